This design comes from an exercise in tuning for small area, a short achievable clock period and few clock cycles per item on the open sky130 flow, not from production work.
The RTL was checked by simulation tests, not by an equivalence proof against the original design.
The runs stand in the order in which they began. Some may have run side by side, so a run need not build on the results above it, and the first need not be the original design.
Some runs may be left out. An edit can pass the tests and still lose a function that they never use.
Power figures rest on the tool's default switching activity, not on a simulated workload.

==> constraint.sdc <==
create_clock -name core_clock -period 5.0 [get_ports {clock}]
set_input_delay 1.0000 -clock core_clock [delete_from_list [all_inputs] [get_ports {clock}]]
set_output_delay 1.0000 -clock core_clock [all_outputs]
set_load 0.01 [all_outputs]
==> run.sh <==
#!/bin/bash
# synth_recipe.tcl (not shown) runs the flow's synth.tcl, then flattens the netlist and writes it again
# the make line also repeats each setting of config.mk as NAME=value (left out here)
make -C /OpenROAD-flow-scripts/flow DESIGN_CONFIG=/design/flow/config.mk WORK_HOME=/design/flow/orfs CLKGATE_MAP_FILE= SYNTH_SCRIPT=/design/flow/synth_recipe.tcl finish
==> config.mk <==
export PLATFORM = sky130hd
export DESIGN_NAME = linear_probe_endpoint_table
export DESIGN_NICKNAME = linear_probe_endpoint_table
export VERILOG_FILES = /design/flow/design.v
export SDC_FILE = /design/flow/constraint.sdc
export NUM_CORES = 4
export LEC_CHECK = 0
export CAP_MARGIN = 20
export CORE_MARGIN = 2
export CORE_UTILIZATION = 40
export SLEW_MARGIN = 20
==> design.v <==
package lpet_pkg;
   localparam int TABLE_SLOTS   = 16;
   localparam int IDX_BITS      = $clog2(TABLE_SLOTS);
   localparam int CNT_BITS      = $clog2(TABLE_SLOTS + 1);
   localparam bit SLOTS_POW2    = (TABLE_SLOTS & (TABLE_SLOTS - 1)) == 0;
   localparam int CMD_BITS      = 1;
   localparam int KEY_BITS      = 31;
   localparam int HALF_BITS     = 16;
   localparam int SLOT_OUT_BITS = 4;
   localparam int BIT_CNT_BITS  = $clog2(KEY_BITS + 1);
   localparam logic [CMD_BITS-1:0] CMD_INSERT = 1'b0;
   localparam logic [CMD_BITS-1:0] CMD_SEARCH = 1'b1;
   typedef struct packed {
      logic [KEY_BITS-1:0]  key;
      logic [HALF_BITS-1:0] descriptor;
      logic [HALF_BITS-1:0] send_handle;
      logic [HALF_BITS-1:0] done_handle;
   } slot_entry_type;
   typedef struct packed {
      logic [SLOT_OUT_BITS-1:0] slot;
      logic                     found;
      logic                     table_full;
      logic [HALF_BITS-1:0]     descriptor_out;
      logic [HALF_BITS-1:0]     send_handle_out;
      logic [HALF_BITS-1:0]     done_handle_out;
   } rsp_payload_type;
   typedef enum logic [4:0] {
      ST_CLEAR  = 5'b00001,
      ST_IDLE   = 5'b00010,
      ST_MOD    = 5'b00100,
      ST_PROBE  = 5'b01000,
      ST_FINISH = 5'b10000
   } state_type;
endpackage
import lpet_pkg::*;
module lpet_slot_ram (
   input  logic                           clock,
   input  logic                           wr_en,
   input  logic [lpet_pkg::IDX_BITS-1:0]  wr_addr,
   input  lpet_pkg::slot_entry_type       wr_data,
   input  logic                           rd_en,
   input  logic [lpet_pkg::IDX_BITS-1:0]  rd_addr,
   output lpet_pkg::slot_entry_type       rd_data
);
   logic [KEY_BITS+3*HALF_BITS-1:0] mem_ff [0:TABLE_SLOTS-1];
   lpet_pkg::slot_entry_type rd_data_ff;
   always_ff @(posedge clock) begin
      if (wr_en) begin
         mem_ff[wr_addr] <= wr_data;
      end
      if (rd_en) begin
         rd_data_ff <= mem_ff[rd_addr];
      end
   end
   assign rd_data = rd_data_ff;
endmodule
import lpet_pkg::*;
module lpet_mod_unit (
   input  logic                          clock,
   input  logic                          reset,
   input  logic                          start,
   input  logic [lpet_pkg::KEY_BITS-1:0] key_in,
   output logic                          done,
   output logic [lpet_pkg::IDX_BITS-1:0] rem
);
   localparam int RECIP_BITS  = 32;
   localparam int RECIP_SHIFT = KEY_BITS + IDX_BITS;
   localparam logic [RECIP_BITS-1:0] RECIP =
      RECIP_BITS'((64'd1 << RECIP_SHIFT) / TABLE_SLOTS + 1);
   localparam logic [KEY_BITS-1:0] SLOTS_KEY = KEY_BITS'(TABLE_SLOTS);
   logic                           mul_ff, mul_in;
   logic                           sub_ff, sub_in;
   logic                           done_ff, done_in;
   logic [IDX_BITS-1:0]            rem_ff, rem_in;
   logic [KEY_BITS-1:0]            hold_ff, hold_in;
   logic [KEY_BITS-1:0]            quot_ff, quot_in;
   logic [KEY_BITS+RECIP_BITS-1:0] prod;
   logic [KEY_BITS-1:0]            back;
   logic [KEY_BITS-1:0]            resid;
   assign prod  = {RECIP_BITS'(0), hold_ff} * {KEY_BITS'(0), RECIP};
   assign back  = quot_ff * SLOTS_KEY;
   assign resid = hold_ff - back;
   always_comb begin
      mul_in  = 1'b0;
      sub_in  = mul_ff;
      done_in = 1'b0;
      rem_in  = rem_ff;
      hold_in = hold_ff;
      quot_in = quot_ff;
      if (start) begin
         if (SLOTS_POW2) begin
            rem_in  = key_in[IDX_BITS-1:0];
            done_in = 1'b1;
         end else begin
            hold_in = key_in;
            mul_in  = 1'b1;
         end
      end
      if (mul_ff) begin
         quot_in = KEY_BITS'(prod >> RECIP_SHIFT);
      end
      if (sub_ff) begin
         rem_in  = resid[IDX_BITS-1:0];
         done_in = 1'b1;
      end
   end
   always_ff @(posedge clock) begin
      if (reset) begin
         mul_ff  <= 1'b0;
         sub_ff  <= 1'b0;
         done_ff <= 1'b0;
      end else begin
         mul_ff  <= mul_in;
         sub_ff  <= sub_in;
         done_ff <= done_in;
      end
      rem_ff  <= rem_in;
      hold_ff <= hold_in;
      quot_ff <= quot_in;
   end
   assign done = done_ff;
   assign rem  = rem_ff;
endmodule
import lpet_pkg::*;
module linear_probe_endpoint_table (
   input  logic                           clock,
   input  logic                           reset,
   input  logic                           req_valid,
   output logic                           req_ready,
   input  logic [lpet_pkg::CMD_BITS-1:0]  req_command,
   input  logic [lpet_pkg::KEY_BITS-1:0]  req_key,
   input  logic [lpet_pkg::HALF_BITS-1:0] req_descriptor,
   input  logic [lpet_pkg::HALF_BITS-1:0] req_send_handle,
   input  logic [lpet_pkg::HALF_BITS-1:0] req_done_handle,
   output logic                           rsp_valid,
   input  logic                           rsp_ready,
   output logic [lpet_pkg::SLOT_OUT_BITS-1:0] rsp_slot,
   output logic                           rsp_found,
   output logic                           rsp_table_full,
   output logic [lpet_pkg::HALF_BITS-1:0] rsp_descriptor_out,
   output logic [lpet_pkg::HALF_BITS-1:0] rsp_send_handle_out,
   output logic [lpet_pkg::HALF_BITS-1:0] rsp_done_handle_out
);
   localparam logic [CNT_BITS-1:0] CNT_FULL = CNT_BITS'(TABLE_SLOTS);
   localparam logic [CNT_BITS-1:0] CNT_LAST = CNT_BITS'(TABLE_SLOTS - 1);
   localparam logic [IDX_BITS-1:0] IDX_LAST = IDX_BITS'(TABLE_SLOTS - 1);
   lpet_pkg::state_type             state_ff, state_in;
   logic [IDX_BITS-1:0]   clr_addr_ff, clr_addr_in;
   logic [CMD_BITS-1:0]   cmd_ff, cmd_in;
   logic [KEY_BITS-1:0]   key_ff, key_in;
   logic [HALF_BITS-1:0]  desc_ff, desc_in;
   logic [HALF_BITS-1:0]  send_hdl_ff, send_hdl_in;
   logic [HALF_BITS-1:0]  done_hdl_ff, done_hdl_in;
   logic [IDX_BITS-1:0]   addr_ff, addr_in;
   logic [CNT_BITS-1:0]   issue_cnt_ff, issue_cnt_in;
   logic [CNT_BITS-1:0]   cmp_cnt_ff, cmp_cnt_in;
   logic [IDX_BITS-1:0]   rd_tag_ff, rd_tag_in;
   logic                  rd_valid_ff, rd_valid_in;
   lpet_pkg::rsp_payload_type       res_ff, res_in;
   lpet_pkg::rsp_payload_type       rsp_ff, rsp_in;
   logic                  rsp_valid_ff, rsp_valid_in;
   logic                  mod_start;
   logic                  mod_done;
   logic [IDX_BITS-1:0]   mod_rem;
   logic                  mem_wr_en;
   logic [IDX_BITS-1:0]   mem_wr_addr;
   lpet_pkg::slot_entry_type        mem_wr_data;
   logic                  mem_rd_en;
   lpet_pkg::slot_entry_type        mem_rd_data;
   logic                  probe_match;
   logic                  probe_hit;
   logic                  probe_miss;
   logic                  rsp_load;
   lpet_mod_unit u_mod (
      .clock  (clock),
      .reset  (reset),
      .start  (mod_start),
      .key_in (key_in),
      .done   (mod_done),
      .rem    (mod_rem)
   );
   lpet_slot_ram u_ram (
      .clock   (clock),
      .wr_en   (mem_wr_en),
      .wr_addr (mem_wr_addr),
      .wr_data (mem_wr_data),
      .rd_en   (mem_rd_en),
      .rd_addr (addr_ff),
      .rd_data (mem_rd_data)
   );
   assign req_ready = (state_ff == ST_IDLE);
   assign mem_rd_en   = (state_ff == ST_PROBE) && (issue_cnt_ff != CNT_FULL);
   assign probe_match = (mem_rd_data.key == ((cmd_ff == CMD_INSERT) ? '0 : key_ff));
   assign probe_hit   = (state_ff == ST_PROBE) && rd_valid_ff && probe_match;
   assign probe_miss  = (state_ff == ST_PROBE) && rd_valid_ff && !probe_match &&
                        (cmp_cnt_ff == CNT_LAST);
   assign mem_wr_en   = (state_ff == ST_CLEAR) || (probe_hit && (cmd_ff == CMD_INSERT));
   assign mem_wr_addr = (state_ff == ST_CLEAR) ? clr_addr_ff : rd_tag_ff;
   always_comb begin
      mem_wr_data = '0;
      if (state_ff != ST_CLEAR) begin
         mem_wr_data.key         = key_ff;
         mem_wr_data.descriptor  = desc_ff;
         mem_wr_data.send_handle = send_hdl_ff;
         mem_wr_data.done_handle = done_hdl_ff;
      end
   end
   assign rd_valid_in = mem_rd_en;
   assign rd_tag_in   = mem_rd_en ? addr_ff : rd_tag_ff;
   always_comb begin
      state_in     = state_ff;
      clr_addr_in  = clr_addr_ff;
      cmd_in       = cmd_ff;
      key_in       = key_ff;
      desc_in      = desc_ff;
      send_hdl_in  = send_hdl_ff;
      done_hdl_in  = done_hdl_ff;
      addr_in      = addr_ff;
      issue_cnt_in = issue_cnt_ff;
      cmp_cnt_in   = cmp_cnt_ff;
      res_in       = res_ff;
      mod_start    = 1'b0;
      rsp_load     = 1'b0;
      case (state_ff)
         ST_CLEAR: begin
            clr_addr_in = clr_addr_ff + 1'b1;
            if (clr_addr_ff == IDX_LAST) begin
               state_in = ST_IDLE;
            end
         end
         ST_IDLE: begin
            cmd_in      = req_command;
            key_in      = req_key;
            desc_in     = req_descriptor;
            send_hdl_in = req_send_handle;
            done_hdl_in = req_done_handle;
            if (req_valid) begin
               if (req_key == '0) begin
                  res_in   = '0;
                  state_in = ST_FINISH;
               end else begin
                  mod_start = 1'b1;
                  state_in  = ST_MOD;
               end
            end
         end
         ST_MOD: begin
            if (mod_done) begin
               addr_in      = mod_rem;
               issue_cnt_in = '0;
               cmp_cnt_in   = '0;
               state_in     = ST_PROBE;
            end
         end
         ST_PROBE: begin
            if (mem_rd_en) begin
               addr_in      = (addr_ff == IDX_LAST) ? '0 : addr_ff + 1'b1;
               issue_cnt_in = issue_cnt_ff + 1'b1;
            end
            if (rd_valid_ff) begin
               cmp_cnt_in = cmp_cnt_ff + 1'b1;
            end
            if (probe_hit) begin
               res_in.slot       = SLOT_OUT_BITS'(rd_tag_ff);
               res_in.found      = 1'b1;
               res_in.table_full = 1'b0;
               if (cmd_ff == CMD_INSERT) begin
                  res_in.descriptor_out  = desc_ff;
                  res_in.send_handle_out = send_hdl_ff;
                  res_in.done_handle_out = done_hdl_ff;
               end else begin
                  res_in.descriptor_out  = mem_rd_data.descriptor;
                  res_in.send_handle_out = mem_rd_data.send_handle;
                  res_in.done_handle_out = mem_rd_data.done_handle;
               end
               state_in = ST_FINISH;
            end else if (probe_miss) begin
               res_in            = '0;
               res_in.table_full = (cmd_ff == CMD_INSERT);
               state_in          = ST_FINISH;
            end
         end
         ST_FINISH: begin
            if (!rsp_valid_ff || rsp_ready) begin
               rsp_load = 1'b1;
               state_in = ST_IDLE;
            end
         end
         default: begin
            state_in = ST_IDLE;
         end
      endcase
   end
   always_comb begin
      rsp_in       = rsp_ff;
      rsp_valid_in = rsp_valid_ff && !rsp_ready;
      if (rsp_load) begin
         rsp_in       = res_ff;
         rsp_valid_in = 1'b1;
      end
   end
   always_ff @(posedge clock) begin
      if (reset) begin
         state_ff     <= ST_CLEAR;
         clr_addr_ff  <= '0;
         rd_valid_ff  <= 1'b0;
         rsp_valid_ff <= 1'b0;
         issue_cnt_ff <= '0;
         cmp_cnt_ff   <= '0;
      end else begin
         state_ff     <= state_in;
         clr_addr_ff  <= clr_addr_in;
         rd_valid_ff  <= rd_valid_in;
         rsp_valid_ff <= rsp_valid_in;
         issue_cnt_ff <= issue_cnt_in;
         cmp_cnt_ff   <= cmp_cnt_in;
      end
      cmd_ff      <= cmd_in;
      key_ff      <= key_in;
      desc_ff     <= desc_in;
      send_hdl_ff <= send_hdl_in;
      done_hdl_ff <= done_hdl_in;
      addr_ff     <= addr_in;
      rd_tag_ff   <= rd_tag_in;
      res_ff      <= res_in;
      rsp_ff      <= rsp_in;
   end
   assign rsp_valid           = rsp_valid_ff;
   assign rsp_slot            = rsp_ff.slot;
   assign rsp_found           = rsp_ff.found;
   assign rsp_table_full      = rsp_ff.table_full;
   assign rsp_descriptor_out  = rsp_ff.descriptor_out;
   assign rsp_send_handle_out = rsp_ff.send_handle_out;
   assign rsp_done_handle_out = rsp_ff.done_handle_out;
endmodule
==> results.json, run 1 <==
{
  "status": "complete, no violations",
  "drv_cap": 0,
  "synth.cell_area_mm2": 0.0591,
  "ctsRootBufferMaster": "clkbuf_16",
  "clock_sinks": 1565,
  "route.detailed.drc": 0,
  "coreArea_mm2": 0.146,
  "dp_cells": 4521,
  "post_cts_resized": 0,
  "fin_skew_ps": 34.9,
  "crit_top_cell": "buf_4",
  "p_clk_frac": 0.374,
  "worstHoldStart": "res_ff[44]",
  "ys_seq_area_frac": 0.791,
  "relSlewSlack": 0.190,
  "final.setup.tns_ps": 0,
  "start_util": 0.404,
  "grt_first_pass_wirelength_um": 196000,
  "rsz0062_at_grt": "no",
  "cts_tree": "done",
  "die-height_um": 388,
  "peakVddDrop_mv": 0.516,
  "synth_seq_cells": 1565,
  "total_power_mw": 30.9,
  "crit_family": "buffers and inverters",
  "reg2reg_from": "cmd_ff",
  "ant_nets": 0,
  "setup_violations": 0,
  "async_reset_ff_frac": 0,
  "layout_min_cycle_time_ps": 4190,
  "design_area_mm2": 0.0684,
  "gp_congestion": 0.821,
  "switchingPower_mw": 7.16,
  "die_x_um": 388,
  "p_leak_nw": 21.5,
  "worst-slew-pin-transition_ps": 1210,
  "crit_slowest_cell": "edfxtp_1",
  "crit_path_max_incr_delay_ps": 890,
  "synth_edf_count": 1539,
  "seq_power_share": 0.538,
  "port-buffer-count": 139,
  "vias": 26860,
  "startpoint": "cmd_ff",
  "startpoint_type": "register",
  "hold_path_class": "register to register",
  "insertion_delay_ps": 790,
  "synth_top_area_share": 0.783,
  "vias_per_cell": 5.58,
  "yosys.area.top_type": "edfxtp_1",
  "antenna_found_initial": 3,
  "drtIter0Drc": 2631,
  "design.die.area_mm2": 0.151,
  "yosys_warnings": 3,
  "synth_ff_type": "edfxtp_1",
  "cp_num_buf_inv": 2,
  "cts_max_level": 4,
  "syn_nets": 2615,
  "place_ws_ps": 872,
  "cp_cell_sequence": "buf_4 > nand4b_1 > a2bb2oi_1 > a22oi_1 > and4_1 > nand4_1 > a21oi_4 > buf_4",
  "drive_above_1_share": 0.246,
  "fin_cells": 4810,
  "p_sw_frac": 0.232,
  "p_comb_frac": 0.088,
  "setup_slack_ps": 813,
  "power_density_mw_per_mm2": 452,
  "numCtsBuffers": 158,
  "place_area_mm2": 0.0633,
  "grt_pass1_vias": 28550,
  "synth.distinct_cells": 51,
  "critical_path.max_fanout": 45,
  "grt_max_degree": 102,
  "fmax_mhz": 239,
  "io_pins": 140,
  "postCtsSetupBuffers": 0,
  "wl_um": 134000,
  "firstDrtPassIters": 8,
  "netlist_instances": 2525,
  "grt-ovfl-total": 0,
  "hold_viol_final": 0,
  "synth_area_leaders": "edfxtp_1 (78%), mux4_2 (15%), dfxtp_1 (0.88%)",
  "cp.required_ps": 5380,
  "clkTransAtPathRegs_ps": 60,
  "cp-end-kind": "register",
  "drv_slew": 0,
  "rows": 140,
  "dp.final_hpwl_um": 73200,
  "power.internal_mw": 23.7,
  "postSynthAreaPerCell_um2": 23.4,
  "fillCellCount": 11882,
  "holdBufCountCts": 0,
  "grt.total_usage": 0.178,
  "crit_arrival_ps": 4570,
  "cts_buffer_depth": 3,
  "criticalPathCategory": "register to register",
  "syn2layout_area_growth_pct": 15.8,
  "wl_per_cell_um": 27.9,
  "min_period_over_period": 0.837,
  "finalNetCount": 2854
}
final cells by class:
class	count	area, µm²	area share
clock buffers	192	4200	0.0614
clock inverters	96	898	0.0131
repair buffers	199	2150	0.0315
flip-flops and latches	1565	46700	0.684
inverters	12	50.0	0.000732
well taps	1917	2400	0.0351
diodes	1	2.50	0.0000366
multi-input cells	828	11900	0.174
cells in the mapped netlist (2+ instances only):
master and number:
a21o_1 2, a21oi_1 22, and2_1 83, mux2i_1 49, buf_2 42, ha_1 6, inv_1 11, mux4_2 395
a31oi_1 4, buf_4 3, a2bb2oi_1 14, xor2_1 7, nor4_1 8, buf_6 3, or2_2 2, nand3_1 2
nand4bb_1 2, nand2b_1 2, a22oi_1 6, nor3b_1 2, mux2_2 5, o21ai_0 20, and4_1 2, nand4_1 25
nor3_1 3, dfxtp_1 26, nand3b_1 5, nor2b_1 3, nand4b_1 15, clkbuf_1 58, nor2_1 88, buf_1 14
edfxtp_1 1539, a211oi_1 3, and3_1 4, nand2_1 16, xnor2_1 20
kinds of logic (layout without fill, tap and decap cells):
| family | Yosys count | count (layout) | synth area share |
|---|---|---|---|
| DFF | 1565 | 1565 | 0.791 |
| muxes | 449 | 449 | 0.160 |
| and+or+nand+nor | 267 | 267 | 0.0250 |
| buffers and inverters | 132 | 499 | 0.00985 |
| AOI/OAI and AO/OA | 79 | 79 | 0.00854 |
| xor gates and xnor gates | 27 | 27 | 0.00400 |
| adders and majority gates | 6 | 6 | 0.00127 |
| other | 0 | 1 | 0 |
worst register-to-register path: cells and delay by family (launching register included):
kind | cells | cell delay, ps
simple gates | 3 | 1080
flops | 1 | 890
compound gates | 3 | 710
buf+inv | 2 | 1090
registers in the layout, indices dropped and copies added, names as in the netlist:
| name | cells |
|---|---|
| addr_ff | 4 |
| clr_addr_ff | 4 |
| cmd_ff | 1 |
| cmp_cnt_ff | 5 |
| desc_ff | 16 |
| done_hdl_ff | 16 |
| issue_cnt_ff | 5 |
| key_ff | 31 |
| rd_tag_ff | 4 |
| rd_valid_ff | 1 |
| res_ff | 54 |
| rsp_ff | 54 |
| rsp_valid_ff | 1 |
| send_hdl_ff | 16 |
| state_ff | 5 |
| u_mod.done_ff | 1 |
| u_mod.rem_ff | 4 |
| u_ram.mem_ff | 1264 |
| u_ram.rd_data_ff | 79 |
worst paths after layout:
path / cells past startpoint / slack, ps / end
max reg2reg: 8 / 810 / u_ram.mem_ff[11][10]
max: 8 / 810 / u_ram.mem_ff[11][10]
min: 0 / 420 / rsp_ff[44]
min reg2reg: 0 / 420 / rsp_ff[44]
metrics by stage:
step	util	hold slack (ps)
after global routing	0.468	421
after global placement	0.433	401
final	0.468	416
after floorplan	-	400
after detailed placement	0.433	405
after CTS	0.468	417
routing by layer:
layer	part of all wire	wire (µm)	GRT usage	vias up
met5	0	0	0	-
met4	0.022	2900	0.0475	0
met3	0.054	7200	0.0287	194
met2	0.51	68400	0.302	883
met1	0.41	55500	0.239	14617
li1	-	-	-	11166
power by group through the flow:
stage          clock network, mW  logic [mW]  registers (mW)
5_1_grt                     12.3        2.92            16.7
2_1_floorplan                  0        1.46            16.9
3_3_place_gp                   0        2.68            16.8
6_report                    11.6        2.72            16.6
4_1_cts                     11.8        2.78            16.6
3_5_place_dp                   0        2.78            16.9
cell usage in the layout, fill, tap and decap left out, types with 7 or more instances in the layout:
cell type,instances
dfxtp_1,26
clkinv_1,35
xnor2_1,20
edfxtp_1,1539
nor4_1,8
clkinv_2,28
clkbuf_16,162
buf_12,25
o21ai_0,20
nand4_1,25
mux2i_1,49
nand4b_1,15
inv_1,9
and2_1,83
buf_4,35
clkinvlp_4,8
clkdlybuf4s50_1,139
clkbuf_1,27
nor2_1,87
mux4_2,395
nand2_1,16
a21oi_4,16
a2bb2oi_1,14
xor2_1,7
bufinv_16,13
Testbench counts, summed over its fixed seeds: cycles 86,843, items 6,144.
==> inputs of run 2 (changes only) <==
==> design.v (replaced) <==
package lpet_pkg;
   localparam int TABLE_SLOTS   = 16;
   localparam int IDX_BITS      = $clog2(TABLE_SLOTS);
   localparam int CNT_BITS      = $clog2(TABLE_SLOTS + 1);
   localparam bit SLOTS_POW2    = (TABLE_SLOTS & (TABLE_SLOTS - 1)) == 0;
   localparam int CMD_BITS      = 1;
   localparam int KEY_BITS      = 31;
   localparam int HALF_BITS     = 16;
   localparam int SLOT_OUT_BITS = 4;
   localparam int BIT_CNT_BITS  = $clog2(KEY_BITS + 1);
   localparam logic [CMD_BITS-1:0] CMD_INSERT = 1'b0;
   localparam logic [CMD_BITS-1:0] CMD_SEARCH = 1'b1;
   typedef struct packed {
      logic [KEY_BITS-1:0]  key;
      logic [HALF_BITS-1:0] descriptor;
      logic [HALF_BITS-1:0] send_handle;
      logic [HALF_BITS-1:0] done_handle;
   } slot_entry_type;
   typedef struct packed {
      logic [SLOT_OUT_BITS-1:0] slot;
      logic                     found;
      logic                     table_full;
      logic [HALF_BITS-1:0]     descriptor_out;
      logic [HALF_BITS-1:0]     send_handle_out;
      logic [HALF_BITS-1:0]     done_handle_out;
   } rsp_payload_type;
   typedef enum logic [4:0] {
      ST_CLEAR  = 5'b00001,
      ST_IDLE   = 5'b00010,
      ST_MOD    = 5'b00100,
      ST_PROBE  = 5'b01000,
      ST_FINISH = 5'b10000
   } state_type;
endpackage
import lpet_pkg::*;
module lpet_slot_ram (
   input  logic [lpet_pkg::TABLE_SLOTS-1:0] m,
   input  logic [lpet_pkg::IDX_BITS-1:0]    s,
   output logic [lpet_pkg::TABLE_SLOTS-1:0] sel
);
   logic [TABLE_SLOTS-1:0] ge;
   logic [TABLE_SLOTS-1:0] hi;
   logic [TABLE_SLOTS-1:0] t;
   assign ge = {TABLE_SLOTS{1'b1}} << s;
   assign hi = m & ge;
   assign t  = (|hi) ? hi : m;
   assign sel = t & (~t + 1'b1);
endmodule
import lpet_pkg::*;
module lpet_mod_unit (
   input  logic [lpet_pkg::KEY_BITS-1:0] key_in,
   output logic [lpet_pkg::IDX_BITS-1:0] rem
);
   assign rem = key_in[IDX_BITS-1:0];
endmodule
import lpet_pkg::*;
module linear_probe_endpoint_table (
   input  logic                           clock,
   input  logic                           reset,
   input  logic                           req_valid,
   output logic                           req_ready,
   input  logic [lpet_pkg::CMD_BITS-1:0]  req_command,
   input  logic [lpet_pkg::KEY_BITS-1:0]  req_key,
   input  logic [lpet_pkg::HALF_BITS-1:0] req_descriptor,
   input  logic [lpet_pkg::HALF_BITS-1:0] req_send_handle,
   input  logic [lpet_pkg::HALF_BITS-1:0] req_done_handle,
   output logic                           rsp_valid,
   input  logic                           rsp_ready,
   output logic [lpet_pkg::SLOT_OUT_BITS-1:0] rsp_slot,
   output logic                           rsp_found,
   output logic                           rsp_table_full,
   output logic [lpet_pkg::HALF_BITS-1:0] rsp_descriptor_out,
   output logic [lpet_pkg::HALF_BITS-1:0] rsp_send_handle_out,
   output logic [lpet_pkg::HALF_BITS-1:0] rsp_done_handle_out
);
   localparam int N    = TABLE_SLOTS;
   localparam int DW   = 3 * HALF_BITS;
   localparam int PW   = IDX_BITS + 2;      
   localparam int FD   = 3;                 
   logic [N-1:0]          valid_ff;
   logic [KEY_BITS-1:0]   key_ff [N];
   logic [DW-1:0]         dat_ff [N];
   logic                  s1_v_ff;
   logic [CMD_BITS-1:0]   s1_cmd_ff;
   logic                  s1_zero_ff;
   logic [KEY_BITS-1:0]   s1_key_ff;
   logic [DW-1:0]         s1_dat_ff;
   logic                  r2_v_ff;
   logic [PW-1:0]         r2_ff;
   logic [1:0]            f_cnt_ff;
   logic [PW-1:0]         f_ff [FD];
   logic                  out_v_ff;
   logic [IDX_BITS-1:0]   out_slot_ff;
   logic                  out_found_ff;
   logic                  out_full_ff;
   logic [DW-1:0]         out_dat_ff;
   logic                  ready_ff;
   logic [IDX_BITS-1:0]   start;
   logic [N-1:0]          eqv;
   logic [N-1:0]          free;
   logic [N-1:0]          ins_sel;
   logic [N-1:0]          srch_sel;
   logic                  s1_ins;
   logic [N-1:0]          we;
   logic [N-1:0]          res_sel;
   logic [IDX_BITS-1:0]   res_slot;
   logic [PW-1:0]         res;
   lpet_mod_unit u_mod (
      .key_in (s1_key_ff),
      .rem    (start)
   );
   always_comb begin
      for (int j = 0; j < N; j++) begin
         eqv[j] = valid_ff[j] && (key_ff[j] == s1_key_ff);
      end
   end
   assign free = ~valid_ff;
   lpet_slot_ram u_ins (.m(free), .s(start), .sel(ins_sel));
   lpet_slot_ram u_srch (.m(eqv), .s(start), .sel(srch_sel));
   assign s1_ins = s1_v_ff && (s1_cmd_ff == CMD_INSERT) && !s1_zero_ff;
   assign we     = s1_ins ? ins_sel : '0;
   always_comb begin
      if (s1_cmd_ff == CMD_INSERT) begin
         res_sel = s1_zero_ff ? '0 : ins_sel;
      end else begin
         res_sel = srch_sel;
      end
      res_slot = '0;
      for (int j = 0; j < N; j++) begin
         if (res_sel[j]) res_slot = res_slot | IDX_BITS'(j);
      end
      res = {(s1_cmd_ff == CMD_INSERT) && !s1_zero_ff && (free == '0),
             |res_sel, res_slot};
   end
   always_ff @(posedge clock) begin
      if (reset) begin
         valid_ff <= '0;
      end else begin
         valid_ff <= valid_ff | we;
      end
      for (int j = 0; j < N; j++) begin
         if (we[j]) begin
            key_ff[j] <= s1_key_ff;
            dat_ff[j] <= s1_dat_ff;
         end
      end
   end
   logic                  have;
   logic [PW-1:0]         oldest;
   logic                  out_load;
   logic                  f_pop;
   logic                  f_push;
   logic [1:0]            f_cnt_in;
   logic                  accept;
   logic                  s1_v_in;
   logic                  r2_v_in;
   logic                  out_v_in;
   logic [2:0]            n_in;
   assign have     = r2_v_ff || (f_cnt_ff != 2'd0);
   assign oldest   = (f_cnt_ff != 2'd0) ? f_ff[0] : r2_ff;
   assign out_load = have && (!out_v_ff || rsp_ready);
   assign f_pop    = out_load && (f_cnt_ff != 2'd0);
   assign f_push   = r2_v_ff && !(out_load && (f_cnt_ff == 2'd0));
   assign f_cnt_in = f_cnt_ff + 2'(f_push) - 2'(f_pop);
   assign accept   = req_valid && ready_ff;
   assign s1_v_in  = accept;
   assign r2_v_in  = s1_v_ff;
   assign out_v_in = out_load || (out_v_ff && !rsp_ready);
   assign n_in     = 3'(s1_v_in) + 3'(r2_v_in) + 3'(f_cnt_in) + 3'(out_v_in);
   always_ff @(posedge clock) begin
      if (reset) begin
         s1_v_ff  <= 1'b0;
         r2_v_ff  <= 1'b0;
         f_cnt_ff <= '0;
         out_v_ff <= 1'b0;
         ready_ff <= 1'b1;
      end else begin
         s1_v_ff  <= s1_v_in;
         r2_v_ff  <= r2_v_in;
         f_cnt_ff <= f_cnt_in;
         out_v_ff <= out_v_in;
         ready_ff <= (n_in <= 3'd3);
      end
      s1_cmd_ff  <= req_command;
      s1_zero_ff <= (req_key == '0);
      s1_key_ff  <= req_key;
      s1_dat_ff  <= {req_descriptor, req_send_handle, req_done_handle};
      r2_ff      <= res;
      for (int i = 0; i < FD; i++) begin
         if (f_pop) begin
            if (i < FD - 1) f_ff[i] <= f_ff[i+1];
            if (f_push && (32'(i) == 32'(f_cnt_ff) - 1)) f_ff[i] <= r2_ff;
         end else begin
            if (f_push && (32'(i) == 32'(f_cnt_ff))) f_ff[i] <= r2_ff;
         end
      end
   end
   logic [DW-1:0] rd_dat;
   always_comb begin
      rd_dat = '0;
      for (int j = 0; j < N; j++) begin
         if (oldest[IDX_BITS] && (oldest[IDX_BITS-1:0] == IDX_BITS'(j))) begin
            rd_dat = rd_dat | dat_ff[j];
         end
      end
   end
   always_ff @(posedge clock) begin
      if (out_load) begin
         out_slot_ff  <= oldest[IDX_BITS-1:0];
         out_found_ff <= oldest[IDX_BITS];
         out_full_ff  <= oldest[IDX_BITS+1];
         out_dat_ff   <= rd_dat;
      end
   end
   assign req_ready           = ready_ff;
   assign rsp_valid           = out_v_ff;
   assign rsp_slot            = out_slot_ff;
   assign rsp_found           = out_found_ff;
   assign rsp_table_full      = out_full_ff;
   assign rsp_descriptor_out  = out_dat_ff[3*HALF_BITS-1:2*HALF_BITS];
   assign rsp_send_handle_out = out_dat_ff[2*HALF_BITS-1:HALF_BITS];
   assign rsp_done_handle_out = out_dat_ff[HALF_BITS-1:0];
endmodule
==> run 2 against run 1 <==
Largest cell class unchanged. Clock-buffer cell count increased by 3. Critical endpoint is now r2_ff[2]. Synthesized cell count increased by 32%. Final cell count increased by 15%. Sequential power decreased by 15%. Critical path type unchanged.
==> results.json, run 2 <==
{
  "status": "complete, no violations",
  "final_common_cell": "edfxtp_1",
  "num_antenna_cells": 0,
  "holdBufCountCts": 0,
  "rsz0062_at_grt": "no",
  "cp.required_ps": 5630,
  "hold_viol_final": 0,
  "postSynthAreaPerCell_um2": 16.7,
  "grt_max_degree": 81,
  "power_density_mw_per_mm2": 436,
  "reg2reg_depth": 13,
  "dp.final_hpwl_um": 85700,
  "startpoint": "s1_key_ff[3]",
  "synth_area_leaders": "edfxtp_1 (72%), xnor2_1 (6.4%), dfxtp_1 (3.9%)",
  "die_x_um": 377,
  "drive_above_1_share": 0.125,
  "post_cts_resized": 0,
  "reg2reg_from": "s1_key_ff[3]",
  "vias_per_cell": 5.61,
  "ctsRootBufferMaster": "clkbuf_16",
  "route.detailed.drc": 0,
  "design.die.area_mm2": 0.142,
  "fmax_mhz": 234,
  "syn2layout_area_growth_pct": 16.2,
  "crit_family": "simple AND/OR/NAND/NOR gates",
  "wl_per_cell_um": 26.4,
  "cts_tree": "done",
  "synth_seq_cells": 1445,
  "async_reset_ff_frac": 0,
  "yosys_warnings": 4,
  "worstHoldStart": "r2_ff[5]",
  "rrSetupSlack_ps": 720,
  "wl_um": 146000,
  "post-synth-top-count-cell": "edfxtp_1",
  "grt-ovfl-total": 0,
  "layout_common_cells": "edfxtp_1 (1336), xnor2_1 (407), a22oi_1 (234), nand4_1 (202), clkbuf_16 (151)",
  "crit_path_max_incr_delay_ps": 750,
  "cp.depth": 13,
  "grt.total_usage": 0.204,
  "multi_input_area_mm2": 0.0124,
  "synth_edf_count": 1336,
  "die-height_um": 377,
  "drv_cap": 0,
  "setup_slack_ps": 723,
  "cp_cell_sequence": "buf_4 > xnor2_1 > nand4_1 > nor4_1 > buf_4 > nand4_1 > o2111ai_4 > nor4_4 > and2_1 > o21ai_0 > o31ai_1 > nand4bb_1 > or4_1",
  "firstDrtPassIters": 8,
  "coreArea_mm2": 0.138,
  "gp_congestion": 0.885,
  "r2r_end": "r2_ff[2]",
  "crit_arrival_ps": 4910,
  "syn_nets": 3432,
  "reg_top3": "dat_ff (768), key_ff (496)",
  "synth.distinct_cells": 85,
  "fillCellCount": 11737,
  "holdPathStages": 0,
  "layout_min_cycle_time_ps": 4280,
  "ant_nets": 0,
  "worst-slew-pin-transition_ps": 1160,
  "startpoint_type": "register",
  "io_pins": 140,
  "place_ws_ps": 788,
  "postCtsSetupBuffers": 0,
  "grt_pass1_vias": 30721,
  "cp_num_buf_inv": 2,
  "fin_skew_ps": 27.1,
  "drtIter0Drc": 3479,
  "hold_path_class": "register to register",
  "largest_reg_flops": 768,
  "critical_path.max_fanout": 29,
  "criticalPathCategory": "register to register",
  "clkTransAtPathRegs_ps": 60,
  "synth_top_cells_by_count": "edfxtp_1 (1336), xnor2_1 (407), a22oi_1 (234), nand4_1 (202), nand2_1 (134)",
  "synth.cell_area_mm2": 0.0557,
  "p_leak_nw": 20.0,
  "synth_ff_type": "edfxtp_1",
  "rows": 136,
  "vias": 30980,
  "largest_register": "dat_ff",
  "antenna_found_initial": 2,
  "cp-end-kind": "register",
  "fin_cells": 5518,
  "numCtsBuffers": 144,
  "clock_sinks": 1445,
  "final_util": 0.469,
  "yosys.area.top_type": "edfxtp_1",
  "relSlewSlack": 0.223,
  "port-buffer-count": 139,
  "netlist_instances": 3343,
  "insertion_delay_ps": 770,
  "min_period_over_period": 0.855,
  "final.setup.tns_ps": 0,
  "start_util": 0.404,
  "peakVddDrop_mv": 0.360,
  "dp_cells": 5251,
  "seqCellArea_mm2": 0.0423,
  "endpoint": "r2_ff[2]",
  "cts_buffer_depth": 3,
  "grt_first_pass_wirelength_um": 213000,
  "synth_top_area_share": 0.721,
  "finalNetCount": 3693,
  "setup_violations": 0,
  "drv_slew": 0,
  "cts_max_level": 4,
  "ys_seq_area_frac": 0.760,
  "crit_slowest_cell": "nor4_1"
}
[run 2: power breakdown]
part | switching (mW) | internal, mW
registers | 0.357 | 13.8
clock network | 4.54 | 6.02
logic | 2.15 | 1.33
total | 7.05 | 21.1
[run 2: metal layers]
metal / global-route usage / share of wire
met1: 0.283 / 0.43
met2: 0.335 / 0.48
met3: 0.0293 / 0.066
met4: 0.0616 / 0.025
met5: 0 / 0.000089
[run 2: cells by family after synthesis]
logic type | after synthesis | share of synthesized area
adder cells (fa/ha/maj) | 5 | 0.00139
XOR/XNOR | 486 | 0.0765
flip-flops | 1445 | 0.760
multiplexers | 26 | 0.00497
buffers and inverters | 199 | 0.0216
AND/OR/NAND/NOR | 676 | 0.0697
AO/OA/AOI/OAI | 506 | 0.0661
[run 2: final cells by class]
cell class,instances,share of cell area
Multi-Input combinational cell,1699,0.192
Clock buffer,195,0.0619
Clock inverter,71,0.00956
Tap cell,1794,0.0347
Inverter,30,0.00174
Timing Repair Buffer,284,0.0458
Sequential cell,1445,0.655
[run 2: worst min path at each step]
stage and endpoint:
2_1_floorplan f_ff[2][5], 3_3_place_gp f_ff[2][5], 3_5_place_dp f_ff[2][5], 4_1_cts f_ff[2][5], 5_1_grt f_ff[2][0], 6_report f_ff[2][5]
[run 2: through the flow]
| step | total power, mW | area, µm² | hold WS, ps |
|---|---|---|---|
| floorplan | 16.1 | 55700 | 435 |
| global placement | 17.9 | 60000 | 476 |
| detailed placement | 17.9 | 60000 | 490 |
| CTS | 28.4 | 64600 | 504 |
| global route | 29.1 | 64700 | 522 |
| finish | 28.2 | 64700 | 496 |
Testbench counts for the RTL of run 2, summed over its fixed seeds: cycles 6,528, items 6,144.
==> inputs of run 3 (changes only) <==
--- a/design.v
+++ b/design.v
@@ -97,9 +97,29 @@
    logic                  ready_ff;
-   logic [IDX_BITS-1:0]   start;
-   logic [N-1:0]          eqv;
-   logic [N-1:0]          free;
-   logic [N-1:0]          ins_sel;
+   logic                  accept;
+   logic                  zero_in;
+   logic [IDX_BITS-1:0]   start_in;
+   logic [N-1:0]          free_nx;
+   logic [N-1:0]          ins_sel_in;
+   logic [N-1:0]          we_in;
+   logic                  eq_prev_in;
+   logic [N-1:0]          eq_in;
+   logic [N-1:0]          we_ff;
+   logic [N-1:0]          eq_ff;
+   assign accept     = req_valid && ready_ff;
+   assign zero_in    = (req_key == '0);
+   assign free_nx    = ~valid_ff & ~we_ff;
+   assign eq_prev_in = (req_key == s1_key_ff);
+   lpet_mod_unit u_mod (
+      .key_in (req_key),
+      .rem    (start_in)
+   );
+   lpet_slot_ram u_ins (.m(free_nx), .s(start_in), .sel(ins_sel_in));
+   assign we_in = (accept && (req_command == CMD_INSERT) && !zero_in) ? ins_sel_in : '0;
+   always_comb begin
+      for (int j = 0; j < N; j++) begin
+         eq_in[j] = we_ff[j] ? eq_prev_in : (valid_ff[j] && (key_ff[j] == req_key));
+      end
+   end
    logic [N-1:0]          srch_sel;
    logic                  s1_ins;
-   logic [N-1:0]          we;
    logic [N-1:0]          res_sel;
@@ -107,22 +127,6 @@
    logic [PW-1:0]         res;
-   lpet_mod_unit u_mod (
-      .key_in (s1_key_ff),
-      .rem    (start)
-   );
+   lpet_slot_ram u_srch (.m(eq_ff), .s(s1_key_ff[IDX_BITS-1:0]), .sel(srch_sel));
+   assign s1_ins = s1_v_ff && (s1_cmd_ff == CMD_INSERT) && !s1_zero_ff;
    always_comb begin
-      for (int j = 0; j < N; j++) begin
-         eqv[j] = valid_ff[j] && (key_ff[j] == s1_key_ff);
-      end
-   end
-   assign free = ~valid_ff;
-   lpet_slot_ram u_ins (.m(free), .s(start), .sel(ins_sel));
-   lpet_slot_ram u_srch (.m(eqv), .s(start), .sel(srch_sel));
-   assign s1_ins = s1_v_ff && (s1_cmd_ff == CMD_INSERT) && !s1_zero_ff;
-   assign we     = s1_ins ? ins_sel : '0;
-   always_comb begin
-      if (s1_cmd_ff == CMD_INSERT) begin
-         res_sel = s1_zero_ff ? '0 : ins_sel;
-      end else begin
-         res_sel = srch_sel;
-      end
+      res_sel  = (s1_cmd_ff == CMD_INSERT) ? we_ff : srch_sel;
       res_slot = '0;
@@ -131,4 +135,3 @@
       end
-      res = {(s1_cmd_ff == CMD_INSERT) && !s1_zero_ff && (free == '0),
-             |res_sel, res_slot};
+      res = {s1_ins && (we_ff == '0), |res_sel, res_slot};
    end
@@ -137,7 +140,10 @@
          valid_ff <= '0;
+         we_ff    <= '0;
       end else begin
-         valid_ff <= valid_ff | we;
-      end
-      for (int j = 0; j < N; j++) begin
-         if (we[j]) begin
+         valid_ff <= valid_ff | we_ff;
+         we_ff    <= we_in;
+      end
+      eq_ff <= eq_in;
+      for (int j = 0; j < N; j++) begin
+         if (we_ff[j]) begin
             key_ff[j] <= s1_key_ff;
@@ -153,3 +159,2 @@
    logic [1:0]            f_cnt_in;
-   logic                  accept;
    logic                  s1_v_in;
@@ -164,3 +169,2 @@
    assign f_cnt_in = f_cnt_ff + 2'(f_push) - 2'(f_pop);
-   assign accept   = req_valid && ready_ff;
    assign s1_v_in  = accept;
@@ -184,3 +188,3 @@
       s1_cmd_ff  <= req_command;
-      s1_zero_ff <= (req_key == '0);
+      s1_zero_ff <= zero_in;
       s1_key_ff  <= req_key;
==> run 3 against run 2 <==
Register-to-register slack gained 510 ps. Clock power is essentially flat. Clock-buffer cell count grew 9. Largest cell class unchanged. Core utilization shrank 0.17 points. Largest power group unchanged. Flip-flop and latch count grew 32. Die area shrank 0.70%. Via count grew 0.44%. Sequential power is essentially flat. Global-route usage grew 1.6 points. Combinational power shrank about 20%. Clock skew grew 10 ps. Highest routed layer unchanged.
==> results.json, run 3 <==
{
  "reg_top3": "dat_ff (768), key_ff (496)",
  "cts_tree": "done",
  "yosys_warnings": 4,
  "firstDrtPassIters": 7,
  "fin_cells": 5368,
  "layout_common_cells": "edfxtp_1 (1336), xor2_1 (336), xnor2_1 (188), clkbuf_16 (149), clkdlybuf4s50_1 (135)",
  "antenna_found_initial": 7,
  "place_area_mm2": 0.0595,
  "postSynthAreaPerCell_um2": 17.2,
  "dp_cells": 5102,
  "critical_path.max_fanout": 26,
  "cp.required_ps": 5570,
  "largest_register": "dat_ff",
  "post_cts_resized": 0,
  "die_x_um": 376,
  "wl_um": 157000,
  "rows": 136,
  "min_period_over_period": 0.753,
  "dp.final_hpwl_um": 90800,
  "design_area_mm2": 0.0642,
  "clkTransAtPathRegs_ps": 60,
  "finalNetCount": 3546,
  "cp-end-kind": "register",
  "final.setup.tns_ps": 0,
  "coreArea_mm2": 0.137,
  "post-synth-top-count-cell": "edfxtp_1",
  "hold_path_class": "register to register",
  "syn_nets": 3295,
  "rsz0062_at_grt": "no",
  "layout_min_cycle_time_ps": 3770,
  "drv_cap": 0,
  "route.detailed.drc": 0,
  "synth.distinct_cells": 65,
  "wl_per_cell_um": 29.3,
  "startpoint_type": "register",
  "timing.hold.ws_ps": 431,
  "grt.total_usage": 0.220,
  "syn2layout_area_growth_pct": 16.1,
  "grt-ovfl-total": 0,
  "drive_above_1_share": 0.113,
  "postCtsSetupBuffers": 0,
  "status": "complete, no violations",
  "numCtsBuffers": 147,
  "synth_edf_count": 1336,
  "setup_violations": 0,
  "drv_slew": 0,
  "clock_sinks": 1477,
  "hold_viol_final": 0,
  "vias_per_cell": 5.80,
  "fin_skew_ps": 37.3,
  "synth_area_leaders": "edfxtp_1 (73%), xor2_1 (5.3%), dfxtp_1 (5.1%)",
  "relSlewSlack": 0.252,
  "ant_nets": 0,
  "p_leak_nw": 20.6,
  "synth_seq_cells": 1477,
  "final_common_cell": "edfxtp_1",
  "power_density_mw_per_mm2": 437,
  "netlist_instances": 3206,
  "ctsRootBufferMaster": "clkbuf_16",
  "drtIter0Drc": 4041,
  "largest_reg_flops": 768,
  "fillCellCount": 11562,
  "design.die.area_mm2": 0.141,
  "fmax_mhz": 266,
  "yosys.area.top_type": "edfxtp_1",
  "port-buffer-count": 139,
  "io_pins": 140,
  "criticalPathCategory": "register to register",
  "synth_top_area_share": 0.726,
  "synth_ff_type": "edfxtp_1",
  "seqCellArea_mm2": 0.0430,
  "cts_buffer_depth": 3,
  "synth_top_cells_by_count": "edfxtp_1 (1336), xor2_1 (336), xnor2_1 (188), dfxtp_1 (141), clkbuf_1 (136)",
  "start_util": 0.403,
  "cts_max_level": 4,
  "holdBufCountCts": 0,
  "grt_max_degree": 64,
  "grt_first_pass_wirelength_um": 223000,
  "die-height_um": 376,
  "ys_seq_area_frac": 0.777,
  "synth.cell_area_mm2": 0.0553,
  "multi_input_area_mm2": 0.0117,
  "final_util": 0.467,
  "async_reset_ff_frac": 0,
  "gp_congestion": 0.859,
  "peakVddDrop_mv": 0.318,
  "vias": 31115,
  "worst-slew-pin-transition_ps": 1120,
  "grt_pass1_vias": 30221,
  "crit_arrival_ps": 4330,
  "insertion_delay_ps": 770
}
-- run 3: cell count changes after synthesis, moves of 47 or more --
cell	delta
nand4b_1	-47
nand4_1	-128
xor2_1	+257
nand2_1	-86
clkbuf_1	+49
a221oi_1	+92
nand3_1	+87
a21oi_1	-89
a22oi_1	-136
a222oi_1	+49
a22o_1	+48
xnor2_1	-219
-- run 3: routing by layer --
metal / vias up / track usage / part of all wire
met5: - / 0 / 0.00021
met4: 6 / 0.0659 / 0.026
met3: 240 / 0.0386 / 0.083
met2: 1498 / 0.358 / 0.48
met1: 16117 / 0.302 / 0.41
li1: 13254 / - / -
-- run 3: metrics by stage --
| step | setup slack, ps | total power [mW] |
|---|---|---|
| floorplan | 446 | 15.9 |
| global placement | 810 | 17.4 |
| detailed placement | 822 | 17.4 |
| CTS | 1270 | 28.2 |
| global route | 990 | 28.9 |
| finish | 1230 | 28.0 |
-- run 3: worst max-delay path, cell delays in order (launching register included) --
cell and delay, ps:
dfxtp_1 500, or2_2 310, mux2i_1 450, nand2_1 300, nor2_4 800, buf_4 520, a222oi_1 190, nand3_1 120
a221oi_1 60, nand3_1 240
-- run 3: area by class of cell --
cell class / count / area share
inverters: 25 / 0.00146
well taps: 1794 / 0.0350
diodes: 1 / 0.0000390
flip-flops and latches: 1477 / 0.670
clock buffers: 204 / 0.0633
clock inverters: 61 / 0.0104
repair buffers: 266 / 0.0373
multi-input cells: 1540 / 0.183
-- run 3: power by group --
| part | leakage, nW | internal, mW | switching, mW |
|---|---|---|---|
| sequential | 13.3 | 14.0 | 0.306 |
| clock | 2.31 | 6.28 | 4.65 |
| combinational | 5.04 | 1.13 | 1.65 |
| total | 20.6 | 21.4 | 6.60 |
-- run 3: path summary, 6_finish.rpt --
check	cells after the start	from	to	slack, ps
worst max-delay path	9	f_cnt_ff[1]	out_dat_ff[9]	1230
worst min-delay path	0	s1_key_ff[21]	key_ff[7][21]	430
worst max register to register	9	f_cnt_ff[1]	out_dat_ff[9]	1230
worst min register to register	0	s1_key_ff[21]	key_ff[7][21]	430
-- run 3: cell families (layout without fill, tap and decap cells) --
logic type | count (synthesis) | after routing | synth area share
AO/OA/AOI/OAI | 491 | 491 | 0.0724
other | 0 | 1 | 0
flip-flops | 1477 | 1477 | 0.777
buffers and inverters | 189 | 556 | 0.0132
XOR/XNOR | 524 | 524 | 0.0830
adder cells (fa/ha/maj) | 5 | 5 | 0.00140
multiplexers | 16 | 16 | 0.00321
AND/OR/NAND/NOR | 504 | 504 | 0.0499
Testbench counts for the RTL of run 3, summed over its fixed seeds: cycles 6,528, items 6,144.
==> inputs of run 4 (changes only) <==
--- a/config.mk
+++ b/config.mk
@@ -9,3 +9,4 @@
 export CORE_MARGIN = 2
-export CORE_UTILIZATION = 40
+export CORE_UTILIZATION = 55
+export SETUP_SLACK_MARGIN = 2.6
 export SLEW_MARGIN = 20
==> run 4 against run 3 <==
Largest power group unchanged. Critical path type unchanged. Core utilization grew 21 points. Non-clock buffer count increased by 200. Largest cell class unchanged. Sequential power is essentially flat. Global-route usage rose by 13 points. Register-to-register slack gained 1000 ps. Combinational power up 29%. Worst setup slack gained 1000 ps.
==> results.json, run 4 <==
{
  "status": "complete, no violations",
  "synth.distinct_cells": 65,
  "synth.cell_area_mm2": 0.0553,
  "synth_top_area_share": 0.726,
  "dp.final_hpwl_um": 90400,
  "syn2layout_area_growth_pct": 21.8,
  "design.die.area_mm2": 0.103,
  "drtIter0Drc": 4531,
  "start_util": 0.554,
  "place_ws_ps": 294,
  "route.detailed.drc": 0,
  "antenna_found_initial": 6,
  "grt.total_usage": 0.352,
  "drv_slew": 0,
  "design_area_mm2": 0.0673,
  "worst-slew-pin-transition_ps": 1220,
  "clock_sinks": 1477,
  "async_reset_ff_frac": 0,
  "grt_pass1_vias": 32277,
  "peakVddDrop_mv": 0.362,
  "layout_min_cycle_time_ps": 2750,
  "grt_first_pass_wirelength_um": 250000,
  "syn_nets": 3295,
  "synth_edf_count": 1336,
  "drv_cap": 0,
  "relSlewSlack": 0.186,
  "fin_skew_ps": 24.8,
  "gp_congestion": 0.875,
  "finalNetCount": 3758,
  "yosys.area.top_type": "edfxtp_1",
  "insertion_delay_ps": 770,
  "drive_above_1_share": 0.226,
  "layout_common_cells": "edfxtp_1 (1336), xor2_1 (336), buf_4 (216), xnor2_1 (186), clkbuf_16 (157)",
  "crit_path_max_incr_delay_ps": 390,
  "synth_ff_type": "edfxtp_1",
  "firstDrtPassIters": 9,
  "cts_max_level": 4,
  "netlist_instances": 3206,
  "cp_cell_sequence": "or2_4 > mux2i_4 > inv_6 > nand3_4 > nor2_4 > buf_12 > buf_4 > a222oi_1 > nand3_1 > a221oi_2 > nand3_2",
  "ys_seq_area_frac": 0.777,
  "synth_area_leaders": "edfxtp_1 (73%), xor2_1 (5.3%), dfxtp_1 (5.1%)",
  "power_density_mw_per_mm2": 426,
  "die_x_um": 321,
  "numCtsBuffers": 148,
  "p_clk_frac": 0.378,
  "place_area_mm2": 0.0590,
  "post-synth-top-count-cell": "edfxtp_1",
  "seq_power_share": 0.497,
  "cts_buffer_depth": 3,
  "switchingPower_mw": 6.99,
  "crit_arrival_ps": 3220,
  "p_sw_frac": 0.244,
  "critical_path.max_fanout": 5,
  "power.internal_mw": 21.7,
  "startpoint_type": "register",
  "ant_nets": 0,
  "hold_viol_final": 0,
  "grt_max_degree": 59,
  "min_period_over_period": 0.549,
  "cp_num_buf_inv": 3,
  "setup_slack_ps": 2250,
  "cp-end-kind": "register",
  "cts_tree": "done",
  "rows": 116,
  "final.setup.tns_ps": 0,
  "ctsRootBufferMaster": "clkbuf_16",
  "criticalPathCategory": "register to register",
  "port-buffer-count": 139,
  "holdBufCountCts": 0,
  "setup_violations": 0,
  "crit_family": "simple AND/OR/NAND/NOR gates",
  "rsz0062_at_grt": "yes",
  "wl_um": 182000,
  "synth_top_cells_by_count": "edfxtp_1 (1336), xor2_1 (336), xnor2_1 (188), dfxtp_1 (141), clkbuf_1 (136)",
  "vias": 33205,
  "largest_reg_flops": 768,
  "hold_path_class": "register to register",
  "clkTransAtPathRegs_ps": 60,
  "fmax_mhz": 364,
  "yosys_warnings": 4,
  "p_leak_nw": 22.4,
  "final_common_cell": "edfxtp_1",
  "die-height_um": 321,
  "coreArea_mm2": 0.0999,
  "crit_slowest_cell": "a222oi_1",
  "wl_per_cell_um": 35.7,
  "timing.hold.ws_ps": 505,
  "vias_per_cell": 6.52,
  "p_comb_frac": 0.125,
  "grt-ovfl-total": 0,
  "reg_top3": "dat_ff (768), key_ff (496)",
  "synth_seq_cells": 1477,
  "largest_register": "dat_ff",
  "postSynthAreaPerCell_um2": 17.2,
  "cp.required_ps": 5470,
  "io_pins": 140
}
## run 4: cell types whose count changed in the layout (fill, tap and decap cells not counted), moves of 34 or more
cell,change
buf_12,+45
a221oi_1,-59
buf_6,+34
buf_2,+36
buf_4,+96
a221oi_2,+58
clkdlybuf4s50_1,-84
## run 4: logic make-up after synthesis
logic type / count (synthesis) / share of synthesized area
AOI/OAI and AO/OA: 491 / 0.0724
xor gates and xnor gates: 524 / 0.0830
adders and majority gates: 5 / 0.00140
buffers and inverters: 189 / 0.0132
DFF: 1477 / 0.777
muxes: 16 / 0.00321
and+or+nand+nor: 504 / 0.0499
## run 4: power by group through the flow
stage	logic [mW]	clock network, mW	registers [mW]
after floorplan	1.38	0	14.6
after global placement	2.82	0	14.5
after global routing	3.73	11.5	14.3
final	3.58	10.9	14.3
after detailed placement	2.85	0	14.6
after CTS	3.49	11.0	14.3
## run 4: per-stage QoR
step,power [mW],instances,util
after global placement,17.3,4590,0.591
after CTS,28.7,5035,0.666
after global routing,29.5,5089,0.674
after floorplan,16.0,3206,-
after detailed placement,17.4,4590,0.591
final,28.7,5093,0.674
## run 4: timing repair
| item | in CTS | in global routing |
|---|---|---|
| cloned | 21 | 4 |
| gates resized for setup | 479 | 127 |
| setup buffers | 152 | 50 |
| pin swaps | 115 | 98 |
| endpoints found under the setup margin | 142 | 104 |
## run 4: metal layers
metal / GRT usage / vias to the layer above / wire length, µm
li1: - / 13728 / -
met1: 0.460 / 17178 / 67100
met2: 0.580 / 1904 / 88500
met3: 0.0552 / 393 / 16300
met4: 0.172 / 2 / 9740
met5: 0 / - / 14
## run 4: path summary, 6_finish.rpt
| check | end | cells past startpoint | slack, ps | from |
|---|---|---|---|---|
| worst max-delay path | out_dat_ff[18] | 11 | 2250 | f_cnt_ff[1] |
| worst min-delay path | we_ff[7] | 1 | 500 | valid_ff[7] |
| worst max register to register | out_dat_ff[18] | 11 | 2250 | f_cnt_ff[1] |
| worst min register to register | we_ff[7] | 1 | 500 | valid_ff[7] |
## run 4: cell type report
| class | count | area (µm²) |
|---|---|---|
| inverter | 25 | 106 |
| clock buffer | 220 | 4290 |
| antenna | 4 | 10.0 |
| sequential | 1477 | 43000 |
| tap | 1298 | 1620 |
| multi-input combinational | 1551 | 12900 |
| fill | 6668 | 32500 |
| clock inverter | 52 | 463 |
| timing repair buffer | 466 | 4880 |
==> inputs of run 5 (changes only) <==
--- a/design.v
+++ b/design.v
@@ -78,3 +78,2 @@
    localparam int PW   = IDX_BITS + 2;      
-   localparam int FD   = 3;                 
    logic [N-1:0]          valid_ff;
@@ -83,10 +82,9 @@
    logic                  s1_v_ff;
-   logic [CMD_BITS-1:0]   s1_cmd_ff;
-   logic                  s1_zero_ff;
+   logic                  s1_ins_ff;       
    logic [KEY_BITS-1:0]   s1_key_ff;
    logic [DW-1:0]         s1_dat_ff;
-   logic                  r2_v_ff;
-   logic [PW-1:0]         r2_ff;
-   logic [1:0]            f_cnt_ff;
-   logic [PW-1:0]         f_ff [FD];
+   logic [N-1:0]          we_ff;           
+   logic [N-1:0]          sel_ff;          
+   logic [1:0]            q_cnt_ff;
+   logic [PW-1:0]         q_ff [2];
    logic                  out_v_ff;
@@ -99,2 +97,3 @@
    logic                  zero_in;
+   logic                  ins_in;
    logic [IDX_BITS-1:0]   start_in;
@@ -105,6 +104,7 @@
    logic [N-1:0]          eq_in;
-   logic [N-1:0]          we_ff;
-   logic [N-1:0]          eq_ff;
+   logic [N-1:0]          srch_sel_in;
+   logic [N-1:0]          sel_in;
    assign accept     = req_valid && ready_ff;
    assign zero_in    = (req_key == '0);
+   assign ins_in     = (req_command == CMD_INSERT) && !zero_in;
    assign free_nx    = ~valid_ff & ~we_ff;
@@ -115,24 +115,11 @@
    );
+   always_comb begin
+      for (int j = 0; j < N; j++) begin
+         eq_in[j] = we_ff[j] ? eq_prev_in : (valid_ff[j] && (key_ff[j] == req_key));
+      end
+   end
    lpet_slot_ram u_ins (.m(free_nx), .s(start_in), .sel(ins_sel_in));
-   assign we_in = (accept && (req_command == CMD_INSERT) && !zero_in) ? ins_sel_in : '0;
-   always_comb begin
-      for (int j = 0; j < N; j++) begin
-         eq_in[j] = we_ff[j] ? eq_prev_in : (valid_ff[j] && (key_ff[j] == req_key));
-      end
-   end
-   logic [N-1:0]          srch_sel;
-   logic                  s1_ins;
-   logic [N-1:0]          res_sel;
-   logic [IDX_BITS-1:0]   res_slot;
-   logic [PW-1:0]         res;
-   lpet_slot_ram u_srch (.m(eq_ff), .s(s1_key_ff[IDX_BITS-1:0]), .sel(srch_sel));
-   assign s1_ins = s1_v_ff && (s1_cmd_ff == CMD_INSERT) && !s1_zero_ff;
-   always_comb begin
-      res_sel  = (s1_cmd_ff == CMD_INSERT) ? we_ff : srch_sel;
-      res_slot = '0;
-      for (int j = 0; j < N; j++) begin
-         if (res_sel[j]) res_slot = res_slot | IDX_BITS'(j);
-      end
-      res = {s1_ins && (we_ff == '0), |res_sel, res_slot};
-   end
+   lpet_slot_ram u_srch (.m(eq_in), .s(start_in), .sel(srch_sel_in));
+   assign we_in  = (accept && ins_in) ? ins_sel_in : '0;
+   assign sel_in = (req_command == CMD_INSERT) ? (zero_in ? '0 : ins_sel_in) : srch_sel_in;
    always_ff @(posedge clock) begin
@@ -145,3 +132,2 @@
       end
-      eq_ff <= eq_in;
       for (int j = 0; j < N; j++) begin
@@ -153,22 +139,30 @@
    end
+   logic [IDX_BITS-1:0]   s1_slot;
+   logic [PW-1:0]         s1_res;
+   always_comb begin
+      s1_slot = '0;
+      for (int j = 0; j < N; j++) begin
+         if (sel_ff[j]) s1_slot = s1_slot | IDX_BITS'(j);
+      end
+      s1_res = {s1_ins_ff && (sel_ff == '0), |sel_ff, s1_slot};
+   end
+   logic                  q_any;
    logic                  have;
-   logic [PW-1:0]         oldest;
    logic                  out_load;
-   logic                  f_pop;
-   logic                  f_push;
-   logic [1:0]            f_cnt_in;
-   logic                  s1_v_in;
-   logic                  r2_v_in;
+   logic                  q_pop;
+   logic                  q_push;
+   logic [1:0]            q_cnt_in;
    logic                  out_v_in;
-   logic [2:0]            n_in;
-   assign have     = r2_v_ff || (f_cnt_ff != 2'd0);
-   assign oldest   = (f_cnt_ff != 2'd0) ? f_ff[0] : r2_ff;
+   logic [1:0]            n_in;
+   logic [PW-1:0]         ld;
+   logic [N-1:0]          rd_sel;
+   logic [DW-1:0]         rd_dat;
+   assign q_any    = (q_cnt_ff != 2'd0);
+   assign have     = s1_v_ff || q_any;
    assign out_load = have && (!out_v_ff || rsp_ready);
-   assign f_pop    = out_load && (f_cnt_ff != 2'd0);
-   assign f_push   = r2_v_ff && !(out_load && (f_cnt_ff == 2'd0));
-   assign f_cnt_in = f_cnt_ff + 2'(f_push) - 2'(f_pop);
-   assign s1_v_in  = accept;
-   assign r2_v_in  = s1_v_ff;
+   assign q_pop    = out_load && q_any;
+   assign q_push   = s1_v_ff && !(out_load && !q_any);
+   assign q_cnt_in = q_cnt_ff + 2'(q_push) - 2'(q_pop);
    assign out_v_in = out_load || (out_v_ff && !rsp_ready);
-   assign n_in     = 3'(s1_v_in) + 3'(r2_v_in) + 3'(f_cnt_in) + 3'(out_v_in);
+   assign n_in     = q_cnt_in + 2'(out_v_in);
    always_ff @(posedge clock) begin
@@ -176,4 +170,3 @@
          s1_v_ff  <= 1'b0;
-         r2_v_ff  <= 1'b0;
-         f_cnt_ff <= '0;
+         q_cnt_ff <= '0;
          out_v_ff <= 1'b0;
@@ -181,29 +174,32 @@
       end else begin
-         s1_v_ff  <= s1_v_in;
-         r2_v_ff  <= r2_v_in;
-         f_cnt_ff <= f_cnt_in;
+         s1_v_ff  <= accept;
+         q_cnt_ff <= q_cnt_in;
          out_v_ff <= out_v_in;
-         ready_ff <= (n_in <= 3'd3);
-      end
-      s1_cmd_ff  <= req_command;
-      s1_zero_ff <= zero_in;
-      s1_key_ff  <= req_key;
-      s1_dat_ff  <= {req_descriptor, req_send_handle, req_done_handle};
-      r2_ff      <= res;
-      for (int i = 0; i < FD; i++) begin
-         if (f_pop) begin
-            if (i < FD - 1) f_ff[i] <= f_ff[i+1];
-            if (f_push && (32'(i) == 32'(f_cnt_ff) - 1)) f_ff[i] <= r2_ff;
-         end else begin
-            if (f_push && (32'(i) == 32'(f_cnt_ff))) f_ff[i] <= r2_ff;
-         end
-      end
-   end
-   logic [DW-1:0] rd_dat;
+         ready_ff <= !(accept && (n_in == 2'd2)) && !(n_in == 2'd3);
+      end
+      s1_ins_ff <= ins_in;
+      s1_key_ff <= req_key;
+      s1_dat_ff <= {req_descriptor, req_send_handle, req_done_handle};
+      sel_ff    <= sel_in;
+      if (q_pop) begin
+         q_ff[0] <= (q_push && (q_cnt_ff == 2'd1)) ? s1_res : q_ff[1];
+      end else if (q_push && (q_cnt_ff == 2'd0)) begin
+         q_ff[0] <= s1_res;
+      end
+      if (q_push && (q_cnt_ff == (q_pop ? 2'd2 : 2'd1))) begin
+         q_ff[1] <= s1_res;
+      end
+   end
    always_comb begin
+      ld = q_any ? q_ff[0] : s1_res;
+      for (int j = 0; j < N; j++) begin
+         rd_sel[j] = q_any ? (q_ff[0][IDX_BITS] && (q_ff[0][IDX_BITS-1:0] == IDX_BITS'(j)))
+                           : sel_ff[j];
+      end
       rd_dat = '0;
       for (int j = 0; j < N; j++) begin
-         if (oldest[IDX_BITS] && (oldest[IDX_BITS-1:0] == IDX_BITS'(j))) begin
-            rd_dat = rd_dat | dat_ff[j];
-         end
+         if (rd_sel[j]) rd_dat = rd_dat | dat_ff[j];
+      end
+      if (!q_any && s1_ins_ff) begin
+         rd_dat = (sel_ff == '0) ? '0 : s1_dat_ff;
       end
@@ -212,5 +208,5 @@
       if (out_load) begin
-         out_slot_ff  <= oldest[IDX_BITS-1:0];
-         out_found_ff <= oldest[IDX_BITS];
-         out_full_ff  <= oldest[IDX_BITS+1];
+         out_slot_ff  <= ld[IDX_BITS-1:0];
+         out_found_ff <= ld[IDX_BITS];
+         out_full_ff  <= ld[IDX_BITS+1];
          out_dat_ff   <= rd_dat;
--- a/config.mk
+++ b/config.mk
@@ -9,4 +9,3 @@
 export CORE_MARGIN = 2
-export CORE_UTILIZATION = 55
-export SETUP_SLACK_MARGIN = 2.6
+export CORE_UTILIZATION = 40
 export SLEW_MARGIN = 20
==> run 5 against run 4 <==
Still clean. Flip-flop and latch count shrank 14. First-iteration DRC count shrank 5.9%. Global-route usage shrank 11 points. Maximum frequency shrank 36%. Power shrank 2.1%. Core utilization shrank 20 points. Final cell count grew 9.2%. Clock-buffer cell count shrank 5. Critical path type is now input port to register. Largest power group unchanged.
==> results.json, run 5 <==
{
  "netlist_instances": 3334,
  "cts_max_level": 4,
  "synth.cell_area_mm2": 0.0557,
  "vias_per_cell": 5.82,
  "final.setup.tns_ps": 0,
  "hold_viol_final": 0,
  "grt_pass1_vias": 31868,
  "postSynthAreaPerCell_um2": 16.7,
  "antenna_found_initial": 5,
  "setup_violations": 0,
  "criticalPathCategory": "input port to register",
  "post_cts_resized": 0,
  "gp_congestion": 0.908,
  "synth.distinct_cells": 79,
  "design.die.area_mm2": 0.142,
  "final_common_cell": "edfxtp_1",
  "crit_arrival_ps": 5010,
  "grt_use_met2": 0.394,
  "synth_area_leaders": "edfxtp_1 (72%), xor2_1 (5.8%), dfxtp_1 (4.8%)",
  "postCtsSetupBuffers": 0,
  "rows": 136,
  "coreArea_mm2": 0.138,
  "async_reset_ff_frac": 0,
  "port-buffer-count": 139,
  "critical_path.max_fanout": 19,
  "yosys.area.top_type": "edfxtp_1",
  "syn_nets": 3421,
  "grt-ovfl-total": 0,
  "numCtsBuffers": 150,
  "clkTransAtPathRegs_ps": 60,
  "insertion_delay_ps": 790,
  "fmax_mhz": 233,
  "reg_top3": "dat_ff (768), key_ff (496)",
  "route.detailed.drc": 0,
  "cts_tree": "done",
  "cp.required_ps": 5730,
  "min_period_over_period": 0.857,
  "p_comb_frac": 0.110,
  "largest_reg_flops": 768,
  "ctsRootBufferMaster": "clkbuf_16",
  "firstDrtPassIters": 6,
  "layout_min_cycle_time_ps": 4290,
  "post-synth-top-count-cell": "edfxtp_1",
  "worst-slew-pin-transition_ps": 1130,
  "cp_num_buf_inv": 3,
  "syn2layout_area_growth_pct": 17.1,
  "cp_cell_sequence": "clkdlybuf4s50_1 > buf_12 > xor2_1 > nor4_1 > nand4_1 > nor4_1 > buf_4 > a21oi_1 > nor4b_2 > a32oi_2 > o21ai_1 > a211oi_1 > a22o_1",
  "status": "complete, no violations",
  "peakVddDrop_mv": 0.278,
  "grt_max_degree": 65,
  "crit_top_cell": "nor4_1",
  "relSlewSlack": 0.250,
  "hold_path_class": "register to register",
  "drtIter0Drc": 4262,
  "yosys_warnings": 4,
  "synth_edf_count": 1330,
  "power.internal_mw": 21.2,
  "p_leak_nw": 21.0,
  "vias": 32351,
  "synth_seq_cells": 1463,
  "crit_slowest_cell": "nor4_1",
  "cp-end-kind": "register",
  "clock_sinks": 1463,
  "drive_above_1_share": 0.124,
  "finalNetCount": 3729,
  "synth_ff_type": "edfxtp_1",
  "layout_common_cells": "edfxtp_1 (1330), xor2_1 (369), a22oi_1 (226), buf_4 (166), xnor2_1 (161)",
  "grt.total_usage": 0.237,
  "die-height_um": 377,
  "largest_register": "dat_ff",
  "num_antenna_cells": 0,
  "wl_um": 169000,
  "use_met1": 0.314,
  "synth_top_area_share": 0.718,
  "ys_seq_area_frac": 0.766,
  "seq_power_share": 0.502,
  "wl_per_cell_um": 30.5,
  "dp.final_hpwl_um": 94300,
  "p_clk_frac": 0.388,
  "start_util": 0.404,
  "crit_family": "simple AND/OR/NAND/NOR gates",
  "crit_path_max_incr_delay_ps": 750,
  "gr-max-usage-layer": "met2",
  "holdBufCountCts": 0,
  "final_util": 0.473,
  "ant_nets": 0,
  "rsz0062_at_grt": "no",
  "drv_cap": 0,
  "use_met3": 0.0384,
  "cts_buffer_depth": 3,
  "fin_skew_ps": 28.5,
  "grt_first_pass_wirelength_um": 238000,
  "die_x_um": 377,
  "startpoint_type": "input port",
  "p_sw_frac": 0.245,
  "io_pins": 140,
  "switchingPower_mw": 6.87,
  "synth_top_cells_by_count": "edfxtp_1 (1330), xor2_1 (369), a22oi_1 (226), xnor2_1 (161), dfxtp_1 (133)",
  "power_density_mw_per_mm2": 431,
  "drv_slew": 0
}
[run 5: path summary, 6_finish.rpt]
check / end / depth (start not counted) / slack [ps] / startpoint
worst max-delay path: sel_ff[9] / 13 / 710 / req_key[27]
worst min-delay path: valid_ff[13] / 2 / 500 / valid_ff[13]
worst max register to register: sel_ff[9] / 11 / 1210 / key_ff[15][27]
worst min register to register: valid_ff[13] / 2 / 500 / valid_ff[13]
[run 5: final cells by class]
| type | count | area, µm² |
|---|---|---|
| clock inverter | 61 | 593 |
| sequential | 1463 | 42700 |
| multi-input combinational | 1681 | 12300 |
| clock buffer | 215 | 4130 |
| timing repair buffer | 333 | 3190 |
| tap | 1794 | 2240 |
| inverter | 13 | 48.8 |
| fill | 11657 | 72600 |
[run 5: layer usage]
layer / wire length [µm] / vias to the layer above / share of wire
met1: 67800 / 16709 / 0.40
met2: 82600 / 1573 / 0.49
met3: 13200 / 294 / 0.078
li1: - / 13771 / -
met4: 5710 / 4 / 0.034
met5: 30 / - / 0.00018
[run 5: kinds of logic after synthesis]
group | Yosys count | synth area share
mux | 5 | 0.000989
buf+inv | 190 | 0.0163
simple gates | 578 | 0.0564
compound gates | 565 | 0.0767
flops | 1463 | 0.766
fa+ha+maj | 3 | 0.000675
xor+xnor | 530 | 0.0834
[run 5: power groups by stage]
stage                     clock network [mW]  registers (mW)  logic [mW]
after detailed placement                   0            14.4        3.11
after global routing                    11.5            14.2        3.32
after global placement                     0            14.4        3.10
final                                   10.9            14.1        3.09
after floorplan                            0            14.5        1.38
after CTS                               11.0            14.1        3.12
[run 5: worst reg2reg max path, stage by stage, from the launching register on]
cell and delay (ps):
edfxtp_1 420, xor2_1 160, nor4_1 750, nand4_1 180, nor4_1 690, buf_4 230, a21oi_1 50, nor4b_2 220
a32oi_2 290, o21ai_1 120, a211oi_1 430, a22o_1 200
[run 5: metrics by stage]
| stage | cell area (µm²) | power, mW | worst slack, ps | hold slack, ps | instances |
|---|---|---|---|---|---|
| after detailed placement | 60500 | 17.5 | 18.3 | 503 | 5284 |
| after global routing | 65200 | 29.0 | 740 | 564 | 5560 |
| final | 65200 | 28.1 | 714 | 504 | 5560 |
| after global placement | 60400 | 17.5 | 117 | 493 | 5283 |
| after floorplan | 55700 | 15.8 | 760 | 445 | 3334 |
| after CTS | 65200 | 28.3 | 836 | 520 | 5560 |
Testbench counts for the RTL of run 5, summed over its fixed seeds: cycles 6,400, items 6,144.
==> inputs of run 6 (changes only) <==
--- a/design.v
+++ b/design.v
@@ -40,9 +40,30 @@
 );
-   logic [TABLE_SLOTS-1:0] ge;
-   logic [TABLE_SLOTS-1:0] hi;
-   logic [TABLE_SLOTS-1:0] t;
-   assign ge = {TABLE_SLOTS{1'b1}} << s;
-   assign hi = m & ge;
-   assign t  = (|hi) ? hi : m;
-   assign sel = t & (~t + 1'b1);
+   localparam int N = TABLE_SLOTS;
+   localparam int L = IDX_BITS;
+   logic [N-1:0] lo;
+   logic [N-1:0] plo [L+1];    
+   logic [N-1:0] pm  [L+1];    
+   logic         any_lo;
+   always_comb begin
+      for (int j = 0; j < N; j++) begin
+         lo[j] = m[j] && (IDX_BITS'(j) >= s);
+      end
+      plo[0] = {lo[N-2:0], 1'b0};
+      pm[0]  = {m[N-2:0], 1'b0};
+      for (int k = 1; k <= L; k++) begin
+         for (int j = 0; j < N; j++) begin
+            if (j >= (1 << (k - 1))) begin
+               plo[k][j] = plo[k-1][j] | plo[k-1][j - (1 << (k - 1))];
+               pm[k][j]  = pm[k-1][j]  | pm[k-1][j - (1 << (k - 1))];
+            end else begin
+               plo[k][j] = plo[k-1][j];
+               pm[k][j]  = pm[k-1][j];
+            end
+         end
+      end
+      any_lo = plo[L][N-1] | lo[N-1];
+      for (int j = 0; j < N; j++) begin
+         sel[j] = (lo[j] && !plo[L][j]) || (!any_lo && m[j] && !pm[L][j]);
+      end
+   end
 endmodule
@@ -78,2 +99,3 @@
    localparam int PW   = IDX_BITS + 2;      
+   localparam int QD   = 4;                 
    logic [N-1:0]          valid_ff;
@@ -82,2 +104,3 @@
    logic                  s1_v_ff;
+   logic [CMD_BITS-1:0]   s1_cmd_ff;
    logic                  s1_ins_ff;       
@@ -86,6 +109,10 @@
    logic [N-1:0]          we_ff;           
-   logic [N-1:0]          sel_ff;          
-   logic [1:0]            q_cnt_ff;
-   logic [PW-1:0]         q_ff [2];
-   logic                  out_v_ff;
+   logic [N-1:0]          eq_ff;           
+   logic [N-1:0]          wprev_ff;        
+   logic                  eqprev_ff;       
+   logic                  r2_v_ff;
+   logic [N-1:0]          r2_sel_ff;
+   logic                  r2_full_ff;
+   logic [QD-1:0]         qv_ff;
+   logic [PW-1:0]         q_ff [QD];
    logic [IDX_BITS-1:0]   out_slot_ff;
@@ -97,3 +124,2 @@
    logic                  zero_in;
-   logic                  ins_in;
    logic [IDX_BITS-1:0]   start_in;
@@ -104,7 +130,4 @@
    logic [N-1:0]          eq_in;
-   logic [N-1:0]          srch_sel_in;
-   logic [N-1:0]          sel_in;
    assign accept     = req_valid && ready_ff;
    assign zero_in    = (req_key == '0);
-   assign ins_in     = (req_command == CMD_INSERT) && !zero_in;
    assign free_nx    = ~valid_ff & ~we_ff;
@@ -115,11 +138,14 @@
    );
-   always_comb begin
-      for (int j = 0; j < N; j++) begin
-         eq_in[j] = we_ff[j] ? eq_prev_in : (valid_ff[j] && (key_ff[j] == req_key));
-      end
-   end
    lpet_slot_ram u_ins (.m(free_nx), .s(start_in), .sel(ins_sel_in));
-   lpet_slot_ram u_srch (.m(eq_in), .s(start_in), .sel(srch_sel_in));
-   assign we_in  = (accept && ins_in) ? ins_sel_in : '0;
-   assign sel_in = (req_command == CMD_INSERT) ? (zero_in ? '0 : ins_sel_in) : srch_sel_in;
+   assign we_in = (accept && (req_command == CMD_INSERT) && !zero_in) ? ins_sel_in : '0;
+   always_comb begin
+      for (int j = 0; j < N; j++) begin
+         eq_in[j] = valid_ff[j] && (key_ff[j] == req_key);
+      end
+   end
+   logic [N-1:0]          srch_sel;
+   logic [N-1:0]          res_sel;
+   lpet_slot_ram u_srch (.m(eq_ff | (eqprev_ff ? wprev_ff : '0)),
+                         .s(s1_key_ff[IDX_BITS-1:0]), .sel(srch_sel));
+   assign res_sel = (s1_cmd_ff == CMD_INSERT) ? we_ff : srch_sel;
    always_ff @(posedge clock) begin
@@ -132,2 +158,9 @@
       end
+      eq_ff     <= eq_in;
+      wprev_ff  <= we_ff;
+      eqprev_ff <= eq_prev_in;
+      s1_cmd_ff <= req_command;
+      s1_ins_ff <= (req_command == CMD_INSERT) && !zero_in;
+      s1_key_ff <= req_key;
+      s1_dat_ff <= {req_descriptor, req_send_handle, req_done_handle};
       for (int j = 0; j < N; j++) begin
@@ -138,31 +171,51 @@
       end
-   end
-   logic [IDX_BITS-1:0]   s1_slot;
-   logic [PW-1:0]         s1_res;
-   always_comb begin
-      s1_slot = '0;
-      for (int j = 0; j < N; j++) begin
-         if (sel_ff[j]) s1_slot = s1_slot | IDX_BITS'(j);
-      end
-      s1_res = {s1_ins_ff && (sel_ff == '0), |sel_ff, s1_slot};
-   end
-   logic                  q_any;
-   logic                  have;
+      r2_sel_ff  <= res_sel;
+      r2_full_ff <= s1_ins_ff && (we_ff == '0);
+   end
+   logic [IDX_BITS-1:0]   r2_slot;
+   logic [PW-1:0]         r2_res;
+   logic                  pop;
+   logic [QD-1:0]         qv_pop;          
+   logic [QD-1:0]         qv_in;
    logic                  out_load;
-   logic                  q_pop;
-   logic                  q_push;
-   logic [1:0]            q_cnt_in;
-   logic                  out_v_in;
-   logic [1:0]            n_in;
-   logic [PW-1:0]         ld;
+   logic [PW-1:0]         head;            
    logic [N-1:0]          rd_sel;
    logic [DW-1:0]         rd_dat;
-   assign q_any    = (q_cnt_ff != 2'd0);
-   assign have     = s1_v_ff || q_any;
-   assign out_load = have && (!out_v_ff || rsp_ready);
-   assign q_pop    = out_load && q_any;
-   assign q_push   = s1_v_ff && !(out_load && !q_any);
-   assign q_cnt_in = q_cnt_ff + 2'(q_push) - 2'(q_pop);
-   assign out_v_in = out_load || (out_v_ff && !rsp_ready);
-   assign n_in     = q_cnt_in + 2'(out_v_in);
+   always_comb begin
+      r2_slot = '0;
+      for (int j = 0; j < N; j++) begin
+         if (r2_sel_ff[j]) r2_slot = r2_slot | IDX_BITS'(j);
+      end
+      r2_res = {r2_full_ff, |r2_sel_ff, r2_slot};
+   end
+   assign pop    = qv_ff[0] && rsp_ready;
+   assign qv_pop = pop ? {1'b0, qv_ff[QD-1:1]} : qv_ff;
+   always_comb begin
+      for (int i = 0; i < QD; i++) begin
+         qv_in[i] = qv_pop[i] || (r2_v_ff && ((i == 0) || qv_pop[(i == 0) ? 0 : i - 1]));
+      end
+   end
+   assign out_load = pop || !qv_ff[0];
+   always_comb begin
+      if (!out_load) begin
+         head = q_ff[0];
+      end else if (qv_ff[1]) begin
+         head = q_ff[1];
+      end else begin
+         head = r2_res;
+      end
+      for (int j = 0; j < N; j++) begin
+         if (!out_load) begin
+            rd_sel[j] = q_ff[0][IDX_BITS] && (q_ff[0][IDX_BITS-1:0] == IDX_BITS'(j));
+         end else if (qv_ff[1]) begin
+            rd_sel[j] = q_ff[1][IDX_BITS] && (q_ff[1][IDX_BITS-1:0] == IDX_BITS'(j));
+         end else begin
+            rd_sel[j] = r2_sel_ff[j];
+         end
+      end
+      rd_dat = '0;
+      for (int j = 0; j < N; j++) begin
+         if (rd_sel[j]) rd_dat = rd_dat | dat_ff[j];
+      end
+   end
    always_ff @(posedge clock) begin
@@ -170,4 +223,4 @@
          s1_v_ff  <= 1'b0;
-         q_cnt_ff <= '0;
-         out_v_ff <= 1'b0;
+         r2_v_ff  <= 1'b0;
+         qv_ff    <= '0;
          ready_ff <= 1'b1;
@@ -175,43 +228,21 @@
          s1_v_ff  <= accept;
-         q_cnt_ff <= q_cnt_in;
-         out_v_ff <= out_v_in;
-         ready_ff <= !(accept && (n_in == 2'd2)) && !(n_in == 2'd3);
-      end
-      s1_ins_ff <= ins_in;
-      s1_key_ff <= req_key;
-      s1_dat_ff <= {req_descriptor, req_send_handle, req_done_handle};
-      sel_ff    <= sel_in;
-      if (q_pop) begin
-         q_ff[0] <= (q_push && (q_cnt_ff == 2'd1)) ? s1_res : q_ff[1];
-      end else if (q_push && (q_cnt_ff == 2'd0)) begin
-         q_ff[0] <= s1_res;
-      end
-      if (q_push && (q_cnt_ff == (q_pop ? 2'd2 : 2'd1))) begin
-         q_ff[1] <= s1_res;
-      end
-   end
-   always_comb begin
-      ld = q_any ? q_ff[0] : s1_res;
-      for (int j = 0; j < N; j++) begin
-         rd_sel[j] = q_any ? (q_ff[0][IDX_BITS] && (q_ff[0][IDX_BITS-1:0] == IDX_BITS'(j)))
-                           : sel_ff[j];
-      end
-      rd_dat = '0;
-      for (int j = 0; j < N; j++) begin
-         if (rd_sel[j]) rd_dat = rd_dat | dat_ff[j];
-      end
-      if (!q_any && s1_ins_ff) begin
-         rd_dat = (sel_ff == '0) ? '0 : s1_dat_ff;
-      end
-   end
-   always_ff @(posedge clock) begin
-      if (out_load) begin
-         out_slot_ff  <= ld[IDX_BITS-1:0];
-         out_found_ff <= ld[IDX_BITS];
-         out_full_ff  <= ld[IDX_BITS+1];
-         out_dat_ff   <= rd_dat;
-      end
+         r2_v_ff  <= s1_v_ff;
+         qv_ff    <= qv_in;
+         ready_ff <= !qv_in[3] && !(qv_in[2] && (accept || s1_v_ff)) &&
+                     !(qv_in[1] && accept && s1_v_ff);
+      end
+      for (int i = 0; i < QD; i++) begin
+         if (r2_v_ff && !qv_pop[i] && ((i == 0) || qv_pop[(i == 0) ? 0 : i - 1])) begin
+            q_ff[i] <= r2_res;
+         end else if (pop && (i < QD - 1)) begin
+            q_ff[i] <= q_ff[(i < QD - 1) ? i + 1 : i];
+         end
+      end
+      out_slot_ff  <= head[IDX_BITS-1:0];
+      out_found_ff <= head[IDX_BITS];
+      out_full_ff  <= head[IDX_BITS+1];
+      out_dat_ff   <= rd_dat;
    end
    assign req_ready           = ready_ff;
-   assign rsp_valid           = out_v_ff;
+   assign rsp_valid           = qv_ff[0];
    assign rsp_slot            = out_slot_ff;
--- a/config.mk
+++ b/config.mk
@@ -9,3 +9,7 @@
 export CORE_MARGIN = 2
-export CORE_UTILIZATION = 40
+export CORE_UTILIZATION = 50
+export CTS_CLUSTER_DIAMETER = 100
+export CTS_CLUSTER_SIZE = 30
+export SETUP_SLACK_MARGIN = 2.8
 export SLEW_MARGIN = 20
+export TNS_END_PERCENT = 20
==> run 6 against run 5 <==
Still clean. Clock power down 45%. Critical path depth decreased by 3. First-iteration DRC count up 14%. Clock-buffer cell count is 114 lower. Clock skew is 5.1 ps higher. Global-route usage grew 7.5 points. Hold slack got worse by 32 ps. Routed wire length is 9.7% higher. Via count grew 3.5%. Worst setup slack improved by 1900 ps. Combinational power is 57% lower.
==> results.json, run 6 <==
{
  "largest_register": "dat_ff",
  "port-buffer-count": 139,
  "route.detailed.drc": 0,
  "io_pins": 140,
  "drive_above_1_share": 0.215,
  "p_leak_nw": 21.9,
  "synth.distinct_cells": 77,
  "num_antenna_cells": 0,
  "grt_max_degree": 55,
  "grt.total_usage": 0.312,
  "seqCellArea_mm2": 0.0433,
  "relSlewSlack": 0.246,
  "synth_top_cells_by_count": "edfxtp_1 (1288), xor2_1 (401), dfxtp_1 (224), a22o_1 (192), a221oi_1 (184)",
  "drtIter0Drc": 4845,
  "rsz0062_at_grt": "yes",
  "total_power_mw": 21.3,
  "layout_min_cycle_time_ps": 2380,
  "postSynthAreaPerCell_um2": 17.0,
  "cts_tree": "done",
  "grt_pass1_vias": 32093,
  "hold_path_class": "register to register",
  "seq_power_share": 0.656,
  "synth_top_area_share": 0.689,
  "reg_top3": "dat_ff (768), key_ff (496)",
  "synth_seq_cells": 1512,
  "gp_congestion": 0.877,
  "holdBufCountCts": 0,
  "min_period_over_period": 0.477,
  "rows": 122,
  "dp.final_hpwl_um": 92900,
  "vias_per_cell": 6.41,
  "multi_input_area_mm2": 0.0139,
  "critical_path.max_fanout": 9,
  "numCtsBuffers": 57,
  "status": "complete, no violations",
  "p_clk_frac": 0.282,
  "fin_skew_ps": 33.5,
  "netlist_instances": 3302,
  "hold_viol_final": 0,
  "startpoint_type": "input port",
  "crit_arrival_ps": 3060,
  "synth_edf_count": 1288,
  "cts_buffer_depth": 3,
  "drv_cap": 0,
  "final.setup.tns_ps": 0,
  "async_reset_ff_frac": 0,
  "finalNetCount": 3777,
  "final_util": 0.599,
  "cts_max_level": 2,
  "fillCellCount": 8198,
  "power.internal_mw": 16.5,
  "ys_seq_area_frac": 0.768,
  "criticalPathCategory": "input port to register",
  "cp-end-kind": "register",
  "die_x_um": 339,
  "firstDrtPassIters": 7,
  "yosys.area.top_type": "edfxtp_1",
  "syn_nets": 3386,
  "design.die.area_mm2": 0.115,
  "power_density_mw_per_mm2": 320,
  "setup_violations": 0,
  "start_util": 0.506,
  "wl_per_cell_um": 35.5,
  "dp_cells": 4886,
  "peakVddDrop_mv": 0.304,
  "p_sw_frac": 0.223,
  "syn2layout_area_growth_pct": 18.4,
  "grt-ovfl-total": 0,
  "cp.required_ps": 5670,
  "post-synth-top-count-cell": "edfxtp_1",
  "yosys_warnings": 10,
  "worst-slew-pin-transition_ps": 1130,
  "clock_sinks": 1512,
  "ctsRootBufferMaster": "clkbuf_16",
  "synth_area_leaders": "edfxtp_1 (69%), dfxtp_1 (8.0%), xor2_1 (6.3%)",
  "p_comb_frac": 0.062,
  "grt_first_pass_wirelength_um": 252000,
  "drv_slew": 0,
  "synth.cell_area_mm2": 0.0562,
  "coreArea_mm2": 0.111,
  "layout_common_cells": "edfxtp_1 (1288), xor2_1 (401), buf_4 (213), a22o_1 (191), dfxtp_1 (170)",
  "fin_cells": 5229,
  "insertion_delay_ps": 730,
  "die-height_um": 339,
  "final_common_cell": "edfxtp_1",
  "vias": 33492,
  "wl_um": 186000,
  "clkTransAtPathRegs_ps": 120,
  "synth_ff_type": "edfxtp_1",
  "ant_nets": 0,
  "antenna_found_initial": 6,
  "switchingPower_mw": 4.74,
  "fmax_mhz": 420,
  "largest_reg_flops": 768
}
## run 6: changes by cell type after synthesis, moves of 30 or more
cell,before,now
dfxtp_1,133,224
a22oi_1,226,2
xor2_1,369,401
a22o_1,34,192
nand2_1,124,68
a221oi_1,35,184
edfxtp_1,1330,1288
a21oi_1,71,41
a222oi_1,53,1
xnor2_1,161,124
nor4_1,115,146
## run 6: final timing paths
path / endpoint / depth (start not counted) / from / slack (ps)
worst max-delay path: out_dat_ff[29] / 10 / rsp_ready / 2620
worst min-delay path: eq_ff[12] / 2 / valid_ff[12] / 470
worst max register to register: out_dat_ff[29] / 8 / q_ff[0][2] / 2660
worst min register to register: eq_ff[12] / 2 / valid_ff[12] / 470
## run 6: cell families after synthesis
family | count (synthesis) | share of synthesized area
flip-flops | 1512 | 0.768
AO/OA/AOI/OAI | 537 | 0.0794
AND/OR/NAND/NOR | 531 | 0.0535
XOR/XNOR | 525 | 0.0819
buffers and inverters | 190 | 0.0155
multiplexers | 7 | 0.00134
## run 6: worst max-delay path, stage by stage
cell	delay [ps]
buf_4	160
nand3b_1	180
buf_4	190
nor4_1	630
a211o_4	260
buf_12	170
buf_12	150
a22o_1	150
a221oi_2	50
nand4_1	110
## run 6: routing by layer
layer,share of wire,GRT usage
met5,0,0
met4,0.060,0.138
met3,0.082,0.0453
met2,0.49,0.525
met1,0.37,0.406
## run 6: metrics by stage
step	cell area (µm²)	setup slack (ps)	hold WS [ps]
5_1_grt	66500	2610	461
4_1_cts	65500	2680	454
6_report	66500	2620	472
3_5_place_dp	60300	926	460
2_1_floorplan	57300	2390	413
3_3_place_gp	60300	1000	460
## run 6: repair_timing
item	CTS	global route
pin swaps	82	30
endpoints found under the setup margin	266	161
setup buffers	157	44
cloned	27	8
gates resized for setup	535	88
## run 6: cell type report
type	instances	area share
clock buffer	101	0.0239
clock inverter	6	0.00120
inverter	14	0.000847
multi-input combinational	1612	0.209
sequential	1512	0.651
tap	1488	0.0280
timing repair buffer	496	0.0855
## run 6: power by group through the flow
| stage | logic (mW) | registers [mW] | clock network, mW |
|---|---|---|---|
| 3_5_place_dp | 1.09 | 14.2 | 0 |
| 6_report | 1.32 | 13.9 | 5.99 |
| 3_3_place_gp | 1.08 | 14.2 | 0 |
| 2_1_floorplan | 0.536 | 14.2 | 0 |
| 5_1_grt | 1.36 | 14.0 | 6.46 |
| 4_1_cts | 1.25 | 13.9 | 6.03 |
Testbench counts for the RTL of run 6, summed over its fixed seeds: cycles 6,528, items 6,144.
==> inputs of run 7 (changes only) <==
--- a/config.mk
+++ b/config.mk
@@ -12,4 +12,3 @@
 export CTS_CLUSTER_SIZE = 30
-export SETUP_SLACK_MARGIN = 2.8
+export SETUP_SLACK_MARGIN = 2.5
 export SLEW_MARGIN = 20
-export TNS_END_PERCENT = 20
==> run 7 against run 6 <==
Via count fell by 3.7%. Flip-flop and latch count unchanged. Largest power group unchanged. Largest cell class unchanged. Die area unchanged.
==> results.json, run 7 <==
{
  "holdPathStages": 2,
  "antenna_found_initial": 5,
  "synth_edf_count": 1288,
  "total_power_mw": 21.1,
  "p_leak_nw": 20.7,
  "min_period_over_period": 0.511,
  "place_area_mm2": 0.0603,
  "synth.cell_area_mm2": 0.0562,
  "hold_path_class": "register to register",
  "io_pins": 140,
  "synth.distinct_cells": 77,
  "layout_min_cycle_time_ps": 2560,
  "netlist_instances": 3302,
  "place_ws_ps": 863,
  "startpoint_type": "register",
  "async_reset_ff_frac": 0,
  "cts_tree": "done",
  "wl_per_cell_um": 33.8,
  "dp_cells": 4888,
  "grt-ovfl-total": 0,
  "wl_um": 172000,
  "worst-slew-pin-transition_ps": 1140,
  "grt.total_usage": 0.290,
  "crit_path_max_incr_delay_ps": 610,
  "criticalPathCategory": "register to register",
  "vias": 32260,
  "die-height_um": 339,
  "fmax_mhz": 391,
  "layout_common_cells": "edfxtp_1 (1288), xor2_1 (401), a22o_1 (192), dfxtp_1 (189), buf_4 (165)",
  "clock_sinks": 1512,
  "synth_top_cells_by_count": "edfxtp_1 (1288), xor2_1 (401), dfxtp_1 (224), a22o_1 (192), a221oi_1 (184)",
  "fin_skew_ps": 38.3,
  "dp.final_hpwl_um": 91300,
  "setup_violations": 0,
  "seqCellArea_mm2": 0.0433,
  "vias_per_cell": 6.33,
  "synth_area_leaders": "edfxtp_1 (69%), dfxtp_1 (8.0%), xor2_1 (6.3%)",
  "power_density_mw_per_mm2": 331,
  "drtIter0Drc": 4032,
  "drv_cap": 0,
  "drive_above_1_share": 0.144,
  "postSynthAreaPerCell_um2": 17.0,
  "post-synth-top-count-cell": "edfxtp_1",
  "setup_slack_ps": 2440,
  "cp_cell_sequence": "nand4b_1 > nor3_2 > a211o_4 > buf_12 > a22o_1 > a221oi_2 > nand4_1",
  "syn2layout_area_growth_pct": 13.6,
  "cp.required_ps": 5670,
  "rsz0062_at_grt": "yes",
  "synth_top_area_share": 0.689,
  "multi_input_area_mm2": 0.0133,
  "drv_slew": 0,
  "die_x_um": 339,
  "peakVddDrop_mv": 0.289,
  "cts_max_level": 2,
  "coreArea_mm2": 0.111,
  "hold_viol_final": 0,
  "port-buffer-count": 139,
  "final_common_cell": "edfxtp_1",
  "syn_nets": 3386,
  "synth_ff_type": "edfxtp_1",
  "crit_arrival_ps": 3230,
  "ctsRootBufferMaster": "clkbuf_16",
  "reg2reg_depth": 7,
  "route.detailed.drc": 0,
  "grt_first_pass_wirelength_um": 237000,
  "fin_cells": 5095,
  "yosys_warnings": 10,
  "start_util": 0.506,
  "yosys.area.top_type": "edfxtp_1",
  "ant_nets": 0,
  "design.die.area_mm2": 0.115,
  "relSlewSlack": 0.239,
  "synth_seq_cells": 1512,
  "numCtsBuffers": 57,
  "ys_seq_area_frac": 0.768,
  "firstDrtPassIters": 6,
  "reg_top3": "dat_ff (768), key_ff (496)",
  "design_area_mm2": 0.0638,
  "rows": 122,
  "fillCellCount": 8467,
  "largest_register": "dat_ff",
  "gp_congestion": 0.868,
  "cp-end-kind": "register",
  "clkTransAtPathRegs_ps": 110,
  "status": "complete, no violations",
  "grt_pass1_vias": 31308,
  "finalNetCount": 3640,
  "final.setup.tns_ps": 0,
  "grt_max_degree": 62,
  "cts_buffer_depth": 3,
  "largest_reg_flops": 768,
  "critical_path.max_fanout": 17,
  "insertion_delay_ps": 730,
  "crit_slowest_cell": "nor3_2"
}
[run 7: kinds of logic after synthesis]
group                  count (synthesis)  share of synthesized area
AO/OA/AOI/OAI                        537                     0.0794
XOR/XNOR                             525                     0.0819
buffers and inverters                190                     0.0155
flip-flops                          1512                      0.768
multiplexers                           7                    0.00134
AND/OR/NAND/NOR                      531                     0.0535
[run 7: metrics by stage]
step	util	hold WS [ps]
finish	0.575	483
global route	0.575	500
CTS	0.569	489
detailed placement	0.543	463
global placement	0.543	455
floorplan	-	415
[run 7: layer usage]
metal	GRT usage	routed length (µm)	vias up
met5	0	13	-
met4	0.115	7830	2
met3	0.0337	12700	361
met2	0.500	85900	1651
met1	0.377	65800	16724
li1	-	-	13522
[run 7: worst paths after layout]
check | from | endpoint | slack, ps
setup reg to reg | q_ff[1][0] | out_dat_ff[9] | 2440
setup / recovery | q_ff[1][0] | out_dat_ff[9] | 2440
hold reg to reg | dat_ff[10][10] | out_dat_ff[10] | 480
hold / removal | dat_ff[10][10] | out_dat_ff[10] | 480
[run 7: worst max-delay path, delay by kind of cell (launching register included)]
kind / cells / cell delay [ps]
buffers and inverters: 1 / 230
DFF: 1 / 490
AOI/OAI and AO/OA: 3 / 610
and+or+nand+nor: 3 / 1130
[run 7: final cells by class]
type / count / area share
Inverter: 14 / 0.000824
Antenna cell: 2 / 0.0000785
Sequential cell: 1512 / 0.678
Clock inverter: 7 / 0.00159
Multi-Input combinational cell: 1608 / 0.208
Timing Repair Buffer: 363 / 0.0568
Tap cell: 1488 / 0.0292
Clock buffer: 101 / 0.0253
[run 7: repair_timing]
action | 4_1_cts | 5_1_grt
hold buffers | 0 | 0
endpoints found under the setup margin | 153 | 77
gates resized for setup | 200 | 59
setup buffers | 56 | 32
cloned | 5 | 4
pin swaps | 22 | 18
[run 7: power breakdown]
| group | switching, mW | internal (mW) | total (mW) | leakage, nW |
|---|---|---|---|---|
| logic | 0.726 | 0.419 | 1.15 | 6.40 |
| registers | 0.170 | 13.8 | 13.9 | 13.5 |
| clock network | 3.76 | 2.26 | 6.02 | 0.812 |
==> inputs of run 8 (changes only) <==
--- a/config.mk
+++ b/config.mk
@@ -11,4 +11,5 @@
 export CTS_CLUSTER_DIAMETER = 100
-export CTS_CLUSTER_SIZE = 30
-export SETUP_SLACK_MARGIN = 2.5
+export CTS_CLUSTER_SIZE = 25
+export SETUP_SLACK_MARGIN = 3.0
 export SLEW_MARGIN = 20
+export TNS_END_PERCENT = 30
==> run 8 against run 7 <==
Power increased by 4.8%. Critical path depth decreased by 1. Non-clock buffer count increased by 236. Clock skew grew 7.4 ps. Highest routed layer is now met4.
==> results.json, run 8 <==
{
  "power.internal_mw": 17.1,
  "layout_common_cells": "edfxtp_1 (1288), xor2_1 (399), buf_4 (270), a22o_1 (192), dfxtp_1 (157)",
  "numCtsBuffers": 71,
  "ant_nets": 0,
  "relSlewSlack": 0.227,
  "place_area_mm2": 0.0603,
  "min_period_over_period": 0.492,
  "reg2reg_depth": 6,
  "largest_reg_flops": 768,
  "rsz0062_at_grt": "yes",
  "critical_path.max_fanout": 6,
  "synth.cell_area_mm2": 0.0562,
  "grt.total_usage": 0.330,
  "largest_register": "dat_ff",
  "grt_pass1_vias": 33236,
  "grt-ovfl-total": 0,
  "antenna_found_initial": 6,
  "vias": 34871,
  "clkTransAtPathRegs_ps": 100,
  "coreArea_mm2": 0.111,
  "reg_top3": "dat_ff (768), key_ff (496)",
  "dp.final_hpwl_um": 92400,
  "async_reset_ff_frac": 0,
  "synth_fa_ha_area_frac": 0,
  "wl_um": 196000,
  "cp-end-kind": "register",
  "synth_area_leaders": "edfxtp_1 (69%), dfxtp_1 (8.0%), xor2_1 (6.3%)",
  "criticalPathCategory": "register to register",
  "syn2layout_area_growth_pct": 22.6,
  "clock_sinks": 1512,
  "setup_violations": 0,
  "status": "complete, no violations",
  "synth_edf_count": 1288,
  "firstDrtPassIters": 9,
  "route.detailed.drc": 0,
  "cts_buffer_depth": 3,
  "timing.hold.ws_ps": 445,
  "grt_first_pass_wirelength_um": 265000,
  "ys_seq_area_frac": 0.768,
  "power_density_mw_per_mm2": 321,
  "worst-slew-pin-transition_ps": 1160,
  "switchingPower_mw": 4.98,
  "fin_skew_ps": 45.7,
  "rows": 122,
  "die_x_um": 339,
  "synth_top_area_share": 0.689,
  "synth_seq_cells": 1512,
  "synth_compound_area_frac": 0.0794,
  "synth.distinct_cells": 77,
  "holdBufCountCts": 0,
  "synthSimpleGateAreaFrac": 0.0535,
  "wl_per_cell_um": 36.6,
  "p_sw_frac": 0.225,
  "seq_power_share": 0.631,
  "crit_arrival_ps": 2960,
  "vias_per_cell": 6.50,
  "fmax_mhz": 406,
  "synthMuxAreaShare": 0.00134,
  "gp_congestion": 0.873,
  "ctsRootBufferMaster": "clkbuf_16",
  "netlist_instances": 3302,
  "drtIter0Drc": 4852,
  "finalNetCount": 3896,
  "hold_path_class": "input port to register",
  "insertion_delay_ps": 700,
  "design_area_mm2": 0.0689,
  "final_common_cell": "edfxtp_1",
  "synth_comb_area_leader": "XOR/XNOR gates",
  "io_pins": 140,
  "yosys.area.top_type": "edfxtp_1",
  "design.die.area_mm2": 0.115,
  "hold_viol_final": 0,
  "postSynthAreaPerCell_um2": 17.0,
  "start_util": 0.506,
  "yosys_warnings": 10,
  "synth_top_cells_by_count": "edfxtp_1 (1288), xor2_1 (401), dfxtp_1 (224), a22o_1 (192), a221oi_1 (184)",
  "die-height_um": 339,
  "fin_cells": 5361,
  "port-buffer-count": 139,
  "drv_cap": 0,
  "dp_cells": 4884,
  "cp.required_ps": 5500,
  "grt_max_degree": 62,
  "p_comb_frac": 0.065,
  "cts_max_level": 3,
  "p_leak_nw": 23.0,
  "p_clk_frac": 0.304,
  "drv_slew": 0,
  "final_util": 0.621,
  "synth_ff_type": "edfxtp_1",
  "syn_nets": 3386,
  "cts_tree": "done",
  "post-synth-top-count-cell": "edfxtp_1",
  "setup_slack_ps": 2540,
  "total_power_mw": 22.1,
  "holdPathStages": 1,
  "drive_above_1_share": 0.264,
  "final.setup.tns_ps": 0,
  "synth_xor_area_frac": 0.0819,
  "peakVddDrop_mv": 0.246,
  "startpoint_type": "register",
  "layout_min_cycle_time_ps": 2460,
  "place_ws_ps": 824
}
==> run 8: cell counts after synthesis <==
Identical to the previous run, type by type.
==> run 8: timing repair <==
item	4_1_cts	5_1_grt
endpoints found under the setup margin	889	179
gates cloned	32	14
setup buffers	242	55
resized for setup	855	93
pin swaps	109	81
==> run 8: cell type report <==
class	count	area (µm²)
Clock buffer	122	1970
Timing Repair Buffer	599	7060
Tap cell	1488	1860
Sequential cell	1512	43300
Inverter	14	56.3
Antenna cell	4	10.0
Multi-Input combinational cell	1614	14500
Fill cell	7875	42100
Clock inverter	8	87.6
==> run 8: final timing paths <==
check | startpoint | to | slack (ps)
worst min register to register | s1_key_ff[22] | key_ff[2][22] | 460
worst max-delay path | r2_sel_ff[11] | out_found_ff | 2540
worst max register to register | r2_sel_ff[11] | out_found_ff | 2540
worst min-delay path | req_key[20] | s1_key_ff[20] | 450
==> run 8: kinds of logic (layout without fill, tap and decap cells) <==
logic type                count (synthesis)  in the layout
AOI/OAI and AO/OA                       537            551
muxes                                     7              7
and+or+nand+nor                         531            531
other                                     0              4
buffers and inverters                   190            743
DFF                                    1512           1512
xor gates and xnor gates                525            525
==> run 8: critical path, cell delays in order, from the launching register on <==
cell     delay [ps]
dfxtp_1         450
nor4_1          390
and2_1          380
and4_1          400
nor2_1           80
a21oi_1         290
o21ai_0         270
==> run 8: power by group through the flow <==
stage                     Clock [mW]  Combinational [mW]  Sequential, mW
after CTS                       6.74                1.38            14.0
after global routing            7.15                1.49            14.0
after floorplan                    0               0.566            14.2
after detailed placement           0                1.08            14.2
after global placement             0                1.07            14.2
final                           6.72                1.45            14.0
==> run 8: routing by layer <==
metal / wire (µm) / vias up / track usage
met5: 0 / - / 0
met4: 13400 / 0 / 0.175
met3: 17000 / 545 / 0.0499
met2: 96000 / 2261 / 0.552
met1: 69900 / 17956 / 0.416
li1: - / 14109 / -
==> inputs of run 9 (changes only) <==
--- a/config.mk
+++ b/config.mk
@@ -9,7 +9,8 @@
 export CORE_MARGIN = 2
-export CORE_UTILIZATION = 50
+export CORE_UTILIZATION = 60
 export CTS_CLUSTER_DIAMETER = 100
 export CTS_CLUSTER_SIZE = 25
-export SETUP_SLACK_MARGIN = 3.0
+export PLACE_DENSITY = 0.75
+export SETUP_SLACK_MARGIN = 2.8
 export SLEW_MARGIN = 20
-export TNS_END_PERCENT = 30
+export TNS_END_PERCENT = 20
==> run 9 against run 8 <==
Critical path type is now input port to register. Maximum frequency decreased by 2.2%. Critical endpoint is now out_dat_ff[37]. Clock skew decreased by 16 ps. Synthesized area unchanged.
==> results.json, run 9 <==
{
  "post-synth-top-count-cell": "edfxtp_1",
  "critical_path.max_fanout": 19,
  "grt-ovfl-total": 0,
  "synth_area_leaders": "edfxtp_1 (69%), dfxtp_1 (8.0%), xor2_1 (6.3%)",
  "vias": 34822,
  "criticalPathCategory": "input port to register",
  "syn2layout_area_growth_pct": 18.8,
  "hold_viol_final": 0,
  "insertion_delay_ps": 680,
  "synth_fa_ha_area_frac": 0,
  "relSlewSlack": 0.237,
  "yosys.area.top_type": "edfxtp_1",
  "wl_um": 181000,
  "port-buffer-count": 139,
  "final_common_cell": "edfxtp_1",
  "synth_top_cells_by_count": "edfxtp_1 (1288), xor2_1 (401), dfxtp_1 (224), a22o_1 (192), a221oi_1 (184)",
  "reg2reg_depth": 8,
  "worstHoldStart": "dat_ff[3][35]",
  "final.setup.tns_ps": 0,
  "largest_reg_flops": 768,
  "hold_path_class": "register to register",
  "layout_min_cycle_time_ps": 2520,
  "rsz0062_at_grt": "yes",
  "layout_common_cells": "edfxtp_1 (1288), xor2_1 (401), buf_4 (220), a22o_1 (191), dfxtp_1 (185)",
  "postSynthAreaPerCell_um2": 17.0,
  "drive_above_1_share": 0.209,
  "place_area_mm2": 0.0600,
  "p_comb_frac": 0.060,
  "antenna_found_initial": 6,
  "largest_register": "dat_ff",
  "fmax_mhz": 397,
  "cp-end-kind": "register",
  "synth_top_area_share": 0.689,
  "design.die.area_mm2": 0.0961,
  "dp.final_hpwl_um": 88400,
  "holdPathStages": 2,
  "drv_cap": 0,
  "setup_violations": 0,
  "clkTransAtPathRegs_ps": 100,
  "numCtsBuffers": 70,
  "p_sw_frac": 0.219,
  "clock_sinks": 1512,
  "die-height_um": 310,
  "rrSetupSlack_ps": 2490,
  "min_period_over_period": 0.503,
  "synthSimpleGateAreaFrac": 0.0535,
  "r2r_end": "out_dat_ff[37]",
  "synth_xor_area_frac": 0.0819,
  "startpoint_type": "input port",
  "rows": 112,
  "peakVddDrop_mv": 0.306,
  "netlist_instances": 3302,
  "final_util": 0.717,
  "grt_first_pass_wirelength_um": 241000,
  "power.internal_mw": 17.1,
  "power_density_mw_per_mm2": 329,
  "ant_nets": 0,
  "ctsRootBufferMaster": "clkbuf_16",
  "reg2reg_from": "q_ff[0][1]",
  "synth.cell_area_mm2": 0.0562,
  "ys_seq_area_frac": 0.768,
  "seq_power_share": 0.636,
  "design_area_mm2": 0.0667,
  "cts_tree": "done",
  "status": "complete, no violations",
  "switchingPower_mw": 4.79,
  "crit_arrival_ps": 3060,
  "synthMuxAreaShare": 0.00134,
  "fin_skew_ps": 29.2,
  "p_clk_frac": 0.303,
  "synth_edf_count": 1288,
  "yosys_warnings": 10,
  "grt_max_degree": 59,
  "synth_compound_area_frac": 0.0794,
  "cts_buffer_depth": 3,
  "async_reset_ff_frac": 0,
  "worst-slew-pin-transition_ps": 1140,
  "die_x_um": 310,
  "cp.required_ps": 5540,
  "grt_pass1_vias": 33393,
  "route.detailed.drc": 0,
  "cts_max_level": 3,
  "synth.distinct_cells": 77,
  "vias_per_cell": 6.93,
  "whs_endpoint": "out_dat_ff[35]",
  "grt.total_usage": 0.359,
  "start_util": 0.604,
  "synth_comb_area_leader": "XOR/XNOR gates",
  "wl_per_cell_um": 36.0,
  "drv_slew": 0,
  "firstDrtPassIters": 6,
  "p_leak_nw": 22.1,
  "finalNetCount": 3794,
  "synth_seq_cells": 1512,
  "io_pins": 140,
  "gp_congestion": 0.932,
  "drtIter0Drc": 5937,
  "coreArea_mm2": 0.0930,
  "syn_nets": 3386,
  "reg_top3": "dat_ff (768), key_ff (496)",
  "synth_ff_type": "edfxtp_1"
}
[run 9: cell counts after synthesis]
Identical to the previous run, type by type.
[run 9: layer usage]
layer  part of all wire  GRT usage
met2               0.47      0.576
met1               0.32      0.448
met3               0.12     0.0725
met4              0.090      0.232
met5            0.00044          0
[run 9: logic make-up (layout without fill, tap and decap cells)]
group | Yosys count | count (layout)
DFF | 1512 | 1512
AOI/OAI and AO/OA | 537 | 554
and+or+nand+nor | 531 | 533
xor gates and xnor gates | 525 | 525
buffers and inverters | 190 | 636
muxes | 7 | 7
other | 0 | 1
[run 9: final cells by class]
class	instances	area (µm²)
sequential	1512	43300
fill	5609	26300
clock buffer	124	2040
timing repair inverter	1	5.00
clock inverter	5	50.0
timing repair buffer	492	5550
tap	1254	1570
antenna	1	2.50
multi-input combinational	1619	14200
inverter	14	56.3
[run 9: worst max-delay path by stage]
stage	start	to	slack, ps
detailed placement	rsp_ready	out_dat_ff[4]	850
floorplan	rsp_ready	out_dat_ff[43]	2390
CTS	out_dat_ff[31]	rsp_send_handle_out[15]	2680
global route	qv_ff[0]	out_dat_ff[37]	2460
global placement	rsp_ready	out_dat_ff[0]	740
finish	rsp_ready	out_dat_ff[37]	2480
[run 9: power by group through the flow]
stage / registers [mW] / clock network (mW) / logic [mW]
CTS: 13.9 / 6.62 / 1.24
global route: 14.0 / 7.06 / 1.36
floorplan: 14.2 / 0 / 0.536
finish: 14.0 / 6.66 / 1.33
detailed placement: 14.2 / 0 / 1.06
global placement: 14.2 / 0 / 1.04
[run 9: worst max-delay path: stages]
cell and delay, ps:
buf_12 120, nor2b_4 140, buf_12 140, buf_16 130, buf_6 110, or3_1 200
o211ai_4 130, buf_4 170, buf_12 160, a22o_1 210, a221oi_1 360, nand4_1 160
[run 9: per-stage QoR]
step                      setup WS [ps]  total power [mW]  cells  hold WS [ps]
after floorplan                    2390              14.7   3302           413
after global placement              740              15.3   4651           438
after detailed placement            847              15.3   4653           451
after CTS                          2680              21.8   4937           473
after global routing               2460              22.4   5021           497
final                              2480              21.9   5022           493
[run 9: repair_timing]
action,CTS,global route
setup buffers,130,72
pin swaps,92,40
gates cloned,25,12
setup endpoints to repair,200,156
hold buffers,0,0
resized for setup,473,87
==> inputs of run 10 (changes only) <==
--- a/config.mk
+++ b/config.mk
@@ -9,8 +9,7 @@
 export CORE_MARGIN = 2
-export CORE_UTILIZATION = 60
+export CORE_UTILIZATION = 50
 export CTS_CLUSTER_DIAMETER = 100
 export CTS_CLUSTER_SIZE = 25
-export PLACE_DENSITY = 0.75
 export SETUP_SLACK_MARGIN = 2.8
 export SLEW_MARGIN = 20
-export TNS_END_PERCENT = 20
+export TNS_END_PERCENT = 5
==> run 10 against run 9 <==
Still clean. First-iteration DRC count fell by 34%. Via count fell by 4.8%. Core utilization fell by 13 points. Sequential power barely moved. Clock power barely moved. Combinational power fell by 7%. Clock skew rose by 0.77 ps. Maximum frequency rose by 3.1%.
==> results.json, run 10 <==
{
  "status": "complete, no violations",
  "clkTransAtPathRegs_ps": 100,
  "worst-slew-pin-transition_ps": 1190,
  "vias": 33135,
  "drv_slew": 0,
  "final_common_cell": "edfxtp_1",
  "startpoint_type": "register",
  "wl_per_cell_um": 34.5,
  "synth_top_area_share": 0.689,
  "grt_first_pass_wirelength_um": 248000,
  "peakVddDrop_mv": 0.296,
  "syn_nets": 3386,
  "fin_cells": 5202,
  "rows": 122,
  "port-buffer-count": 139,
  "synth_area_leaders": "edfxtp_1 (69%), dfxtp_1 (8.0%), xor2_1 (6.3%)",
  "drtIter0Drc": 3941,
  "numCtsBuffers": 70,
  "relSlewSlack": 0.208,
  "design.die.area_mm2": 0.115,
  "post-synth-top-count-cell": "edfxtp_1",
  "total_power_mw": 21.8,
  "hold_viol_final": 0,
  "largest_reg_flops": 768,
  "synth_top_cells_by_count": "edfxtp_1 (1288), xor2_1 (401), dfxtp_1 (224), a22o_1 (192), a221oi_1 (184)",
  "wl_um": 180000,
  "finalNetCount": 3741,
  "yosys.area.top_type": "edfxtp_1",
  "yosys_warnings": 10,
  "critical_path.max_fanout": 5,
  "min_period_over_period": 0.488,
  "criticalPathCategory": "register to register",
  "power_density_mw_per_mm2": 333,
  "insertion_delay_ps": 690,
  "postSynthAreaPerCell_um2": 17.0,
  "rsz0062_at_grt": "yes",
  "io_pins": 140,
  "final.setup.tns_ps": 0,
  "synth_edf_count": 1288,
  "layout_min_cycle_time_ps": 2440,
  "synth.distinct_cells": 77,
  "gp_congestion": 0.839,
  "largest_register": "dat_ff",
  "netlist_instances": 3302,
  "die_x_um": 339,
  "startpoint": "q_ff[0][1]",
  "grt.total_usage": 0.306,
  "crit_arrival_ps": 3000,
  "start_util": 0.506,
  "ys_seq_area_frac": 0.768,
  "drv_cap": 0,
  "synth.cell_area_mm2": 0.0562,
  "dp_cells": 4896,
  "drive_above_1_share": 0.187,
  "layout_common_cells": "edfxtp_1 (1288), xor2_1 (401), buf_4 (216), a22o_1 (192), dfxtp_1 (182)",
  "synth_seq_cells": 1512,
  "clock_sinks": 1512,
  "fin_skew_ps": 30.0,
  "vias_per_cell": 6.37,
  "reg2reg_from": "q_ff[0][1]",
  "ant_nets": 0,
  "antenna_found_initial": 4,
  "setup_violations": 0,
  "cts_tree": "done",
  "cp-end-kind": "register",
  "coreArea_mm2": 0.111,
  "async_reset_ff_frac": 0,
  "route.detailed.drc": 0,
  "synth_ff_type": "edfxtp_1",
  "ctsRootBufferMaster": "clkbuf_16",
  "grt_pass1_vias": 32396,
  "reg_top3": "dat_ff (768), key_ff (496)",
  "hold_path_class": "register to register",
  "holdBufCountCts": 0,
  "cts_buffer_depth": 3,
  "die-height_um": 339,
  "cts_max_level": 3,
  "fmax_mhz": 410,
  "grt_max_degree": 61,
  "syn2layout_area_growth_pct": 16.8,
  "firstDrtPassIters": 6,
  "cp.required_ps": 5550,
  "grt-ovfl-total": 0,
  "p_leak_nw": 21.6,
  "final_util": 0.591,
  "dp.final_hpwl_um": 93200,
  "worstHoldStart": "s1_key_ff[11]"
}
[run 10: cells by family (layout without fill, tap and decap cells)]
| group | Yosys count | after routing | synth area share |
|---|---|---|---|
| AO/OA/AOI/OAI | 537 | 548 | 0.0794 |
| AND/OR/NAND/NOR | 531 | 531 | 0.0535 |
| other | 0 | 2 | 0 |
| flip-flops | 1512 | 1512 | 0.768 |
| XOR/XNOR | 525 | 525 | 0.0819 |
| multiplexers | 7 | 7 | 0.00134 |
| buffers and inverters | 190 | 589 | 0.0155 |
[run 10: per-layer routing]
metal,share of wire,track usage
met5,0,0
met4,0.055,0.138
met3,0.075,0.0410
met2,0.49,0.519
met1,0.38,0.395
[run 10: power breakdown]
group / leakage (nW) / switching [mW] / internal (mW)
Combinational: 7.12 / 0.759 / 0.477
Sequential: 13.5 / 0.172 / 13.8
Clock: 0.979 / 3.87 / 2.78
Total: 21.6 / 4.80 / 17.0
[run 10: area by class of cell]
| cell class | count | area [µm²] |
|---|---|---|
| Sequential cell | 1512 | 43300 |
| Inverter | 14 | 56.3 |
| Multi-Input combinational cell | 1611 | 13600 |
| Fill cell | 8246 | 45400 |
| Timing Repair Buffer | 448 | 4720 |
| Clock inverter | 5 | 53.8 |
| Antenna cell | 2 | 5.00 |
| Tap cell | 1488 | 1860 |
| Clock buffer | 122 | 2000 |
[run 10: worst paths after layout]
check / cells after the start / end / slack, ps
max: 10 / out_dat_ff[20] / 2560
min: 0 / key_ff[10][11] / 440
max reg2reg: 10 / out_dat_ff[20] / 2560
min reg2reg: 0 / key_ff[10][11] / 440
[run 10: metrics by stage]
stage / cell area, µm² / setup slack, ps / hold slack (ps)
final: 65600 / 2560 / 444
after global routing: 65600 / 2550 / 474
after CTS: 64800 / 2660 / 447
after detailed placement: 60400 / 793 / 418
after global placement: 60400 / 881 / 411
after floorplan: 57300 / 2390 / 413
[run 10: repair_timing]
action / 4_1_cts / 5_1_grt
cloned: 12 / 4
setup buffers: 114 / 47
pin swaps: 37 / 27
endpoints found under the setup margin: 262 / 186
resized for setup: 413 / 54
[run 10: critical path: stages, from the launching register on]
cell      delay [ps]
edfxtp_1         450
nand4b_1         260
buf_6            160
buf_6            100
nor3_4            40
buf_12           140
a211o_4          400
buf_8            190
a22o_1           180
a221oi_2         230
nand4_1          140
==> inputs of run 11 (changes only) <==
--- a/design.v
+++ b/design.v
@@ -121,2 +121,4 @@
    logic [DW-1:0]         out_dat_ff;
+   logic [N-1:0]          cur_sel_ff;      
+   logic [N-1:0]          nxt_sel_ff;      
    logic                  ready_ff;
@@ -198,2 +200,16 @@
    assign out_load = pop || !qv_ff[0];
+   logic                  push1;           
+   logic [N-1:0]          q1_sel_in;       
+   logic [N-1:0]          nxt_sel_in;
+   logic [N-1:0]          q1_oh;           
+   logic [N-1:0]          q2_oh;           
+   always_comb begin
+      for (int j = 0; j < N; j++) begin
+         q1_oh[j] = q_ff[1][IDX_BITS] && (q_ff[1][IDX_BITS-1:0] == IDX_BITS'(j));
+         q2_oh[j] = q_ff[2][IDX_BITS] && (q_ff[2][IDX_BITS-1:0] == IDX_BITS'(j));
+      end
+   end
+   assign push1      = r2_v_ff && !qv_pop[1] && qv_pop[0];
+   assign q1_sel_in  = push1 ? r2_sel_ff : (pop ? q2_oh : q1_oh);
+   assign nxt_sel_in = qv_in[1] ? q1_sel_in : res_sel;
    always_comb begin
@@ -206,11 +222,3 @@
       end
-      for (int j = 0; j < N; j++) begin
-         if (!out_load) begin
-            rd_sel[j] = q_ff[0][IDX_BITS] && (q_ff[0][IDX_BITS-1:0] == IDX_BITS'(j));
-         end else if (qv_ff[1]) begin
-            rd_sel[j] = q_ff[1][IDX_BITS] && (q_ff[1][IDX_BITS-1:0] == IDX_BITS'(j));
-         end else begin
-            rd_sel[j] = r2_sel_ff[j];
-         end
-      end
+      rd_sel = out_load ? nxt_sel_ff : cur_sel_ff;
       rd_dat = '0;
@@ -244,2 +252,4 @@
       out_dat_ff   <= rd_dat;
+      cur_sel_ff   <= rd_sel;
+      nxt_sel_ff   <= nxt_sel_in;
    end
--- a/config.mk
+++ b/config.mk
@@ -11,5 +11,5 @@
 export CTS_CLUSTER_DIAMETER = 100
-export CTS_CLUSTER_SIZE = 25
+export CTS_CLUSTER_SIZE = 30
 export SETUP_SLACK_MARGIN = 2.8
 export SLEW_MARGIN = 20
-export TNS_END_PERCENT = 5
+export TNS_END_PERCENT = 20
==> run 11 against run 10 <==
Global-route usage up 4.3 points. Via count grew 7.7%. Power down 0.52%. Synthesized area is 1.6% higher. Routed wire length rose by 16%. Worst setup slack improved by 48 ps. First-iteration DRC count grew 48%. Largest cell class unchanged.
==> results.json, run 11 <==
{
  "place_area_mm2": 0.0618,
  "layout_common_cells": "edfxtp_1 (1288), xor2_1 (382), buf_4 (214), dfxtp_1 (208), a22o_1 (193)",
  "seq_power_share": 0.655,
  "rrSetupSlack_ps": 2610,
  "hold_path_class": "register to register",
  "cts_buffer_depth": 3,
  "grt_pass1_vias": 33675,
  "grt-ovfl-total": 0,
  "ys_seq_area_frac": 0.767,
  "wl_met3_um": 21500,
  "top_layer": "met5",
  "synth_comb_area_leader": "compound AO/OA/AOI/OAI gates",
  "hold_viol_final": 0,
  "grt.total_usage": 0.349,
  "synth_xor_area_frac": 0.0802,
  "synth.cell_area_mm2": 0.0571,
  "final_common_cell": "edfxtp_1",
  "p_leak_nw": 22.5,
  "startpoint": "qv_ff[0]",
  "ctsRootBufferMaster": "clkbuf_16",
  "coreArea_mm2": 0.113,
  "synthMuxAreaShare": 0.00568,
  "rsz0062_at_grt": "yes",
  "fmax_mhz": 418,
  "cp-end-kind": "register",
  "power_density_mw_per_mm2": 318,
  "clock_sinks": 1544,
  "layout_min_cycle_time_ps": 2390,
  "gp_congestion": 0.861,
  "synth_fa_ha_area_frac": 0,
  "synth_seq_cells": 1544,
  "status": "complete, no violations",
  "power.internal_mw": 16.9,
  "relSlewSlack": 0.201,
  "synth_top_area_share": 0.678,
  "post-synth-top-count-cell": "edfxtp_1",
  "synth_ff_type": "edfxtp_1",
  "syn2layout_area_growth_pct": 19.6,
  "dp.final_hpwl_um": 94200,
  "min_period_over_period": 0.479,
  "wl_per_cell_um": 39.0,
  "clkTransAtPathRegs_ps": 110,
  "drtIter0Drc": 5835,
  "postSynthAreaPerCell_um2": 16.9,
  "synth_edf_count": 1288,
  "grt_max_degree": 58,
  "drive_above_1_share": 0.223,
  "peakVddDrop_mv": 0.293,
  "synth_top_cells_by_count": "edfxtp_1 (1288), xor2_1 (382), dfxtp_1 (256), a22o_1 (193), a221oi_1 (192)",
  "p_sw_frac": 0.223,
  "die_x_um": 342,
  "met2_length_um": 98100,
  "numCtsBuffers": 58,
  "design_area_mm2": 0.0683,
  "timing.hold.ws_ps": 457,
  "firstDrtPassIters": 7,
  "synth.distinct_cells": 76,
  "vias": 35682,
  "final.setup.tns_ps": 0,
  "ant_nets": 0,
  "largest_reg_flops": 768,
  "die-height_um": 342,
  "largest_register": "dat_ff",
  "setup_violations": 0,
  "yosys_warnings": 10,
  "netlist_instances": 3381,
  "reg2reg_depth": 10,
  "crit_top_cell": "buf_12",
  "startpoint_type": "register",
  "syn_nets": 3465,
  "switchingPower_mw": 4.84,
  "wl_um": 209000,
  "crit_slowest_cell": "mux2_8",
  "worst-slew-pin-transition_ps": 1200,
  "finalNetCount": 3887,
  "cts_max_level": 2,
  "synthSimpleGateAreaFrac": 0.0487,
  "start_util": 0.506,
  "synth_compound_area_frac": 0.0844,
  "yosys.area.top_type": "edfxtp_1",
  "r2r_end": "out_dat_ff[47]",
  "wl_met1_um": 74200,
  "drv_slew": 0,
  "vias_per_cell": 6.67,
  "design.die.area_mm2": 0.117,
  "final_util": 0.605,
  "io_pins": 140,
  "route.detailed.drc": 0,
  "p_clk_frac": 0.286,
  "reg2reg_from": "qv_ff[0]",
  "rows": 123,
  "port-buffer-count": 139,
  "cts_tree": "done",
  "antenna_found_initial": 13,
  "cp_cell_sequence": "buf_6 > nor2b_4 > buf_12 > buf_16 > buf_12 > mux2_8 > buf_12 > a22o_1 > a221oi_2 > nand4_1",
  "crit_arrival_ps": 2990,
  "critical_path.max_fanout": 13,
  "drv_cap": 0,
  "synth_area_leaders": "edfxtp_1 (68%), dfxtp_1 (9.0%), xor2_1 (5.9%)",
  "insertion_delay_ps": 750,
  "endpoint": "out_dat_ff[47]",
  "fin_skew_ps": 31.5,
  "reg_top3": "dat_ff (768), key_ff (496)",
  "async_reset_ff_frac": 0,
  "p_comb_frac": 0.059,
  "cp.required_ps": 5600,
  "criticalPathCategory": "register to register",
  "crit_path_max_incr_delay_ps": 430,
  "grt_first_pass_wirelength_um": 279000
}
## run 11: cell types whose count changed after synthesis, moves of 11 or more
cell	before	now
clkbuf_1	87	128
buf_2	63	24
dfxtp_1	224	256
mux2_2	4	27
xor2_1	401	382
xnor2_1	124	141
nor2_1	66	82
o31ai_1	2	15
nand2_1	68	80
a211o_1	11	0
nand3_1	24	13
## run 11: layer usage
layer  track usage  vias to the layer above
li1              -                    14262
met1         0.447                    18300
met2         0.570                     2515
met3        0.0639                      597
met4         0.184                        8
met5             0                        -
## run 11: layout make-up
cell class / count / area [µm²]
inverter: 18 / 71.3
multi-input combinational: 1706 / 15500
sequential: 1544 / 43900
clock inverter: 7 / 111
timing repair buffer: 474 / 5150
antenna: 2 / 5.00
fill: 8169 / 44600
timing repair inverter: 1 / 5.00
tap: 1500 / 1880
clock buffer: 101 / 1630
## run 11: how the worst min path moves through the flow
| stage | from | endpoint | slack (ps) | cells past startpoint |
|---|---|---|---|---|
| global placement | q_ff[0][5] | out_full_ff | 430 | 2 |
| finish | q_ff[0][3] | out_slot_ff[3] | 460 | 2 |
| global route | req_key[3] | s1_key_ff[3] | 470 | 1 |
| detailed placement | q_ff[0][3] | out_slot_ff[3] | 440 | 2 |
| floorplan | valid_ff[3] | we_ff[3] | 410 | 1 |
| CTS | q_ff[0][3] | out_slot_ff[3] | 460 | 2 |
## run 11: critical path, delay by kind of cell (launching register included)
kind,cells,cell delay [ps]
buffers and inverters,5,700
muxes,1,430
AOI/OAI and AO/OA,2,420
DFF,1,380
and+or+nand+nor,2,290
## run 11: cell families (layout without fill, tap and decap cells)
family                 count (synthesis)  count (layout)
AND/OR/NAND/NOR                      502             502
buffers and inverters                194             601
AO/OA/AOI/OAI                        589             589
XOR/XNOR                             523             523
other                                  0               2
multiplexers                          29              92
flip-flops                          1544            1544
## run 11: power by group through the flow
stage	Combinational (mW)	Clock, mW	Sequential (mW)
finish	1.27	6.22	14.2
global route	1.31	6.63	14.2
CTS	1.22	6.24	14.2
detailed placement	1.04	0	14.5
global placement	1.04	0	14.5
floorplan	0.511	0	14.5
## run 11: what timing repair did
action	CTS	global route
pin swaps	69	40
hold buffers	0	0
setup buffers	150	38
resized for setup	449	77
endpoints found under the setup margin	534	165
hold endpoints to repair	0	0
cloned	67	7
## run 11: stage by stage
stage	power, mW	std cells	worst slack (ps)
6_report	21.7	5353	2610
5_1_grt	22.2	5351	2550
4_1_cts	21.7	5305	2620
3_5_place_dp	15.6	4980	897
3_3_place_gp	15.5	4980	942
2_1_floorplan	15.0	3381	2420
Testbench counts for the RTL of run 11, summed over its fixed seeds: cycles 6,528, items 6,144.
==> inputs of run 12 (changes only) <==
--- a/design.v
+++ b/design.v
@@ -121,4 +121,2 @@
    logic [DW-1:0]         out_dat_ff;
-   logic [N-1:0]          cur_sel_ff;      
-   logic [N-1:0]          nxt_sel_ff;      
    logic                  ready_ff;
@@ -200,16 +198,2 @@
    assign out_load = pop || !qv_ff[0];
-   logic                  push1;           
-   logic [N-1:0]          q1_sel_in;       
-   logic [N-1:0]          nxt_sel_in;
-   logic [N-1:0]          q1_oh;           
-   logic [N-1:0]          q2_oh;           
-   always_comb begin
-      for (int j = 0; j < N; j++) begin
-         q1_oh[j] = q_ff[1][IDX_BITS] && (q_ff[1][IDX_BITS-1:0] == IDX_BITS'(j));
-         q2_oh[j] = q_ff[2][IDX_BITS] && (q_ff[2][IDX_BITS-1:0] == IDX_BITS'(j));
-      end
-   end
-   assign push1      = r2_v_ff && !qv_pop[1] && qv_pop[0];
-   assign q1_sel_in  = push1 ? r2_sel_ff : (pop ? q2_oh : q1_oh);
-   assign nxt_sel_in = qv_in[1] ? q1_sel_in : res_sel;
    always_comb begin
@@ -222,3 +206,11 @@
       end
-      rd_sel = out_load ? nxt_sel_ff : cur_sel_ff;
+      for (int j = 0; j < N; j++) begin
+         if (!out_load) begin
+            rd_sel[j] = q_ff[0][IDX_BITS] && (q_ff[0][IDX_BITS-1:0] == IDX_BITS'(j));
+         end else if (qv_ff[1]) begin
+            rd_sel[j] = q_ff[1][IDX_BITS] && (q_ff[1][IDX_BITS-1:0] == IDX_BITS'(j));
+         end else begin
+            rd_sel[j] = r2_sel_ff[j];
+         end
+      end
       rd_dat = '0;
@@ -252,4 +244,2 @@
       out_dat_ff   <= rd_dat;
-      cur_sel_ff   <= rd_sel;
-      nxt_sel_ff   <= nxt_sel_in;
    end
--- a/config.mk
+++ b/config.mk
@@ -9,5 +9,5 @@
 export CORE_MARGIN = 2
-export CORE_UTILIZATION = 50
+export CORE_UTILIZATION = 45
 export CTS_CLUSTER_DIAMETER = 100
-export CTS_CLUSTER_SIZE = 30
+export CTS_CLUSTER_SIZE = 25
 export SETUP_SLACK_MARGIN = 2.8
==> run 12 against run 11 <==
Register-to-register slack hardly changed. Final cell count grew 0.92%. Worst setup slack got worse by 12 ps. Critical path depth shrank 2. Critical path type unchanged. Critical endpoint is now out_dat_ff[10].
==> results.json, run 12 <==
{
  "route.detailed.drc": 0,
  "insertion_delay_ps": 700,
  "syn_nets": 3386,
  "synth_top_cells_by_count": "edfxtp_1 (1288), xor2_1 (401), dfxtp_1 (224), a22o_1 (192), a221oi_1 (184)",
  "fin_skew_ps": 51.4,
  "setup_violations": 0,
  "grt_max_degree": 54,
  "fin_cells": 5402,
  "startpoint_type": "register",
  "post-synth-top-count-cell": "edfxtp_1",
  "cp.required_ps": 5540,
  "holdBufCountCts": 0,
  "reg2reg_depth": 8,
  "yosys_warnings": 10,
  "reg_top3": "dat_ff (768), key_ff (496)",
  "antenna_found_initial": 13,
  "firstDrtPassIters": 28,
  "worst-slew-pin-transition_ps": 1130,
  "design.die.area_mm2": 0.128,
  "layout_common_cells": "edfxtp_1 (1288), xor2_1 (401), buf_4 (202), a22o_1 (192), dfxtp_1 (169)",
  "criticalPathCategory": "register to register",
  "power_density_mw_per_mm2": 328,
  "clkTransAtPathRegs_ps": 100,
  "die_x_um": 357,
  "rrSetupSlack_ps": 2590,
  "endpoint": "out_dat_ff[10]",
  "port-buffer-count": 139,
  "grt.total_usage": 0.285,
  "seq_power_share": 0.635,
  "dp.final_hpwl_um": 90100,
  "synth_seq_cells": 1512,
  "cts_max_level": 3,
  "rsz0062_at_grt": "yes",
  "p_comb_frac": 0.058,
  "rows": 129,
  "status": "complete, no violations",
  "drv_slew": 0,
  "grt_first_pass_wirelength_um": 252000,
  "layout_min_cycle_time_ps": 2410,
  "crit_arrival_ps": 2950,
  "synth.cell_area_mm2": 0.0562,
  "min_period_over_period": 0.481,
  "p_sw_frac": 0.224,
  "vias_per_cell": 6.34,
  "p_leak_nw": 22.1,
  "hold_path_class": "register to register",
  "power.internal_mw": 17.1,
  "synth_area_leaders": "edfxtp_1 (69%), dfxtp_1 (8.0%), xor2_1 (6.3%)",
  "ctsRootBufferMaster": "clkbuf_16",
  "wl_per_cell_um": 35.1,
  "peakVddDrop_mv": 0.273,
  "reg2reg_from": "q_ff[1][4]",
  "drtIter0Drc": 5847,
  "vias": 34252,
  "critical_path.max_fanout": 6,
  "async_reset_ff_frac": 0,
  "final_common_cell": "edfxtp_1",
  "drive_above_1_share": 0.215,
  "coreArea_mm2": 0.124,
  "largest_register": "dat_ff",
  "drv_cap": 0,
  "cp-end-kind": "register",
  "synth_edf_count": 1288,
  "io_pins": 140,
  "worstHoldStart": "dat_ff[4][24]",
  "postSynthAreaPerCell_um2": 17.0,
  "die-height_um": 357,
  "grt_pass1_vias": 31023,
  "synth.distinct_cells": 77,
  "dp_cells": 5042,
  "syn2layout_area_growth_pct": 19.5,
  "synth_top_area_share": 0.689,
  "numCtsBuffers": 71,
  "largest_reg_flops": 768,
  "cts_tree": "done",
  "switchingPower_mw": 4.93,
  "p_clk_frac": 0.307,
  "synth_ff_type": "edfxtp_1",
  "netlist_instances": 3302,
  "cts_buffer_depth": 3,
  "final.setup.tns_ps": 0,
  "relSlewSlack": 0.247,
  "startpoint": "q_ff[1][4]",
  "yosys.area.top_type": "edfxtp_1",
  "gp_congestion": 0.852,
  "hold_viol_final": 0,
  "finalNetCount": 3789,
  "fmax_mhz": 416,
  "ys_seq_area_frac": 0.768,
  "r2r_end": "out_dat_ff[10]",
  "clock_sinks": 1512,
  "grt-ovfl-total": 0,
  "wl_um": 190000,
  "ant_nets": 0,
  "start_util": 0.454
}
run 12: critical path, stage by stage, from the launching register on:
cell and delay [ps]:
edfxtp_1 550, nand4b_1 260, buf_6 170, nor3_4 50, buf_4 180, a211o_2 450
buf_4 200, a221oi_2 240, nand4_1 150
run 12: cell families (layout without fill, tap and decap cells):
| family | count (synthesis) | count (layout) | share of synthesized area |
|---|---|---|---|
| other cells | 0 | 6 | 0 |
| mux | 7 | 7 | 0.00134 |
| buf+inv | 190 | 617 | 0.0155 |
| simple gates | 531 | 531 | 0.0535 |
| flops | 1512 | 1512 | 0.768 |
| xor+xnor | 525 | 525 | 0.0819 |
| compound gates | 537 | 567 | 0.0794 |
run 12: stage by stage:
stage	setup slack [ps]	area (µm²)	hold slack, ps	util	total power [mW]
3_5_place_dp	963	60600	459	0.490	15.3
2_1_floorplan	2390	57300	413	-	14.7
6_report	2590	67100	481	0.542	22.0
4_1_cts	2700	65800	481	0.532	22.0
3_3_place_gp	949	60600	456	0.490	15.3
5_1_grt	2550	67100	504	0.542	22.5
run 12: area by class of cell:
class                           count  area, µm²
Antenna cell                        6       15.0
Clock buffer                      120       1990
Clock inverter                      7       88.8
Fill cell                        9588      56700
Inverter                           14       56.3
Multi-Input combinational cell   1630      14300
Sequential cell                  1512      43300
Tap cell                         1637       2050
Timing Repair Buffer              476       5330
run 12: what timing repair did:
action | 4_1_cts | 5_1_grt
setup buffers | 120 | 56
setup endpoints to repair | 212 | 193
pin swaps | 89 | 53
cloned | 36 | 14
resized for setup | 530 | 87
run 12: power by group through the flow:
| stage | sequential, mW | clock [mW] | combinational, mW |
|---|---|---|---|
| floorplan | 14.2 | 0 | 0.536 |
| finish | 14.0 | 6.75 | 1.29 |
| CTS | 14.0 | 6.79 | 1.22 |
| global placement | 14.3 | 0 | 1.08 |
| global route | 14.0 | 7.21 | 1.34 |
| detailed placement | 14.3 | 0 | 1.08 |
run 12: metal layers:
metal  wire, µm  part of all wire  track usage  vias up
li1           -                 -            -    13947
met1      76500              0.40        0.429    17613
met2      83300              0.44        0.425     2348
met3      24300              0.13       0.0541      340
met4       5810             0.031       0.0778        4
met5         25           0.00013            0        -
run 12: worst min path at each step:
stage / depth (start not counted) / to / slack, ps
after floorplan: 1 / we_ff[3] / 410
after global placement: 2 / out_dat_ff[3] / 460
after detailed placement: 2 / out_dat_ff[24] / 460
after CTS: 2 / out_dat_ff[24] / 480
after global routing: 2 / out_dat_ff[4] / 500
final: 2 / out_dat_ff[24] / 480
Testbench counts for the RTL of run 12, summed over its fixed seeds: cycles 6,528, items 6,144.
==> inputs of run 13 (changes only) <==
--- a/config.mk
+++ b/config.mk
@@ -9,5 +9,6 @@
 export CORE_MARGIN = 2
-export CORE_UTILIZATION = 45
+export CORE_UTILIZATION = 50
 export CTS_CLUSTER_DIAMETER = 100
 export CTS_CLUSTER_SIZE = 25
+export GPL_ROUTABILITY_DRIVEN = 0
 export SETUP_SLACK_MARGIN = 2.8
==> run 13 against run 12 <==
Flip-flop and latch count stayed put. Combinational power hardly changed. Routed wire length is 1.7% lower. Final area is 0.46% lower. Die area is 9.9% lower. Core utilization is 6.0 points higher. Sequential power hardly changed. Synthesized area stayed put. Clock power is 3% lower. Hold slack worse by 8.2 ps. Worst setup slack worse by 42 ps.
==> results.json, run 13 <==
{
  "post-synth-top-count-cell": "edfxtp_1",
  "seqCellArea_mm2": 0.0433,
  "criticalPathCategory": "register to register",
  "vias_per_cell": 6.42,
  "wl_per_cell_um": 35.6,
  "cp_cell_sequence": "buf_6 > nor2b_4 > buf_12 > buf_4 > or3_1 > o211ai_1 > buf_4 > buf_4 > buf_6 > buf_12 > a22o_1 > a221oi_2 > nand4_1",
  "ctsRootBufferMaster": "clkbuf_16",
  "num_antenna_cells": 0,
  "design.die.area_mm2": 0.115,
  "synth.distinct_cells": 77,
  "startpoint_type": "register",
  "fin_skew_ps": 29.8,
  "grt-ovfl-total": 0,
  "relSlewSlack": 0.254,
  "setup_slack_ps": 2550,
  "final.setup.tns_ps": 0,
  "cts_max_level": 3,
  "finalNetCount": 3787,
  "crit_arrival_ps": 2980,
  "multi_input_area_mm2": 0.0139,
  "holdBufCountCts": 0,
  "setup_violations": 0,
  "antenna_found_initial": 4,
  "largest_reg_flops": 768,
  "worst-slew-pin-transition_ps": 1120,
  "grt.total_usage": 0.318,
  "port-buffer-count": 139,
  "start_util": 0.506,
  "final_common_cell": "edfxtp_1",
  "reg_top3": "dat_ff (768), key_ff (496)",
  "synth_seq_cells": 1512,
  "rows": 122,
  "grt_pass1_vias": 32529,
  "firstDrtPassIters": 6,
  "synth_area_leaders": "edfxtp_1 (69%), dfxtp_1 (8.0%), xor2_1 (6.3%)",
  "grt_max_degree": 55,
  "clkTransAtPathRegs_ps": 110,
  "clock_sinks": 1512,
  "crit_path_max_incr_delay_ps": 370,
  "async_reset_ff_frac": 0,
  "p_leak_nw": 22.0,
  "die-height_um": 339,
  "synth_ff_type": "edfxtp_1",
  "grt_first_pass_wirelength_um": 256000,
  "critical_path.max_fanout": 7,
  "postSynthAreaPerCell_um2": 17.0,
  "hold_viol_final": 0,
  "cp-end-kind": "register",
  "crit_top_cell": "buf_4",
  "crit_slowest_cell": "dfxtp_4",
  "place_ws_ps": 926,
  "ant_nets": 0,
  "peakVddDrop_mv": 0.277,
  "synth_top_area_share": 0.689,
  "drv_cap": 0,
  "vias": 33656,
  "io_pins": 140,
  "fmax_mhz": 408,
  "hold_path_class": "register to register",
  "top_layer": "met5",
  "yosys_warnings": 10,
  "numCtsBuffers": 70,
  "cts_buffer_depth": 3,
  "netlist_instances": 3302,
  "drtIter0Drc": 4660,
  "synth_edf_count": 1288,
  "wl_um": 187000,
  "cp.required_ps": 5530,
  "cts_tree": "done",
  "coreArea_mm2": 0.111,
  "die_x_um": 339,
  "met2_length_um": 90800,
  "place_area_mm2": 0.0603,
  "route.detailed.drc": 0,
  "wl_met1_um": 69300,
  "synth_top_cells_by_count": "edfxtp_1 (1288), xor2_1 (401), dfxtp_1 (224), a22o_1 (192), a221oi_1 (184)",
  "rsz0062_at_grt": "yes",
  "min_period_over_period": 0.490,
  "layout_min_cycle_time_ps": 2450,
  "fillCellCount": 8226,
  "design_area_mm2": 0.0668,
  "yosys.area.top_type": "edfxtp_1",
  "dp.final_hpwl_um": 92900,
  "ys_seq_area_frac": 0.768,
  "layout_common_cells": "edfxtp_1 (1288), xor2_1 (401), buf_4 (214), a22o_1 (192), dfxtp_1 (184)",
  "status": "complete, no violations",
  "synth.cell_area_mm2": 0.0562,
  "insertion_delay_ps": 690,
  "power_density_mw_per_mm2": 327,
  "syn_nets": 3386,
  "drv_slew": 0,
  "largest_register": "dat_ff",
  "wl_met3_um": 15600,
  "drive_above_1_share": 0.203,
  "syn2layout_area_growth_pct": 18.9
}
-- run 13: cell type report --
class | count | share of cell area
timing repair buffer | 494 | 0.0856
inverter | 14 | 0.000843
clock inverter | 6 | 0.00101
tap | 1488 | 0.0279
sequential | 1512 | 0.648
clock buffer | 119 | 0.0290
multi-input combinational | 1611 | 0.208
-- run 13: stage by stage --
step / std cells / util / hold slack (ps) / total power, mW
2_1_floorplan: 3302 / - / 413 / 14.7
6_report: 5244 / 0.602 / 473 / 21.8
3_3_place_gp: 4886 / 0.544 / 460 / 15.3
5_1_grt: 5244 / 0.602 / 484 / 22.4
4_1_cts: 5202 / 0.596 / 480 / 21.8
3_5_place_dp: 4886 / 0.544 / 460 / 15.3
-- run 13: path summary, 6_finish.rpt --
check	cells after the start	to	slack, ps	from
min	2	eq_ff[12]	470	valid_ff[12]
min reg2reg	2	eq_ff[12]	470	valid_ff[12]
max reg2reg	13	out_dat_ff[1]	2550	qv_ff[0]
max	13	out_dat_ff[1]	2550	qv_ff[0]
-- run 13: power breakdown --
group	switching [mW]	leakage (nW)	total (mW)	internal, mW
clock network	3.87	0.952	6.57	2.70
logic	0.781	7.60	1.30	0.517
registers	0.173	13.5	13.9	13.8
total	4.82	22.0	21.8	17.0
-- run 13: cells by family (layout without fill, tap and decap cells) --
group	count (synthesis)	after routing	synth area share
buffers and inverters	190	633	0.0155
xor gates and xnor gates	525	525	0.0819
muxes	7	7	0.00134
and+or+nand+nor	531	532	0.0535
AOI/OAI and AO/OA	537	547	0.0794
DFF	1512	1512	0.768
-- run 13: worst max-delay path, delay by kind of cell, from the launching register on --
kind,cells,cell delay (ps)
buffers and inverters,7,970
DFF,1,370
AOI/OAI and AO/OA,3,540
and+or+nand+nor,3,420
-- run 13: timing repair --
action,in CTS,in global routing
setup endpoints to repair,291,155
setup buffers,162,38
gates cloned,29,4
hold endpoints to repair,0,0
pin swaps,101,24
gates resized for setup,465,58
-- run 13: metal layers --
| metal | vias up | global-route usage |
|---|---|---|
| li1 | 13868 | - |
| met1 | 17374 | 0.409 |
| met2 | 1970 | 0.532 |
| met3 | 442 | 0.0489 |
| met4 | 2 | 0.156 |
| met5 | - | 0 |
==> inputs of run 14 (changes only) <==
--- a/design.v
+++ b/design.v
@@ -101,2 +101,3 @@
    logic [N-1:0]          valid_ff;
+   logic [N-1:0]          first_ff;        
    logic [KEY_BITS-1:0]   key_ff [N];
@@ -109,5 +110,2 @@
    logic [N-1:0]          we_ff;           
-   logic [N-1:0]          eq_ff;           
-   logic [N-1:0]          wprev_ff;        
-   logic                  eqprev_ff;       
    logic                  r2_v_ff;
@@ -128,4 +126,2 @@
    logic [N-1:0]          we_in;
-   logic                  eq_prev_in;
-   logic [N-1:0]          eq_in;
    assign accept     = req_valid && ready_ff;
@@ -133,3 +129,2 @@
    assign free_nx    = ~valid_ff & ~we_ff;
-   assign eq_prev_in = (req_key == s1_key_ff);
    lpet_mod_unit u_mod (
@@ -140,12 +135,10 @@
    assign we_in = (accept && (req_command == CMD_INSERT) && !zero_in) ? ins_sel_in : '0;
-   always_comb begin
-      for (int j = 0; j < N; j++) begin
-         eq_in[j] = valid_ff[j] && (key_ff[j] == req_key);
-      end
-   end
-   logic [N-1:0]          srch_sel;
+   logic [N-1:0]          eq;              
    logic [N-1:0]          res_sel;
-   lpet_slot_ram u_srch (.m(eq_ff | (eqprev_ff ? wprev_ff : '0)),
-                         .s(s1_key_ff[IDX_BITS-1:0]), .sel(srch_sel));
-   assign res_sel = (s1_cmd_ff == CMD_INSERT) ? we_ff : srch_sel;
+   always_comb begin
+      for (int j = 0; j < N; j++) begin
+         eq[j] = valid_ff[j] && (key_ff[j] == s1_key_ff);
+      end
+   end
+   assign res_sel = (s1_cmd_ff == CMD_INSERT) ? we_ff : (eq & first_ff);
    always_ff @(posedge clock) begin
@@ -158,5 +151,2 @@
       end
-      eq_ff     <= eq_in;
-      wprev_ff  <= we_ff;
-      eqprev_ff <= eq_prev_in;
       s1_cmd_ff <= req_command;
@@ -167,4 +157,5 @@
          if (we_ff[j]) begin
-            key_ff[j] <= s1_key_ff;
-            dat_ff[j] <= s1_dat_ff;
+            key_ff[j]   <= s1_key_ff;
+            dat_ff[j]   <= s1_dat_ff;
+            first_ff[j] <= (eq == '0);
          end
--- a/config.mk
+++ b/config.mk
@@ -11,4 +11,3 @@
 export CTS_CLUSTER_DIAMETER = 100
-export CTS_CLUSTER_SIZE = 25
-export GPL_ROUTABILITY_DRIVEN = 0
+export CTS_CLUSTER_SIZE = 30
 export SETUP_SLACK_MARGIN = 2.8
==> run 14 against run 13 <==
Synthesized area fell by 2.3%. Die area fell by 2.3%. Combinational power fell by 28%. Synthesized cell count fell by 4.9%. Sequential power barely moved. Power fell by 5.4%. Critical path type unchanged.
==> results.json, run 14 <==
{
  "status": "complete, no violations",
  "layout_min_cycle_time_ps": 2600,
  "p_comb_frac": 0.045,
  "postSynthAreaPerCell_um2": 17.5,
  "final_util": 0.601,
  "setup_violations": 0,
  "cp-end-kind": "register",
  "numCtsBuffers": 56,
  "synthSimpleGateAreaFrac": 0.0466,
  "yosys.area.top_type": "edfxtp_1",
  "die_x_um": 335,
  "synth_fa_ha_area_frac": 0,
  "hold_path_class": "register to register",
  "seq_power_share": 0.669,
  "async_reset_ff_frac": 0,
  "cp_num_buf_inv": 5,
  "crit_arrival_ps": 3190,
  "synth_edf_count": 1304,
  "post-synth-top-count-cell": "edfxtp_1",
  "finalNetCount": 3647,
  "power.internal_mw": 16.2,
  "route.detailed.drc": 0,
  "peakVddDrop_mv": 0.280,
  "syn2layout_area_growth_pct": 19.2,
  "design.die.area_mm2": 0.112,
  "ant_nets": 0,
  "place_area_mm2": 0.0593,
  "drtIter0Drc": 4073,
  "insertion_delay_ps": 730,
  "synth_top_area_share": 0.714,
  "clock_sinks": 1495,
  "antenna_found_initial": 5,
  "coreArea_mm2": 0.109,
  "dp.final_hpwl_um": 77800,
  "final.setup.tns_ps": 0,
  "grt.total_usage": 0.283,
  "design_area_mm2": 0.0654,
  "ctsRootBufferMaster": "clkbuf_16",
  "grt_pass1_vias": 30588,
  "wl_per_cell_um": 32.9,
  "reg_top3": "dat_ff (768), key_ff (496)",
  "synth_compound_area_frac": 0.0744,
  "firstDrtPassIters": 8,
  "rows": 121,
  "crit_family": "compound AO/OA/AOI/OAI gates",
  "netlist_instances": 3140,
  "cts_tree": "done",
  "synth_comb_area_leader": "XOR/XNOR gates",
  "synth.cell_area_mm2": 0.0549,
  "syn_nets": 3224,
  "place_ws_ps": 952,
  "num_antenna_cells": 0,
  "final_common_cell": "edfxtp_1",
  "power_density_mw_per_mm2": 315,
  "fmax_mhz": 385,
  "largest_register": "dat_ff",
  "port-buffer-count": 139,
  "worst-slew-pin-transition_ps": 1160,
  "yosys_warnings": 7,
  "min_period_over_period": 0.520,
  "synth_xor_area_frac": 0.0785,
  "relSlewSlack": 0.224,
  "synth_ff_type": "edfxtp_1",
  "start_util": 0.504,
  "drv_cap": 0,
  "p_sw_frac": 0.214,
  "cts_max_level": 2,
  "synth_seq_cells": 1495,
  "synth.distinct_cells": 59,
  "drv_slew": 0,
  "gp_congestion": 0.859,
  "fin_skew_ps": 36.3,
  "rsz0062_at_grt": "yes",
  "ys_seq_area_frac": 0.783,
  "cp_cell_sequence": "buf_6 > nor2b_4 > buf_6 > buf_12 > nor2_4 > buf_6 > a221o_4 > buf_12 > a22o_1 > a221oi_2 > nand4_1",
  "vias_per_cell": 6.30,
  "p_leak_nw": 21.6,
  "grt-ovfl-total": 0,
  "crit_top_cell": "buf_6",
  "cts_buffer_depth": 3,
  "synth_area_leaders": "edfxtp_1 (71%), dfxtp_1 (7.0%), xor2_1 (5.0%)",
  "wl_um": 165000,
  "synthMuxAreaShare": 0.00100,
  "die-height_um": 335,
  "critical_path.max_fanout": 8,
  "crit_slowest_cell": "a221o_4",
  "p_clk_frac": 0.286,
  "startpoint_type": "register",
  "grt_max_degree": 63,
  "synth_top_cells_by_count": "edfxtp_1 (1304), xor2_1 (312), a221oi_1 (192), a22o_1 (192), dfxtp_1 (191)",
  "hold_viol_final": 0,
  "io_pins": 140,
  "largest_reg_flops": 768,
  "clkTransAtPathRegs_ps": 120,
  "layout_common_cells": "edfxtp_1 (1304), xor2_1 (310), buf_4 (251), a22o_1 (192), xnor2_1 (180)",
  "vias": 31633,
  "criticalPathCategory": "register to register",
  "cp.required_ps": 5590,
  "setup_slack_ps": 2400,
  "grt_first_pass_wirelength_um": 226000,
  "switchingPower_mw": 4.41,
  "timing.hold.ws_ps": 468,
  "crit_path_max_incr_delay_ps": 550,
  "drive_above_1_share": 0.213
}
==> run 14: changes by cell type after synthesis, sizes merged, moves of 10 or more <==
cell	change
xor2	-89
xnor2	+56
dfxtp	-33
nor3	-25
a21oi	-21
clkbuf	-19
inv	+19
nor4	-17
edfxtp	+16
nand2	-13
o21ai	+13
a211o	-11
buf	+10
==> run 14: worst paths after layout <==
check | slack (ps) | from | cells after the start | endpoint
setup / recovery | 2400 | qv_ff[0] | 11 | out_dat_ff[29]
hold / removal | 470 | valid_ff[7] | 1 | we_ff[7]
setup reg to reg | 2400 | qv_ff[0] | 11 | out_dat_ff[29]
hold reg to reg | 470 | valid_ff[7] | 1 | we_ff[7]
==> run 14: cell families after synthesis <==
group	after synthesis
buf+inv	200
flops	1495
simple gates	454
xor+xnor	492
compound gates	494
mux	5
==> run 14: power groups by stage <==
stage,clock [mW],sequential (mW),combinational [mW]
2_1_floorplan,0,14.0,0.360
3_3_place_gp,0,14.2,0.623
3_5_place_dp,0,14.2,0.633
4_1_cts,5.96,13.8,0.861
5_1_grt,6.37,13.8,0.985
6_report,5.90,13.8,0.937
==> run 14: area by class of cell <==
cell class	count	area, µm²
Fill cell	7980	43400
Tap cell	1414	1770
Clock inverter	9	90.1
Multi-Input combinational cell	1457	12900
Clock buffer	94	1550
Inverter	33	130
Sequential cell	1495	43200
Timing Repair Buffer	520	5740
==> run 14: through the flow <==
stage | std cells | power (mW)
6_report | 5022 | 20.6
3_3_place_gp | 4637 | 14.8
4_1_cts | 4941 | 20.6
3_5_place_dp | 4637 | 14.8
5_1_grt | 5022 | 21.2
2_1_floorplan | 3140 | 14.4
==> run 14: timing repair <==
item                       4_1_cts  5_1_grt
cloned                          28        4
pin swaps                       68       38
gates resized for setup        269       66
hold buffers                     0        0
setup buffers                  173       77
setup endpoints to repair      174      158
==> run 14: routing by layer <==
metal / vias to the layer above / GRT usage / wire [µm]
li1: 13310 / - / -
met1: 16569 / 0.374 / 63900
met2: 1446 / 0.492 / 82400
met3: 308 / 0.0321 / 12100
met4: 0 / 0.0862 / 6720
met5: - / 0 / 0
Testbench counts for the RTL of run 14, summed over its fixed seeds: cycles 6,528, items 6,144.
==> inputs of run 15 (changes only) <==
--- a/design.v
+++ b/design.v
@@ -110,2 +110,4 @@
    logic [N-1:0]          we_ff;           
+   logic [N-1:0]          wprev_ff;        
+   logic                  dup_ff;          
    logic                  r2_v_ff;
@@ -136,2 +138,3 @@
    logic [N-1:0]          eq;              
+   logic [N-1:0]          first;           
    logic [N-1:0]          res_sel;
@@ -142,3 +145,4 @@
    end
-   assign res_sel = (s1_cmd_ff == CMD_INSERT) ? we_ff : (eq & first_ff);
+   assign first   = (first_ff & ~wprev_ff) | (dup_ff ? '0 : wprev_ff);
+   assign res_sel = (s1_cmd_ff == CMD_INSERT) ? we_ff : (eq & first);
    always_ff @(posedge clock) begin
@@ -151,2 +155,4 @@
       end
+      wprev_ff  <= we_ff;
+      dup_ff    <= (eq != '0);
       s1_cmd_ff <= req_command;
@@ -157,5 +163,7 @@
          if (we_ff[j]) begin
-            key_ff[j]   <= s1_key_ff;
-            dat_ff[j]   <= s1_dat_ff;
-            first_ff[j] <= (eq == '0);
+            key_ff[j] <= s1_key_ff;
+            dat_ff[j] <= s1_dat_ff;
+         end
+         if (wprev_ff[j]) begin
+            first_ff[j] <= !dup_ff;
          end
--- a/config.mk
+++ b/config.mk
@@ -11,3 +11,3 @@
 export CTS_CLUSTER_DIAMETER = 100
-export CTS_CLUSTER_SIZE = 30
+export CTS_CLUSTER_SIZE = 25
 export SETUP_SLACK_MARGIN = 2.8
==> run 15 against run 14 <==
Critical path type unchanged. First-iteration DRC count grew 5.0%. Synthesized area up 1.1%. Final cell count rose by 1.7%. Non-clock buffer count shrank 39. Maximum frequency up 3.8%. Synthesized cell count rose by 0.80%. Worst setup slack improved by 95 ps. Register-to-register slack gained 90 ps. Core utilization is 0.21 points lower.
==> results.json, run 15 <==
{
  "hold_path_class": "register to register",
  "cp-end-kind": "register",
  "synth.distinct_cells": 57,
  "setup_violations": 0,
  "synth_ff_type": "edfxtp_1",
  "rsz0062_at_grt": "yes",
  "final_common_cell": "edfxtp_1",
  "criticalPathCategory": "register to register",
  "synth_top_area_share": 0.706,
  "synth_top_cells_by_count": "edfxtp_1 (1304), xor2_1 (384), dfxtp_1 (208), a22o_1 (192), a221oi_1 (179)",
  "syn_nets": 3249,
  "p_comb_frac": 0.038,
  "crit_top_cell": "buf_6",
  "cts_max_level": 3,
  "largest_register": "dat_ff",
  "fin_skew_ps": 35.1,
  "fillCellCount": 8057,
  "yosys_warnings": 7,
  "holdBufCountCts": 0,
  "port-buffer-count": 139,
  "io_pins": 140,
  "clock_sinks": 1512,
  "drtIter0Drc": 4275,
  "drv_slew": 0,
  "finalNetCount": 3650,
  "layout_common_cells": "edfxtp_1 (1304), xor2_1 (384), buf_4 (196), a22o_1 (192), dfxtp_1 (145)",
  "ys_seq_area_frac": 0.781,
  "place_area_mm2": 0.0596,
  "clkTransAtPathRegs_ps": 100,
  "grt.total_usage": 0.283,
  "wl_per_cell_um": 32.5,
  "wl_um": 166000,
  "p_leak_nw": 21.9,
  "grt_first_pass_wirelength_um": 227000,
  "async_reset_ff_frac": 0,
  "design_area_mm2": 0.0661,
  "start_util": 0.503,
  "firstDrtPassIters": 6,
  "peakVddDrop_mv": 0.328,
  "crit_slowest_cell": "edfxtp_1",
  "cp_cell_sequence": "nand3b_1 > buf_6 > buf_6 > nor4_4 > buf_4 > a221o_4 > clkbuf_16 > a22o_1 > a221oi_2 > nand4_1",
  "reg_top3": "dat_ff (768), key_ff (496)",
  "seqCellArea_mm2": 0.0435,
  "insertion_delay_ps": 690,
  "post-synth-top-count-cell": "edfxtp_1",
  "p_clk_frac": 0.307,
  "postSynthAreaPerCell_um2": 17.5,
  "power_density_mw_per_mm2": 323,
  "vias_per_cell": 6.27,
  "netlist_instances": 3165,
  "critical_path.max_fanout": 5,
  "synth_area_leaders": "edfxtp_1 (71%), dfxtp_1 (7.5%), xor2_1 (6.1%)",
  "gp_congestion": 0.850,
  "die_x_um": 337,
  "final.setup.tns_ps": 0,
  "min_period_over_period": 0.501,
  "relSlewSlack": 0.214,
  "grt_pass1_vias": 30912,
  "design.die.area_mm2": 0.114,
  "multi_input_area_mm2": 0.0129,
  "startpoint_type": "register",
  "yosys.area.top_type": "edfxtp_1",
  "layout_min_cycle_time_ps": 2500,
  "ant_nets": 0,
  "power.internal_mw": 16.8,
  "seq_power_share": 0.655,
  "p_sw_frac": 0.212,
  "grt_max_degree": 54,
  "total_power_mw": 21.4,
  "route.detailed.drc": 0,
  "grt-ovfl-total": 0,
  "syn2layout_area_growth_pct": 19.2,
  "crit_path_max_incr_delay_ps": 470,
  "fin_cells": 5107,
  "synth.cell_area_mm2": 0.0555,
  "coreArea_mm2": 0.110,
  "numCtsBuffers": 70,
  "ctsRootBufferMaster": "clkbuf_16",
  "cts_buffer_depth": 3,
  "largest_reg_flops": 768,
  "dp_cells": 4738,
  "drive_above_1_share": 0.197,
  "hold_viol_final": 0,
  "cp.required_ps": 5560,
  "dp.final_hpwl_um": 80400,
  "drv_cap": 0,
  "switchingPower_mw": 4.53,
  "rows": 122,
  "die-height_um": 337,
  "synth_seq_cells": 1512,
  "vias": 32029,
  "worst-slew-pin-transition_ps": 1180,
  "antenna_found_initial": 5,
  "status": "complete, no violations",
  "crit_arrival_ps": 3060,
  "fmax_mhz": 399,
  "synth_edf_count": 1304,
  "cts_tree": "done"
}
==> run 15: changes by cell type after synthesis, sizes merged, moves of 7 or more <==
cell,change
buf,-7
dfxtp,+17
inv,-8
mux2,+19
nand2,-7
nand3,+9
nand4,-12
nor3,+8
nor4,+12
xnor2,-68
xor2,+72
==> run 15: critical path: cells and delay by family, from the launching register on <==
| kind | cells | cell delay [ps] |
|---|---|---|
| AOI/OAI and AO/OA | 3 | 920 |
| buffers and inverters | 4 | 630 |
| DFF | 1 | 470 |
| and+or+nand+nor | 3 | 350 |
==> run 15: routing by layer <==
| metal | GRT usage | share of wire |
|---|---|---|
| met1 | 0.379 | 0.39 |
| met2 | 0.480 | 0.50 |
| met3 | 0.0366 | 0.079 |
| met4 | 0.0925 | 0.036 |
| met5 | 0 | 0.000042 |
==> run 15: path summary, 6_finish.rpt <==
kind / from / end / slack, ps / depth (start not counted)
worst max-delay path: q_ff[0][4] / out_dat_ff[15] / 2500 / 10
worst min-delay path: dat_ff[9][35] / out_dat_ff[35] / 470 / 2
worst max register to register: q_ff[0][4] / out_dat_ff[15] / 2500 / 10
worst min register to register: dat_ff[9][35] / out_dat_ff[35] / 470 / 2
==> run 15: kinds of logic (layout without fill, tap and decap cells) <==
kind of cell,Yosys count,count (layout),share of synthesized area
other,0,2,0
xor gates and xnor gates,496,496,0.0783
AOI/OAI and AO/OA,487,499,0.0742
buffers and inverters,189,629,0.0153
DFF,1512,1512,0.781
muxes,26,26,0.00521
and+or+nand+nor,455,455,0.0459
==> run 15: repair_timing <==
item,in CTS,in global routing
pin swaps,53,23
resized for setup,301,55
setup buffers,159,52
cloned,24,9
endpoints found under the setup margin,158,151
==> run 15: cell type report <==
type / count / area share
Sequential cell: 1512 / 0.659
Multi-Input combinational cell: 1476 / 0.195
Timing Repair Buffer: 481 / 0.0860
Clock buffer: 116 / 0.0295
Tap cell: 1488 / 0.0282
Inverter: 25 / 0.00150
Clock inverter: 7 / 0.00104
Antenna cell: 2 / 0.0000757
==> run 15: power by group through the flow <==
| stage | Combinational [mW] | Clock (mW) | Sequential, mW |
|---|---|---|---|
| after floorplan | 0.346 | 0 | 14.2 |
| after global placement | 0.585 | 0 | 14.3 |
| after detailed placement | 0.596 | 0 | 14.3 |
| after CTS | 0.753 | 6.65 | 14.0 |
| after global routing | 0.853 | 7.08 | 14.0 |
| final | 0.807 | 6.56 | 14.0 |
==> run 15: per-stage QoR <==
step | setup WS (ps) | utilization | hold slack [ps]
final | 2500 | 0.599 | 473
after global routing | 2450 | 0.599 | 484
after CTS | 2610 | 0.589 | 477
after detailed placement | 854 | 0.540 | 449
after global placement | 956 | 0.540 | 448
after floorplan | 2420 | - | 405
Testbench counts for the RTL of run 15, summed over its fixed seeds: cycles 6,528, items 6,144.

## afterwards: timing with drivers on the ports
The results above use ideal ports. As a check the final layouts listed here were re-extracted and re-timed, cells and wires unchanged. Step 1 sets driving cells, clkbuf_16 on the clock port and buf_2 on the other inputs (assumed; they add their load-dependent delay and slew). Step 2 adds t to the input delays and takes it off the output delays; t is the mean of the earliest and latest rising clock arrival at the registers after step 1. Input paths then give back, and output paths get back, about the clock's delay inside the block. Slacks: ideal / step 1 / step 2; pairs: ideal / step 1.
run | t, ns | slack for setup (ns) | hold slack, ns | cell pins on the clock port's net
run 1 | 0.847 | 0.813 / 0.813 / 0.813 | 0.416 / 0.416 / 0.416 | 1
run 2 | 0.824 | 0.723 / 0.723 / 0.723 | 0.496 / 0.496 / 0.496 | 1
run 3 | 0.824 | 1.235 / 1.235 / 0.647 | 0.431 / 0.431 / 0.431 | 1
run 4 | 0.825 | 2.255 / 2.255 / 1.440 | 0.505 / 0.505 / 0.505 | 1
run 5 | 0.853 | 0.714 / 0.770 / -0.083 | 0.504 / 0.504 / 0.504 | 1
run 6 | 0.785 | 2.617 / 2.588 / 1.879 | 0.472 / 0.460 / 0.472 | 1
run 7 | 0.788 | 2.444 / 2.444 / 1.692 | 0.483 / 0.483 / 0.483 | 1
run 8 | 0.747 | 2.539 / 2.539 / 1.849 | 0.445 / 0.437 / 0.460 | 1
run 9 | 0.736 | 2.483 / 2.488 / 1.768 | 0.493 / 0.493 / 0.493 | 1
run 10 | 0.748 | 2.558 / 2.558 / 1.870 | 0.444 / 0.444 / 0.444 | 1
run 11 | 0.801 | 2.606 / 2.584 / 1.887 | 0.457 / 0.457 / 0.457 | 1
run 12 | 0.746 | 2.594 / 2.571 / 1.825 | 0.481 / 0.481 / 0.481 | 1
run 13 | 0.744 | 2.552 / 2.552 / 1.834 | 0.473 / 0.473 / 0.473 | 1
run 14 | 0.785 | 2.401 / 2.401 / 1.683 | 0.468 / 0.446 / 0.468 | 1
run 15 | 0.742 | 2.496 / 2.496 / 1.797 | 0.473 / 0.473 / 0.473 | 1
With both steps, setup timing fails in run 5, where it was met with ideal ports. For run 4, which loses most, drivers alone change the setup slack by 0.000 ns; drivers and shift together by -0.815 ns.
